Context: an optimization exercise on an open-source flow, tuned for small area. The choices shown serve that exercise and are no tape-out recipe.
RTL that was checked went through simulation tests only; none was proved equivalent to the original.
Order is by start time. A run may have started before the one above it ended, and the first run may already hold edits.
Not every run is shown, and edits may drop behaviour that the tests do not exercise.
No functional check of the RTL was part of runs 3 and 4.

==> flow/design.v <==
package dcm_ctrl_pkg;
  localparam int NUM_CH      = 6;
  localparam int POS_W       = 24;
  localparam int PWM_DIV     = 4;
  localparam int STATUS_BASE = 0;
  localparam int CTRL_BASE   = 64;
  localparam int CH_STRIDE   = 4;
  localparam int FLAG_FAULT  = 0;
  localparam int FLAG_OTW    = 1;
  localparam int FLAG_AT     = 2;
  localparam int FLAG_MOV    = 3;
  typedef enum logic [1:0] {S_IDLE, S_CMD, S_DATA} spi_state_e;
endpackage
import dcm_ctrl_pkg::*;
module dcm_channel
(
  input  logic             clk,
  input  logic             reset,
  input  logic             pulse_i,
  input  logic             fault_i,
  input  logic             otw_i,
  input  logic             wr_en_i,
  input  logic [1:0]       wr_idx_i,
  input  logic [7:0]       wr_data_i,
  input  logic [7:0]       speed_i,
  input  logic [POS_W-1:0] target_i,
  input  logic [7:0]       pwm_cnt_i,
  output logic [31:0]      status_o,
  output logic             left_o,
  output logic             right_o,
  output logic             fault_o
);
  logic [2:0] pulse_q;
  logic [1:0] fault_s_q, otw_s_q, dir_q, dir_d;
  logic fault_q, fault_d, otw_q, otw_d, at, drive, pwm, rise, wf;
  logic [3:0] hi_q, hi_d;
  logic [7:0] flags;
  logic [POS_W-1:0] pos_q, pos_d, cnt, err;
  always_comb begin
    err = target_i - pos_q;
    at = pos_q == target_i;
    drive = |speed_i && !fault_q && !at;
    pwm = pwm_cnt_i < speed_i;
    right_o = drive & ~err[POS_W-1] & pwm;
    left_o = drive & err[POS_W-1] & pwm;
    rise = pulse_q[1] & ~pulse_q[2];
    dir_d = drive ? {1'b1, ~err[POS_W-1]} : dir_q;
    cnt = (rise && dir_q[1]) ? (dir_q[0] ? pos_q + 1'b1 : pos_q - 1'b1) : pos_q;
    pos_d = {(wr_en_i && wr_idx_i == 2'd1) ? wr_data_i : cnt[23:16],
             (wr_en_i && wr_idx_i == 2'd2) ? wr_data_i : cnt[15:8],
             (wr_en_i && wr_idx_i == 2'd3) ? wr_data_i : cnt[7:0]};
    wf = wr_en_i && wr_idx_i == 2'd0;
    fault_d = (wf ? wr_data_i[FLAG_FAULT] : fault_q) | fault_s_q[1];
    otw_d = (wf ? wr_data_i[FLAG_OTW] : otw_q) | otw_s_q[1];
    hi_d = wf ? wr_data_i[7:4] : hi_q;
    flags = {hi_q, 4'b0000};
    flags[FLAG_FAULT] = fault_q;
    flags[FLAG_OTW] = otw_q;
    flags[FLAG_AT] = at;
    flags[FLAG_MOV] = drive;
    status_o = {flags, pos_q};
    fault_o = fault_q;
  end
  always_ff @(posedge clk or negedge reset) begin
    if (!reset) begin
      pulse_q <= '0;
      fault_s_q <= '0;
      otw_s_q <= '0;
      dir_q <= '0;
      fault_q <= 1'b0;
      otw_q <= 1'b0;
      hi_q <= '0;
      pos_q <= '0;
    end else begin
      pulse_q <= {pulse_q[1:0], pulse_i};
      fault_s_q <= {fault_s_q[0], fault_i};
      otw_s_q <= {otw_s_q[0], otw_i};
      dir_q <= dir_d;
      fault_q <= fault_d;
      otw_q <= otw_d;
      hi_q <= hi_d;
      pos_q <= pos_d;
    end
  end
endmodule
import dcm_ctrl_pkg::*;
module dcm_ctrl
(
  input  logic              clk,
  input  logic              reset,
  input  logic              spi_ss,
  input  logic              spi_clk,
  input  logic              spi_mosi,
  output logic              spi_miso,
  output logic [NUM_CH-1:0] motor_left,
  output logic [NUM_CH-1:0] motor_right,
  output logic [NUM_CH-1:0] motor_reset,
  input  logic [NUM_CH-1:0] motor_pulse,
  input  logic [NUM_CH-1:0] motor_fault,
  input  logic [NUM_CH-1:0] motor_otw
);
  localparam int DIV_W = $clog2(PWM_DIV);
  localparam logic [6:0] ST_END = 7'(STATUS_BASE + NUM_CH * CH_STRIDE);
  dcm_ctrl_pkg::spi_state_e st_q;
  dcm_ctrl_pkg::spi_state_e st_d;
  logic [1:0] ss_q, mosi_q;
  logic [2:0] sck_q, cnt_q, cnt_d;
  logic [6:0] rx_q, rx_d, addr_q, addr_d;
  logic [7:0] sh_q, sh_d, full, rd_byte, pwm_q;
  logic rw_q, rw_d, miso_q, miso_d, load_q, load_d, wr_en, snap_en, st_wr, run_q, ss_s, rise, fall;
  logic [DIV_W-1:0] div_q;
  logic [7:0] mem_q [128];
  logic [31:0] snap_q [NUM_CH];
  logic [31:0] status [NUM_CH];
  logic [NUM_CH-1:0] fault;
  assign ss_s = ss_q[1];
  assign rise = sck_q[1] & ~sck_q[2];
  assign fall = ~sck_q[1] & sck_q[2];
  assign full = {rx_q, mosi_q[1]};
  assign st_wr = wr_en && addr_q >= 7'(STATUS_BASE) && addr_q < ST_END;
  assign rd_byte = (addr_q >= 7'(STATUS_BASE) && addr_q < ST_END) ?
                   snap_q[addr_q[4:2]][{~addr_q[1:0], 3'b000} +: 8] : mem_q[addr_q];
  assign spi_miso = miso_q;
  assign motor_reset = fault | {NUM_CH{~run_q}};
  always_comb begin
    st_d = st_q;
    cnt_d = cnt_q;
    rx_d = rx_q;
    rw_d = rw_q;
    addr_d = addr_q;
    sh_d = load_q ? rd_byte : sh_q;
    miso_d = miso_q;
    load_d = 1'b0;
    wr_en = 1'b0;
    snap_en = 1'b0;
    if (ss_s) begin
      st_d = S_IDLE;
      cnt_d = '0;
      sh_d = '0;
      miso_d = 1'b0;
    end else begin
      if (st_q == S_IDLE) st_d = S_CMD;
      if (fall) begin
        miso_d = sh_q[7];
        sh_d = {sh_q[6:0], 1'b0};
      end
      if (rise) begin
        rx_d = full[6:0];
        cnt_d = cnt_q + 3'd1;
        if (cnt_q == 3'd7 && st_q == S_DATA) begin
          wr_en = rw_q;
          addr_d = addr_q + 7'd1;
          load_d = ~rw_q;
        end else if (cnt_q == 3'd7) begin
          rw_d = full[7];
          addr_d = full[6:0];
          st_d = S_DATA;
          load_d = ~full[7];
          snap_en = 1'b1;
        end
      end
    end
  end
  always_ff @(posedge clk or negedge reset) begin
    if (!reset) begin
      ss_q <= 2'b11;
      sck_q <= 3'b111;
      mosi_q <= '0;
      st_q <= S_IDLE;
      cnt_q <= '0;
      rx_q <= '0;
      rw_q <= 1'b0;
      addr_q <= '0;
      sh_q <= '0;
      miso_q <= 1'b0;
      load_q <= 1'b0;
      div_q <= '0;
      pwm_q <= '0;
      run_q <= 1'b0;
    end else begin
      ss_q <= {ss_q[0], spi_ss};
      sck_q <= {sck_q[1:0], spi_clk};
      mosi_q <= {mosi_q[0], spi_mosi};
      st_q <= st_d;
      cnt_q <= cnt_d;
      rx_q <= rx_d;
      rw_q <= rw_d;
      addr_q <= addr_d;
      sh_q <= sh_d;
      miso_q <= miso_d;
      load_q <= load_d;
      div_q <= (div_q == DIV_W'(PWM_DIV - 1)) ? '0 : div_q + 1'b1;
      pwm_q <= pwm_q + 8'(div_q == DIV_W'(PWM_DIV - 1));
      run_q <= 1'b1;
    end
  end
  always_ff @(posedge clk or negedge reset) begin
    if (!reset) begin
      for (int i = 0; i < 128; i++) mem_q[i] <= '0;
      for (int i = 0; i < NUM_CH; i++) snap_q[i] <= '0;
    end else begin
      if (wr_en) mem_q[addr_q] <= full;
      if (snap_en) for (int i = 0; i < NUM_CH; i++) snap_q[i] <= status[i];
    end
  end
  for (genvar n = 0; n < NUM_CH; n++) begin : g_ch
    dcm_channel u_ch (
      .clk       (clk),
      .reset     (reset),
      .pulse_i   (motor_pulse[n]),
      .fault_i   (motor_fault[n]),
      .otw_i     (motor_otw[n]),
      .wr_en_i   (st_wr && addr_q[4:2] == 3'(n)),
      .wr_idx_i  (addr_q[1:0]),
      .wr_data_i (full),
      .speed_i   (mem_q[CTRL_BASE + CH_STRIDE * n]),
      .target_i  ({mem_q[CTRL_BASE + CH_STRIDE * n + 1], mem_q[CTRL_BASE + CH_STRIDE * n + 2],
                   mem_q[CTRL_BASE + CH_STRIDE * n + 3]}),
      .pwm_cnt_i (pwm_q),
      .status_o  (status[n]),
      .left_o    (motor_left[n]),
      .right_o   (motor_right[n]),
      .fault_o   (fault[n])
    );
  end
endmodule
==> flow/run.sh <==
#!/bin/bash
# synth_recipe.tcl (not shown) runs the flow's synth.tcl, then flattens the netlist and writes it again
# the make line also repeats each setting of config.mk as NAME=value (left out here)
make -C /OpenROAD-flow-scripts/flow DESIGN_CONFIG=/design/flow/config.mk WORK_HOME=/design/flow/orfs CLKGATE_MAP_FILE= SYNTH_SCRIPT=/design/flow/synth_recipe.tcl finish
==> flow/config.mk <==
export PLATFORM = sky130hd
export DESIGN_NAME = dcm_ctrl
export DESIGN_NICKNAME = dcm_ctrl
export VERILOG_FILES = /design/flow/design.v
export SDC_FILE = /design/flow/constraint.sdc
export NUM_CORES = 4
export LEC_CHECK = 0
export CAP_MARGIN = 20
export CORE_MARGIN = 2
export CORE_UTILIZATION = 45
export SLEW_MARGIN = 20
==> flow/constraint.sdc <==
create_clock -name core_clock -period 10.0 [get_ports {clk}]
set_input_delay 2.0000 -clock core_clock [delete_from_list [all_inputs] [get_ports {clk}]]
set_output_delay 2.0000 -clock core_clock [all_outputs]
set_load 0.01 [all_outputs]
==> insert_results.sql, run 1 <==
INSERT INTO impl_metrics (metric_group, metric, value, unit) VALUES
('cells_and_area', 'combined_area_of_the_multi_input_logic_cells', '0.0361', 'mm2'),
('floorplan', 'floorplan.die.width', '414', 'um'),
('worst_setup_path', 'worstSetupStartpointType', 'flop', ''),
('sta', 'final.hold.worst_slack', '342', 'ps'),
('sta', 'slew-limit-headroom', '13.0', '%'),
('floorplan', 'initial_cell_density_of_the_core', '45.3', '%'),
('place', 'io_buffer_count', '41', ''),
('worst_hold_path', 'worstHoldPathType', 'flop to flop', ''),
('clocking', 'holdBufCountCts', '0', ''),
('synthesis', 'synthesis.nets', '7360', ''),
('clocking', 'tritoncts.num_buffers', '169', ''),
('sta', 'final-hold-violation-count', '0', ''),
('floorplan', 'design.portCount', '42', ''),
('synthesis', 'synth-simple-area-share', '10.7', '%'),
('worst_setup_path', 'worst-endpoint-required', '8000', 'ps'),
('sta', 'timing_worst_slew_pin_value', '1300', 'ps'),
('clocking', 'cts.root.buffer_cell', 'sky130_fd_sc_hd__clkbuf_16', ''),
('synthesis', 'synthArstFlopShare', '100', '%'),
('worst_hold_path', 'timing.hold.worst.start', 'g_ch[2].u_ch.otw_s_q[0]', ''),
('drt', 'routed_wire_length_per_instance', '36.8', 'um'),
('drt', 'dr_drc_count', '0', ''),
('worst_setup_path', 'setup.worst_path.class', 'flop to primary output', ''),
('synthesis', 'largest_family_of_logic_cells_by_synthesized_area', 'multiplexers', ''),
('drt', 'vias_per_cell', '6.60', ''),
('place', 'dp_hpwl', '246', 'mm'),
('place', 'weighted_congestion_reported_at_the_end_of_routability_driven_placement', '1.09', ''),
('global_routing', 'grt_start_max_net_pins', '177', ''),
('clocking', 'clockBufferDepth', '3', ''),
('cells_and_area', 'syn2layout_area_growth', '12.6', '%'),
('synthesis', 'postSynth.topFlopCell', 'sky130_fd_sc_hd__dfrtp_1', ''),
('drt', 'detail_route.iter0.violations', '8610', ''),
('floorplan', 'chipHeight', '414', 'um'),
('synthesis', 'synth_area_leader_cell', 'sky130_fd_sc_hd__dfrtp_1', ''),
('worst_setup_path', 'critical_path_peak_fanout', '4', ''),
('synthesis', 'syn_inst', '7007', ''),
('floorplan', 'area_of_the_core', '0.167', 'mm2'),
('clocking', 'clkLatencyLatePin', '860', 'ps'),
('synthesis', 'post_synth_mux_area_share', '15.1', '%'),
('run_status', 'result_of_the_run', 'complete, no violations', ''),
('synthesis', 'synth_sequential_area_ratio', '49.5', '%'),
('synthesis', 'ys_ff_latch', '1498', ''),
('sta', 'period_needed', '6310', 'ps'),
('sta', 'grt_setup_unrepaired', 'false', ''),
('drt', 'wirelength', '346', 'mm'),
('cells_and_area', 'filler_cell_count', '15000', ''),
('worst_setup_path', 'worst_r2r_endpoint', 'sh_q[0]', ''),
('floorplan', 'floorplan.rows', '150', ''),
('worst_setup_path', 'critical_path.reg2reg.startpoint', 'addr_q[5]', ''),
('synthesis', 'synth_cell_type_count', '86', ''),
('clocking', 'tritoncts', 'done', ''),
('clocking', 'cts_setup_buffers', '0', ''),
('synthesis', 'synth.top_cell.area_share', '49.3', '%'),
('clocking', 'cts.reportedPaths.clkPinSlew', '60', 'ps'),
('sta', 'timing_max_transition_violations_final', '0', ''),
('worst_setup_path', 'arrival', '4310', 'ps'),
('floorplan', 'die_area', '0.172', 'mm2'),
('synthesis', 'syn-cell-area', '0.0758', 'mm2'),
('worst_setup_path', 'r2r_slack', '4520', 'ps'),
('global_routing', 'globalRouteTotalUtil', '39.8', '%'),
('sta', 'finalSetupViolations', '0', ''),
('clocking', 'postCtsResizedCells', '0', ''),
('clocking', 'cts.sinks', '1498', ''),
('worst_setup_path', 'rr_worst_depth', '12', ''),
('synthesis', 'post_synth_xor_area_fraction', '1.49', '%'),
('sta', 'fmax', '159', 'MHz'),
('cells_and_area', 'finalNetCount', '7421', ''),
('synthesis', 'synth-warning-count', '7', ''),
('global_routing', 'grt-ovfl-total', '0', ''),
('sta', 'setup-tns-final', '0', 'ps'),
('global_routing', 'grt_pass1_wl', '478', 'mm'),
('cells_and_area', 'sequential_cell_area', '0.0375', 'mm2');
==> sequential cells by signal, summed over array words and instances, names as in the netlist, 7 cells and up <==
register and count:
g_ch.u_ch.dir_q 12, mem_q 1024, pwm_q 8, g_ch.u_ch.otw_s_q 12
addr_q 7, g_ch.u_ch.pos_q 144, g_ch.u_ch.hi_q 24, rx_q 7
g_ch.u_ch.fault_s_q 12, g_ch.u_ch.pulse_q 18, snap_q 192, sh_q 8
==> synthesized netlist by cell type, drive strengths merged (21+ instances only) <==
cell type,n
mux2,947
o21bai,23
a31oi,23
or3,31
nand2b,44
a22o,51
ha,324
nand4,110
buf,78
a21oi,329
nor2b,37
a221oi,51
nand2,788
a222oi,21
mux2i,72
xnor2,59
o211ai,41
nand3,83
nor3,75
nor4,55
a21o,121
o21a,51
a211oi,32
dfrtp,1493
o21ai,447
nor2,416
and3,37
clkbuf,265
xor2,70
inv,237
a22oi,387
==> layer usage <==
| layer | vias to the layer above | routed length [um] | track usage [%] |
|---|---|---|---|
| met5 | - | 182 | 0 |
| met2 | 3881 | 140000 | 54.9 |
| met4 | 28 | 25900 | 24.9 |
| li1 | 25700 | - | - |
| met3 | 970 | 43600 | 14.6 |
| met1 | 31600 | 137000 | 52.6 |
==> critical path, stage by stage, from the launching register on <==
cell and delay [ps]:
sky130_fd_sc_hd__dfrtp_1 620, sky130_fd_sc_hd__inv_1 110, sky130_fd_sc_hd__ha_1 290, sky130_fd_sc_hd__a21o_1 160
sky130_fd_sc_hd__a21o_1 180, sky130_fd_sc_hd__a21o_1 180, sky130_fd_sc_hd__a21o_1 180, sky130_fd_sc_hd__a21oi_1 150
sky130_fd_sc_hd__nor2b_1 70, sky130_fd_sc_hd__o21ai_1 590, sky130_fd_sc_hd__nand2_1 200, sky130_fd_sc_hd__a21oi_1 170
sky130_fd_sc_hd__clkdlybuf4s50_1 550
==> how the worst max path moves through the flow <==
stage	start	to	slack (ps)	cells past startpoint
6_report	mem_q[80][1]	motor_right[4]	3690	12
3_3_place_gp	mem_q[80][1]	motor_right[4]	4290	12
4_1_cts	mem_q[80][1]	motor_right[4]	3420	12
2_1_floorplan	g_ch[3].u_ch.pos_q[1]	motor_right[3]	5650	13
3_5_place_dp	mem_q[80][1]	motor_right[4]	4370	12
5_1_grt	mem_q[80][1]	motor_left[4]	3520	12
==> stage by stage <==
step | utilization [%] | setup slack, ps | cells | area [um2]
2_1_floorplan | - | 5650 | 7007 | 75800
3_3_place_gp | 47.4 | 4290 | 9095 | 79200
3_5_place_dp | 47.4 | 4370 | 9097 | 79200
4_1_cts | 51.0 | 3420 | 9404 | 85200
5_1_grt | 51.0 | 3520 | 9408 | 85300
6_report | 51.0 | 3690 | 9416 | 85300
==> logic make-up (layout without fill, tap and decap cells) <==
kind of cell               count (synthesis)  count (layout)
DFF                                     1498            1498
buffers and inverters                    582             779
adders and majority gates                330             330
xor gates and xnor gates                 129             129
muxes                                   1022            1022
AOI/OAI and AO/OA                       1689            1689
and+or+nand+nor                         1756            1756
other                                      1               9
==> final cells by class <==
cell class	count	share of cell area [%]
Clock buffer	240	5.76
Antenna cell	8	0.0235
Multi-Input combinational cell	4927	42.3
Clock inverter	67	1.26
Sequential cell	1498	44.0
Tap cell	2204	3.23
Inverter	239	1.05
Timing Repair Buffer	233	2.35
Power of run 1 is not shown: the default activity estimate is doubtful for this run.
==> run 2: changes to the inputs <==
==> flow/design.v (replaced) <==
package dcm_ctrl_pkg;
  localparam int NUM_CH      = 6;
  localparam int POS_W       = 24;
  localparam int CTRL_BASE   = 64;
  localparam int CH_STRIDE   = 4;
  localparam int ST_BYTES    = NUM_CH * CH_STRIDE;   
endpackage
import dcm_ctrl_pkg::*;
module dcm_channel
(
  input  logic             clk,
  input  logic             reset,
  input  logic             run_i,       
  input  logic             pulse_i,
  input  logic             fault_i,
  input  logic             otw_i,
  input  logic             wr_en_i,
  input  logic [1:0]       wr_idx_i,
  input  logic [7:0]       wr_data_i,
  input  logic             snap_i,
  input  logic [7:0]       speed_i,
  input  logic [POS_W-1:0] target_i,
  input  logic [7:0]       pwm_cnt_i,
  output logic [31:0]      snap_o,      
  output logic             left_o,
  output logic             right_o,
  output logic             fault_o
);
  logic [2:0] pulse_q;
  logic [1:0] fault_s_q, otw_s_q, dir_q;
  logic fault_q, otw_q, at, drive, pwm, rise, wf;
  logic [3:0] hi_q;
  logic [POS_W-1:0] pos_q, cnt, err;
  logic [POS_W-1:0] s_pos_q;
  logic s_fault_q, s_otw_q, s_at_q;
  always_comb begin
    err = target_i - pos_q;
    at = pos_q == target_i;
    drive = |speed_i && !fault_q && !at;
    pwm = pwm_cnt_i < speed_i;
    right_o = run_i & drive & ~err[POS_W-1] & pwm;
    left_o = run_i & drive & err[POS_W-1] & pwm;
    rise = pulse_q[1] & ~pulse_q[2];
    cnt = (rise && dir_q[1]) ? (dir_q[0] ? pos_q + 1'b1 : pos_q - 1'b1) : pos_q;
    wf = wr_en_i && wr_idx_i == 2'd0;
    fault_o = fault_q;
    snap_o = {hi_q, |speed_i & ~s_fault_q & ~s_at_q, s_at_q, s_otw_q, s_fault_q, s_pos_q};
  end
  always_ff @(posedge clk or negedge reset) begin
    if (!reset) begin
      pulse_q <= '0;
      fault_s_q <= '0;
      otw_s_q <= '0;
      dir_q <= '0;
      fault_q <= 1'b0;
      otw_q <= 1'b0;
      pos_q <= '0;
    end else begin
      pulse_q <= {pulse_q[1:0], pulse_i};
      fault_s_q <= {fault_s_q[0], fault_i};
      otw_s_q <= {otw_s_q[0], otw_i};
      if (drive) dir_q <= {1'b1, ~err[POS_W-1]};
      fault_q <= (wf ? wr_data_i[0] : fault_q) | fault_s_q[1];
      otw_q <= (wf ? wr_data_i[1] : otw_q) | otw_s_q[1];
      pos_q <= {(wr_en_i && wr_idx_i == 2'd1) ? wr_data_i : cnt[23:16],
                (wr_en_i && wr_idx_i == 2'd2) ? wr_data_i : cnt[15:8],
                (wr_en_i && wr_idx_i == 2'd3) ? wr_data_i : cnt[7:0]};
    end
  end
  always_ff @(posedge clk) begin
    if (!reset) hi_q <= '0;
    else if (wf) hi_q <= wr_data_i[7:4];
  end
  always_ff @(posedge clk) begin
    if (snap_i) begin
      s_pos_q <= pos_q;
      s_fault_q <= fault_q;
      s_otw_q <= otw_q;
      s_at_q <= at;
    end
  end
endmodule
import dcm_ctrl_pkg::*;
module dcm_ctrl
(
  input  logic              clk,
  input  logic              reset,
  input  logic              spi_ss,
  input  logic              spi_clk,
  input  logic              spi_mosi,
  output logic              spi_miso,
  output logic [NUM_CH-1:0] motor_left,
  output logic [NUM_CH-1:0] motor_right,
  output logic [NUM_CH-1:0] motor_reset,
  input  logic [NUM_CH-1:0] motor_pulse,
  input  logic [NUM_CH-1:0] motor_fault,
  input  logic [NUM_CH-1:0] motor_otw
);
  logic [1:0] ss_q, mosi_q;
  logic [2:0] sck_q, cnt_q;
  logic [6:0] rx_q, addr_q;
  logic [7:0] sh_q, full, rd_byte, wd;
  logic [9:0] pwm_q;   
  logic data_q, rw_q, miso_q, load_q, run_q, ss_s, rise, fall, last, wr_en, snap_en;
  logic [127:0] sel;   
  logic [127:ST_BYTES][7:0] mem_q;
  logic [31:0] snap [NUM_CH];
  logic [NUM_CH-1:0] fault;
  assign ss_s = ss_q[1];
  assign rise = sck_q[1] & ~sck_q[2];
  assign fall = ~sck_q[1] & sck_q[2];
  assign full = {rx_q, mosi_q[1]};
  assign last = !ss_s && rise && cnt_q == 3'd7;
  assign wr_en = last && data_q && rw_q;
  assign snap_en = last && !data_q;
  assign spi_miso = miso_q;
  assign motor_reset = fault | {NUM_CH{~run_q}};
  always_comb begin
    sel = '0;
    sel[addr_q] = 1'b1;
  end
  always_comb begin
    rd_byte = '0;
    for (int i = 0; i < ST_BYTES; i++)
      rd_byte |= {8{sel[i]}} & snap[i / 4][8 * (3 - i % 4) +: 8];
    for (int i = ST_BYTES; i < 128; i++)
      rd_byte |= {8{sel[i]}} & mem_q[i];
  end
  always_ff @(posedge clk or negedge reset) begin
    if (!reset) begin
      ss_q <= 2'b11;
      sck_q <= 3'b111;
      miso_q <= 1'b0;
      pwm_q <= '0;
      run_q <= 1'b0;
    end else begin
      ss_q <= {ss_q[0], spi_ss};
      sck_q <= {sck_q[1:0], spi_clk};
      miso_q <= ss_s ? 1'b0 : fall ? sh_q[7] : miso_q;
      pwm_q <= pwm_q + 10'd1;
      run_q <= 1'b1;
    end
  end
  always_ff @(posedge clk) begin
    mosi_q <= {mosi_q[0], spi_mosi};
    if (ss_s) begin
      cnt_q <= '0;
      data_q <= 1'b0;
      sh_q <= '0;
    end else begin
      if (rise) cnt_q <= cnt_q + 3'd1;
      if (last) data_q <= 1'b1;
      if (fall) sh_q <= {sh_q[6:0], 1'b0};
      else if (load_q) sh_q <= rd_byte;
    end
    if (rise) rx_q <= full[6:0];
    if (last) begin
      addr_q <= data_q ? addr_q + 7'd1 : full[6:0];
      if (!data_q) rw_q <= full[7];
    end
    load_q <= last && (data_q ? !rw_q : !full[7]);
  end
  assign wd = full & {8{reset}};
  for (genvar i = ST_BYTES; i < 128; i++) begin : g_mem
    always_ff @(posedge clk)
      if (!reset || (wr_en && sel[i])) mem_q[i] <= wd;
  end
  for (genvar n = 0; n < NUM_CH; n++) begin : g_ch
    dcm_channel u_ch (
      .clk       (clk),
      .reset     (reset),
      .run_i     (run_q),
      .pulse_i   (motor_pulse[n]),
      .fault_i   (motor_fault[n]),
      .otw_i     (motor_otw[n]),
      .wr_en_i   (wr_en && addr_q[6:5] == 2'b00 && addr_q[4:2] == 3'(n)),
      .wr_idx_i  (addr_q[1:0]),
      .wr_data_i (full),
      .snap_i    (snap_en),
      .speed_i   (mem_q[CTRL_BASE + CH_STRIDE * n]),
      .target_i  ({mem_q[CTRL_BASE + CH_STRIDE * n + 1], mem_q[CTRL_BASE + CH_STRIDE * n + 2],
                   mem_q[CTRL_BASE + CH_STRIDE * n + 3]}),
      .pwm_cnt_i (pwm_q[9:2]),
      .snap_o    (snap[n]),
      .left_o    (motor_left[n]),
      .right_o   (motor_right[n]),
      .fault_o   (fault[n])
    );
  end
endmodule
==> run 2 against run 1 <==
Net effect: cell area decreased by 20%; die area decreased by 21%; utilization up 0.53 points; global-route usage up 2.1 points; flip-flop and latch count fell by 223; maximum frequency shrank 9.1%; synthesized area down 21%; cell count shrank 26%; register-to-register slack got worse by 910 ps; largest cell class unchanged.
==> insert_results.sql, run 2 <==
INSERT INTO impl_metrics (metric_group, metric, value, unit) VALUES
('cells_and_area', 'finalNetCount', '5457', ''),
('synthesis', 'synth_enable_flop_cells', '1009', ''),
('run_status', 'result_of_the_run', 'complete, no violations', ''),
('drt', 'highest-signal-layer', 'met5', ''),
('sta', 'timing_max_transition_violations_final', '0', ''),
('cells_and_area', 'combined_area_of_the_multi_input_logic_cells', '0.0218', 'mm2'),
('sta', 'slew-limit-headroom', '7.70', '%'),
('drt', 'dr_wl_met2', '113', 'mm'),
('place', 'dp_hpwl', '206', 'mm'),
('drt', 'detail_route.iter0.violations', '9402', ''),
('clocking', 'cts_setup_buffers', '0', ''),
('cells_and_area', 'register_ranked_first_by_flip_flop_count', 'mem_q', ''),
('clocking', 'cts.root.buffer_cell', 'sky130_fd_sc_hd__clkbuf_16', ''),
('floorplan', 'floorplan.rows', '134', ''),
('cells_and_area', 'fin_util', '51.6', '%'),
('global_routing', 'via_count_of_the_first_global_routing_pass', '44000', ''),
('clocking', 'clkLatencyLatePin', '810', 'ps'),
('worst_setup_path', 'worst-endpoint-required', '8000', 'ps'),
('clocking', 'clockBufferDepth', '3', ''),
('clocking', 'cts.sinks', '1275', ''),
('drt', 'detailroute.via_count', '48200', ''),
('synthesis', 'postSynth.topFlopCell', 'sky130_fd_sc_hd__edfxtp_1', ''),
('cells_and_area', 'most_common_library_cell_in_the_layout_ignoring_fill_and_taps', 'sky130_fd_sc_hd__edfxtp_1', ''),
('floorplan', 'chipHeight', '369', 'um'),
('sta', 'period_needed', '6940', 'ps'),
('synthesis', 'synth_area_leader_cell', 'sky130_fd_sc_hd__edfxtp_1', ''),
('synthesis', 'netlist_top_cells_area', 'sky130_fd_sc_hd__edfxtp_1 50%, sky130_fd_sc_hd__dfrtp_1 9.3%, sky130_fd_sc_hd__ha_1 6.7%', ''),
('synthesis', 'syn-cell-area', '0.0600', 'mm2'),
('global_routing', 'grt_pass1_wl', '384', 'mm'),
('synthesis', 'most_common_cell_in_the_netlist', 'sky130_fd_sc_hd__edfxtp_1', ''),
('drt', 'routed_wire_length_per_instance', '41.0', 'um'),
('sta', 'final-hold-violation-count', '0', ''),
('floorplan', 'die_area', '0.136', 'mm2'),
('synthesis', 'synth_sequential_area_ratio', '61.3', '%'),
('synthesis', 'yosys-top-cells-count', '1009 x sky130_fd_sc_hd__edfxtp_1, 391 x sky130_fd_sc_hd__nand2_1, 388 x sky130_fd_sc_hd__nor2_1', ''),
('global_routing', 'grt-ovfl-total', '0', ''),
('cells_and_area', 'biggestRegsByFlops', 'mem_q: 832 flops, g_ch.u_ch.pos_q: 144 flops, g_ch.u_ch.s_pos_q: 144 flops', ''),
('sta', 'skew', '32.7', 'ps'),
('drt', 'vias_per_cell', '6.89', ''),
('worst_setup_path', 'worstSetupStartpointType', 'flop', ''),
('worst_setup_path', 'critical_path_peak_fanout', '5', ''),
('synthesis', 'synthArstFlopShare', '17.8', '%'),
('synthesis', 'synth-warning-count', '3', ''),
('sta', 'finalSetupViolations', '0', ''),
('drt', 'routedLengthMet1', '107', 'mm'),
('floorplan', 'area_of_the_core', '0.133', 'mm2'),
('clocking', 'postCtsResizedCells', '0', ''),
('run', 'maxCapViolations', '0', ''),
('floorplan', 'initial_cell_density_of_the_core', '45.1', '%'),
('clocking', 'tritoncts.num_buffers', '145', ''),
('worst_hold_path', 'worstHoldPathType', 'flop to flop', ''),
('drt', 'ant_nets', '0', ''),
('global_routing', 'globalRouteTotalUtil', '41.9', '%'),
('sta', 'timing_worst_slew_pin_value', '1380', 'ps'),
('worst_setup_path', 'setup.worst_path.class', 'flop to primary output', ''),
('clocking', 'cts.reportedPaths.clkPinSlew', '60', 'ps'),
('cells_and_area', 'commonest_non_fill_non_tap_cells_in_the_layout', '1009 x sky130_fd_sc_hd__edfxtp_1, 391 x sky130_fd_sc_hd__nand2_1, 369 x sky130_fd_sc_hd__nor2_1', ''),
('synthesis', 'synthesis.nets', '5265', ''),
('sta', 'setup-tns-final', '0', 'ps'),
('drt', 'dr_wl_met3', '43.5', 'mm'),
('drt', 'first_pass_iters', '10', ''),
('cells_and_area', 'drive_gt1_share', '10.7', '%'),
('worst_setup_path', 'timing.critical_path.to_type', 'primary output', ''),
('cells_and_area', 'filler_cell_count', '11400', ''),
('worst_setup_path', 'arrival', '4940', 'ps'),
('global_routing', 'antenna_found_initial', '30', ''),
('synthesis', 'synth.top_cell.area_share', '50.5', '%'),
('synthesis', 'synthesis.area_per_instance', '12.2', 'um2'),
('synthesis', 'syn_inst', '4915', ''),
('place', 'weighted_congestion_reported_at_the_end_of_routability_driven_placement', '1.19', ''),
('floorplan', 'design.portCount', '42', ''),
('floorplan', 'floorplan.die.width', '369', 'um'),
('synthesis', 'synth_cell_type_count', '86', ''),
('clocking', 'tritoncts', 'done', ''),
('sta', 'timing.final.crit_share', '69.4', '%'),
('clocking', 'holdBufCountCts', '0', ''),
('global_routing', 'grt_start_max_net_pins', '144', ''),
('sta', 'fmax', '144', 'MHz'),
('drt', 'wirelength', '287', 'mm'),
('place', 'io_buffer_count', '41', ''),
('clocking', 'h-tree-depth', '4', ''),
('cells_and_area', 'syn2layout_area_growth', '14.2', '%'),
('cells_and_area', 'sequential_cell_area', '0.0368', 'mm2'),
('drt', 'dr_drc_count', '0', ''),
('sta', 'grt_setup_unrepaired', 'false', ''),
('cells_and_area', 'max_ffs_per_register', '832', ''),
('synthesis', 'ys_ff_latch', '1275', '');
## run 2: cell types whose count changed in the layout (fill, tap and decap cells not counted), sizes merged, moves of 183 or more
cell and change:
a22oi -183, edfxtp +1009, nand2 -396, o21ai -265, dfrtp -1271, mux2 -932
## run 2: routing by layer
| layer | track usage [%] | up-vias |
|---|---|---|
| li1 | - | 19200 |
| met1 | 54.2 | 24000 |
| met2 | 56.3 | 3969 |
| met3 | 18.7 | 1014 |
| met4 | 26.9 | 24 |
| met5 | 1.60 | - |
## run 2: final timing paths
check,to,cells after the start,slack (ps),start
hold / removal,mosi_q[1],0,330,mosi_q[0]
setup / recovery,motor_left[5],10,3060,mem_q[487]
min in group asynchronous,g_ch[5].u_ch.pulse_q[1],1,1290,reset
hold reg to reg,mosi_q[1],0,330,mosi_q[0]
setup reg to reg,sh_q[1],14,3610,addr_q[0]
max in group asynchronous,g_ch[3].u_ch.pos_q[16],3,6710,reset
## run 2: cell families after synthesis
family | share of synthesized area (%)
xor+xnor | 2.22
compound gates | 16.1
mux | 0.732
other cells | 0.00625
fa+ha+maj | 6.89
simple gates | 9.89
buf+inv | 2.92
flops | 61.3
## run 2: final cells by class
type / count / share of cell area (%)
clock inverter: 72 / 1.11
tap: 1768 / 3.23
inverter: 234 / 1.28
multi-input combinational: 3200 / 31.8
sequential: 1275 / 53.6
timing repair buffer: 251 / 2.96
clock buffer: 189 / 5.94
antenna: 17 / 0.0621
## run 2: worst max-delay path, cell delays in order, from the launching register on
cell                              delay (ps)
sky130_fd_sc_hd__edfxtp_1                500
sky130_fd_sc_hd__inv_1                   150
sky130_fd_sc_hd__nand4_1                 120
sky130_fd_sc_hd__nor2_1                  190
sky130_fd_sc_hd__nor2_1                  690
sky130_fd_sc_hd__nand2_1                 670
sky130_fd_sc_hd__a2111oi_2               530
sky130_fd_sc_hd__buf_4                   300
sky130_fd_sc_hd__nand2_1                 100
sky130_fd_sc_hd__mux2i_1                 280
sky130_fd_sc_hd__clkdlybuf4s50_1         600
## run 2: metrics by stage
step                      worst slack (ps)  cells  cell area, um2  hold WS (ps)
after detailed placement              4060   6726           63600           318
after global routing                  2920   6991           68500           340
after CTS                             3310   6987           68500           330
after global placement                3170   6721           63600           310
final                                 3060   7006           68600           331
after floorplan                       1270   4915           60000           310
Power of run 2 is not shown: the default activity estimate is doubtful for this run.
==> run 3: changes to the inputs <==
--- a/flow/design.v
+++ b/flow/design.v
@@ -35,7 +35,16 @@
   logic s_fault_q, s_otw_q, s_at_q;
+  logic [POS_W-1:0] eq, tgl;
+  logic [POS_W:0] brw, c;
+  logic [8:0] lt;
   always_comb begin
-    err = target_i - pos_q;
-    at = pos_q == target_i;
+    eq = ~(target_i ^ pos_q);
+    brw[0] = 1'b0;
+    for (int i = 0; i < POS_W; i++) brw[i+1] = eq[i] ? brw[i] : pos_q[i];
+    err[POS_W-1] = ~eq[POS_W-1] ^ brw[POS_W-1];
+    err[POS_W-2:0] = '0;
+    at = &eq;
     drive = |speed_i && !fault_q && !at;
-    pwm = pwm_cnt_i < speed_i;
+    lt[0] = 1'b0;
+    for (int i = 0; i < 8; i++) lt[i+1] = (pwm_cnt_i[i] ^ speed_i[i]) ? speed_i[i] : lt[i];
+    pwm = lt[8];
     right_o = run_i & drive & ~err[POS_W-1] & pwm;
@@ -43,3 +52,6 @@
     rise = pulse_q[1] & ~pulse_q[2];
-    cnt = (rise && dir_q[1]) ? (dir_q[0] ? pos_q + 1'b1 : pos_q - 1'b1) : pos_q;
+    c[0] = rise & dir_q[1];
+    for (int i = 0; i < POS_W; i++) c[i+1] = c[i] & ~(pos_q[i] ^ dir_q[0]);
+    tgl = c[POS_W-1:0];
+    cnt = pos_q ^ tgl;
     wf = wr_en_i && wr_idx_i == 2'd0;
@@ -70,4 +82,3 @@
   always_ff @(posedge clk) begin
-    if (!reset) hi_q <= '0;
-    else if (wf) hi_q <= wr_data_i[7:4];
+    if (!reset || wf) hi_q <= wr_data_i[7:4] & {4{reset}};
   end
@@ -121,8 +132,13 @@
   end
+  logic [127:0][7:0] rd_src;
+  logic [42:0][7:0] rd_g;
   always_comb begin
+    for (int i = 0; i < ST_BYTES; i++) rd_src[i] = snap[i / 4][8 * (3 - i % 4) +: 8];
+    for (int i = ST_BYTES; i < 128; i++) rd_src[i] = mem_q[i];
+    for (int g = 0; g < 43; g++) begin
+      rd_g[g] = '0;
+      for (int k = 3 * g; k < 3 * g + 3 && k < 128; k++) rd_g[g] |= {8{sel[k]}} & rd_src[k];
+    end
     rd_byte = '0;
-    for (int i = 0; i < ST_BYTES; i++)
-      rd_byte |= {8{sel[i]}} & snap[i / 4][8 * (3 - i % 4) +: 8];
-    for (int i = ST_BYTES; i < 128; i++)
-      rd_byte |= {8{sel[i]}} & mem_q[i];
+    for (int g = 0; g < 43; g++) rd_byte |= rd_g[g];
   end
--- a/flow/config.mk
+++ b/flow/config.mk
@@ -9,3 +9,5 @@
 export CORE_MARGIN = 2
-export CORE_UTILIZATION = 45
+export CORE_UTILIZATION = 60
+export CTS_BUF_LIST = sky130_fd_sc_hd__clkbuf_8
+export CTS_CLUSTER_SIZE = 30
 export SLEW_MARGIN = 20
==> run 3 against run 2 <==
Net effect: still clean; count of clock-buffer cells in the layout increased by 25; cell area decreased by 8.8%; via count decreased by 7.0%; die area decreased by 30%; synthesized area decreased by 6.8%; critical endpoint is now motor_right[2].
==> insert_results.sql, run 3 <==
INSERT INTO impl_metrics (metric_group, metric, value, unit) VALUES
('run_status', 'result_of_the_run', 'complete, no violations', ''),
('drt', 'routed_wire_length_per_instance', '40.8', 'um'),
('worst_setup_path', 'r2r_slack', '3870', 'ps'),
('cells_and_area', 'syn2layout_area_growth', '11.7', '%'),
('synthesis', 'synthesis.area_per_instance', '12.7', 'um2'),
('sta', 'grt_setup_unrepaired', 'false', ''),
('sta', 'timing_max_transition_violations_final', '0', ''),
('cells_and_area', 'biggestRegsByFlops', 'mem_q: 832 flops, g_ch.u_ch.pos_q: 144 flops, g_ch.u_ch.s_pos_q: 144 flops', ''),
('worst_setup_path', 'timing.critical_path.to_type', 'primary output', ''),
('drt', 'first_pass_iters', '9', ''),
('synthesis', 'synth_area_leader_cell', 'sky130_fd_sc_hd__edfxtp_1', ''),
('synthesis', 'synth-warning-count', '3', ''),
('sta', 'final-hold-violation-count', '0', ''),
('clocking', 'cts.reportedPaths.clkPinSlew', '60', 'ps'),
('synthesis', 'synthArstFlopShare', '17.8', '%'),
('worst_setup_path', 'setup.worst_path.class', 'flop to primary output', ''),
('synthesis', 'netlist_top_cells_area', 'sky130_fd_sc_hd__edfxtp_1 55%, sky130_fd_sc_hd__dfrtp_1 9.9%, sky130_fd_sc_hd__a22oi_1 2.5%', ''),
('clocking', 'clockBufferDepth', '3', ''),
('sta', 'skew', '52.5', 'ps'),
('global_routing', 'grt_start_max_net_pins', '164', ''),
('synthesis', 'syn_inst', '4420', ''),
('synthesis', 'synth_sequential_area_ratio', '66.1', '%'),
('clocking', 'holdBufCountCts', '0', ''),
('worst_setup_path', 'arrival', '5700', 'ps'),
('cells_and_area', 'drive_gt1_share', '11.3', '%'),
('cells_and_area', 'finalNetCount', '4646', ''),
('floorplan', 'floorplan.die.width', '309', 'um'),
('global_routing', 'grt_pass1_wl', '329', 'mm'),
('worst_setup_path', 'worst-endpoint-required', '8000', 'ps'),
('sta', 'slew-limit-headroom', '7.26', '%'),
('place', 'dp_hpwl', '175', 'mm'),
('synthesis', 'synth.top_cell.area_share', '55.4', '%'),
('synthesis', 'synth_cell_type_count', '89', ''),
('floorplan', 'chipHeight', '309', 'um'),
('run', 'maxCapViolations', '0', ''),
('clocking', 'clkLatencyLatePin', '940', 'ps'),
('clocking', 'h-tree-depth', '4', ''),
('cells_and_area', 'max_ffs_per_register', '832', ''),
('cells_and_area', 'register_ranked_first_by_flip_flop_count', 'mem_q', ''),
('floorplan', 'initial_cell_density_of_the_core', '60.2', '%'),
('place', 'weighted_congestion_reported_at_the_end_of_routability_driven_placement', '1.12', ''),
('drt', 'dr_drc_count', '0', ''),
('clocking', 'cts.root.buffer_cell', 'sky130_fd_sc_hd__clkbuf_8', ''),
('sta', 'timing_worst_slew_pin_value', '1390', 'ps'),
('worst_setup_path', 'worstSetupStartpointType', 'flop', ''),
('synthesis', 'syn-cell-area', '0.0560', 'mm2'),
('clocking', 'tritoncts', 'done', ''),
('floorplan', 'die_area', '0.0957', 'mm2'),
('clocking', 'cts.sinks', '1275', ''),
('clocking', 'tritoncts.num_buffers', '199', ''),
('sta', 'timing.final.crit_share', '77.0', '%'),
('drt', 'wirelength', '247', 'mm'),
('sta', 'setup-tns-final', '0', 'ps'),
('global_routing', 'antenna_found_initial', '34', ''),
('global_routing', 'globalRouteTotalUtil', '51.4', '%'),
('clocking', 'cts_setup_buffers', '0', ''),
('sta', 'fmax', '130', 'MHz'),
('drt', 'detailroute.via_count', '44900', ''),
('sta', 'period_needed', '7700', 'ps'),
('sta', 'finalSetupViolations', '0', ''),
('place', 'io_buffer_count', '41', ''),
('cells_and_area', 'commonest_non_fill_non_tap_cells_in_the_layout', '1033 x sky130_fd_sc_hd__edfxtp_1, 351 x sky130_fd_sc_hd__nand2_1, 283 x sky130_fd_sc_hd__nor2_1', ''),
('synthesis', 'yosys-top-cells-count', '1033 x sky130_fd_sc_hd__edfxtp_1, 351 x sky130_fd_sc_hd__nand2_1, 296 x sky130_fd_sc_hd__nor2_1', ''),
('clocking', 'postCtsResizedCells', '0', ''),
('global_routing', 'grt-ovfl-total', '0', ''),
('synthesis', 'most_common_cell_in_the_netlist', 'sky130_fd_sc_hd__edfxtp_1', ''),
('synthesis', 'synthesis.nets', '4458', ''),
('synthesis', 'ys_ff_latch', '1275', ''),
('floorplan', 'floorplan.rows', '112', ''),
('floorplan', 'area_of_the_core', '0.0929', 'mm2'),
('worst_setup_path', 'critical_path_peak_fanout', '10', ''),
('floorplan', 'design.portCount', '42', ''),
('worst_hold_path', 'worstHoldPathType', 'flop to flop', ''),
('drt', 'detail_route.iter0.violations', '9413', ''),
('cells_and_area', 'fin_util', '67.3', '%'),
('drt', 'vias_per_cell', '7.42', ''),
('global_routing', 'via_count_of_the_first_global_routing_pass', '39800', ''),
('synthesis', 'postSynth.topFlopCell', 'sky130_fd_sc_hd__edfxtp_1', ''),
('drt', 'ant_nets', '0', ''),
('synthesis', 'synth_enable_flop_cells', '1033', ''),
('cells_and_area', 'most_common_library_cell_in_the_layout_ignoring_fill_and_taps', 'sky130_fd_sc_hd__edfxtp_1', '');
-- run 3: changes by cell type after synthesis, sizes merged, moves of 30 or more --
cell    before  now
o21a        40    3
clkbuf     138  185
a21oi      359  205
nor2       390  297
nand2b      28   58
xor2        53  116
a21o       129    5
maj3         0   52
inv        234  174
xnor2       99  144
nand2      392  352
ha         321   15
-- run 3: critical path: stages (launching register included) --
cell	delay (ps)
sky130_fd_sc_hd__dfrtp_1	500
sky130_fd_sc_hd__nand2b_1	210
sky130_fd_sc_hd__maj3_1	350
sky130_fd_sc_hd__maj3_1	370
sky130_fd_sc_hd__maj3_1	360
sky130_fd_sc_hd__maj3_1	360
sky130_fd_sc_hd__maj3_2	310
sky130_fd_sc_hd__maj3_2	310
sky130_fd_sc_hd__maj3_1	680
sky130_fd_sc_hd__nor3_1	680
sky130_fd_sc_hd__clkdlybuf4s50_1	660
-- run 3: per-stage QoR --
step	worst slack (ps)	hold slack, ps	cell area, um2	std cells
after global routing	2320	344	62500	6035
after detailed placement	3350	316	58600	5656
after floorplan	1270	310	56000	4420
final	2300	336	62500	6049
after global placement	3350	315	58500	5655
after CTS	2380	341	62400	6026
-- run 3: final cells by class --
type | count | area (um2)
sequential | 1275 | 37000
clock buffer | 214 | 2950
antenna | 18 | 45.0
multi-input combinational | 2731 | 17500
fill | 6948 | 30400
tap | 1254 | 1570
clock inverter | 156 | 903
timing repair buffer | 227 | 1840
inverter | 174 | 653
-- run 3: path summary, 6_finish.rpt --
check,end,cells after the start,from
min,mosi_q[1],0,mosi_q[0]
max,motor_right[2],10,pwm_q[2]
min in group asynchronous,pwm_q[6],1,reset
min reg2reg,mosi_q[1],0,mosi_q[0]
max in group asynchronous,g_ch[0].u_ch.pos_q[22],3,reset
max reg2reg,sh_q[5],11,addr_q[0]
-- run 3: cell families after synthesis --
group	Yosys count	synth area share, %
AOI/OAI and AO/OA	1054	13.4
buffers and inverters	414	2.96
muxes	18	0.326
other	1	0.00670
xor gates and xnor gates	260	4.07
adders and majority gates	67	1.27
DFF	1275	66.1
and+or+nand+nor	1331	11.8
-- run 3: layer usage --
layer,global-route usage (%),part of all wire (%)
met5,0,0.22
met2,67.8,39
met3,28.8,20
met1,65.9,34
met4,30.4,7.8
Power of run 3 is not shown: the default activity estimate is doubtful for this run.
==> run 4: changes to the inputs <==
==> flow/flow/run.sh (new file) <==
#!/bin/bash
# Own layout flow: the standard ORFS flow (standard.sh), with
#  - ABC mapping without its buffering and sizing passes and with relaxed delay targets, so it maps
#    for area (the 10 ns clock leaves plenty of slack; the placer's repair buffers what needs it);
#  - CTS without dummy loads, with mid-size clock buffers and larger sink clusters.
# Every tool's output goes to a log file in the work folder.
set -euo pipefail
W=$PWD
rm -rf "$W/scripts"
cp -r "$FLOW_HOME/scripts" "$W/scripts"
sed -i -e 's/^&nf$/\&nf -R 1000 -F 8 -C 32/' -e '/^buffer -c$/d' -e '/^upsize -c$/d' -e '/^dnsize -c$/d' \
  "$W/scripts/abc_speed.script"
CTS="-sink_clustering_enable -repair_clock_nets -dont_use_dummy_load"
CTS="$CTS -buf_list sky130_fd_sc_hd__clkbuf_8 -sink_clustering_size 30"
bash standard.sh SCRIPTS_DIR="$W/scripts" "CTS_ARGS=$CTS" synth > "$W/synth.log" 2>&1
bash standard.sh SCRIPTS_DIR="$W/scripts" "CTS_ARGS=$CTS" finish > "$W/layout.log" 2>&1
==> flow/standard.sh (new file) <==
#!/bin/bash
# synth_recipe.tcl (not shown) runs the flow's synth.tcl, then flattens the netlist and writes it again
# the make line also repeats each setting of config.mk as NAME=value (left out here)
make -C /OpenROAD-flow-scripts/flow DESIGN_CONFIG=/design/flow/config.mk WORK_HOME=/design/flow/orfs CLKGATE_MAP_FILE= SYNTH_SCRIPT=/design/flow/synth_recipe.tcl "${@:-finish}"
--- a/flow/config.mk
+++ b/flow/config.mk
@@ -10,4 +10,2 @@
 export CORE_UTILIZATION = 60
-export CTS_BUF_LIST = sky130_fd_sc_hd__clkbuf_8
-export CTS_CLUSTER_SIZE = 30
 export SLEW_MARGIN = 20
removed: flow/run.sh
==> run 4 against run 3 <==
Net effect: synthesized area is 3.8% lower; sequential share of layout area is 2.2 points higher; global-route usage is 1.4 points lower; via count is 4.6% lower; clock skew is 8.4 ps higher; largest cell class unchanged; synthesized cell count is 9.8% lower; utilization is 0.76 points higher; maximum frequency is 6.2% higher; non-clock buffer count is 33 higher.
==> insert_results.sql, run 4 <==
INSERT INTO impl_metrics (metric_group, metric, value, unit) VALUES
('sta', 'timing_worst_slew_pin_value', '1290', 'ps'),
('cells_and_area', 'combined_area_of_the_multi_input_logic_cells', '0.0163', 'mm2'),
('global_routing', 'via_count_of_the_first_global_routing_pass', '38400', ''),
('cells_and_area', 'finalNetCount', '4475', ''),
('floorplan', 'chipHeight', '304', 'um'),
('synthesis', 'synth_cell_type_count', '68', ''),
('synthesis', 'synthesis.nets', '4026', ''),
('worst_setup_path', 'crit_chain', 'clkinv_1 -> maj3_1 -> maj3_1 -> maj3_1 -> maj3_1 -> maj3_1 -> a21oi_1 -> a21oi_1 -> nor2_1 -> nor2_1 -> a21oi_1 -> nor4bb_1 -> clkdlybuf4s50_1', ''),
('clocking', 'cts.root.buffer_cell', 'sky130_fd_sc_hd__clkbuf_8', ''),
('worst_hold_path', 'min_to', 'mosi_q[1]', ''),
('worst_setup_path', 'critical_path.most_common_cell', 'sky130_fd_sc_hd__maj3_1', ''),
('synthesis', 'yosys-top-cells-count', '1033 x sky130_fd_sc_hd__edfxtp_1, 334 x sky130_fd_sc_hd__nor2_1, 250 x sky130_fd_sc_hd__nand2_1', ''),
('cells_and_area', 'most_common_library_cell_in_the_layout_ignoring_fill_and_taps', 'sky130_fd_sc_hd__edfxtp_1', ''),
('synthesis', 'postSynth.topFlopCell', 'sky130_fd_sc_hd__edfxtp_1', ''),
('synthesis', 'most_common_cell_in_the_netlist', 'sky130_fd_sc_hd__edfxtp_1', ''),
('sta', 'fmax', '138', 'MHz'),
('floorplan', 'floorplan.rows', '109', ''),
('drt', 'first_pass_iters', '11', ''),
('cells_and_area', 'biggestRegsByFlops', 'mem_q: 832 flops, g_ch.u_ch.pos_q: 144 flops, g_ch.u_ch.s_pos_q: 144 flops', ''),
('clocking', 'clockBufferDepth', '3', ''),
('worst_setup_path', 'critical-path-max-stage-delay', '780', 'ps'),
('global_routing', 'antenna_found_initial', '15', ''),
('floorplan', 'floorplan.die.width', '304', 'um'),
('drt', 'detailroute.via_count', '42800', ''),
('sta', 'finalSetupViolations', '0', ''),
('worst_setup_path', 'arrival', '5250', 'ps'),
('worst_hold_path', 'min_path_cells', '0', ''),
('sta', 'final-hold-violation-count', '0', ''),
('synthesis', 'synth-warning-count', '3', ''),
('worst_setup_path', 'buffers_and_inverters_on_the_worst_path', '2', ''),
('synthesis', 'synth_area_leader_cell', 'sky130_fd_sc_hd__edfxtp_1', ''),
('sta', 'timing_max_transition_violations_final', '0', ''),
('synthesis', 'synth_sequential_area_ratio', '68.7', '%'),
('sta', 'period_needed', '7250', 'ps'),
('floorplan', 'die_area', '0.0921', 'mm2'),
('place', 'weighted_congestion_reported_at_the_end_of_routability_driven_placement', '1.13', ''),
('worst_setup_path', 'worstSetupStartpointType', 'flop', ''),
('drt', 'dr_drc_count', '0', ''),
('drt', 'ant_nets', '0', ''),
('synthesis', 'synth.top_cell.area_share', '57.6', '%'),
('worst_setup_path', 'worst_r2r_endpoint', 'sh_q[7]', ''),
('worst_setup_path', 'critical_path.reg2reg.startpoint', 'addr_q[0]', ''),
('cells_and_area', 'max_ffs_per_register', '832', ''),
('clocking', 'h-tree-depth', '4', ''),
('place', 'placedInstanceArea', '0.0575', 'mm2'),
('synthesis', 'synthArstFlopShare', '17.8', '%'),
('place', 'dp_hpwl', '162', 'mm'),
('run', 'maxCapViolations', '0', ''),
('cells_and_area', 'commonest_non_fill_non_tap_cells_in_the_layout', '1033 x sky130_fd_sc_hd__edfxtp_1, 329 x sky130_fd_sc_hd__nor2_1, 249 x sky130_fd_sc_hd__nand2_1', ''),
('floorplan', 'design.portCount', '42', ''),
('sta', 'grt_setup_unrepaired', 'false', ''),
('synthesis', 'syn_inst', '3988', ''),
('clocking', 'holdBufCountCts', '0', ''),
('worst_hold_path', 'worstHoldPathType', 'flop to flop', ''),
('worst_setup_path', 'critPathSlowestCell', 'sky130_fd_sc_hd__a21oi_1', ''),
('clocking', 'tritoncts', 'done', ''),
('worst_setup_path', 'rr_worst_depth', '17', ''),
('worst_setup_path', 'timing.critical_path.to_type', 'primary output', ''),
('clocking', 'clkLatencyLatePin', '910', 'ps'),
('drt', 'wirelength', '230', 'mm'),
('synthesis', 'ys_ff_latch', '1275', ''),
('floorplan', 'initial_cell_density_of_the_core', '60.7', '%'),
('global_routing', 'grt_pass1_wl', '310', 'mm'),
('sta', 'slew-limit-headroom', '13.8', '%'),
('synthesis', 'netlist_top_cells_area', 'sky130_fd_sc_hd__edfxtp_1 58%, sky130_fd_sc_hd__dfrtp_1 10%, sky130_fd_sc_hd__a22oi_1 3.2%', ''),
('sta', 'setup-tns-final', '0', 'ps'),
('cells_and_area', 'register_ranked_first_by_flip_flop_count', 'mem_q', ''),
('worst_setup_path', 'r2r_slack', '3080', 'ps'),
('floorplan', 'area_of_the_core', '0.0886', 'mm2'),
('clocking', 'postCtsResizedCells', '0', ''),
('worst_setup_path', 'critical_path_peak_fanout', '6', ''),
('clocking', 'cts_setup_buffers', '0', ''),
('cells_and_area', 'drive_gt1_share', '10.6', '%'),
('sta', 'timing.final.crit_share', '72.5', '%'),
('global_routing', 'grt-ovfl-total', '0', ''),
('synthesis', 'syn-cell-area', '0.0538', 'mm2'),
('run_status', 'result_of_the_run', 'complete, no violations', ''),
('place', 'io_buffer_count', '41', ''),
('cells_and_area', 'filler_cell_count', '6393', ''),
('clocking', 'cts.reportedPaths.clkPinSlew', '60', 'ps'),
('synthesis', 'synthesis.area_per_instance', '13.5', 'um2'),
('synthesis', 'synth_enable_flop_cells', '1033', ''),
('sta', 'skew', '61.0', 'ps'),
('worst_hold_path', 'timing.hold.worst.start', 'mosi_q[0]', ''),
('cells_and_area', 'final_area', '0.0603', 'mm2'),
('clocking', 'tritoncts.num_buffers', '199', ''),
('clocking', 'cts.sinks', '1275', ''),
('worst_setup_path', 'setup.worst_path.class', 'flop to primary output', ''),
('drt', 'routed_wire_length_per_instance', '41.0', 'um'),
('cells_and_area', 'syn2layout_area_growth', '12.0', '%'),
('worst_setup_path', 'worst-endpoint-required', '8000', 'ps'),
('global_routing', 'grt_start_max_net_pins', '130', ''),
('global_routing', 'globalRouteTotalUtil', '50.0', '%'),
('worst_setup_path', 'worst_path_dominant_cell_family', 'adder cells', ''),
('cells_and_area', 'sequential_cell_area', '0.0370', 'mm2'),
('drt', 'detail_route.iter0.violations', '9986', ''),
('drt', 'vias_per_cell', '7.63', '');
-- run 4: per-layer routing --
metal | vias up | global-route usage (%) | share of wire (%)
li1 | 16600 | - | -
met1 | 20700 | 67.5 | 34
met2 | 4549 | 65.9 | 39
met3 | 891 | 24.5 | 19
met4 | 20 | 27.0 | 7.3
met5 | - | 2.17 | 0.18
-- run 4: layout make-up --
class,count,share of cell area [%]
repair buffers,260,3.43
multi-input cells,2523,27.1
diodes,14,0.0581
inverters,178,1.11
clock buffers,199,4.54
flip-flops and latches,1275,61.4
well taps,1165,2.42
-- run 4: kinds of logic after synthesis --
| family | after synthesis | synth area share [%] |
|---|---|---|
| flip-flops | 1275 | 68.7 |
| buffers and inverters | 190 | 1.41 |
| AO/OA/AOI/OAI | 1092 | 14.3 |
| AND/OR/NAND/NOR | 1083 | 9.65 |
| XOR/XNOR | 266 | 4.33 |
| other | 1 | 0.00697 |
| adder cells (fa/ha/maj) | 64 | 1.26 |
| multiplexers | 17 | 0.323 |
-- run 4: worst max path at each step --
| stage | cells past startpoint | end | startpoint |
|---|---|---|---|
| 2_1_floorplan | 3 | g_ch[0].u_ch.s_at_q | sck_q[1] |
| 3_3_place_gp | 17 | sh_q[7] | addr_q[0] |
| 3_5_place_dp | 17 | sh_q[7] | addr_q[0] |
| 4_1_cts | 13 | motor_left[0] | pwm_q[3] |
| 5_1_grt | 13 | motor_left[0] | pwm_q[3] |
| 6_report | 13 | motor_left[0] | pwm_q[3] |
-- run 4: metrics by stage --
stage	cells	util, %	setup slack (ps)	hold WS, ps
6_report	5614	68.0	2750	328
5_1_grt	5604	68.0	2680	342
4_1_cts	5600	68.0	2860	330
3_5_place_dp	5401	64.9	3720	315
3_3_place_gp	5400	64.9	3020	310
2_1_floorplan	3988	-	1100	310
Power of run 4 is not shown: the default activity estimate is doubtful for this run.
==> run 5: changes to the inputs <==
--- a/flow/design.v
+++ b/flow/design.v
@@ -18,3 +18,3 @@
   input  logic [1:0]       wr_idx_i,
-  input  logic [7:0]       wr_data_i,
+  input  logic [7:0]       wr_data_i,   
   input  logic             snap_i,
@@ -60,21 +60,15 @@
   end
+  logic rs, wf_r;
+  logic [3:1] wp_r;
+  assign rs = ~reset;
+  assign wf_r = wf | rs;
+  always_comb
+    for (int k = 1; k < 4; k++) wp_r[k] = (wr_en_i && wr_idx_i == 2'(k)) | rs;
   always_ff @(posedge clk or negedge reset) begin
     if (!reset) begin
-      pulse_q <= '0;
       fault_s_q <= '0;
       otw_s_q <= '0;
-      dir_q <= '0;
-      fault_q <= 1'b0;
-      otw_q <= 1'b0;
-      pos_q <= '0;
     end else begin
-      pulse_q <= {pulse_q[1:0], pulse_i};
       fault_s_q <= {fault_s_q[0], fault_i};
       otw_s_q <= {otw_s_q[0], otw_i};
-      if (drive) dir_q <= {1'b1, ~err[POS_W-1]};
-      fault_q <= (wf ? wr_data_i[0] : fault_q) | fault_s_q[1];
-      otw_q <= (wf ? wr_data_i[1] : otw_q) | otw_s_q[1];
-      pos_q <= {(wr_en_i && wr_idx_i == 2'd1) ? wr_data_i : cnt[23:16],
-                (wr_en_i && wr_idx_i == 2'd2) ? wr_data_i : cnt[15:8],
-                (wr_en_i && wr_idx_i == 2'd3) ? wr_data_i : cnt[7:0]};
     end
@@ -82,3 +76,10 @@
   always_ff @(posedge clk) begin
-    if (!reset || wf) hi_q <= wr_data_i[7:4] & {4{reset}};
+    pulse_q <= {pulse_q[1:0], pulse_i};
+    if (drive || rs) dir_q <= {reset, ~err[POS_W-1] & reset};
+    fault_q <= (wf_r ? wr_data_i[0] : fault_q) | fault_s_q[1];
+    otw_q <= (wf_r ? wr_data_i[1] : otw_q) | otw_s_q[1];
+    if (wf_r) hi_q <= wr_data_i[7:4];
+    pos_q <= {wp_r[1] ? wr_data_i : cnt[23:16],
+              wp_r[2] ? wr_data_i : cnt[15:8],
+              wp_r[3] ? wr_data_i : cnt[7:0]};
   end
@@ -193,3 +194,3 @@
       .wr_idx_i  (addr_q[1:0]),
-      .wr_data_i (full),
+      .wr_data_i (wd),
       .snap_i    (snap_en),
==> flow/flow/run.sh (replaced) <==
#!/bin/bash
# Own layout flow: the standard ORFS flow (standard.sh) with two changes.
#  - ABC maps for area: the script below replaces ORFS's abc_speed.script (no ABC buffering or
#    sizing; the placer's repair buffers what needs it, and the 10 ns clock leaves ample slack).
#    Only the combinational mapping changes: the registers are ORFS's standard synthesis's own.
#  - CTS without dummy loads, with mid-size clock buffers and larger sink clusters.
# Each tool's output goes to a log file in the work folder.
set -euo pipefail
W=$PWD
rm -rf "$W/scripts"
cp -r "$FLOW_HOME/scripts" "$W/scripts"
printf '%s\n' strash dc2 dc2 strash '&get -n' '&dch -f' '&nf -R 1000 -F 8 -C 32' '&put' topo 'stime -c' \
  > "$W/scripts/abc_speed.script"
CTS="-sink_clustering_enable -repair_clock_nets -dont_use_dummy_load"
CTS="$CTS -buf_list sky130_fd_sc_hd__clkbuf_16 -sink_clustering_size 24 -sink_clustering_max_diameter 80"
bash standard.sh SCRIPTS_DIR="$W/scripts" "CTS_ARGS=$CTS" synth > "$W/synth.log" 2>&1
bash standard.sh SCRIPTS_DIR="$W/scripts" "CTS_ARGS=$CTS" finish > "$W/layout.log" 2>&1
==> run 5 against run 4 <==
Net effect: setup slack got worse by 700 ps; cell count decreased by 8.2%; routed wire length decreased by 2.8%; critical path type is now flop to flop; highest routed layer unchanged.
==> insert_results.sql, run 5 <==
INSERT INTO impl_metrics (metric_group, metric, value, unit) VALUES
('run_status', 'result_of_the_run', 'complete, no violations', ''),
('sta', 'timing.final.crit_share', '79.5', '%'),
('cells_and_area', 'max_ffs_per_register', '832', ''),
('worst_setup_path', 'worst-endpoint-required', '10540', 'ps'),
('synthesis', 'ys_ff_latch', '1275', ''),
('sta', 'final-hold-violation-count', '0', ''),
('clocking', 'cts_setup_buffers', '0', ''),
('sta', 'grt_setup_unrepaired', 'false', ''),
('sta', 'slew-limit-headroom', '7.31', '%'),
('clocking', 'cts.root.buffer_cell', 'sky130_fd_sc_hd__clkbuf_16', ''),
('clocking', 'postCtsResizedCells', '0', ''),
('floorplan', 'floorplan.die.width', '297', 'um'),
('synthesis', 'post_synth_xor_area_fraction', '4.25', '%'),
('sta', 'period_needed', '7950', 'ps'),
('synthesis', 'synthesis.nets', '3792', ''),
('sta', 'setup-tns-final', '0', 'ps'),
('sta', 'timing_worst_slew_pin_value', '1390', 'ps'),
('worst_setup_path', 'critical_path_peak_fanout', '33', ''),
('worst_setup_path', 'rr_worst_depth', '19', ''),
('place', 'place_worst_setup_slack', '2890', 'ps'),
('synthesis', 'synthesis.area_per_instance', '13.7', 'um2'),
('clocking', 'h-tree-depth', '3', ''),
('synthesis', 'synth-warning-count', '3', ''),
('worst_hold_path', 'worstHoldPathType', 'flop to flop', ''),
('worst_setup_path', 'r2r_slack', '2050', 'ps'),
('synthesis', 'postSynth.topFlopCell', 'sky130_fd_sc_hd__edfxtp_1', ''),
('global_routing', 'grt-ovfl-total', '0', ''),
('cells_and_area', 'final_area', '0.0563', 'mm2'),
('floorplan', 'area_of_the_core', '0.0851', 'mm2'),
('drt', 'vias_per_cell', '7.84', ''),
('place', 'io_buffer_count', '41', ''),
('floorplan', 'design.portCount', '42', ''),
('worst_setup_path', 'worst_r2r_endpoint', 'sh_q[6]', ''),
('synthesis', 'yosys.area_share.adder', '0.908', '%'),
('sta', 'fmax', '126', 'MHz'),
('floorplan', 'die_area', '0.0883', 'mm2'),
('cells_and_area', 'syn2layout_area_growth', '9.11', '%'),
('drt', 'first_pass_iters', '14', ''),
('global_routing', 'grt_pass1_wl', '302', 'mm'),
('clocking', 'tritoncts.num_buffers', '66', ''),
('floorplan', 'floorplan.rows', '107', ''),
('drt', 'detail_route.iter0.violations', '10400', ''),
('cells_and_area', 'fin_util', '66.1', '%'),
('clocking', 'clockBufferDepth', '3', ''),
('synthesis', 'synth_enable_flop_cells', '1045', ''),
('drt', 'detailroute.via_count', '40400', ''),
('clocking', 'cts.reportedPaths.clkPinSlew', '90', 'ps'),
('cells_and_area', 'filler_cell_count', '6118', ''),
('synthesis', 'synthArstFlopShare', '3.22', '%'),
('global_routing', 'antenna_found_initial', '12', ''),
('worst_setup_path', 'arrival', '8490', 'ps'),
('synthesis', 'synth_sequential_area_ratio', '70.2', '%'),
('synthesis', 'syn-cell-area', '0.0516', 'mm2'),
('cells_and_area', 'register_ranked_first_by_flip_flop_count', 'mem_q', ''),
('cells_and_area', 'finalNetCount', '4040', ''),
('clocking', 'tritoncts', 'done', ''),
('sta', 'timing.final.ws_setup', '2050', 'ps'),
('cells_and_area', 'drive_gt1_share', '6.25', '%'),
('worst_hold_path', 'min_path_cells', '0', ''),
('synthesis', 'synth-simple-area-share', '10.6', '%'),
('floorplan', 'initial_cell_density_of_the_core', '60.6', '%'),
('clocking', 'cts.sinks', '1275', ''),
('run', 'maxCapViolations', '0', ''),
('sta', 'timing_max_transition_violations_final', '0', ''),
('synthesis', 'largest_family_of_logic_cells_by_synthesized_area', 'compound AO/OA/AOI/OAI gates', ''),
('clocking', 'clkLatencyLatePin', '670', 'ps'),
('drt', 'dr_drc_count', '0', ''),
('clocking', 'holdBufCountCts', '0', ''),
('synthesis', 'synth.top_cell.area_share', '60.9', '%'),
('synthesis', 'yosys-top-cells-count', '1045 x sky130_fd_sc_hd__edfxtp_1, 452 x sky130_fd_sc_hd__nand2_1, 205 x sky130_fd_sc_hd__a222oi_1', ''),
('worst_hold_path', 'min_to', 'sck_q[1]', ''),
('global_routing', 'globalRouteTotalUtil', '49.8', '%'),
('global_routing', 'via_count_of_the_first_global_routing_pass', '37300', ''),
('worst_setup_path', 'setup.worst_path.class', 'flop to flop', ''),
('place', 'weighted_congestion_reported_at_the_end_of_routability_driven_placement', '1.12', ''),
('drt', 'routed_wire_length_per_instance', '43.4', 'um'),
('synthesis', 'post_synth_mux_area_share', '0.0607', '%'),
('cells_and_area', 'most_common_library_cell_in_the_layout_ignoring_fill_and_taps', 'sky130_fd_sc_hd__edfxtp_1', ''),
('worst_setup_path', 'critical_path.reg2reg.startpoint', 'addr_q[0]', ''),
('synthesis', 'synth_compound_gate_area_share', '12.6', '%'),
('worst_setup_path', 'timing.critical_path.to_type', 'flop', ''),
('synthesis', 'syn_inst', '3754', ''),
('synthesis', 'netlist_top_cells_area', 'sky130_fd_sc_hd__edfxtp_1 61%, sky130_fd_sc_hd__dfxtp_1 7.3%, sky130_fd_sc_hd__a222oi_1 4.0%', ''),
('drt', 'ant_nets', '0', ''),
('worst_setup_path', 'worstSetupStartpointType', 'flop', ''),
('place', 'placedInstanceArea', '0.0545', 'mm2'),
('synthesis', 'synth_area_leader_cell', 'sky130_fd_sc_hd__edfxtp_1', ''),
('synthesis', 'synth_cell_type_count', '62', ''),
('cells_and_area', 'commonest_non_fill_non_tap_cells_in_the_layout', '1045 x sky130_fd_sc_hd__edfxtp_1, 450 x sky130_fd_sc_hd__nand2_1, 205 x sky130_fd_sc_hd__a222oi_1', ''),
('cells_and_area', 'biggestRegsByFlops', 'mem_q: 832 flops, g_ch.u_ch.pos_q: 144 flops, g_ch.u_ch.s_pos_q: 144 flops', ''),
('sta', 'skew', '68.1', 'ps'),
('global_routing', 'grt_start_max_net_pins', '80', ''),
('synthesis', 'most_common_cell_in_the_netlist', 'sky130_fd_sc_hd__edfxtp_1', ''),
('drt', 'wirelength', '224', 'mm'),
('floorplan', 'chipHeight', '297', 'um'),
('sta', 'finalSetupViolations', '0', ''),
('place', 'dp_hpwl', '161', 'mm'),
('worst_hold_path', 'timing.hold.worst.start', 'sck_q[0]', '');
run 5: cell count changes in the layout (fill, tap and decap cells not counted), sizes merged, moves of 34 or more:
cell,before,now
a21oi,239,73
a222oi,75,205
a22oi,228,138
a32oi,35,1
buf,220,146
clkbuf,199,72
dfrtp,222,36
dfxtp,15,189
nand2,250,452
nor2,334,183
o21ai,130,80
o22ai,57,166
o31ai,67,2
run 5: worst max path at each step:
stage | start | endpoint | slack [ps]
6_report | addr_q[0] | sh_q[6] | 2050
5_1_grt | addr_q[0] | sh_q[6] | 2280
4_1_cts | g_ch[5].u_ch.pos_q[1] | motor_right[5] | 2840
3_5_place_dp | addr_q[0] | sh_q[6] | 2890
3_3_place_gp | addr_q[0] | sh_q[6] | 3070
2_1_floorplan | sck_q[1] | g_ch[0].u_ch.s_at_q | 1080
run 5: metrics by stage:
step                      hold WS, ps  cells
after floorplan                   310   3754
after global placement            310   5068
after detailed placement          315   5072
after CTS                         307   5138
after global routing              312   5144
final                             294   5153
run 5: logic make-up after synthesis:
group                      after synthesis
buffers and inverters                  168
AOI/OAI and AO/OA                      855
xor gates and xnor gates               250
adders and majority gates               43
and+or+nand+nor                       1159
DFF                                   1275
other                                    1
muxes                                    3
run 5: area by class of cell:
class	instances	area, um2	area share, %
sequential	1275	36200	64.3
multi-input combinational	2311	14800	26.3
clock buffer	66	1650	2.94
timing repair buffer	192	1560	2.77
tap	1144	1430	2.54
inverter	156	598	1.06
antenna	9	22.5	0.0400
run 5: routing by layer:
metal,wire [um],GRT usage [%],vias to the layer above
met5,67,0,-
met4,19500,32.8,10
met3,41900,22.4,983
met2,90400,69.3,4567
met1,71600,63.0,19300
li1,-,-,15500
run 5: worst max-delay path: stages, from the launching register on:
cell                       delay, ps
sky130_fd_sc_hd__edfxtp_1        560
sky130_fd_sc_hd__clkinv_1        130
sky130_fd_sc_hd__ha_1            360
sky130_fd_sc_hd__nand2b_1        140
sky130_fd_sc_hd__or3_1           400
sky130_fd_sc_hd__nor2_1          320
sky130_fd_sc_hd__xor2_2          110
sky130_fd_sc_hd__buf_4           280
sky130_fd_sc_hd__nand2_1         520
sky130_fd_sc_hd__buf_4           350
sky130_fd_sc_hd__nor2_2           40
sky130_fd_sc_hd__buf_4           230
sky130_fd_sc_hd__a222oi_1        900
sky130_fd_sc_hd__nand4_1         330
sky130_fd_sc_hd__nor4_1          960
sky130_fd_sc_hd__nand4_1         550
sky130_fd_sc_hd__nor4_1         1100
sky130_fd_sc_hd__a21oi_1         190
sky130_fd_sc_hd__a221oi_1        270
sky130_fd_sc_hd__nor2_1           60
Power of run 5 is not shown: the default activity estimate is doubtful for this run.
==> run 6: changes to the inputs <==
--- a/flow/flow/run.sh
+++ b/flow/flow/run.sh
@@ -14,3 +14,3 @@
 CTS="-sink_clustering_enable -repair_clock_nets -dont_use_dummy_load"
-CTS="$CTS -buf_list sky130_fd_sc_hd__clkbuf_16 -sink_clustering_size 24 -sink_clustering_max_diameter 80"
+CTS="$CTS -buf_list sky130_fd_sc_hd__clkbuf_8 -sink_clustering_size 15 -sink_clustering_max_diameter 60"
 bash standard.sh SCRIPTS_DIR="$W/scripts" "CTS_ARGS=$CTS" synth > "$W/synth.log" 2>&1
==> run 6 against run 5 <==
Net effect: setup slack improved by 110 ps; highest routed layer unchanged; count of clock-buffer cells in the layout rose by 38; maximum frequency rose by 1.4%; synthesized cell count did not move; register-to-register slack improved by 110 ps; critical path depth did not move; critical endpoint unchanged; cell count rose by 0.70%; flip-flop and latch count did not move; synthesized area did not move; cell area fell by 0.40%; global-route usage rose by 0.061 points.
==> insert_results.sql, run 6 <==
INSERT INTO impl_metrics (metric_group, metric, value, unit) VALUES
('run_status', 'result_of_the_run', 'complete, no violations', ''),
('worst_setup_path', 'setup.worst_path.class', 'flop to flop', ''),
('worst_hold_path', 'min_path_cells', '0', ''),
('sta', 'period_needed', '7850', 'ps'),
('worst_hold_path', 'timing.hold.worst.start', 'sck_q[0]', ''),
('worst_setup_path', 'critical-path-max-stage-delay', '1030', 'ps'),
('worst_setup_path', 'worst_setup_path_startpoint', 'addr_q[0]', ''),
('clocking', 'clockBufferDepth', '3', ''),
('sta', 'timing_max_transition_violations_final', '0', ''),
('worst_setup_path', 'worst_path_dominant_cell_family', 'simple AND/OR/NAND/NOR gates', ''),
('worst_hold_path', 'min_to', 'sck_q[1]', ''),
('synthesis', 'synth_cell_type_count', '62', ''),
('cells_and_area', 'drive_gt1_share', '7.13', '%'),
('cells_and_area', 'max_ffs_per_register', '832', ''),
('worst_setup_path', 'arrival', '8520', 'ps'),
('synthesis', 'synth-warning-count', '3', ''),
('cells_and_area', 'commonest_non_fill_non_tap_cells_in_the_layout', '1045 x sky130_fd_sc_hd__edfxtp_1, 450 x sky130_fd_sc_hd__nand2_1, 205 x sky130_fd_sc_hd__a222oi_1', ''),
('worst_hold_path', 'worstHoldPathType', 'flop to flop', ''),
('drt', 'routed_wire_length_per_instance', '43.1', 'um'),
('global_routing', 'grt_pass1_wl', '302', 'mm'),
('floorplan', 'chipHeight', '297', 'um'),
('drt', 'detail_route.iter0.violations', '10800', ''),
('worst_setup_path', 'critical_path.reg2reg.startpoint', 'addr_q[0]', ''),
('worst_setup_path', 'crit_chain', 'clkinv_1 -> ha_1 -> nand2b_1 -> or3_1 -> nor2_1 -> xor2_2 -> buf_4 -> nand2_1 -> buf_4 -> nor2_2 -> buf_4 -> a222oi_1 -> nand4_1 -> nor4_1 -> nand4_1 -> nor4_1 -> a21oi_1 -> a221oi_1 -> nor2_1', ''),
('drt', 'wirelength', '224', 'mm'),
('cells_and_area', 'combined_area_of_the_multi_input_logic_cells', '0.0148', 'mm2'),
('global_routing', 'antenna_found_initial', '14', ''),
('place', 'weighted_congestion_reported_at_the_end_of_routability_driven_placement', '1.12', ''),
('run', 'maxCapViolations', '0', ''),
('cells_and_area', 'syn2layout_area_growth', '8.67', '%'),
('global_routing', 'grt.met3_usage', '21.5', '%'),
('floorplan', 'die_area', '0.0883', 'mm2'),
('global_routing', 'via_count_of_the_first_global_routing_pass', '37600', ''),
('clocking', 'cts_setup_buffers', '0', ''),
('synthesis', 'postSynth.topFlopCell', 'sky130_fd_sc_hd__edfxtp_1', ''),
('clocking', 'clkLatencyLatePin', '810', 'ps'),
('global_routing', 'grt-ovfl-total', '0', ''),
('floorplan', 'area_of_the_core', '0.0851', 'mm2'),
('sta', 'slew-limit-headroom', '7.44', '%'),
('cells_and_area', 'fin_util', '65.8', '%'),
('cells_and_area', 'most_common_library_cell_in_the_layout_ignoring_fill_and_taps', 'sky130_fd_sc_hd__edfxtp_1', ''),
('worst_setup_path', 'worst_r2r_endpoint', 'sh_q[6]', ''),
('synthesis', 'synthesis.nets', '3792', ''),
('drt', 'detailroute.via_count', '40600', ''),
('clocking', 'cts.root.buffer_cell', 'sky130_fd_sc_hd__clkbuf_8', ''),
('synthesis', 'synth_area_leader_cell', 'sky130_fd_sc_hd__edfxtp_1', ''),
('clocking', 'h-tree-depth', '3', ''),
('place', 'io_buffer_count', '41', ''),
('worst_setup_path', 'timing.critical_path.to_type', 'flop', ''),
('floorplan', 'floorplan.rows', '107', ''),
('sta', 'finalSetupViolations', '0', ''),
('sta', 'setup-tns-final', '0', 'ps'),
('synthesis', 'synthesis.area_per_instance', '13.7', 'um2'),
('cells_and_area', 'sequential_cell_area', '0.0362', 'mm2'),
('place', 'dp_hpwl', '161', 'mm'),
('worst_setup_path', 'critical_path_peak_fanout', '33', ''),
('synthesis', 'synth.top_cell.area_share', '60.9', '%'),
('synthesis', 'syn-cell-area', '0.0516', 'mm2'),
('global_routing', 'global_route.usage.met1', '63.7', '%'),
('worst_setup_path', 'r2r_slack', '2150', 'ps'),
('clocking', 'postCtsResizedCells', '0', ''),
('synthesis', 'yosys-top-cells-count', '1045 x sky130_fd_sc_hd__edfxtp_1, 452 x sky130_fd_sc_hd__nand2_1, 205 x sky130_fd_sc_hd__a222oi_1', ''),
('floorplan', 'design.portCount', '42', ''),
('synthesis', 'netlist_top_cells_area', 'sky130_fd_sc_hd__edfxtp_1 61%, sky130_fd_sc_hd__dfxtp_1 7.3%, sky130_fd_sc_hd__a222oi_1 4.0%', ''),
('sta', 'timing_worst_slew_pin_value', '1390', 'ps'),
('worst_setup_path', 'critPathSlowestCell', 'sky130_fd_sc_hd__nor4_1', ''),
('floorplan', 'initial_cell_density_of_the_core', '60.6', '%'),
('worst_setup_path', 'worst-endpoint-required', '10680', 'ps'),
('sta', 'fmax', '127', 'MHz'),
('sta', 'skew', '73.0', 'ps'),
('sta', 'timing.final.crit_share', '78.5', '%'),
('cells_and_area', 'finalNetCount', '4077', ''),
('clocking', 'tritoncts.num_buffers', '104', ''),
('global_routing', 'globalRouteTotalUtil', '49.9', '%'),
('clocking', 'cts.reportedPaths.clkPinSlew', '100', 'ps'),
('drt', 'dr_drc_count', '0', ''),
('cells_and_area', 'register_ranked_first_by_flip_flop_count', 'mem_q', ''),
('drt', 'vias_per_cell', '7.83', ''),
('cells_and_area', 'filler_cell_count', '6120', ''),
('drt', 'first_pass_iters', '13', ''),
('sta', 'final-hold-violation-count', '0', ''),
('global_routing', 'grt_busiest_layer', 'met2', ''),
('sta', 'grt_setup_unrepaired', 'false', ''),
('worst_setup_path', 'buffers_and_inverters_on_the_worst_path', '4', ''),
('clocking', 'cts.sinks', '1275', ''),
('floorplan', 'floorplan.die.width', '297', 'um'),
('synthesis', 'most_common_cell_in_the_netlist', 'sky130_fd_sc_hd__edfxtp_1', ''),
('synthesis', 'synthArstFlopShare', '3.22', '%'),
('cells_and_area', 'biggestRegsByFlops', 'mem_q: 832 flops, g_ch.u_ch.pos_q: 144 flops, g_ch.u_ch.s_pos_q: 144 flops', ''),
('worst_setup_path', 'critical_path.most_common_cell', 'sky130_fd_sc_hd__buf_4', ''),
('clocking', 'tritoncts', 'done', ''),
('synthesis', 'synth_enable_flop_cells', '1045', ''),
('synthesis', 'ys_ff_latch', '1275', ''),
('drt', 'ant_nets', '0', ''),
('global_routing', 'grt_use_met2', '69.3', '%'),
('global_routing', 'grt_start_max_net_pins', '80', ''),
('clocking', 'holdBufCountCts', '0', ''),
('worst_setup_path', 'worstSetupStartpointType', 'flop', ''),
('synthesis', 'syn_inst', '3754', ''),
('synthesis', 'synth_sequential_area_ratio', '70.2', '%'),
('worst_setup_path', 'rr_worst_depth', '19', '');
run 6: cell families (layout without fill, tap and decap cells):
kind of cell             after synthesis  in the layout  share of synthesized area (%)
XOR/XNOR                             250            250                           4.25
buffers and inverters                168            451                           1.31
flip-flops                          1275           1275                           70.2
AO/OA/AOI/OAI                        855            855                           12.6
multiplexers                           3              3                         0.0607
other                                  1              9                        0.00727
adder cells (fa/ha/maj)               43             43                          0.908
AND/OR/NAND/NOR                     1159           1159                           10.6
run 6: worst register-to-register path, cell delays in order, from the launching register on:
cell,delay (ps)
sky130_fd_sc_hd__edfxtp_1,560
sky130_fd_sc_hd__clkinv_1,130
sky130_fd_sc_hd__ha_1,370
sky130_fd_sc_hd__nand2b_1,130
sky130_fd_sc_hd__or3_1,400
sky130_fd_sc_hd__nor2_1,330
sky130_fd_sc_hd__xor2_2,100
sky130_fd_sc_hd__buf_4,270
sky130_fd_sc_hd__nand2_1,570
sky130_fd_sc_hd__buf_4,350
sky130_fd_sc_hd__nor2_2,50
sky130_fd_sc_hd__buf_4,230
sky130_fd_sc_hd__a222oi_1,900
sky130_fd_sc_hd__nand4_1,340
sky130_fd_sc_hd__nor4_1,950
sky130_fd_sc_hd__nand4_1,540
sky130_fd_sc_hd__nor4_1,1040
sky130_fd_sc_hd__a21oi_1,180
sky130_fd_sc_hd__a221oi_1,260
sky130_fd_sc_hd__nor2_1,60
run 6: final cells by class:
cell class / count / share of cell area (%)
sequential: 1275 / 64.6
multi-input combinational: 2311 / 26.4
timing repair buffer: 191 / 2.77
clock buffer: 104 / 2.55
tap: 1144 / 2.55
inverter: 156 / 1.07
antenna: 8 / 0.0357
run 6: worst max-delay path by stage:
stage | to | depth (start not counted) | slack [ps]
after detailed placement | sh_q[6] | 20 | 2890
after global placement | sh_q[6] | 20 | 3070
after floorplan | g_ch[0].u_ch.s_at_q | 3 | 1080
after CTS | motor_right[5] | 18 | 2720
final | sh_q[6] | 19 | 2150
after global routing | sh_q[6] | 19 | 2290
run 6: metrics by stage:
| step | hold slack [ps] | setup slack [ps] | cells | area (um2) |
|---|---|---|---|---|
| after global routing | 296 | 2290 | 5183 | 56000 |
| after floorplan | 310 | 1080 | 3754 | 51600 |
| after detailed placement | 315 | 2890 | 5072 | 54500 |
| final | 301 | 2150 | 5189 | 56000 |
| after CTS | 313 | 2720 | 5176 | 56000 |
| after global placement | 310 | 3070 | 5068 | 54500 |
run 6: routing by layer:
layer  up-vias  wire length [um]
met2      4627             90000
met1     19500             71500
met5         -                76
li1      15500                 -
met3      1000             42200
met4        10             19800
Power of run 6 is not shown: the default activity estimate is doubtful for this run.
==> run 7: changes to the inputs <==
--- a/flow/config.mk
+++ b/flow/config.mk
@@ -9,3 +9,3 @@
 export CORE_MARGIN = 2
-export CORE_UTILIZATION = 60
+export CORE_UTILIZATION = 70
 export SLEW_MARGIN = 20
==> run 7 against run 6 <==
Net effect: still clean on timing, DRC and antenna; hold slack better by 10 ps; sequential share of layout area is 0.34 points higher; register-to-register slack improved by 210 ps; critical path depth is 4 lower; global-route usage rose by 6.5 points; utilization increased by 11 points; highest routed layer unchanged.
==> insert_results.sql, run 7 <==
INSERT INTO impl_metrics (metric_group, metric, value, unit) VALUES
('synthesis', 'synth-simple-area-share', '10.6', '%'),
('worst_setup_path', 'buffers_and_inverters_on_the_worst_path', '2', ''),
('cells_and_area', 'syn2layout_area_growth', '8.10', '%'),
('synthesis', 'ys_ff_latch', '1275', ''),
('worst_setup_path', 'timing.critical_path.to_type', 'primary output', ''),
('place', 'place_worst_setup_slack', '3010', 'ps'),
('synthesis', 'synth_sequential_area_ratio', '70.2', '%'),
('clocking', 'cts.sinks', '1275', ''),
('synthesis', 'syn_inst', '3754', ''),
('worst_setup_path', 'worst_setup_path_startpoint', 'g_ch[5].u_ch.pos_q[8]', ''),
('sta', 'setup-tns-final', '0', 'ps'),
('synthesis', 'synth.top_cell.area_share', '60.9', '%'),
('floorplan', 'initial_cell_density_of_the_core', '70.7', '%'),
('synthesis', 'netlist_top_cells_area', 'sky130_fd_sc_hd__edfxtp_1 61%, sky130_fd_sc_hd__dfxtp_1 7.3%, sky130_fd_sc_hd__a222oi_1 4.0%', ''),
('worst_setup_path', 'critical_path.reg2reg.startpoint', 'addr_q[0]', ''),
('cells_and_area', 'biggestRegsByFlops', 'mem_q: 832 flops, g_ch.u_ch.pos_q: 144 flops, g_ch.u_ch.s_pos_q: 144 flops', ''),
('synthesis', 'post_synth_xor_area_fraction', '4.25', '%'),
('synthesis', 'synth-warning-count', '3', ''),
('clocking', 'tritoncts', 'done', ''),
('sta', 'slew-limit-headroom', '12.7', '%'),
('clocking', 'cts.reportedPaths.clkPinSlew', '90', 'ps'),
('cells_and_area', 'register_ranked_first_by_flip_flop_count', 'mem_q', ''),
('drt', 'dr_drc_count', '0', ''),
('floorplan', 'die_area', '0.0758', 'mm2'),
('worst_setup_path', 'critical_path_peak_fanout', '5', ''),
('sta', 'timing_worst_slew_pin_value', '1300', 'ps'),
('worst_setup_path', 'arrival', '5750', 'ps'),
('sta', 'timing_max_transition_violations_final', '0', ''),
('cells_and_area', 'max_ffs_per_register', '832', ''),
('worst_setup_path', 'worst_path_dominant_cell_family', 'compound AO/OA/AOI/OAI gates', ''),
('worst_setup_path', 'critical-path-max-stage-delay', '810', 'ps'),
('synthesis', 'yosys-top-cells-count', '1045 x sky130_fd_sc_hd__edfxtp_1, 452 x sky130_fd_sc_hd__nand2_1, 205 x sky130_fd_sc_hd__a222oi_1', ''),
('synthesis', 'synthesis.nets', '3792', ''),
('clocking', 'cts.root.buffer_cell', 'sky130_fd_sc_hd__clkbuf_8', ''),
('clocking', 'clockBufferDepth', '3', ''),
('worst_setup_path', 'critPathSlowestCell', 'sky130_fd_sc_hd__xnor2_1', ''),
('floorplan', 'design.portCount', '42', ''),
('worst_setup_path', 'r2r_slack', '2360', 'ps'),
('worst_setup_path', 'worstSetupStartpointType', 'flop', ''),
('clocking', 'postCtsResizedCells', '0', ''),
('clocking', 'clkLatencyLatePin', '780', 'ps'),
('worst_setup_path', 'setup.worst_path.class', 'flop to primary output', ''),
('clocking', 'cts_setup_buffers', '0', ''),
('sta', 'period_needed', '7750', 'ps'),
('worst_hold_path', 'min_path_cells', '0', ''),
('drt', 'detail_route.iter0.violations', '10900', ''),
('cells_and_area', 'fin_util', '76.4', '%'),
('cells_and_area', 'finalNetCount', '4066', ''),
('synthesis', 'most_common_cell_in_the_netlist', 'sky130_fd_sc_hd__edfxtp_1', ''),
('worst_setup_path', 'worst-endpoint-required', '8000', 'ps'),
('drt', 'wirelength', '214', 'mm'),
('cells_and_area', 'most_common_library_cell_in_the_layout_ignoring_fill_and_taps', 'sky130_fd_sc_hd__edfxtp_1', ''),
('synthesis', 'synth_cell_type_count', '62', ''),
('synthesis', 'largest_family_of_logic_cells_by_synthesized_area', 'compound AO/OA/AOI/OAI gates', ''),
('drt', 'first_pass_iters', '17', ''),
('sta', 'fmax', '129', 'MHz'),
('worst_hold_path', 'worstHoldPathType', 'flop to flop', ''),
('sta', 'finalSetupViolations', '0', ''),
('sta', 'timing.final.crit_share', '77.5', '%'),
('worst_hold_path', 'timing.hold.worst.start', 'g_ch[0].u_ch.pulse_q[0]', ''),
('sta', 'final-hold-violation-count', '0', ''),
('global_routing', 'via_count_of_the_first_global_routing_pass', '38100', ''),
('synthesis', 'synth_enable_flop_cells', '1045', ''),
('clocking', 'tritoncts.num_buffers', '97', ''),
('worst_setup_path', 'crit_path_end', 'motor_right[5]', ''),
('place', 'dp_hpwl', '151', 'mm'),
('floorplan', 'floorplan.rows', '99', ''),
('clocking', 'holdBufCountCts', '0', ''),
('synthesis', 'yosys.area_share.adder', '0.908', '%'),
('drt', 'vias_per_cell', '8.27', ''),
('place', 'weighted_congestion_reported_at_the_end_of_routability_driven_placement', '1.15', ''),
('synthesis', 'syn-cell-area', '0.0516', 'mm2'),
('global_routing', 'antenna_found_initial', '26', ''),
('synthesis', 'synthArstFlopShare', '3.22', '%'),
('global_routing', 'globalRouteTotalUtil', '56.4', '%'),
('worst_setup_path', 'rr_worst_depth', '20', ''),
('cells_and_area', 'commonest_non_fill_non_tap_cells_in_the_layout', '1045 x sky130_fd_sc_hd__edfxtp_1, 449 x sky130_fd_sc_hd__nand2_1, 205 x sky130_fd_sc_hd__a222oi_1', ''),
('floorplan', 'floorplan.die.width', '275', 'um'),
('run_status', 'result_of_the_run', 'complete, no violations', ''),
('sta', 'grt_setup_unrepaired', 'false', ''),
('global_routing', 'grt-ovfl-total', '0', ''),
('floorplan', 'chipHeight', '275', 'um'),
('drt', 'ant_nets', '0', ''),
('worst_setup_path', 'worst_r2r_endpoint', 'sh_q[6]', ''),
('floorplan', 'area_of_the_core', '0.0730', 'mm2'),
('worst_setup_path', 'crit_cells', '15', ''),
('global_routing', 'grt_pass1_wl', '291', 'mm'),
('global_routing', 'grt_start_max_net_pins', '103', ''),
('run', 'maxCapViolations', '0', ''),
('synthesis', 'synth_compound_gate_area_share', '12.6', '%'),
('sta', 'skew', '81.2', 'ps'),
('synthesis', 'post_synth_mux_area_share', '0.0607', '%'),
('cells_and_area', 'filler_cell_count', '4293', ''),
('place', 'io_buffer_count', '41', ''),
('synthesis', 'synthesis.area_per_instance', '13.7', 'um2'),
('cells_and_area', 'drive_gt1_share', '7.00', '%'),
('drt', 'routed_wire_length_per_instance', '42.8', 'um'),
('synthesis', 'synth_area_leader_cell', 'sky130_fd_sc_hd__edfxtp_1', ''),
('sta', 'timing.final.ws_setup', '2250', 'ps'),
('drt', 'detailroute.via_count', '41400', ''),
('clocking', 'h-tree-depth', '3', ''),
('synthesis', 'postSynth.topFlopCell', 'sky130_fd_sc_hd__edfxtp_1', ''),
('worst_setup_path', 'crit_chain', 'clkinv_1 -> o2bb2ai_1 -> a31oi_1 -> nor2_1 -> nor2_1 -> o21ai_0 -> o2111ai_1 -> a221oi_1 -> o31ai_1 -> a21oi_1 -> a21oi_1 -> maj3_1 -> xnor2_1 -> nor4b_1 -> clkdlybuf4s50_1', '');
[run 7: cell count changes in the layout (fill, tap and decap cells not counted), sizes merged]
cell	before	now
clkbuf	109	101
inv	2	1
clkinv	154	155
buf	146	143
diode	8	22
[run 7: routing by layer]
layer / global-route usage (%) / part of all wire (%) / up-vias
met3: 30.8 / 21 / 1388
met4: 41.8 / 11 / 26
met2: 76.0 / 39 / 5201
met1: 67.9 / 29 / 19300
met5: 1.82 / 0.17 / -
li1: - / - / 15500
[run 7: stage by stage]
stage,cell area [um2],hold slack [ps],std cells
CTS,55700,298,4982
floorplan,51600,310,3754
detailed placement,54300,316,4885
global placement,54300,310,4884
global route,55700,308,4987
finish,55700,311,5007
[run 7: worst min path at each step]
stage / endpoint
4_1_cts: g_ch[0].u_ch.pulse_q[1]
5_1_grt: g_ch[0].u_ch.pulse_q[1]
3_5_place_dp: g_ch[5].u_ch.pulse_q[1]
2_1_floorplan: g_ch[0].u_ch.pulse_q[1]
3_3_place_gp: g_ch[5].u_ch.pulse_q[1]
6_report: g_ch[0].u_ch.pulse_q[1]
[run 7: layout make-up]
type / count / area [um2] / share of cell area (%)
Timing Repair Buffer: 187 / 1520 / 2.73
Antenna cell: 22 / 55.1 / 0.0988
Sequential cell: 1275 / 36200 / 64.9
Inverter: 156 / 597 / 1.07
Multi-Input combinational cell: 2311 / 14800 / 26.6
Tap cell: 959 / 1200 / 2.15
Clock buffer: 97 / 1340 / 2.40
[run 7: logic make-up after synthesis]
kind of cell | Yosys count
multiplexers | 3
flip-flops | 1275
other | 1
buffers and inverters | 168
XOR/XNOR | 250
adder cells (fa/ha/maj) | 43
AND/OR/NAND/NOR | 1159
AO/OA/AOI/OAI | 855
[run 7: worst register-to-register path, stage by stage, from the launching register on]
cell                       delay, ps
sky130_fd_sc_hd__edfxtp_1        570
sky130_fd_sc_hd__clkinv_1        130
sky130_fd_sc_hd__ha_1            350
sky130_fd_sc_hd__nand2b_1        130
sky130_fd_sc_hd__or3_1           390
sky130_fd_sc_hd__nor2_1          310
sky130_fd_sc_hd__xor2_2          110
sky130_fd_sc_hd__buf_4           300
sky130_fd_sc_hd__nand2_1         480
sky130_fd_sc_hd__buf_4           360
sky130_fd_sc_hd__nor2_1          340
sky130_fd_sc_hd__a222oi_1        630
sky130_fd_sc_hd__clkinv_1        180
sky130_fd_sc_hd__a221oi_1        280
sky130_fd_sc_hd__nand4_1         230
sky130_fd_sc_hd__nor4_1          980
sky130_fd_sc_hd__nand4_1         500
sky130_fd_sc_hd__nor4_1          810
sky130_fd_sc_hd__a21oi_1         200
sky130_fd_sc_hd__a221oi_1        250
sky130_fd_sc_hd__nor2_1           60
Power of run 7 is not shown: the default activity estimate is doubtful for this run.
==> run 8: changes to the inputs <==
--- a/flow/design.v
+++ b/flow/design.v
@@ -6,2 +6,4 @@
   localparam int ST_BYTES    = NUM_CH * CH_STRIDE;   
+  localparam int CTRL_END    = CTRL_BASE + ST_BYTES;  
+  localparam int RINGS       = 5;
 endpackage
@@ -112,3 +114,3 @@
   logic [2:0] sck_q, cnt_q;
-  logic [6:0] rx_q, addr_q;
+  logic [6:0] rx_q, addr_q, pend_a;
   logic [7:0] sh_q, full, rd_byte, wd;
@@ -116,4 +118,8 @@
   logic data_q, rw_q, miso_q, load_q, run_q, ss_s, rise, fall, last, wr_en, snap_en;
+  logic pend_q, fill_q, plain_wr;
+  logic [3:0] ph;
   logic [127:0] sel;   
-  logic [127:ST_BYTES][7:0] mem_q;
+  logic [CTRL_END-1:CTRL_BASE][7:0] mem_q;
+  logic [RINGS-1:0][15:0][7:0] ring_q;
+  logic [7:0] pend_d_q;
   logic [31:0] snap [NUM_CH];
@@ -129,2 +135,12 @@
   assign motor_reset = fault | {NUM_CH{~run_q}};
+  assign ph = pwm_q[3:0];
+  function automatic [2:0] ring_of(input [6:0] a);
+    ring_of = a[5:4] == 2'b01 ? 3'd4 : {1'b0, a[6], a[4]};
+  endfunction
+  function automatic [3:0] slot_of(input [6:0] a);
+    slot_of = a[5:4] == 2'b01 ? {a[6], a[2:0]} : a[3:0];
+  endfunction
+  function automatic is_plain(input [6:0] a);
+    is_plain = (a >= 7'(ST_BYTES) && a < 7'(CTRL_BASE)) || a >= 7'(CTRL_END);
+  endfunction
   always_comb begin
@@ -133,13 +149,21 @@
   end
-  logic [127:0][7:0] rd_src;
-  logic [42:0][7:0] rd_g;
+  logic [2:0] rd_ring;
+  logic [3:0] rd_pos;
+  logic [15:0] pos_sel;
+  logic [RINGS-1:0] ring_sel;
   always_comb begin
-    for (int i = 0; i < ST_BYTES; i++) rd_src[i] = snap[i / 4][8 * (3 - i % 4) +: 8];
-    for (int i = ST_BYTES; i < 128; i++) rd_src[i] = mem_q[i];
-    for (int g = 0; g < 43; g++) begin
-      rd_g[g] = '0;
-      for (int k = 3 * g; k < 3 * g + 3 && k < 128; k++) rd_g[g] |= {8{sel[k]}} & rd_src[k];
-    end
+    rd_ring = ring_of(addr_q);
+    rd_pos = slot_of(addr_q) - ph;
+    pos_sel = '0;
+    pos_sel[rd_pos] = 1'b1;
+    ring_sel = '0;
+    if (is_plain(addr_q)) ring_sel[rd_ring] = 1'b1;
     rd_byte = '0;
-    for (int g = 0; g < 43; g++) rd_byte |= rd_g[g];
+    for (int i = 0; i < ST_BYTES; i++)
+      rd_byte |= {8{sel[i]}} & snap[i / 4][8 * (3 - i % 4) +: 8];
+    for (int i = CTRL_BASE; i < CTRL_END; i++)
+      rd_byte |= {8{sel[i]}} & mem_q[i];
+    for (int r = 0; r < RINGS; r++)
+      for (int p = 0; p < 16; p++)
+        rd_byte |= {8{ring_sel[r] & pos_sel[p]}} & ring_q[r][p];
   end
@@ -152,2 +176,4 @@
       run_q <= 1'b0;
+      fill_q <= 1'b1;
+      pend_q <= 1'b0;
     end else begin
@@ -158,2 +184,4 @@
       run_q <= 1'b1;
+      if (ph == 4'd15) fill_q <= 1'b0;
+      pend_q <= plain_wr || (pend_q && slot_of(pend_a) != ph);
     end
@@ -178,7 +206,18 @@
     load_q <= last && (data_q ? !rw_q : !full[7]);
+    if (plain_wr) pend_d_q <= full;
   end
   assign wd = full & {8{reset}};
-  for (genvar i = ST_BYTES; i < 128; i++) begin : g_mem
+  for (genvar i = CTRL_BASE; i < CTRL_END; i++) begin : g_mem
     always_ff @(posedge clk)
       if (!reset || (wr_en && sel[i])) mem_q[i] <= wd;
+  end
+  assign plain_wr = wr_en && is_plain(addr_q);
+  assign pend_a = addr_q - 7'd1;
+  for (genvar r = 0; r < RINGS; r++) begin : g_ring
+    always_ff @(posedge clk) begin
+      ring_q[r][14:0] <= ring_q[r][15:1];
+      if (!reset || fill_q) ring_q[r][15] <= '0;
+      else if (pend_q && ring_of(pend_a) == 3'(r) && slot_of(pend_a) == ph) ring_q[r][15] <= pend_d_q;
+      else ring_q[r][15] <= ring_q[r][0];
+    end
   end
--- a/flow/flow/run.sh
+++ b/flow/flow/run.sh
@@ -11,3 +11,3 @@
 cp -r "$FLOW_HOME/scripts" "$W/scripts"
-printf '%s\n' strash dc2 dc2 strash '&get -n' '&dch -f' '&nf -R 1000 -F 8 -C 32' '&put' topo 'stime -c' \
+printf '%s\n' strash dc2 dc2 strash '&get -n' '&deepsyn -T 40' '&dch -f' '&nf -R 1000 -F 8 -C 32' '&put' topo 'stime -c' \
   > "$W/scripts/abc_speed.script"
--- a/flow/config.mk
+++ b/flow/config.mk
@@ -9,3 +9,3 @@
 export CORE_MARGIN = 2
-export CORE_UTILIZATION = 70
+export CORE_UTILIZATION = 60
 export SLEW_MARGIN = 20
==> run 8 against run 7 <==
Net effect: still clean on timing, DRC and antenna; first-iteration DRC count down 24%; sequential share of layout area down 3.7 points; hold slack worse by 46 ps; global-route usage down 7.0 points; via count down 9.5%; clock skew up 27 ps; flip-flop and latch count up 10; utilization down 10 points; synthesized cell count down 1.1%; die area up 2.1%.
==> insert_results.sql, run 8 <==
INSERT INTO impl_metrics (metric_group, metric, value, unit) VALUES
('clocking', 'clkLatencyLatePin', '820', 'ps'),
('worst_hold_path', 'worstHoldPathType', 'flop to flop', ''),
('global_routing', 'grt_pass1_wl', '269', 'mm'),
('clocking', 'cts.reportedPaths.clkPinSlew', '100', 'ps'),
('clocking', 'cts_setup_buffers', '0', ''),
('worst_setup_path', 'setup.worst_path.class', 'flop to primary output', ''),
('global_routing', 'grt_start_max_net_pins', '72', ''),
('place', 'placedInstanceArea', '0.0477', 'mm2'),
('sta', 'fmax', '152', 'MHz'),
('cells_and_area', 'register_ranked_first_by_flip_flop_count', 'ring_q', ''),
('clocking', 'clockBufferDepth', '3', ''),
('drt', 'vias_per_cell', '7.60', ''),
('sta', 'timing_max_transition_violations_final', '0', ''),
('synthesis', 'netlist_top_cells_area', 'sky130_fd_sc_hd__dfxtp_1 37%, sky130_fd_sc_hd__edfxtp_1 27%, sky130_fd_sc_hd__a222oi_1 3.8%', ''),
('run_status', 'result_of_the_run', 'complete, no violations', ''),
('floorplan', 'floorplan.rows', '100', ''),
('synthesis', 'yosys-top-cells-count', '829 x sky130_fd_sc_hd__dfxtp_1, 413 x sky130_fd_sc_hd__edfxtp_1, 282 x sky130_fd_sc_hd__nand2_1', ''),
('clocking', 'cts.sinks', '1285', ''),
('place', 'io_buffer_count', '41', ''),
('place', 'weighted_congestion_reported_at_the_end_of_routability_driven_placement', '1.07', ''),
('synthesis', 'ys_ff_latch', '1285', ''),
('synthesis', 'synth_area_leader_cell', 'sky130_fd_sc_hd__dfxtp_1', ''),
('drt', 'wirelength', '194', 'mm'),
('cells_and_area', 'combined_area_of_the_multi_input_logic_cells', '0.0144', 'mm2'),
('drt', 'ant_nets', '0', ''),
('drt', 'detailroute.via_count', '37500', ''),
('run', 'maxCapViolations', '0', ''),
('global_routing', 'antenna_found_initial', '18', ''),
('worst_setup_path', 'critical_path_peak_fanout', '8', ''),
('sta', 'final-hold-violation-count', '0', ''),
('cells_and_area', 'most_common_library_cell_in_the_layout_ignoring_fill_and_taps', 'sky130_fd_sc_hd__dfxtp_1', ''),
('cells_and_area', 'commonest_non_fill_non_tap_cells_in_the_layout', '829 x sky130_fd_sc_hd__dfxtp_1, 413 x sky130_fd_sc_hd__edfxtp_1, 281 x sky130_fd_sc_hd__nand2_1', ''),
('sta', 'period_needed', '6560', 'ps'),
('drt', 'detail_route.iter0.violations', '8246', ''),
('cells_and_area', 'syn2layout_area_growth', '8.83', '%'),
('cells_and_area', 'max_ffs_per_register', '640', ''),
('clocking', 'cts.root.buffer_cell', 'sky130_fd_sc_hd__clkbuf_8', ''),
('sta', 'grt_setup_unrepaired', 'false', ''),
('global_routing', 'grt-ovfl-total', '0', ''),
('clocking', 'tritoncts', 'done', ''),
('place', 'dp_hpwl', '141', 'mm'),
('synthesis', 'synth_sequential_area_ratio', '66.6', '%'),
('sta', 'final.hold.worst_slack', '265', 'ps'),
('cells_and_area', 'stdcell_count', '4932', ''),
('synthesis', 'most_common_cell_in_the_netlist', 'sky130_fd_sc_hd__dfxtp_1', ''),
('sta', 'setup-tns-final', '0', 'ps'),
('synthesis', 'synth_cell_type_count', '63', ''),
('clocking', 'tritoncts.num_buffers', '101', ''),
('worst_setup_path', 'timing.critical_path.to_type', 'primary output', ''),
('drt', 'dr_drc_count', '0', ''),
('clocking', 'h-tree-depth', '3', ''),
('cells_and_area', 'filler_cell_count', '5397', ''),
('synthesis', 'synth.top_cell.area_share', '36.8', '%'),
('synthesis', 'synth_enable_flop_cells', '413', ''),
('place', 'place.detailed.instances', '4827', ''),
('synthesis', 'syn-cell-area', '0.0451', 'mm2'),
('floorplan', 'chipHeight', '278', 'um'),
('drt', 'routed_wire_length_per_instance', '39.3', 'um'),
('sta', 'timing.final.crit_share', '65.6', '%'),
('sta', 'timing_worst_slew_pin_value', '1260', 'ps'),
('sta', 'slew-limit-headroom', '15.5', '%'),
('worst_setup_path', 'worst-endpoint-required', '8000', 'ps'),
('clocking', 'postCtsResizedCells', '0', ''),
('synthesis', 'synthArstFlopShare', '3.35', '%'),
('clocking', 'holdBufCountCts', '0', ''),
('global_routing', 'via_count_of_the_first_global_routing_pass', '35500', ''),
('floorplan', 'floorplan.die.width', '278', 'um'),
('floorplan', 'die_area', '0.0774', 'mm2'),
('floorplan', 'area_of_the_core', '0.0744', 'mm2'),
('cells_and_area', 'biggestRegsByFlops', 'ring_q: 640 flops, mem_q: 192 flops', ''),
('cells_and_area', 'sequential_cell_area', '0.0301', 'mm2'),
('synthesis', 'syn_inst', '3714', ''),
('floorplan', 'design.portCount', '42', ''),
('cells_and_area', 'final_area', '0.0491', 'mm2'),
('drt', 'first_pass_iters', '13', ''),
('cells_and_area', 'finalNetCount', '4008', ''),
('sta', 'finalSetupViolations', '0', ''),
('floorplan', 'initial_cell_density_of_the_core', '60.6', '%'),
('synthesis', 'synthesis.nets', '3760', ''),
('synthesis', 'synthesis.area_per_instance', '12.2', 'um2'),
('worst_setup_path', 'arrival', '4560', 'ps'),
('worst_setup_path', 'worstSetupStartpointType', 'flop', ''),
('synthesis', 'synth-warning-count', '3', ''),
('cells_and_area', 'drive_gt1_share', '7.27', '%'),
('global_routing', 'globalRouteTotalUtil', '49.4', '%'),
('synthesis', 'postSynth.topFlopCell', 'sky130_fd_sc_hd__dfxtp_1', ''),
('sta', 'skew', '108', 'ps');
[run 8: cell count changes after synthesis, sizes merged, moves of 32 or more]
cell | before | now
edfxtp | 1045 | 413
o21ai | 80 | 121
nand2 | 452 | 282
a22o | 27 | 70
clkinv | 156 | 208
xor2 | 90 | 47
a21oi | 73 | 117
nor3 | 90 | 53
a22oi | 138 | 200
nor2 | 183 | 266
dfxtp | 189 | 829
a222oi | 205 | 173
xnor2 | 160 | 119
[run 8: cell type report]
cell class | count | share of cell area [%]
antenna | 3 | 0.0153
clock buffer | 101 | 2.83
inverter | 208 | 1.60
multi-input combinational | 2209 | 29.3
sequential | 1285 | 61.2
tap | 969 | 2.47
timing repair buffer | 157 | 2.60
[run 8: worst max-delay path, cell delays in order, from the launching register on]
cell,delay [ps]
sky130_fd_sc_hd__dfxtp_1,540
sky130_fd_sc_hd__nand2b_1,190
sky130_fd_sc_hd__a21oi_1,80
sky130_fd_sc_hd__nor2_1,80
sky130_fd_sc_hd__o21ai_0,80
sky130_fd_sc_hd__a21oi_1,160
sky130_fd_sc_hd__nor2_1,60
sky130_fd_sc_hd__o221ai_1,160
sky130_fd_sc_hd__a21oi_1,110
sky130_fd_sc_hd__o21ai_0,160
sky130_fd_sc_hd__o211ai_1,120
sky130_fd_sc_hd__a21oi_1,180
sky130_fd_sc_hd__a21oi_1,70
sky130_fd_sc_hd__xnor2_1,340
sky130_fd_sc_hd__clkinv_1,100
sky130_fd_sc_hd__a2111oi_0,660
sky130_fd_sc_hd__clkdlybuf4s50_1,680
[run 8: stage by stage]
step                      util [%]  setup slack (ps)
after floorplan                  -              1490
after global placement        64.0              3810
after detailed placement      64.0              3960
after CTS                     65.9              3570
after global routing          66.0              3220
final                         66.0              3440
[run 8: kinds of logic after synthesis]
| logic type | synth area share, % |
|---|---|
| and+or+nand+nor | 10.1 |
| other | 0.00831 |
| xor gates and xnor gates | 3.22 |
| AOI/OAI and AO/OA | 17.0 |
| DFF | 66.6 |
| muxes | 0.216 |
| buffers and inverters | 1.93 |
| adders and majority gates | 0.876 |
[run 8: path summary, 6_finish.rpt]
kind,start,to,slack (ps),depth (start not counted)
max reg2reg,addr_q[0],sh_q[7],3490,19
min in group asynchronous,reset,pwm_q[1],1110,1
min reg2reg,ring_q[407],ring_q[399],260,0
max in group asynchronous,reset,g_ch[2].u_ch.fault_s_q[0],7000,3
min,ring_q[407],ring_q[399],260,0
max,g_ch[4].u_ch.pos_q[1],motor_right[4],3440,16
[run 8: metal layers]
layer / vias to the layer above / track usage, % / part of all wire [%]
met5: - / 0 / 0.055
met3: 1021 / 16.2 / 15
li1: 14800 / - / -
met2: 3734 / 72.6 / 42
met1: 17900 / 61.7 / 34
met4: 18 / 34.5 / 9.3
Power of run 8 is not shown: the default activity estimate is doubtful for this run.
==> run 9: changes to the inputs <==
--- a/flow/config.mk
+++ b/flow/config.mk
@@ -7,5 +7,5 @@
 export LEC_CHECK = 0
-export CAP_MARGIN = 20
+export CAP_MARGIN = 15
 export CORE_MARGIN = 2
 export CORE_UTILIZATION = 60
-export SLEW_MARGIN = 20
+export SLEW_MARGIN = 15
==> run 9 against run 8 <==
Net effect: count of clock-buffer cells in the layout did not move; setup slack lost 56 ps; register-to-register slack got worse by 110 ps; routed wire length about the same; still clean; non-clock buffer count unchanged; largest cell class unchanged; cell count is 0.16% higher; die area stayed put; synthesized area is the same.
==> insert_results.sql, run 9 <==
INSERT INTO impl_metrics (metric_group, metric, value, unit) VALUES
('place', 'weighted_congestion_reported_at_the_end_of_routability_driven_placement', '1.07', ''),
('synthesis', 'syn_inst', '3714', ''),
('clocking', 'tritoncts', 'done', ''),
('worst_setup_path', 'worstSetupStartpointType', 'flop', ''),
('global_routing', 'antenna_found_initial', '17', ''),
('sta', 'final-hold-violation-count', '0', ''),
('sta', 'timing.final.crit_share', '66.2', '%'),
('worst_setup_path', 'crit_chain', 'clkinv_1 -> ha_1 -> nand2_1 -> xnor2_1 -> clkinv_1 -> nand2_1 -> nor2_1 -> o21ai_1 -> buf_4 -> nor2_1 -> a222oi_1 -> o21ai_0 -> a211oi_1 -> nand3_1 -> a2111oi_1 -> nand4_1 -> nor3_1 -> a31oi_1 -> a221o_1', ''),
('synthesis', 'yosys.area_share.adder', '0.876', '%'),
('sta', 'skew', '108', 'ps'),
('synthesis', 'synth-simple-area-share', '10.1', '%'),
('synthesis', 'synthesis.area_per_instance', '12.2', 'um2'),
('synthesis', 'most_common_cell_in_the_netlist', 'sky130_fd_sc_hd__dfxtp_1', ''),
('synthesis', 'synth-warning-count', '3', ''),
('synthesis', 'largest_family_of_logic_cells_by_synthesized_area', 'compound AO/OA/AOI/OAI gates', ''),
('place', 'io_buffer_count', '41', ''),
('clocking', 'postCtsResizedCells', '0', ''),
('worst_setup_path', 'setup.worst_path.class', 'flop to flop', ''),
('floorplan', 'design.portCount', '42', ''),
('synthesis', 'synth_area_leader_cell', 'sky130_fd_sc_hd__dfxtp_1', ''),
('sta', 'finalSetupViolations', '0', ''),
('global_routing', 'grt_pass1_wl', '269', 'mm'),
('drt', 'detailroute.via_count', '37500', ''),
('worst_setup_path', 'critical_path_peak_fanout', '15', ''),
('sta', 'timing_max_transition_violations_final', '0', ''),
('drt', 'dr_drc_count', '0', ''),
('floorplan', 'floorplan.die.width', '278', 'um'),
('sta', 'grt_setup_unrepaired', 'false', ''),
('global_routing', 'grt-ovfl-total', '0', ''),
('global_routing', 'via_count_of_the_first_global_routing_pass', '35700', ''),
('clocking', 'cts.reportedPaths.clkPinSlew', '110', 'ps'),
('clocking', 'cts.root.buffer_cell', 'sky130_fd_sc_hd__clkbuf_8', ''),
('worst_setup_path', 'arrival', '7270', 'ps'),
('cells_and_area', 'register_ranked_first_by_flip_flop_count', 'ring_q', ''),
('cells_and_area', 'drive_gt1_share', '7.10', '%'),
('clocking', 'tritoncts.num_buffers', '101', ''),
('run_status', 'result_of_the_run', 'complete, no violations', ''),
('floorplan', 'floorplan.rows', '100', ''),
('synthesis', 'synth_sequential_area_ratio', '66.6', '%'),
('cells_and_area', 'biggestRegsByFlops', 'ring_q: 640 flops, mem_q: 192 flops', ''),
('clocking', 'clkLatencyLatePin', '830', 'ps'),
('synthesis', 'netlist_top_cells_area', 'sky130_fd_sc_hd__dfxtp_1 37%, sky130_fd_sc_hd__edfxtp_1 27%, sky130_fd_sc_hd__a222oi_1 3.8%', ''),
('run', 'maxCapViolations', '0', ''),
('sta', 'period_needed', '6620', 'ps'),
('worst_setup_path', 'critPathSlowestCell', 'sky130_fd_sc_hd__a2111oi_1', ''),
('cells_and_area', 'commonest_non_fill_non_tap_cells_in_the_layout', '829 x sky130_fd_sc_hd__dfxtp_1, 413 x sky130_fd_sc_hd__edfxtp_1, 281 x sky130_fd_sc_hd__nand2_1', ''),
('drt', 'vias_per_cell', '7.60', ''),
('floorplan', 'die_area', '0.0774', 'mm2'),
('synthesis', 'synth_compound_gate_area_share', '17.0', '%'),
('sta', 'setup-tns-final', '0', 'ps'),
('synthesis', 'postSynth.topFlopCell', 'sky130_fd_sc_hd__dfxtp_1', ''),
('cells_and_area', 'most_common_library_cell_in_the_layout_ignoring_fill_and_taps', 'sky130_fd_sc_hd__dfxtp_1', ''),
('drt', 'detail_route.iter0.violations', '8494', ''),
('cells_and_area', 'filler_cell_count', '5396', ''),
('synthesis', 'yosys-top-cells-count', '829 x sky130_fd_sc_hd__dfxtp_1, 413 x sky130_fd_sc_hd__edfxtp_1, 282 x sky130_fd_sc_hd__nand2_1', ''),
('drt', 'ant_nets', '0', ''),
('place', 'dp_hpwl', '141', 'mm'),
('synthesis', 'synthesis.nets', '3760', ''),
('clocking', 'h-tree-depth', '3', ''),
('drt', 'first_pass_iters', '15', ''),
('sta', 'slew-limit-headroom', '15.1', '%'),
('clocking', 'cts.sinks', '1285', ''),
('cells_and_area', 'syn2layout_area_growth', '8.87', '%'),
('sta', 'timing_worst_slew_pin_value', '1270', 'ps'),
('synthesis', 'post_synth_mux_area_share', '0.216', '%'),
('clocking', 'clockBufferDepth', '3', ''),
('cells_and_area', 'max_ffs_per_register', '640', ''),
('drt', 'wirelength', '193', 'mm'),
('worst_setup_path', 'worst-endpoint-required', '10650', 'ps'),
('worst_hold_path', 'worstHoldPathType', 'flop to flop', ''),
('floorplan', 'initial_cell_density_of_the_core', '60.6', '%'),
('clocking', 'cts_setup_buffers', '0', ''),
('clocking', 'holdBufCountCts', '0', ''),
('worst_setup_path', 'rr_worst_depth', '19', ''),
('global_routing', 'globalRouteTotalUtil', '49.5', '%'),
('sta', 'fmax', '151', 'MHz'),
('floorplan', 'chipHeight', '278', 'um'),
('drt', 'routed_wire_length_per_instance', '39.2', 'um'),
('synthesis', 'syn-cell-area', '0.0451', 'mm2'),
('cells_and_area', 'finalNetCount', '4008', ''),
('worst_hold_path', 'min_path_cells', '0', ''),
('synthesis', 'synth_cell_type_count', '63', ''),
('synthesis', 'synth_enable_flop_cells', '413', ''),
('floorplan', 'area_of_the_core', '0.0744', 'mm2'),
('synthesis', 'synth.top_cell.area_share', '36.8', '%'),
('worst_setup_path', 'critical-path-max-stage-delay', '910', 'ps'),
('synthesis', 'ys_ff_latch', '1285', ''),
('synthesis', 'post_synth_xor_area_fraction', '3.22', '%'),
('global_routing', 'grt_start_max_net_pins', '72', ''),
('worst_setup_path', 'timing.critical_path.to_type', 'flop', ''),
('synthesis', 'synthArstFlopShare', '3.35', '%');
==> run 9: worst paths after layout <==
check                      slack [ps]         from                      end
max reg2reg                      3380    addr_q[0]                  sh_q[7]
min                               250  ring_q[488]              ring_q[480]
max                              3380    addr_q[0]                  sh_q[7]
min reg2reg                       250  ring_q[488]              ring_q[480]
min in group asynchronous        1100        reset                 pwm_q[1]
max in group asynchronous        6950        reset  g_ch[4].u_ch.otw_s_q[0]
==> run 9: kinds of logic after synthesis <==
group,count (synthesis)
mux,9
fa+ha+maj,33
buf+inv,220
flops,1285
compound gates,1033
xor+xnor,166
other cells,1
simple gates,967
==> run 9: final cells by class <==
type	instances	area (um2)	share of cell area, %
multi-input combinational	2209	14300	29.2
clock buffer	101	1390	2.83
inverter	208	783	1.59
sequential	1285	30100	61.2
antenna	11	27.5	0.0560
tap	969	1210	2.47
timing repair buffer	157	1300	2.64
==> run 9: routing by layer <==
metal	up-vias	GRT usage, %	routed length, um	part of all wire [%]
met5	-	0	241	0.12
met4	22	35.0	18100	9.4
met3	1042	17.0	29100	15
met2	3788	72.4	80900	42
met1	17900	61.5	65200	34
li1	14800	-	-	-
==> run 9: through the flow <==
step | instances | hold slack, ps | cell area (um2) | utilization [%] | worst slack (ps)
5_1_grt | 4930 | 272 | 49100 | 66.0 | 3220
2_1_floorplan | 3714 | 310 | 45100 | - | 1490
3_3_place_gp | 4827 | 310 | 47700 | 64.0 | 3810
6_report | 4940 | 248 | 49100 | 66.0 | 3380
3_5_place_dp | 4827 | 315 | 47700 | 64.0 | 3670
4_1_cts | 4928 | 249 | 49100 | 65.9 | 3580
==> run 9: worst max-delay path: cells and delay by family (launching register included) <==
family	cells	cell delay (ps)
XOR/XNOR	1	480
buffers and inverters	3	590
adder cells (fa/ha/maj)	1	410
flip-flops	1	550
AND/OR/NAND/NOR	7	1430
AO/OA/AOI/OAI	7	3030
Power of run 9 is not shown: the default activity estimate is doubtful for this run.
==> run 10: changes to the inputs <==
--- a/flow/flow/run.sh
+++ b/flow/flow/run.sh
@@ -14,3 +14,3 @@
 CTS="-sink_clustering_enable -repair_clock_nets -dont_use_dummy_load"
-CTS="$CTS -buf_list sky130_fd_sc_hd__clkbuf_8 -sink_clustering_size 15 -sink_clustering_max_diameter 60"
+CTS="$CTS -buf_list {sky130_fd_sc_hd__clkbuf_4 sky130_fd_sc_hd__clkbuf_8} -sink_clustering_size 12 -sink_clustering_max_diameter 50"
 bash standard.sh SCRIPTS_DIR="$W/scripts" "CTS_ARGS=$CTS" synth > "$W/synth.log" 2>&1
--- a/flow/config.mk
+++ b/flow/config.mk
@@ -7,5 +7,5 @@
 export LEC_CHECK = 0
-export CAP_MARGIN = 15
+export CAP_MARGIN = 20
 export CORE_MARGIN = 2
 export CORE_UTILIZATION = 60
-export SLEW_MARGIN = 15
+export SLEW_MARGIN = 20
==> run 10 against run 9 <==
Net effect: critical path type unchanged; critical path depth unchanged; maximum frequency down 1.6%; synthesized area unchanged; clock skew up 8.0 ps; flip-flop and latch count unchanged; die area unchanged; hold slack better by 51 ps; routed wire length up 0.33%; utilization up 0.59 points.
==> insert_results.sql, run 10 <==
INSERT INTO impl_metrics (metric_group, metric, value, unit) VALUES
('run_status', 'result_of_the_run', 'complete, no violations', ''),
('clocking', 'clkLatencyLatePin', '840', 'ps'),
('worst_setup_path', 'rr_worst_depth', '19', ''),
('sta', 'period_needed', '6720', 'ps'),
('worst_setup_path', 'crit_path_end', 'sh_q[7]', ''),
('synthesis', 'yosys.area_share.adder', '0.876', '%'),
('global_routing', 'grt_pass1_wl', '270', 'mm'),
('worst_setup_path', 'worstSetupStartpointType', 'flop', ''),
('sta', 'finalSetupViolations', '0', ''),
('drt', 'dr_drc_count', '0', ''),
('sta', 'setup-tns-final', '0', 'ps'),
('synthesis', 'synth_cell_type_count', '63', ''),
('sta', 'skew', '116', 'ps'),
('synthesis', 'syn-cell-area', '0.0451', 'mm2'),
('synthesis', 'synth_area_leader_cell', 'sky130_fd_sc_hd__dfxtp_1', ''),
('run', 'maxCapViolations', '0', ''),
('synthesis', 'ys_ff_latch', '1285', ''),
('sta', 'timing.final.crit_share', '67.2', '%'),
('synthesis', 'synth.top_cell.area_share', '36.8', '%'),
('clocking', 'cts.sinks', '1285', ''),
('sta', 'timing_max_transition_violations_final', '0', ''),
('clocking', 'tritoncts', 'done', ''),
('synthesis', 'most_common_cell_in_the_netlist', 'sky130_fd_sc_hd__dfxtp_1', ''),
('global_routing', 'grt_start_max_net_pins', '72', ''),
('worst_setup_path', 'critical_path_peak_fanout', '15', ''),
('floorplan', 'area_of_the_core', '0.0744', 'mm2'),
('worst_setup_path', 'worst-endpoint-required', '10680', 'ps'),
('cells_and_area', 'most_common_library_cell_in_the_layout_ignoring_fill_and_taps', 'sky130_fd_sc_hd__dfxtp_1', ''),
('clocking', 'postCtsResizedCells', '0', ''),
('synthesis', 'netlist_top_cells_area', 'sky130_fd_sc_hd__dfxtp_1 37%, sky130_fd_sc_hd__edfxtp_1 27%, sky130_fd_sc_hd__a222oi_1 3.8%', ''),
('floorplan', 'floorplan.rows', '100', ''),
('cells_and_area', 'register_ranked_first_by_flip_flop_count', 'ring_q', ''),
('drt', 'detailroute.via_count', '37600', ''),
('drt', 'first_pass_iters', '13', ''),
('sta', 'slew-limit-headroom', '10.1', '%'),
('clocking', 'tritoncts.num_buffers', '135', ''),
('cells_and_area', 'syn2layout_area_growth', '9.84', '%'),
('worst_setup_path', 'timing.critical_path.to_type', 'flop', ''),
('synthesis', 'synth-simple-area-share', '10.1', '%'),
('clocking', 'clockBufferDepth', '3', ''),
('cells_and_area', 'commonest_non_fill_non_tap_cells_in_the_layout', '829 x sky130_fd_sc_hd__dfxtp_1, 413 x sky130_fd_sc_hd__edfxtp_1, 281 x sky130_fd_sc_hd__nand2_1', ''),
('place', 'dp_hpwl', '141', 'mm'),
('synthesis', 'synthArstFlopShare', '3.35', '%'),
('global_routing', 'globalRouteTotalUtil', '49.6', '%'),
('synthesis', 'synth_compound_gate_area_share', '17.0', '%'),
('global_routing', 'grt-ovfl-total', '0', ''),
('floorplan', 'design.portCount', '42', ''),
('worst_setup_path', 'arrival', '7400', 'ps'),
('worst_setup_path', 'worst_setup_path_startpoint', 'addr_q[0]', ''),
('drt', 'wirelength', '194', 'mm'),
('place', 'weighted_congestion_reported_at_the_end_of_routability_driven_placement', '1.07', ''),
('synthesis', 'synth_enable_flop_cells', '413', ''),
('drt', 'routed_wire_length_per_instance', '39.1', 'um'),
('synthesis', 'syn_inst', '3714', ''),
('synthesis', 'synthesis.nets', '3760', ''),
('sta', 'final.hold.worst_slack', '300', 'ps'),
('cells_and_area', 'finalNetCount', '4041', ''),
('floorplan', 'chipHeight', '278', 'um'),
('synthesis', 'largest_family_of_logic_cells_by_synthesized_area', 'compound AO/OA/AOI/OAI gates', ''),
('synthesis', 'synthesis.area_per_instance', '12.2', 'um2'),
('clocking', 'cts.reportedPaths.clkPinSlew', '80', 'ps'),
('sta', 'timing_worst_slew_pin_value', '1340', 'ps'),
('cells_and_area', 'biggestRegsByFlops', 'ring_q: 640 flops, mem_q: 192 flops', ''),
('sta', 'final-hold-violation-count', '0', ''),
('clocking', 'h-tree-depth', '4', ''),
('clocking', 'cts_setup_buffers', '0', ''),
('synthesis', 'synth_sequential_area_ratio', '66.6', '%'),
('clocking', 'cts.root.buffer_cell', 'sky130_fd_sc_hd__clkbuf_8', ''),
('synthesis', 'yosys-top-cells-count', '829 x sky130_fd_sc_hd__dfxtp_1, 413 x sky130_fd_sc_hd__edfxtp_1, 282 x sky130_fd_sc_hd__nand2_1', ''),
('synthesis', 'postSynth.topFlopCell', 'sky130_fd_sc_hd__dfxtp_1', ''),
('worst_setup_path', 'worst_r2r_endpoint', 'sh_q[7]', ''),
('sta', 'fmax', '149', 'MHz'),
('sta', 'timing.final.ws_setup', '3280', 'ps'),
('floorplan', 'initial_cell_density_of_the_core', '60.6', '%'),
('global_routing', 'via_count_of_the_first_global_routing_pass', '35900', ''),
('worst_setup_path', 'critical_path.reg2reg.startpoint', 'addr_q[0]', ''),
('clocking', 'holdBufCountCts', '0', ''),
('synthesis', 'synth-warning-count', '3', ''),
('global_routing', 'antenna_found_initial', '16', ''),
('floorplan', 'floorplan.die.width', '278', 'um'),
('worst_setup_path', 'setup.worst_path.class', 'flop to flop', ''),
('drt', 'ant_nets', '0', ''),
('cells_and_area', 'drive_gt1_share', '7.99', '%'),
('drt', 'vias_per_cell', '7.58', ''),
('cells_and_area', 'max_ffs_per_register', '640', ''),
('place', 'io_buffer_count', '41', ''),
('synthesis', 'post_synth_mux_area_share', '0.216', '%'),
('synthesis', 'post_synth_xor_area_fraction', '3.22', '%'),
('worst_setup_path', 'r2r_slack', '3280', 'ps'),
('place', 'place_worst_setup_slack', '3960', 'ps'),
('drt', 'detail_route.iter0.violations', '8534', ''),
('sta', 'grt_setup_unrepaired', 'false', ''),
('worst_hold_path', 'worstHoldPathType', 'flop to flop', ''),
('floorplan', 'die_area', '0.0774', 'mm2');
## run 10: changes by cell type in the layout (fill, tap and decap cells not counted)
cell	change
sky130_fd_sc_hd__clkinv_2	+2
sky130_fd_sc_hd__buf_16	-1
sky130_fd_sc_hd__clkinv_1	-1
sky130_fd_sc_hd__ha_2	+1
sky130_fd_sc_hd__diode_2	-6
sky130_fd_sc_hd__inv_2	-1
sky130_fd_sc_hd__nor2_1	-3
sky130_fd_sc_hd__o21ai_1	+1
sky130_fd_sc_hd__ha_1	-1
sky130_fd_sc_hd__clkbuf_8	+34
sky130_fd_sc_hd__o21ai_0	-1
sky130_fd_sc_hd__nor2_2	+3
## run 10: cell families after synthesis
family | Yosys count
buf+inv | 220
fa+ha+maj | 33
xor+xnor | 166
flops | 1285
simple gates | 967
mux | 9
compound gates | 1033
other cells | 1
## run 10: layer usage
layer	up-vias	track usage (%)	part of all wire, %
met3	1039	17.0	15
li1	14900	-	-
met4	20	35.5	9.1
met1	17900	61.9	34
met5	-	0	0.074
met2	3837	72.4	42
## run 10: area by class of cell
cell class                      instances  area (um2)
Timing Repair Buffer                  156        1270
Tap cell                              969        1210
Multi-Input combinational cell       2209       14400
Fill cell                            5377       24900
Antenna cell                            5        12.5
Inverter                              208         786
Clock buffer                          135        1860
Sequential cell                      1285       30100
## run 10: how the worst min path moves through the flow
| stage | startpoint | cells past startpoint | end |
|---|---|---|---|
| 6_report | ring_q[446] | 0 | ring_q[438] |
| 3_3_place_gp | g_ch[4].u_ch.pulse_q[0] | 0 | g_ch[4].u_ch.pulse_q[1] |
| 3_5_place_dp | g_ch[0].u_ch.pulse_q[0] | 0 | g_ch[0].u_ch.pulse_q[1] |
| 2_1_floorplan | g_ch[0].u_ch.pulse_q[0] | 0 | g_ch[0].u_ch.pulse_q[1] |
| 4_1_cts | ring_q[446] | 0 | ring_q[438] |
| 5_1_grt | ring_q[446] | 0 | ring_q[438] |
## run 10: through the flow
| step | instances | cell area (um2) | util (%) |
|---|---|---|---|
| global route | 4965 | 49600 | 66.6 |
| global placement | 4827 | 47700 | 64.0 |
| CTS | 4962 | 49500 | 66.5 |
| detailed placement | 4827 | 47700 | 64.0 |
| finish | 4967 | 49600 | 66.6 |
| floorplan | 3714 | 45100 | - |
## run 10: critical path, stage by stage, from the launching register on
cell and delay, ps:
sky130_fd_sc_hd__edfxtp_1 560, sky130_fd_sc_hd__clkinv_1 190, sky130_fd_sc_hd__ha_1 490, sky130_fd_sc_hd__nand2_1 190, sky130_fd_sc_hd__xnor2_1 480, sky130_fd_sc_hd__clkinv_1 120
sky130_fd_sc_hd__nand2_1 120, sky130_fd_sc_hd__nor2_1 80, sky130_fd_sc_hd__o21ai_1 130, sky130_fd_sc_hd__buf_4 270, sky130_fd_sc_hd__nor2_1 300, sky130_fd_sc_hd__a222oi_1 470
sky130_fd_sc_hd__o21ai_0 350, sky130_fd_sc_hd__a211oi_1 270, sky130_fd_sc_hd__nand3_1 180, sky130_fd_sc_hd__a2111oi_1 980, sky130_fd_sc_hd__nand4_1 380, sky130_fd_sc_hd__nor3_1 360
sky130_fd_sc_hd__a31oi_1 310, sky130_fd_sc_hd__a221o_1 360
Power of run 10 is not shown: the default activity estimate is doubtful for this run.
==> run 11: changes to the inputs <==
--- a/flow/flow/run.sh
+++ b/flow/flow/run.sh
@@ -14,3 +14,3 @@
 CTS="-sink_clustering_enable -repair_clock_nets -dont_use_dummy_load"
-CTS="$CTS -buf_list {sky130_fd_sc_hd__clkbuf_4 sky130_fd_sc_hd__clkbuf_8} -sink_clustering_size 12 -sink_clustering_max_diameter 50"
+CTS="$CTS -buf_list sky130_fd_sc_hd__clkbuf_8 -sink_clustering_size 15 -sink_clustering_max_diameter 60"
 bash standard.sh SCRIPTS_DIR="$W/scripts" "CTS_ARGS=$CTS" synth > "$W/synth.log" 2>&1
--- a/flow/config.mk
+++ b/flow/config.mk
@@ -9,3 +9,3 @@
 export CORE_MARGIN = 2
-export CORE_UTILIZATION = 60
+export CORE_UTILIZATION = 66
 export SLEW_MARGIN = 20
==> run 11 against run 10 <==
Net effect: register-to-register slack better by 590 ps; synthesized cell count unchanged; hold slack got worse by 9.0 ps; still clean; cell area decreased by 1.2%; cell count shrank 2.5%; first-iteration DRC count up 3.7%; critical path depth down 9; sequential share of layout area increased by 0.75 points; largest cell class unchanged; maximum frequency is 3.3% higher; die area fell by 9.0%; clock skew shrank 4.2 ps; flip-flop and latch count did not move.
==> insert_results.sql, run 11 <==
INSERT INTO impl_metrics (metric_group, metric, value, unit) VALUES
('run_status', 'result_of_the_run', 'complete, no violations', ''),
('drt', 'first_pass_iters', '14', ''),
('clocking', 'cts.sinks', '1285', ''),
('cells_and_area', 'stdcell_count', '4844', ''),
('global_routing', 'globalRouteTotalUtil', '52.1', '%'),
('floorplan', 'floorplan.die.width', '266', 'um'),
('drt', 'detailroute.via_count', '37900', ''),
('global_routing', 'grt_start_max_net_pins', '164', ''),
('clocking', 'cts_setup_buffers', '0', ''),
('cells_and_area', 'syn2layout_area_growth', '8.51', '%'),
('cells_and_area', 'fin_util', '72.7', '%'),
('clocking', 'cts.root.buffer_cell', 'sky130_fd_sc_hd__clkbuf_8', ''),
('worst_setup_path', 'setup.worst_path.class', 'flop to primary output', ''),
('drt', 'vias_per_cell', '7.82', ''),
('synthesis', 'syn-cell-area', '0.0451', 'mm2'),
('synthesis', 'synth_sequential_area_ratio', '66.6', '%'),
('worst_setup_path', 'critPathSlowestCell', 'sky130_fd_sc_hd__a221oi_1', ''),
('sta', 'setup-tns-final', '0', 'ps'),
('sta', 'grt_setup_unrepaired', 'false', ''),
('synthesis', 'netlist_top_cells_area', 'sky130_fd_sc_hd__dfxtp_1 37%, sky130_fd_sc_hd__edfxtp_1 27%, sky130_fd_sc_hd__a222oi_1 3.8%', ''),
('drt', 'dr_drc_count', '0', ''),
('sta', 'fmax', '154', 'MHz'),
('synthesis', 'synthArstFlopShare', '3.35', '%'),
('worst_setup_path', 'critical-path-max-stage-delay', '730', 'ps'),
('sta', 'timing.final.crit_share', '65.0', '%'),
('cells_and_area', 'most_common_library_cell_in_the_layout_ignoring_fill_and_taps', 'sky130_fd_sc_hd__dfxtp_1', ''),
('sta', 'timing_max_transition_violations_final', '0', ''),
('worst_setup_path', 'worst-endpoint-required', '8000', 'ps'),
('drt', 'routed_wire_length_per_instance', '38.4', 'um'),
('place', 'weighted_congestion_reported_at_the_end_of_routability_driven_placement', '1.13', ''),
('floorplan', 'chipHeight', '266', 'um'),
('global_routing', 'grt_pass1_wl', '259', 'mm'),
('cells_and_area', 'biggestRegsByFlops', 'ring_q: 640 flops, mem_q: 192 flops', ''),
('cells_and_area', 'commonest_non_fill_non_tap_cells_in_the_layout', '829 x sky130_fd_sc_hd__dfxtp_1, 413 x sky130_fd_sc_hd__edfxtp_1, 279 x sky130_fd_sc_hd__nand2_1', ''),
('synthesis', 'synthesis.area_per_instance', '12.2', 'um2'),
('synthesis', 'synth_cell_type_count', '63', ''),
('worst_setup_path', 'timing.critical_path.to_type', 'primary output', ''),
('sta', 'final-hold-violation-count', '0', ''),
('place', 'place.detailed.instances', '4738', ''),
('drt', 'dr_wl_met2', '74.5', 'mm'),
('sta', 'skew', '112', 'ps'),
('synthesis', 'yosys-top-cells-count', '829 x sky130_fd_sc_hd__dfxtp_1, 413 x sky130_fd_sc_hd__edfxtp_1, 282 x sky130_fd_sc_hd__nand2_1', ''),
('synthesis', 'postSynth.topFlopCell', 'sky130_fd_sc_hd__dfxtp_1', ''),
('cells_and_area', 'register_ranked_first_by_flip_flop_count', 'ring_q', ''),
('clocking', 'tritoncts', 'done', ''),
('synthesis', 'syn_inst', '3714', ''),
('synthesis', 'synth.top_cell.area_share', '36.8', '%'),
('synthesis', 'most_common_cell_in_the_netlist', 'sky130_fd_sc_hd__dfxtp_1', ''),
('sta', 'period_needed', '6500', 'ps'),
('synthesis', 'synthesis.nets', '3760', ''),
('cells_and_area', 'max_ffs_per_register', '640', ''),
('cells_and_area', 'finalNetCount', '4011', ''),
('synthesis', 'synth_enable_flop_cells', '413', ''),
('synthesis', 'ys_ff_latch', '1285', ''),
('worst_hold_path', 'worstHoldPathType', 'flop to flop', ''),
('drt', 'routedLengthMet1', '59.2', 'mm'),
('worst_setup_path', 'arrival', '4500', 'ps'),
('sta', 'timing_worst_slew_pin_value', '1320', 'ps'),
('synthesis', 'synth-warning-count', '3', ''),
('drt', 'highest-signal-layer', 'met5', ''),
('floorplan', 'die_area', '0.0705', 'mm2'),
('drt', 'dr_wl_met3', '32.3', 'mm'),
('sta', 'slew-limit-headroom', '11.9', '%'),
('floorplan', 'area_of_the_core', '0.0674', 'mm2'),
('clocking', 'cts.reportedPaths.clkPinSlew', '100', 'ps'),
('sta', 'final.hold.worst_slack', '291', 'ps'),
('cells_and_area', 'filler_cell_count', '4447', ''),
('global_routing', 'antenna_found_initial', '16', ''),
('worst_setup_path', 'critical_path.most_common_cell', 'sky130_fd_sc_hd__maj3_1', ''),
('floorplan', 'initial_cell_density_of_the_core', '67.0', '%'),
('clocking', 'postCtsResizedCells', '0', ''),
('floorplan', 'design.portCount', '42', ''),
('global_routing', 'grt-ovfl-total', '0', ''),
('place', 'dp_hpwl', '135', 'mm'),
('worst_setup_path', 'critical_path_peak_fanout', '11', ''),
('worst_setup_path', 'worstSetupStartpointType', 'flop', ''),
('sta', 'finalSetupViolations', '0', ''),
('clocking', 'clkLatencyLatePin', '820', 'ps'),
('clocking', 'tritoncts.num_buffers', '97', ''),
('clocking', 'holdBufCountCts', '0', ''),
('global_routing', 'via_count_of_the_first_global_routing_pass', '35600', ''),
('place', 'io_buffer_count', '41', ''),
('floorplan', 'floorplan.rows', '95', ''),
('clocking', 'h-tree-depth', '3', ''),
('drt', 'ant_nets', '0', ''),
('synthesis', 'synth_area_leader_cell', 'sky130_fd_sc_hd__dfxtp_1', ''),
('drt', 'wirelength', '186', 'mm'),
('drt', 'detail_route.iter0.violations', '8854', ''),
('clocking', 'clockBufferDepth', '3', ''),
('cells_and_area', 'drive_gt1_share', '6.71', '%'),
('run', 'maxCapViolations', '0', ''),
('worst_setup_path', 'crit_chain', 'clkinv_1 -> maj3_1 -> maj3_1 -> maj3_1 -> o21ai_0 -> a21oi_1 -> a221oi_1 -> or3b_1 -> nor2_1 -> clkdlybuf4s50_1', '');
## run 11: logic make-up after synthesis
logic type,after synthesis,share of synthesized area [%]
AOI/OAI and AO/OA,1033,17.0
xor gates and xnor gates,166,3.22
adders and majority gates,33,0.876
buffers and inverters,220,1.93
DFF,1285,66.6
muxes,9,0.216
other,1,0.00831
and+or+nand+nor,967,10.1
## run 11: final timing paths
check	cells past startpoint	start	end	slack (ps)
min reg2reg	0	ring_q[218]	ring_q[210]	290
min	0	ring_q[218]	ring_q[210]	290
min in group asynchronous	1	reset	fill_q	1360
max reg2reg	13	addr_q[3]	sh_q[2]	3870
max in group asynchronous	3	reset	g_ch[0].u_ch.fault_s_q[0]	6980
max	10	pwm_q[3]	motor_left[2]	3500
## run 11: final cells by class
type                            instances  area (um2)  share of cell area [%]
Antenna cell                            8        20.0                  0.0409
Inverter                              208         783                    1.60
Timing Repair Buffer                  164        1360                    2.78
Clock buffer                           97        1340                    2.73
Sequential cell                      1285       30100                    61.4
Tap cell                              873        1090                    2.23
Multi-Input combinational cell       2209       14300                    29.2
## run 11: through the flow
step	setup slack (ps)	instance area, um2
2_1_floorplan	1490	45100
3_3_place_gp	4200	47500
3_5_place_dp	3840	47600
4_1_cts	3670	48900
5_1_grt	3330	49000
6_report	3500	49000
## run 11: critical path, delay by kind of cell (launching register included)
family	cells	cell delay [ps]
adder cells (fa/ha/maj)	3	1230
buffers and inverters	2	910
AO/OA/AOI/OAI	3	910
flip-flops	1	420
AND/OR/NAND/NOR	2	310
## run 11: per-layer routing
layer  vias to the layer above  global-route usage [%]
li1                      14800                       -
met5                         -                    1.73
met2                      4057                    73.8
met3                      1183                    20.7
met1                     17800                    63.6
met4                        20                    40.8
Power of run 11 is not shown: the default activity estimate is doubtful for this run.
==> run 12: changes to the inputs <==
--- a/flow/flow/run.sh
+++ b/flow/flow/run.sh
@@ -14,3 +14,3 @@
 CTS="-sink_clustering_enable -repair_clock_nets -dont_use_dummy_load"
-CTS="$CTS -buf_list sky130_fd_sc_hd__clkbuf_8 -sink_clustering_size 15 -sink_clustering_max_diameter 60"
+CTS="$CTS -buf_list sky130_fd_sc_hd__clkbuf_8 -sink_clustering_size 18 -sink_clustering_max_diameter 70"
 bash standard.sh SCRIPTS_DIR="$W/scripts" "CTS_ARGS=$CTS" synth > "$W/synth.log" 2>&1
--- a/flow/config.mk
+++ b/flow/config.mk
@@ -9,3 +9,3 @@
 export CORE_MARGIN = 2
-export CORE_UTILIZATION = 66
+export CORE_UTILIZATION = 60
 export SLEW_MARGIN = 20
==> run 12 against run 11 <==
Net effect: sequential share of layout area increased by 0.11 points; clock skew decreased by 11 ps; setup slack got worse by 61 ps; global-route usage decreased by 2.9 points; synthesized cell count unchanged; count of clock-buffer cells in the layout decreased by 14; cell count increased by 1.6%; maximum frequency decreased by 0.92%; highest routed layer unchanged; flip-flop and latch count unchanged; critical path type unchanged; hold slack improved by 29 ps; synthesized area unchanged; routed wire length increased by 3.7%.
==> insert_results.sql, run 12 <==
INSERT INTO impl_metrics (metric_group, metric, value, unit) VALUES
('cells_and_area', 'drive_gt1_share', '6.80', '%'),
('global_routing', 'antenna_found_initial', '21', ''),
('clocking', 'tritoncts', 'done', ''),
('drt', 'detail_route.iter0.violations', '8396', ''),
('sta', 'timing_worst_slew_pin_value', '1280', 'ps'),
('sta', 'setup-tns-final', '0', 'ps'),
('clocking', 'postCtsResizedCells', '0', ''),
('drt', 'vias_per_cell', '7.61', ''),
('clocking', 'cts.sinks', '1285', ''),
('clocking', 'cts.root.buffer_cell', 'sky130_fd_sc_hd__clkbuf_8', ''),
('run_status', 'result_of_the_run', 'complete, no violations', ''),
('clocking', 'cts_setup_buffers', '0', ''),
('sta', 'timing_max_transition_violations_final', '0', ''),
('floorplan', 'die_area', '0.0774', 'mm2'),
('place', 'placedInstanceArea', '0.0477', 'mm2'),
('drt', 'highest-signal-layer', 'met5', ''),
('cells_and_area', 'commonest_non_fill_non_tap_cells_in_the_layout', '829 x sky130_fd_sc_hd__dfxtp_1, 413 x sky130_fd_sc_hd__edfxtp_1, 281 x sky130_fd_sc_hd__nand2_1', ''),
('cells_and_area', 'final_area', '0.0489', 'mm2'),
('synthesis', 'synth.top_cell.area_share', '36.8', '%'),
('sta', 'skew', '101', 'ps'),
('synthesis', 'most_common_cell_in_the_netlist', 'sky130_fd_sc_hd__dfxtp_1', ''),
('worst_setup_path', 'setup.worst_path.class', 'flop to primary output', ''),
('worst_setup_path', 'worst-endpoint-required', '8000', 'ps'),
('synthesis', 'yosys-top-cells-count', '829 x sky130_fd_sc_hd__dfxtp_1, 413 x sky130_fd_sc_hd__edfxtp_1, 282 x sky130_fd_sc_hd__nand2_1', ''),
('cells_and_area', 'most_common_library_cell_in_the_layout_ignoring_fill_and_taps', 'sky130_fd_sc_hd__dfxtp_1', ''),
('floorplan', 'floorplan.die.width', '278', 'um'),
('worst_setup_path', 'worstSetupStartpointType', 'flop', ''),
('synthesis', 'ys_ff_latch', '1285', ''),
('sta', 'grt_setup_unrepaired', 'false', ''),
('synthesis', 'netlist_top_cells_area', 'sky130_fd_sc_hd__dfxtp_1 37%, sky130_fd_sc_hd__edfxtp_1 27%, sky130_fd_sc_hd__a222oi_1 3.8%', ''),
('worst_setup_path', 'critical_path_peak_fanout', '7', ''),
('synthesis', 'synthArstFlopShare', '3.35', '%'),
('cells_and_area', 'syn2layout_area_growth', '8.31', '%'),
('global_routing', 'grt_start_max_net_pins', '72', ''),
('place', 'dp_hpwl', '141', 'mm'),
('synthesis', 'synth-warning-count', '3', ''),
('clocking', 'cts.reportedPaths.clkPinSlew', '110', 'ps'),
('floorplan', 'initial_cell_density_of_the_core', '60.6', '%'),
('synthesis', 'synth_cell_type_count', '63', ''),
('sta', 'timing.final.crit_share', '65.7', '%'),
('cells_and_area', 'filler_cell_count', '5428', ''),
('drt', 'first_pass_iters', '14', ''),
('synthesis', 'synthesis.nets', '3760', ''),
('floorplan', 'area_of_the_core', '0.0744', 'mm2'),
('global_routing', 'globalRouteTotalUtil', '49.2', '%'),
('run', 'maxCapViolations', '0', ''),
('synthesis', 'synth_sequential_area_ratio', '66.6', '%'),
('synthesis', 'synthesis.area_per_instance', '12.2', 'um2'),
('cells_and_area', 'max_ffs_per_register', '640', ''),
('worst_setup_path', 'timing.critical_path.to_type', 'primary output', ''),
('drt', 'wirelength', '193', 'mm'),
('synthesis', 'postSynth.topFlopCell', 'sky130_fd_sc_hd__dfxtp_1', ''),
('synthesis', 'syn-cell-area', '0.0451', 'mm2'),
('global_routing', 'grt_pass1_wl', '268', 'mm'),
('clocking', 'clkLatencyLatePin', '790', 'ps'),
('cells_and_area', 'finalNetCount', '3990', ''),
('synthesis', 'synth_area_leader_cell', 'sky130_fd_sc_hd__dfxtp_1', ''),
('floorplan', 'chipHeight', '278', 'um'),
('worst_hold_path', 'worstHoldPathType', 'flop to flop', ''),
('sta', 'period_needed', '6570', 'ps'),
('floorplan', 'design.portCount', '42', ''),
('drt', 'dr_drc_count', '0', ''),
('drt', 'routedLengthMet1', '64.7', 'mm'),
('sta', 'fmax', '152', 'MHz'),
('clocking', 'tritoncts.num_buffers', '83', ''),
('sta', 'slew-limit-headroom', '14.5', '%'),
('cells_and_area', 'register_ranked_first_by_flip_flop_count', 'ring_q', ''),
('clocking', 'clockBufferDepth', '3', ''),
('worst_setup_path', 'arrival', '4570', 'ps'),
('place', 'io_buffer_count', '41', ''),
('synthesis', 'syn_inst', '3714', ''),
('global_routing', 'via_count_of_the_first_global_routing_pass', '35400', ''),
('place', 'weighted_congestion_reported_at_the_end_of_routability_driven_placement', '1.07', ''),
('cells_and_area', 'biggestRegsByFlops', 'ring_q: 640 flops, mem_q: 192 flops', ''),
('drt', 'ant_nets', '0', ''),
('sta', 'finalSetupViolations', '0', ''),
('drt', 'dr_wl_met2', '80.6', 'mm'),
('global_routing', 'grt-ovfl-total', '0', ''),
('drt', 'detailroute.via_count', '37400', ''),
('floorplan', 'floorplan.rows', '100', ''),
('drt', 'dr_wl_met3', '29.6', 'mm'),
('drt', 'routed_wire_length_per_instance', '39.2', 'um'),
('synthesis', 'synth_enable_flop_cells', '413', ''),
('clocking', 'h-tree-depth', '3', ''),
('sta', 'final-hold-violation-count', '0', ''),
('clocking', 'holdBufCountCts', '0', '');
## run 12: cell counts after synthesis
No cell type changed its count.
## run 12: stage by stage
step | hold WS (ps) | util [%] | cells | worst slack (ps)
2_1_floorplan | 310 | - | 3714 | 1490
5_1_grt | 325 | 65.6 | 4913 | 3230
3_5_place_dp | 318 | 64.0 | 4827 | 3960
3_3_place_gp | 310 | 64.0 | 4827 | 3810
6_report | 320 | 65.7 | 4920 | 3430
4_1_cts | 323 | 65.6 | 4910 | 3580
## run 12: final cells by class
type | count | area (um2) | share of cell area [%]
diodes | 9 | 22.5 | 0.0461
multi-input cells | 2209 | 14400 | 29.4
inverters | 208 | 786 | 1.61
well taps | 969 | 1210 | 2.48
flip-flops and latches | 1285 | 30100 | 61.5
clock buffers | 83 | 1140 | 2.34
repair buffers | 157 | 1280 | 2.61
## run 12: worst paths after layout
check | start | endpoint | slack [ps] | cells after the start
min in group asynchronous | reset | pwm_q[1] | 1140 | 1
max in group asynchronous | reset | g_ch[3].u_ch.otw_s_q[0] | 6960 | 3
setup reg to reg | addr_q[0] | sh_q[7] | 3540 | 19
hold / removal | ring_q[83] | ring_q[75] | 320 | 0
hold reg to reg | ring_q[83] | ring_q[75] | 320 | 0
setup / recovery | g_ch[5].u_ch.pos_q[1] | motor_right[5] | 3430 | 16
## run 12: cells by family (layout without fill, tap and decap cells)
family / after synthesis / count (layout) / share of synthesized area, %
compound gates: 1033 / 1033 / 17.0
xor+xnor: 166 / 166 / 3.22
fa+ha+maj: 33 / 33 / 0.876
buf+inv: 220 / 448 / 1.93
flops: 1285 / 1285 / 66.6
mux: 9 / 9 / 0.216
other cells: 1 / 10 / 0.00831
simple gates: 967 / 967 / 10.1
## run 12: layer usage
layer	track usage, %	vias to the layer above
met4	35.6	24
met1	61.4	17900
met5	0	-
met2	71.6	3739
met3	16.7	985
li1	-	14800
## run 12: critical path, stage by stage, from the launching register on
cell                              delay, ps
sky130_fd_sc_hd__dfxtp_1                500
sky130_fd_sc_hd__clkinv_1               190
sky130_fd_sc_hd__a2bb2oi_1              290
sky130_fd_sc_hd__nand2_1                100
sky130_fd_sc_hd__a21oi_1                160
sky130_fd_sc_hd__o21ai_0                110
sky130_fd_sc_hd__a21oi_1                190
sky130_fd_sc_hd__o21ai_0                110
sky130_fd_sc_hd__a21oi_1                160
sky130_fd_sc_hd__nor2b_1                 60
sky130_fd_sc_hd__o21ai_0                160
sky130_fd_sc_hd__a21oi_1                 80
sky130_fd_sc_hd__o21ai_0                200
sky130_fd_sc_hd__xor2_1                 360
sky130_fd_sc_hd__clkinv_1               120
sky130_fd_sc_hd__a2111oi_0              380
sky130_fd_sc_hd__clkdlybuf4s50_1        630
Power of run 12 is not shown: the default activity estimate is doubtful for this run.
==> run 13: changes to the inputs <==
--- a/flow/flow/run.sh
+++ b/flow/flow/run.sh
@@ -6,2 +6,3 @@
 #  - CTS without dummy loads, with mid-size clock buffers and larger sink clusters.
+#  - The port buffers are the smallest buffer cell.
 # Each tool's output goes to a log file in the work folder.
@@ -14,4 +15,6 @@
 CTS="-sink_clustering_enable -repair_clock_nets -dont_use_dummy_load"
-CTS="$CTS -buf_list sky130_fd_sc_hd__clkbuf_8 -sink_clustering_size 18 -sink_clustering_max_diameter 70"
-bash standard.sh SCRIPTS_DIR="$W/scripts" "CTS_ARGS=$CTS" synth > "$W/synth.log" 2>&1
-bash standard.sh SCRIPTS_DIR="$W/scripts" "CTS_ARGS=$CTS" finish > "$W/layout.log" 2>&1
+# every port still gets its own buffer, a small one
+PORTS="BUFFER_PORTS_ARGS=-buffer_cell sky130_fd_sc_hd__buf_1"
+CTS="$CTS -buf_list sky130_fd_sc_hd__clkbuf_8 -sink_clustering_size 15 -sink_clustering_max_diameter 60"
+bash standard.sh SCRIPTS_DIR="$W/scripts" "CTS_ARGS=$CTS" "$PORTS" synth > "$W/synth.log" 2>&1
+bash standard.sh SCRIPTS_DIR="$W/scripts" "CTS_ARGS=$CTS" "$PORTS" finish > "$W/layout.log" 2>&1
==> run 13 against run 12 <==
Net effect: first-iteration DRC count decreased by 5.0%; via count shrank 0.55%; register-to-register slack worse by 150 ps; global-route usage decreased by 0.47 points; synthesized cell count stayed put; critical path depth unchanged; flip-flop and latch count is the same; count of clock-buffer cells in the layout up 20; maximum frequency fell by 0.73%; die area is the same; utilization is 0.099 points higher.
==> insert_results.sql, run 13 <==
INSERT INTO impl_metrics (metric_group, metric, value, unit) VALUES
('run_status', 'result_of_the_run', 'complete, no violations', ''),
('synthesis', 'netlist_top_cells_area', 'sky130_fd_sc_hd__dfxtp_1 37%, sky130_fd_sc_hd__edfxtp_1 27%, sky130_fd_sc_hd__a222oi_1 3.8%', ''),
('synthesis', 'synth_sequential_area_ratio', '66.6', '%'),
('worst_setup_path', 'buffers_and_inverters_on_the_worst_path', '2', ''),
('worst_setup_path', 'critical-path-max-stage-delay', '930', 'ps'),
('floorplan', 'design.portCount', '42', ''),
('synthesis', 'most_common_cell_in_the_netlist', 'sky130_fd_sc_hd__dfxtp_1', ''),
('clocking', 'cts.root.buffer_cell', 'sky130_fd_sc_hd__clkbuf_8', ''),
('global_routing', 'grt_pass1_wl', '265', 'mm'),
('worst_setup_path', 'critPathSlowestCell', 'sky130_fd_sc_hd__a222oi_1', ''),
('worst_setup_path', 'arrival', '7240', 'ps'),
('place', 'place.detailed.instances', '4840', ''),
('synthesis', 'synth_area_leader_cell', 'sky130_fd_sc_hd__dfxtp_1', ''),
('cells_and_area', 'biggestRegsByFlops', 'ring_q: 640 flops, mem_q: 192 flops', ''),
('worst_setup_path', 'worst_path_dominant_cell_family', 'simple AND/OR/NAND/NOR gates', ''),
('drt', 'detailroute.via_count', '37200', ''),
('synthesis', 'ys_ff_latch', '1285', ''),
('place', 'dp_hpwl', '141', 'mm'),
('synthesis', 'synth-warning-count', '3', ''),
('drt', 'wirelength', '192', 'mm'),
('worst_setup_path', 'critical_path.most_common_cell', 'sky130_fd_sc_hd__nand2_1', ''),
('synthesis', 'synthesis.nets', '3760', ''),
('sta', 'timing_worst_slew_pin_value', '1330', 'ps'),
('clocking', 'clockBufferDepth', '3', ''),
('synthesis', 'synthesis.area_per_instance', '12.2', 'um2'),
('drt', 'dr_drc_count', '0', ''),
('floorplan', 'floorplan.rows', '100', ''),
('cells_and_area', 'most_common_library_cell_in_the_layout_ignoring_fill_and_taps', 'sky130_fd_sc_hd__dfxtp_1', ''),
('drt', 'ant_nets', '0', ''),
('sta', 'timing.final.crit_share', '66.1', '%'),
('clocking', 'clkLatencyLatePin', '800', 'ps'),
('place', 'place_worst_setup_slack', '4140', 'ps'),
('drt', 'first_pass_iters', '17', ''),
('worst_setup_path', 'timing.critical_path.to_type', 'flop', ''),
('cells_and_area', 'stdcell_count', '4950', ''),
('clocking', 'tritoncts', 'done', ''),
('worst_setup_path', 'setup.worst_path.class', 'flop to flop', ''),
('cells_and_area', 'commonest_non_fill_non_tap_cells_in_the_layout', '829 x sky130_fd_sc_hd__dfxtp_1, 413 x sky130_fd_sc_hd__edfxtp_1, 282 x sky130_fd_sc_hd__nand2_1', ''),
('synthesis', 'syn-cell-area', '0.0451', 'mm2'),
('floorplan', 'chipHeight', '278', 'um'),
('cells_and_area', 'syn2layout_area_growth', '8.48', '%'),
('sta', 'final-hold-violation-count', '0', ''),
('cells_and_area', 'register_ranked_first_by_flip_flop_count', 'ring_q', ''),
('place', 'weighted_congestion_reported_at_the_end_of_routability_driven_placement', '1.09', ''),
('synthesis', 'synth_enable_flop_cells', '413', ''),
('sta', 'skew', '99.0', 'ps'),
('global_routing', 'grt-ovfl-total', '0', ''),
('floorplan', 'initial_cell_density_of_the_core', '60.6', '%'),
('worst_setup_path', 'worstSetupStartpointType', 'flop', ''),
('sta', 'fmax', '151', 'MHz'),
('global_routing', 'antenna_found_initial', '13', ''),
('global_routing', 'via_count_of_the_first_global_routing_pass', '35000', ''),
('sta', 'timing_max_transition_violations_final', '0', ''),
('run', 'maxCapViolations', '0', ''),
('clocking', 'postCtsResizedCells', '0', ''),
('clocking', 'cts.sinks', '1285', ''),
('worst_setup_path', 'worst-endpoint-required', '10620', 'ps'),
('synthesis', 'synth_cell_type_count', '63', ''),
('global_routing', 'globalRouteTotalUtil', '48.7', '%'),
('cells_and_area', 'finalNetCount', '4022', ''),
('clocking', 'holdBufCountCts', '0', ''),
('synthesis', 'yosys-top-cells-count', '829 x sky130_fd_sc_hd__dfxtp_1, 413 x sky130_fd_sc_hd__edfxtp_1, 282 x sky130_fd_sc_hd__nand2_1', ''),
('cells_and_area', 'max_ffs_per_register', '640', ''),
('sta', 'slew-limit-headroom', '11.1', '%'),
('floorplan', 'floorplan.die.width', '278', 'um'),
('sta', 'setup-tns-final', '0', 'ps'),
('sta', 'grt_setup_unrepaired', 'false', ''),
('drt', 'vias_per_cell', '7.52', ''),
('clocking', 'cts.reportedPaths.clkPinSlew', '90', 'ps'),
('drt', 'detail_route.iter0.violations', '7974', ''),
('drt', 'routed_wire_length_per_instance', '38.7', 'um'),
('sta', 'timing.final.ws_setup', '3390', 'ps'),
('cells_and_area', 'drive_gt1_share', '7.30', '%'),
('worst_setup_path', 'crit_chain', 'clkinv_1 -> ha_1 -> nand2_1 -> xnor2_1 -> clkinv_1 -> nand2_1 -> nor2_1 -> nand2_1 -> nor2_1 -> a222oi_1 -> nand3_1 -> a221oi_1 -> nand4_1 -> nor4_1 -> a31oi_1 -> a221o_1', ''),
('floorplan', 'die_area', '0.0774', 'mm2'),
('worst_setup_path', 'critical_path_peak_fanout', '15', ''),
('place', 'io_buffer_count', '41', ''),
('cells_and_area', 'filler_cell_count', '5395', ''),
('global_routing', 'grt_start_max_net_pins', '69', ''),
('synthesis', 'synthArstFlopShare', '3.35', '%'),
('clocking', 'tritoncts.num_buffers', '103', ''),
('synthesis', 'synth.top_cell.area_share', '36.8', '%'),
('floorplan', 'area_of_the_core', '0.0744', 'mm2'),
('sta', 'period_needed', '6610', 'ps'),
('synthesis', 'postSynth.topFlopCell', 'sky130_fd_sc_hd__dfxtp_1', ''),
('synthesis', 'syn_inst', '3714', ''),
('clocking', 'cts_setup_buffers', '0', ''),
('worst_hold_path', 'worstHoldPathType', 'flop to flop', ''),
('sta', 'finalSetupViolations', '0', ''),
('clocking', 'h-tree-depth', '3', '');
run 13: cell counts after synthesis:
Identical to the previous run, type by type.
run 13: area by class of cell:
| type | instances | area [um2] | share of cell area, % |
|---|---|---|---|
| inverter | 208 | 783 | 1.60 |
| tap | 969 | 1210 | 2.48 |
| antenna | 7 | 17.5 | 0.0358 |
| multi-input combinational | 2209 | 14300 | 29.3 |
| timing repair buffer | 169 | 1120 | 2.29 |
| clock buffer | 103 | 1420 | 2.90 |
| sequential | 1285 | 30100 | 61.4 |
run 13: final timing paths:
| check | start | endpoint | slack (ps) | cells after the start |
|---|---|---|---|---|
| max in group asynchronous | reset | g_ch[3].u_ch.fault_s_q[0] | 6990 | 3 |
| min in group asynchronous | reset | pwm_q[4] | 1300 | 1 |
| worst min register to register | ring_q[238] | ring_q[230] | 270 | 0 |
| worst max-delay path | addr_q[0] | sh_q[6] | 3390 | 16 |
| worst min-delay path | ring_q[238] | ring_q[230] | 270 | 0 |
| worst max register to register | addr_q[0] | sh_q[6] | 3390 | 16 |
run 13: cell families (layout without fill, tap and decap cells):
logic type	Yosys count	count (layout)	synth area share (%)
DFF	1285	1285	66.6
other	1	8	0.00831
xor gates and xnor gates	166	166	3.22
muxes	9	9	0.216
buffers and inverters	220	480	1.93
adders and majority gates	33	33	0.876
and+or+nand+nor	967	967	10.1
AOI/OAI and AO/OA	1033	1033	17.0
run 13: through the flow:
stage	utilization [%]	hold WS [ps]	area [um2]
2_1_floorplan	-	310	45100
3_3_place_gp	63.8	310	47500
3_5_place_dp	63.8	314	47500
4_1_cts	65.7	273	48900
5_1_grt	65.7	276	48900
6_report	65.8	275	49000
run 13: worst register-to-register path, cell delays in order (launching register included):
cell and delay (ps):
sky130_fd_sc_hd__edfxtp_1 550, sky130_fd_sc_hd__clkinv_1 190, sky130_fd_sc_hd__ha_1 380, sky130_fd_sc_hd__nand2_1 180, sky130_fd_sc_hd__xnor2_1 450, sky130_fd_sc_hd__clkinv_1 130
sky130_fd_sc_hd__nand2_1 120, sky130_fd_sc_hd__nor2_1 70, sky130_fd_sc_hd__nand2_1 530, sky130_fd_sc_hd__nor2_1 440, sky130_fd_sc_hd__a222oi_1 940, sky130_fd_sc_hd__nand3_1 360
sky130_fd_sc_hd__a221oi_1 530, sky130_fd_sc_hd__nand4_1 360, sky130_fd_sc_hd__nor4_1 810, sky130_fd_sc_hd__a31oi_1 170, sky130_fd_sc_hd__a221o_1 310
run 13: metal layers:
layer | up-vias | global-route usage [%] | share of wire [%]
met5 | - | 0 | 0.043
met3 | 945 | 15.7 | 15
li1 | 14800 | - | -
met2 | 3776 | 71.4 | 42
met4 | 12 | 33.8 | 8.8
met1 | 17700 | 61.5 | 34
Power of run 13 is not shown: the default activity estimate is doubtful for this run.
==> run 14: changes to the inputs <==
--- a/flow/flow/run.sh
+++ b/flow/flow/run.sh
@@ -1,3 +1,3 @@
 #!/bin/bash
-# Own layout flow: the standard ORFS flow (standard.sh) with two changes.
+# Own layout flow: the standard ORFS flow (standard.sh) with these changes.
 #  - ABC maps for area: the script below replaces ORFS's abc_speed.script (no ABC buffering or
==> run 14 against run 13 <==
Net effect: highest routed layer unchanged; non-clock buffer count is the same; register-to-register slack is essentially flat; setup slack is the same; cell area is the same; die area is the same; flip-flop and latch count is the same; count of clock-buffer cells in the layout is the same.
==> insert_results.sql, run 14 <==
INSERT INTO impl_metrics (metric_group, metric, value, unit) VALUES
('worst_hold_path', 'timing.hold.worst.start', 'ring_q[238]', ''),
('cells_and_area', 'register_ranked_first_by_flip_flop_count', 'ring_q', ''),
('cells_and_area', 'most_common_library_cell_in_the_layout_ignoring_fill_and_taps', 'sky130_fd_sc_hd__dfxtp_1', ''),
('global_routing', 'antenna_found_initial', '13', ''),
('cells_and_area', 'commonest_non_fill_non_tap_cells_in_the_layout', '829 x sky130_fd_sc_hd__dfxtp_1, 413 x sky130_fd_sc_hd__edfxtp_1, 282 x sky130_fd_sc_hd__nand2_1', ''),
('synthesis', 'synth_cell_type_count', '63', ''),
('place', 'io_buffer_count', '41', ''),
('clocking', 'tritoncts', 'done', ''),
('sta', 'final-hold-violation-count', '0', ''),
('clocking', 'clockBufferDepth', '3', ''),
('sta', 'timing.final.ws_setup', '3390', 'ps'),
('drt', 'detailroute.via_count', '37200', ''),
('sta', 'finalSetupViolations', '0', ''),
('drt', 'routed_wire_length_per_instance', '38.7', 'um'),
('worst_setup_path', 'critPathSlowestCell', 'sky130_fd_sc_hd__a222oi_1', ''),
('global_routing', 'grt-ovfl-total', '0', ''),
('sta', 'period_needed', '6610', 'ps'),
('floorplan', 'die_area', '0.0774', 'mm2'),
('worst_hold_path', 'worstHoldPathType', 'flop to flop', ''),
('clocking', 'postCtsResizedCells', '0', ''),
('cells_and_area', 'finalNetCount', '4022', ''),
('synthesis', 'synthesis.nets', '3760', ''),
('worst_setup_path', 'setup.worst_path.class', 'flop to flop', ''),
('sta', 'slew-limit-headroom', '11.1', '%'),
('worst_setup_path', 'timing.critical_path.to_type', 'flop', ''),
('sta', 'setup-tns-final', '0', 'ps'),
('sta', 'timing_max_transition_violations_final', '0', ''),
('drt', 'wirelength', '192', 'mm'),
('synthesis', 'synth_enable_flop_cells', '413', ''),
('global_routing', 'globalRouteTotalUtil', '48.7', '%'),
('cells_and_area', 'fin_util', '65.8', '%'),
('global_routing', 'via_count_of_the_first_global_routing_pass', '35000', ''),
('clocking', 'cts.sinks', '1285', ''),
('synthesis', 'synth_sequential_area_ratio', '66.6', '%'),
('synthesis', 'most_common_cell_in_the_netlist', 'sky130_fd_sc_hd__dfxtp_1', ''),
('worst_setup_path', 'worstSetupStartpointType', 'flop', ''),
('sta', 'timing_worst_slew_pin_value', '1330', 'ps'),
('place', 'place_worst_setup_slack', '4140', 'ps'),
('floorplan', 'floorplan.rows', '100', ''),
('sta', 'final.hold.worst_slack', '275', 'ps'),
('worst_setup_path', 'critical_path.most_common_cell', 'sky130_fd_sc_hd__nand2_1', ''),
('worst_setup_path', 'r2r_slack', '3390', 'ps'),
('clocking', 'cts.reportedPaths.clkPinSlew', '90', 'ps'),
('clocking', 'h-tree-depth', '3', ''),
('worst_hold_path', 'min_path_cells', '0', ''),
('cells_and_area', 'syn2layout_area_growth', '8.48', '%'),
('worst_hold_path', 'min_to', 'ring_q[230]', ''),
('cells_and_area', 'drive_gt1_share', '7.30', '%'),
('floorplan', 'design.portCount', '42', ''),
('drt', 'detail_route.iter0.violations', '7974', ''),
('synthesis', 'ys_ff_latch', '1285', ''),
('floorplan', 'area_of_the_core', '0.0744', 'mm2'),
('cells_and_area', 'max_ffs_per_register', '640', ''),
('clocking', 'cts_setup_buffers', '0', ''),
('synthesis', 'synthArstFlopShare', '3.35', '%'),
('run', 'maxCapViolations', '0', ''),
('sta', 'fmax', '151', 'MHz'),
('worst_setup_path', 'critical_path.reg2reg.startpoint', 'addr_q[0]', ''),
('worst_setup_path', 'worst-endpoint-required', '10620', 'ps'),
('place', 'dp_hpwl', '141', 'mm'),
('sta', 'timing.final.crit_share', '66.1', '%'),
('floorplan', 'floorplan.die.width', '278', 'um'),
('synthesis', 'postSynth.topFlopCell', 'sky130_fd_sc_hd__dfxtp_1', ''),
('synthesis', 'yosys-top-cells-count', '829 x sky130_fd_sc_hd__dfxtp_1, 413 x sky130_fd_sc_hd__edfxtp_1, 282 x sky130_fd_sc_hd__nand2_1', ''),
('synthesis', 'synth-warning-count', '3', ''),
('synthesis', 'netlist_top_cells_area', 'sky130_fd_sc_hd__dfxtp_1 37%, sky130_fd_sc_hd__edfxtp_1 27%, sky130_fd_sc_hd__a222oi_1 3.8%', ''),
('sta', 'skew', '99.0', 'ps'),
('synthesis', 'syn-cell-area', '0.0451', 'mm2'),
('worst_setup_path', 'critical_path_peak_fanout', '15', ''),
('global_routing', 'grt_pass1_wl', '265', 'mm'),
('clocking', 'holdBufCountCts', '0', ''),
('worst_setup_path', 'critical-path-max-stage-delay', '930', 'ps'),
('worst_setup_path', 'worst_r2r_endpoint', 'sh_q[6]', ''),
('drt', 'first_pass_iters', '17', ''),
('global_routing', 'grt_start_max_net_pins', '69', ''),
('sta', 'grt_setup_unrepaired', 'false', ''),
('floorplan', 'initial_cell_density_of_the_core', '60.6', '%'),
('synthesis', 'synth.top_cell.area_share', '36.8', '%'),
('floorplan', 'chipHeight', '278', 'um'),
('worst_setup_path', 'rr_worst_depth', '16', ''),
('cells_and_area', 'biggestRegsByFlops', 'ring_q: 640 flops, mem_q: 192 flops', ''),
('place', 'weighted_congestion_reported_at_the_end_of_routability_driven_placement', '1.09', ''),
('clocking', 'clkLatencyLatePin', '800', 'ps'),
('synthesis', 'synthesis.area_per_instance', '12.2', 'um2'),
('drt', 'dr_drc_count', '0', ''),
('clocking', 'tritoncts.num_buffers', '103', ''),
('clocking', 'cts.root.buffer_cell', 'sky130_fd_sc_hd__clkbuf_8', ''),
('drt', 'ant_nets', '0', ''),
('worst_setup_path', 'crit_chain', 'clkinv_1 -> ha_1 -> nand2_1 -> xnor2_1 -> clkinv_1 -> nand2_1 -> nor2_1 -> nand2_1 -> nor2_1 -> a222oi_1 -> nand3_1 -> a221oi_1 -> nand4_1 -> nor4_1 -> a31oi_1 -> a221o_1', ''),
('run_status', 'result_of_the_run', 'complete, no violations', ''),
('worst_setup_path', 'arrival', '7240', 'ps'),
('synthesis', 'synth_area_leader_cell', 'sky130_fd_sc_hd__dfxtp_1', ''),
('synthesis', 'syn_inst', '3714', ''),
('drt', 'vias_per_cell', '7.52', '');
run 14: cell counts in the layout (fill, tap and decap cells not counted):
No cell type changed its count.
run 14: worst max path at each step:
stage / from / to / slack [ps] / cells after the start
final: addr_q[0] / sh_q[6] / 3390 / 16
after floorplan: sck_q[1] / g_ch[0].u_ch.s_at_q / 1490 / 4
after global placement: addr_q[3] / sh_q[2] / 4060 / 15
after CTS: pwm_q[3] / motor_left[2] / 3910 / 10
after detailed placement: addr_q[0] / sh_q[6] / 4140 / 16
after global routing: g_ch[5].u_ch.pos_q[1] / motor_right[5] / 3530 / 16
run 14: metal layers:
layer	GRT usage, %	vias up	wire length (um)
li1	-	14800	-
met1	61.5	17700	65100
met5	0	-	83
met3	15.7	945	29100
met4	33.8	12	16900
met2	71.4	3776	80300
run 14: worst max-delay path: cells and delay by family (launching register included):
kind / cells / cell delay, ps
buffers and inverters: 2 / 320
AOI/OAI and AO/OA: 4 / 1930
and+or+nand+nor: 8 / 2860
xor gates and xnor gates: 1 / 450
DFF: 1 / 550
adders and majority gates: 1 / 380
run 14: metrics by stage:
stage          instances  cell area, um2
2_1_floorplan       3714           45100
3_3_place_gp        4838           47500
3_5_place_dp        4840           47500
4_1_cts             4943           48900
5_1_grt             4945           48900
6_report            4950           49000
run 14: cell type report:
cell class	count	area (um2)
Antenna cell	7	17.5
Clock buffer	103	1420
Fill cell	5395	25500
Inverter	208	783
Multi-Input combinational cell	2209	14300
Sequential cell	1285	30100
Tap cell	969	1210
Timing Repair Buffer	169	1120
run 14: cell families (layout without fill, tap and decap cells):
group	count (synthesis)	in the layout	share of synthesized area (%)
flip-flops	1285	1285	66.6
AO/OA/AOI/OAI	1033	1033	17.0
AND/OR/NAND/NOR	967	967	10.1
buffers and inverters	220	480	1.93
XOR/XNOR	166	166	3.22
adder cells (fa/ha/maj)	33	33	0.876
multiplexers	9	9	0.216
other	1	8	0.00831
Power of run 14 is not shown: the default activity estimate is doubtful for this run.
==> run 15: changes to the inputs <==
--- a/flow/config.mk
+++ b/flow/config.mk
@@ -10,2 +10,3 @@
 export CORE_UTILIZATION = 60
+export PLACE_DENSITY = 0.8
 export SLEW_MARGIN = 20
==> run 15 against run 14 <==
Net effect: flip-flop and latch count unchanged; cell area about the same; non-clock buffer count increased by 5; routed wire length decreased by 3.8%; count of clock-buffer cells in the layout unchanged; still clean on timing, DRC and antenna; critical path type is now flop to primary output; global-route usage decreased by 1.9 points; synthesized area unchanged; die area unchanged; hold slack improved by 9.2 ps; largest cell class unchanged; maximum frequency increased by 9.3%; via count decreased by 2.5%.
==> insert_results.sql, run 15 <==
INSERT INTO impl_metrics (metric_group, metric, value, unit) VALUES
('synthesis', 'synth_cell_type_count', '63', ''),
('drt', 'routed_wire_length_per_instance', '37.2', 'um'),
('worst_hold_path', 'min_path_cells', '0', ''),
('drt', 'detail_route.iter0.violations', '7657', ''),
('global_routing', 'grt_use_met2', '69.5', '%'),
('worst_hold_path', 'timing.hold.worst.start', 'ring_q[423]', ''),
('sta', 'timing_worst_slew_pin_value', '1310', 'ps'),
('synthesis', 'syn_inst', '3714', ''),
('global_routing', 'grt_start_max_net_pins', '64', ''),
('worst_setup_path', 'worstSetupStartpointType', 'flop', ''),
('worst_setup_path', 'worst_path_dominant_cell_family', 'compound AO/OA/AOI/OAI gates', ''),
('global_routing', 'grt_pass1_wl', '254', 'mm'),
('clocking', 'postCtsResizedCells', '0', ''),
('sta', 'grt_setup_unrepaired', 'false', ''),
('synthesis', 'syn-cell-area', '0.0451', 'mm2'),
('sta', 'slew-limit-headroom', '12.6', '%'),
('worst_setup_path', 'buffers_and_inverters_on_the_worst_path', '3', ''),
('worst_setup_path', 'critical-path-max-stage-delay', '470', 'ps'),
('synthesis', 'synthArstFlopShare', '3.35', '%'),
('cells_and_area', 'most_common_library_cell_in_the_layout_ignoring_fill_and_taps', 'sky130_fd_sc_hd__dfxtp_1', ''),
('synthesis', 'synth_compound_gate_area_share', '17.0', '%'),
('synthesis', 'synthesis.area_per_instance', '12.2', 'um2'),
('worst_setup_path', 'rr_worst_depth', '18', ''),
('sta', 'final-hold-violation-count', '0', ''),
('worst_setup_path', 'worst-endpoint-required', '8000', 'ps'),
('run_status', 'result_of_the_run', 'complete, no violations', ''),
('cells_and_area', 'stdcell_count', '4954', ''),
('worst_setup_path', 'setup.worst_path.class', 'flop to primary output', ''),
('place', 'io_buffer_count', '41', ''),
('synthesis', 'synth-simple-area-share', '10.1', '%'),
('synthesis', 'ys_ff_latch', '1285', ''),
('floorplan', 'initial_cell_density_of_the_core', '60.6', '%'),
('place', 'weighted_congestion_reported_at_the_end_of_routability_driven_placement', '1.10', ''),
('sta', 'skew', '105', 'ps'),
('global_routing', 'grt_busiest_layer', 'met2', ''),
('synthesis', 'largest_family_of_logic_cells_by_synthesized_area', 'compound AO/OA/AOI/OAI gates', ''),
('synthesis', 'netlist_top_cells_area', 'sky130_fd_sc_hd__dfxtp_1 37%, sky130_fd_sc_hd__edfxtp_1 27%, sky130_fd_sc_hd__a222oi_1 3.8%', ''),
('synthesis', 'post_synth_mux_area_share', '0.216', '%'),
('cells_and_area', 'register_ranked_first_by_flip_flop_count', 'ring_q', ''),
('synthesis', 'yosys.area_share.adder', '0.876', '%'),
('synthesis', 'synth_enable_flop_cells', '413', ''),
('synthesis', 'post_synth_xor_area_fraction', '3.22', '%'),
('global_routing', 'antenna_found_initial', '9', ''),
('synthesis', 'synth.top_cell.area_share', '36.8', '%'),
('sta', 'setup-tns-final', '0', 'ps'),
('worst_setup_path', 'crit_chain', 'clkinv_1 -> a2bb2oi_1 -> nand2_1 -> a21oi_1 -> o21ai_0 -> a21oi_1 -> o21ai_0 -> a21oi_1 -> nor2b_1 -> o21ai_0 -> a21oi_1 -> o21ai_0 -> xor2_1 -> clkinv_1 -> a2111oi_0 -> buf_1', ''),
('synthesis', 'synth_sequential_area_ratio', '66.6', '%'),
('cells_and_area', 'syn2layout_area_growth', '8.45', '%'),
('sta', 'period_needed', '6050', 'ps'),
('drt', 'first_pass_iters', '10', ''),
('worst_setup_path', 'arrival', '4050', 'ps'),
('cells_and_area', 'finalNetCount', '4027', ''),
('place', 'place.detailed.instances', '4845', ''),
('clocking', 'clkLatencyLatePin', '810', 'ps'),
('worst_setup_path', 'crit_cells', '16', ''),
('synthesis', 'postSynth.topFlopCell', 'sky130_fd_sc_hd__dfxtp_1', ''),
('global_routing', 'grt-ovfl-total', '0', ''),
('sta', 'timing_max_transition_violations_final', '0', ''),
('worst_hold_path', 'min_to', 'ring_q[415]', ''),
('clocking', 'h-tree-depth', '3', ''),
('floorplan', 'floorplan.rows', '100', ''),
('drt', 'dr_drc_count', '0', ''),
('drt', 'wirelength', '184', 'mm'),
('cells_and_area', 'drive_gt1_share', '6.91', '%'),
('place', 'dp_hpwl', '137', 'mm'),
('run', 'maxCapViolations', '0', ''),
('global_routing', 'grt.met3_usage', '14.1', '%'),
('sta', 'fmax', '165', 'MHz'),
('cells_and_area', 'fin_util', '65.7', '%'),
('floorplan', 'design.portCount', '42', ''),
('floorplan', 'chipHeight', '278', 'um'),
('synthesis', 'most_common_cell_in_the_netlist', 'sky130_fd_sc_hd__dfxtp_1', ''),
('worst_setup_path', 'critPathSlowestCell', 'sky130_fd_sc_hd__dfxtp_1', ''),
('clocking', 'tritoncts.num_buffers', '103', ''),
('sta', 'timing.final.crit_share', '60.5', '%'),
('synthesis', 'synth_area_leader_cell', 'sky130_fd_sc_hd__dfxtp_1', ''),
('global_routing', 'via_count_of_the_first_global_routing_pass', '33500', ''),
('clocking', 'tritoncts', 'done', ''),
('worst_setup_path', 'critical_path_peak_fanout', '7', ''),
('synthesis', 'synth-warning-count', '3', ''),
('drt', 'vias_per_cell', '7.33', ''),
('clocking', 'cts_setup_buffers', '0', ''),
('clocking', 'cts.reportedPaths.clkPinSlew', '100', 'ps'),
('cells_and_area', 'max_ffs_per_register', '640', ''),
('clocking', 'cts.root.buffer_cell', 'sky130_fd_sc_hd__clkbuf_8', ''),
('floorplan', 'area_of_the_core', '0.0744', 'mm2'),
('global_routing', 'globalRouteTotalUtil', '46.8', '%'),
('worst_setup_path', 'worst_r2r_endpoint', 'sh_q[2]', ''),
('floorplan', 'floorplan.die.width', '278', 'um'),
('floorplan', 'die_area', '0.0774', 'mm2'),
('clocking', 'clockBufferDepth', '3', ''),
('clocking', 'cts.sinks', '1285', ''),
('worst_hold_path', 'worstHoldPathType', 'flop to flop', ''),
('cells_and_area', 'biggestRegsByFlops', 'ring_q: 640 flops, mem_q: 192 flops', ''),
('worst_setup_path', 'critical_path.reg2reg.startpoint', 'addr_q[0]', ''),
('clocking', 'holdBufCountCts', '0', ''),
('drt', 'detailroute.via_count', '36300', ''),
('synthesis', 'yosys-top-cells-count', '829 x sky130_fd_sc_hd__dfxtp_1, 413 x sky130_fd_sc_hd__edfxtp_1, 282 x sky130_fd_sc_hd__nand2_1', ''),
('synthesis', 'synthesis.nets', '3760', ''),
('sta', 'finalSetupViolations', '0', ''),
('cells_and_area', 'commonest_non_fill_non_tap_cells_in_the_layout', '829 x sky130_fd_sc_hd__dfxtp_1, 413 x sky130_fd_sc_hd__edfxtp_1, 281 x sky130_fd_sc_hd__nand2_1', ''),
('worst_setup_path', 'timing.critical_path.to_type', 'primary output', ''),
('global_routing', 'global_route.usage.met1', '60.9', '%'),
('worst_setup_path', 'r2r_slack', '4230', 'ps'),
('drt', 'ant_nets', '0', '');
-- run 15: cell types whose count changed in the layout (fill, tap and decap cells not counted), sizes merged --
| cell | previous run | this run |
|---|---|---|
| buf | 168 | 173 |
| diode | 7 | 6 |
-- run 15: how the worst max path moves through the flow --
| stage | start | to | slack (ps) |
|---|---|---|---|
| floorplan | sck_q[1] | g_ch[0].u_ch.s_at_q | 1490 |
| global placement | addr_q[0] | sh_q[7] | 4580 |
| detailed placement | addr_q[0] | sh_q[7] | 4280 |
| CTS | g_ch[2].u_ch.pos_q[2] | motor_right[2] | 4030 |
| global route | g_ch[2].u_ch.pos_q[2] | motor_right[2] | 3720 |
| finish | g_ch[5].u_ch.pos_q[1] | motor_right[5] | 3950 |
-- run 15: cells by family (layout without fill, tap and decap cells) --
group | count (synthesis) | after routing
other cells | 1 | 7
flops | 1285 | 1285
compound gates | 1033 | 1033
buf+inv | 220 | 485
mux | 9 | 9
simple gates | 967 | 967
xor+xnor | 166 | 166
fa+ha+maj | 33 | 33
-- run 15: layer usage --
| layer | wire [um] | vias up |
|---|---|---|
| met5 | 106 | - |
| met4 | 14000 | 4 |
| met3 | 26200 | 749 |
| met2 | 78200 | 3224 |
| met1 | 65700 | 17500 |
| li1 | - | 14900 |
-- run 15: stage by stage --
step / hold WS [ps] / setup WS (ps) / area [um2]
floorplan: 310 / 1490 / 45100
global placement: 310 / 4580 / 47500
detailed placement: 312 / 4280 / 47500
CTS: 296 / 4030 / 48900
global route: 307 / 3720 / 48900
finish: 284 / 3950 / 48900
-- run 15: area by class of cell --
| cell class | count | area [um2] |
|---|---|---|
| fill | 5582 | 25500 |
| clock buffer | 103 | 1420 |
| tap | 969 | 1210 |
| multi-input combinational | 2209 | 14300 |
| inverter | 208 | 782 |
| sequential | 1285 | 30100 |
| timing repair buffer | 174 | 1160 |
| antenna | 6 | 15.0 |
Power of run 15 is not shown: the default activity estimate is doubtful for this run.

[port drivers added, routing unchanged]
No port has a modelled driver above. Below, the same layouts with a new extraction and two added sets of constraints.
Step 1, drivers: a clkbuf_16 drives clk and a buf_2 each remaining input, both assumed.
Step 2 adds t to the input delays and takes it off the output delays; t is the mean of the earliest and latest rising clock arrival at the registers after step 1. Input paths then give back, and output paths get back, about the clock's delay inside the block.
Three values: ideal ports, drivers, drivers and shift; two values: the first two.
| run | shift t [ns] | slack for setup (ns) | latest minus earliest clock arrival (ns) |
|---|---|---|---|
| run 1 | 0.916 | 3.692 / 3.607 / 4.517 | 0.055 / 0.055 |
| run 2 | 0.885 | 3.057 / 2.962 / 3.610 | 0.041 / 0.040 |
| run 3 | 0.981 | 2.302 / 2.230 / 3.211 | 0.059 / 0.059 |
| run 4 | 0.952 | 2.749 / 2.678 / 3.083 | 0.066 / 0.066 |
| run 5 | 0.707 | 2.048 / 2.048 / 2.048 | 0.070 / 0.069 |
| run 6 | 0.843 | 2.154 / 2.154 / 2.154 | 0.073 / 0.073 |
| run 7 | 0.815 | 2.250 / 2.181 / 2.362 | 0.099 / 0.098 |
| run 8 | 0.832 | 3.440 / 3.370 / 3.490 | 0.120 / 0.119 |
| run 9 | 0.841 | 3.384 / 3.334 / 3.384 | 0.113 / 0.114 |
| run 10 | 0.854 | 3.279 / 3.279 / 3.279 | 0.127 / 0.128 |
| run 11 | 0.839 | 3.495 / 3.426 / 3.867 | 0.118 / 0.118 |
| run 12 | 0.805 | 3.435 / 3.365 / 3.535 | 0.102 / 0.102 |
| run 13 | 0.812 | 3.386 / 3.386 / 3.386 | 0.123 / 0.123 |
| run 14 | 0.812 | 3.386 / 3.386 / 3.386 | 0.123 / 0.123 |
| run 15 | 0.794 | 3.951 / 3.884 / 4.232 | 0.164 / 0.164 |
After both steps every run listed still meets setup and hold.
